This design comes from an exercise in tuning for small area, a short achievable clock period and few clock cycles per item on the open sky130 flow, not from production work.
At most, simulation tests tie the RTL to the original design; equivalence was not proved.
Runs are listed by start time; runs that overlapped did not see each other's results, and the first one shown may already differ from the original design.
The series may have gaps, and a smaller design here may also do less where the tests do not look.
For runs 3 and 7 to 11, only the layout was checked, not whether the RTL still works.

**run.sh**
```bash
#!/bin/bash
# synth_recipe.tcl (not shown) runs the flow's synth.tcl, then flattens the netlist and writes it again
# the make line also repeats each setting of config.mk as NAME=value (left out here)
make -C /OpenROAD-flow-scripts/flow DESIGN_CONFIG=/design/flow/config.mk WORK_HOME=/design/flow/orfs CLKGATE_MAP_FILE= SYNTH_SCRIPT=/design/flow/synth_recipe.tcl finish
```
**config.mk**
```make
export PLATFORM = sky130hd
export DESIGN_NAME = mips_arith_top
export DESIGN_NICKNAME = mips_arith_top
export VERILOG_FILES = /design/flow/design.v
export SDC_FILE = /design/flow/constraint.sdc
export NUM_CORES = 4
export LEC_CHECK = 0
export CAP_MARGIN = 20
export CORE_MARGIN = 2
export CORE_UTILIZATION = 25
export PLACE_DENSITY = 0.5
export SLEW_MARGIN = 20
```
**constraint.sdc**
```tcl
create_clock -name core_clock -period 8.0 [get_ports {clk}]
set_input_delay 1.6000 -clock core_clock [delete_from_list [all_inputs] [get_ports {clk}]]
set_output_delay 1.6000 -clock core_clock [all_outputs]
set_load 0.01 [all_outputs]
```
**design.v**
```verilog
`default_nettype none
package mips_isa_pkg;
   typedef logic [32-1:0] word_t;
   typedef logic [4:0] reg_num_t;
   typedef logic [4:0] shamt_t;
   typedef logic [15:0] imm16_t;
   typedef enum logic [5:0] {
      OP_RTYPE = 6'h00,
      OP_ADDI  = 6'h08,
      OP_ADDIU = 6'h09,
      OP_SLTI  = 6'h0a,
      OP_SLTIU = 6'h0b,
      OP_ANDI  = 6'h0c,
      OP_ORI   = 6'h0d,
      OP_XORI  = 6'h0e,
      OP_LUI   = 6'h0f
   } opcode_e;
   typedef enum logic [5:0] {
      FN_SLL  = 6'h00,
      FN_SRL  = 6'h02,
      FN_SRA  = 6'h03,
      FN_SLLV = 6'h04,
      FN_SRLV = 6'h06,
      FN_SRAV = 6'h07,
      FN_ADD  = 6'h20,
      FN_ADDU = 6'h21,
      FN_SUB  = 6'h22,
      FN_SUBU = 6'h23,
      FN_AND  = 6'h24,
      FN_OR   = 6'h25,
      FN_XOR  = 6'h26,
      FN_NOR  = 6'h27,
      FN_SLT  = 6'h2a,
      FN_SLTU = 6'h2b
   } funct_e;
endpackage
`default_nettype wire
`default_nettype none
package core_pkg;
   typedef enum logic [2:0] {
      ALU_ADD,
      ALU_SUB,
      ALU_AND,
      ALU_OR,
      ALU_XOR,
      ALU_NOR,
      ALU_SLT,
      ALU_SLTU
   } alu_op_e;
   typedef enum logic [1:0] {
      SHIFT_LEFT,
      SHIFT_RIGHT_LOGICAL,
      SHIFT_RIGHT_ARITHMETIC
   } shift_op_e;
   typedef enum logic [1:0] {
      WB_ALU,
      WB_SHIFT,
      WB_LUI
   } wb_sel_e;
   typedef struct packed {
      alu_op_e   alu_op;
      shift_op_e shift_op;
      wb_sel_e   wb_sel;
      logic      use_imm;
      logic      sign_ext;
      logic      shift_v;
      logic      reads_rt;
      logic      except;
   } decode_t;
   typedef struct packed {
      alu_op_e   alu_op;
      shift_op_e shift_op;
      wb_sel_e   wb_sel;
      logic [32-1:0]  a;
      logic [32-1:0]  b;
      logic [4:0]  shamt;
      logic [15:0]  imm;
      logic [4:0]  dest;
   } exec_op_t;
   typedef struct packed {
      logic [4:0] dest;
      logic [32-1:0] value;
   } wb_report_t;
endpackage
`default_nettype wire
`default_nettype none
module mips_decode
(
   input  mips_isa_pkg::word_t   inst,
   output core_pkg::decode_t dec
);
   logic [5:0] opcode;
   logic [5:0] funct;
   assign opcode = inst[31:26];
   assign funct  = inst[5:0];
   always_comb begin
      dec          = '0;
      dec.alu_op   = core_pkg::ALU_ADD;
      dec.shift_op = core_pkg::SHIFT_LEFT;
      dec.wb_sel   = core_pkg::WB_ALU;
      case (opcode)
         mips_isa_pkg::OP_RTYPE: begin
            dec.reads_rt = 1'b1;
            case (funct)
               mips_isa_pkg::FN_SLL: begin
                  dec.wb_sel = core_pkg::WB_SHIFT;
               end
               mips_isa_pkg::FN_SRL: begin
                  dec.wb_sel   = core_pkg::WB_SHIFT;
                  dec.shift_op = core_pkg::SHIFT_RIGHT_LOGICAL;
               end
               mips_isa_pkg::FN_SRA: begin
                  dec.wb_sel   = core_pkg::WB_SHIFT;
                  dec.shift_op = core_pkg::SHIFT_RIGHT_ARITHMETIC;
               end
               mips_isa_pkg::FN_SLLV: begin
                  dec.wb_sel  = core_pkg::WB_SHIFT;
                  dec.shift_v = 1'b1;
               end
               mips_isa_pkg::FN_SRLV: begin
                  dec.wb_sel   = core_pkg::WB_SHIFT;
                  dec.shift_v  = 1'b1;
                  dec.shift_op = core_pkg::SHIFT_RIGHT_LOGICAL;
               end
               mips_isa_pkg::FN_SRAV: begin
                  dec.wb_sel   = core_pkg::WB_SHIFT;
                  dec.shift_v  = 1'b1;
                  dec.shift_op = core_pkg::SHIFT_RIGHT_ARITHMETIC;
               end
               mips_isa_pkg::FN_ADD, mips_isa_pkg::FN_ADDU: dec.alu_op = core_pkg::ALU_ADD;
               mips_isa_pkg::FN_SUB, mips_isa_pkg::FN_SUBU: dec.alu_op = core_pkg::ALU_SUB;
               mips_isa_pkg::FN_AND:  dec.alu_op = core_pkg::ALU_AND;
               mips_isa_pkg::FN_OR:   dec.alu_op = core_pkg::ALU_OR;
               mips_isa_pkg::FN_XOR:  dec.alu_op = core_pkg::ALU_XOR;
               mips_isa_pkg::FN_NOR:  dec.alu_op = core_pkg::ALU_NOR;
               mips_isa_pkg::FN_SLT:  dec.alu_op = core_pkg::ALU_SLT;
               mips_isa_pkg::FN_SLTU: dec.alu_op = core_pkg::ALU_SLTU;
               default: dec.except = 1'b1;
            endcase
         end
         mips_isa_pkg::OP_ADDI, mips_isa_pkg::OP_ADDIU: begin
            dec.use_imm  = 1'b1;
            dec.sign_ext = 1'b1;
         end
         mips_isa_pkg::OP_SLTI: begin
            dec.use_imm  = 1'b1;
            dec.sign_ext = 1'b1;
            dec.alu_op   = core_pkg::ALU_SLT;
         end
         mips_isa_pkg::OP_SLTIU: begin
            dec.use_imm  = 1'b1;
            dec.sign_ext = 1'b1;
            dec.alu_op   = core_pkg::ALU_SLTU;
         end
         mips_isa_pkg::OP_ANDI: begin
            dec.use_imm = 1'b1;
            dec.alu_op  = core_pkg::ALU_AND;
         end
         mips_isa_pkg::OP_ORI: begin
            dec.use_imm = 1'b1;
            dec.alu_op  = core_pkg::ALU_OR;
         end
         mips_isa_pkg::OP_XORI: begin
            dec.use_imm = 1'b1;
            dec.alu_op  = core_pkg::ALU_XOR;
         end
         mips_isa_pkg::OP_LUI: begin
            dec.use_imm = 1'b1;
            dec.wb_sel  = core_pkg::WB_LUI;
         end
         default: dec.except = 1'b1;
      endcase
   end
endmodule
`default_nettype wire
`default_nettype none
module regfile
(
   input  logic     clk,
   input  logic     arst_n,
   input  mips_isa_pkg::reg_num_t rs_num,
   input  mips_isa_pkg::reg_num_t rt_num,
   input  mips_isa_pkg::reg_num_t rd_num,
   input  mips_isa_pkg::word_t    rd_data,
   input  logic     rd_we,
   output mips_isa_pkg::word_t    rs_data,
   output mips_isa_pkg::word_t    rt_data
);
   mips_isa_pkg::word_t regs [32];
   always_ff @(posedge clk or negedge arst_n) begin
      if (!arst_n) begin
         for (int i = 0; i < 32; i++) begin
            regs[i] <= '0;
         end
      end else if (rd_we && (rd_num != '0)) begin
         regs[rd_num] <= rd_data;
      end
   end
   assign rs_data = regs[rs_num];
   assign rt_data = regs[rt_num];
endmodule
`default_nettype wire
`default_nettype none
module issue_stage
(
   input  logic     clk,
   input  logic     arst_n,
   input  logic     inst_req,
   input  mips_isa_pkg::word_t    inst,
   input  logic     buf_full,
   input  mips_isa_pkg::word_t    rs_data,
   input  mips_isa_pkg::word_t    rt_data,
   input  mips_isa_pkg::reg_num_t wr_num,
   input  logic     wr_en,
   output logic     inst_ack,
   output mips_isa_pkg::reg_num_t rs_num,
   output mips_isa_pkg::reg_num_t rt_num,
   output logic     push,
   output core_pkg::exec_op_t op,
   output logic     except
);
   typedef enum logic {
      IS_IDLE,
      IS_RELEASE
   } issue_state_e;
   issue_state_e              state_q;
   core_pkg::decode_t                   dec;
   mips_isa_pkg::reg_num_t                  rd_num;
   mips_isa_pkg::reg_num_t                  dest;
   mips_isa_pkg::imm16_t                    imm;
   mips_isa_pkg::word_t                     imm_ext;
   logic [32-1:0] busy_q;
   logic                      stall;
   logic                      accept;
   mips_decode i_mips_decode (
      .inst (inst),
      .dec  (dec)
   );
   assign rs_num = inst[25:21];
   assign rt_num = inst[20:16];
   assign rd_num = inst[15:11];
   assign imm    = inst[15:0];
   assign dest   = dec.use_imm ? rt_num : rd_num;
   assign imm_ext = dec.sign_ext ? {{(32-16){imm[15]}}, imm}
                                 : {{(32-16){1'b0}}, imm};
   assign stall = busy_q[rs_num] | (dec.reads_rt & busy_q[rt_num]) | busy_q[dest] | buf_full;
   assign accept = (state_q == IS_IDLE) && inst_req && (dec.except || !stall);
   assign push   = accept && !dec.except;
   always_comb begin
      op.alu_op   = dec.alu_op;
      op.shift_op = dec.shift_op;
      op.wb_sel   = dec.wb_sel;
      op.a        = rs_data;
      op.b        = dec.use_imm ? imm_ext : rt_data;
      op.shamt    = dec.shift_v ? rs_data[4:0] : inst[10:6];
      op.imm      = imm;
      op.dest     = dest;
   end
   always_ff @(posedge clk or negedge arst_n) begin
      if (!arst_n) begin
         state_q  <= IS_IDLE;
         inst_ack <= 1'b0;
         except   <= 1'b0;
      end else begin
         case (state_q)
            IS_IDLE: begin
               if (accept) begin
                  state_q  <= IS_RELEASE;
                  inst_ack <= 1'b1;
                  if (dec.except) begin
                     except <= 1'b1;
                  end
               end
            end
            IS_RELEASE: begin
               if (!inst_req) begin
                  state_q  <= IS_IDLE;
                  inst_ack <= 1'b0;
               end
            end
         endcase
      end
   end
   always_ff @(posedge clk or negedge arst_n) begin
      if (!arst_n) begin
         busy_q <= '0;
      end else begin
         if (wr_en) begin
            busy_q[wr_num] <= 1'b0;
         end
         if (push && (dest != '0)) begin
            busy_q[dest] <= 1'b1;
         end
      end
   end
endmodule
`default_nettype wire
`default_nettype none
module op_buffer
(
   input  logic     clk,
   input  logic     arst_n,
   input  logic     push,
   input  core_pkg::exec_op_t din,
   input  logic     pop,
   output core_pkg::exec_op_t dout,
   output logic     full,
   output logic     empty
);
   localparam int unsigned DEPTH = 4;
   localparam int unsigned PTR_W = (DEPTH > 1) ? $clog2(DEPTH) : 1;
   localparam int unsigned CNT_W = $clog2(DEPTH + 1);
   logic [$bits(din)-1:0] mem [DEPTH];
   logic [PTR_W-1:0] wr_ptr_q;
   logic [PTR_W-1:0] rd_ptr_q;
   logic [CNT_W-1:0] count_q;
   always_ff @(posedge clk or negedge arst_n) begin
      if (!arst_n) begin
         wr_ptr_q <= '0;
         rd_ptr_q <= '0;
         count_q  <= '0;
      end else begin
         if (push) begin
            wr_ptr_q <= (wr_ptr_q == PTR_W'(DEPTH - 1)) ? '0 : wr_ptr_q + 1'b1;
         end
         if (pop) begin
            rd_ptr_q <= (rd_ptr_q == PTR_W'(DEPTH - 1)) ? '0 : rd_ptr_q + 1'b1;
         end
         case ({push, pop})
            2'b10:   count_q <= count_q + 1'b1;
            2'b01:   count_q <= count_q - 1'b1;
            default: count_q <= count_q;
         endcase
      end
   end
   always_ff @(posedge clk) begin
      if (push) begin
         mem[wr_ptr_q] <= din;
      end
   end
   assign dout  = mem[rd_ptr_q];
   assign full  = (count_q == CNT_W'(DEPTH));
   assign empty = (count_q == '0);
endmodule
`default_nettype wire
`default_nettype none
module execute_stage
(
   input  logic       clk,
   input  logic       arst_n,
   input  core_pkg::exec_op_t   op,
   input  logic       empty,
   input  logic       wb_ack,
   output logic       pop,
   output mips_isa_pkg::reg_num_t   wr_num,
   output mips_isa_pkg::word_t      wr_data,
   output logic       wr_en,
   output logic       wb_req,
   output core_pkg::wb_report_t wb
);
   typedef enum logic [1:0] {
      EX_IDLE,
      EX_REQ,
      EX_RELEASE
   } exec_state_e;
   exec_state_e state_q;
   mips_isa_pkg::word_t       alu_res;
   mips_isa_pkg::word_t       shift_res;
   mips_isa_pkg::word_t       result;
   always_comb begin
      alu_res = op.a + op.b;
      case (op.alu_op)
         core_pkg::ALU_SUB:  alu_res = op.a - op.b;
         core_pkg::ALU_AND:  alu_res = op.a & op.b;
         core_pkg::ALU_OR:   alu_res = op.a | op.b;
         core_pkg::ALU_XOR:  alu_res = op.a ^ op.b;
         core_pkg::ALU_NOR:  alu_res = ~(op.a | op.b);
         core_pkg::ALU_SLT:  alu_res = mips_isa_pkg::word_t'($signed(op.a) < $signed(op.b));
         core_pkg::ALU_SLTU: alu_res = mips_isa_pkg::word_t'(op.a < op.b);
         default:  alu_res = op.a + op.b;
      endcase
   end
   always_comb begin
      case (op.shift_op)
         core_pkg::SHIFT_RIGHT_LOGICAL:    shift_res = op.b >> op.shamt;
         core_pkg::SHIFT_RIGHT_ARITHMETIC: shift_res = $signed(op.b) >>> op.shamt;
         default:                shift_res = op.b << op.shamt;
      endcase
   end
   always_comb begin
      case (op.wb_sel)
         core_pkg::WB_SHIFT: result = shift_res;
         core_pkg::WB_LUI:   result = {op.imm, {(32-16){1'b0}}};
         default:  result = alu_res;
      endcase
   end
   assign pop     = (state_q == EX_IDLE) && !empty;
   assign wr_en   = pop;
   assign wr_num  = op.dest;
   assign wr_data = result;
   always_ff @(posedge clk or negedge arst_n) begin
      if (!arst_n) begin
         state_q <= EX_IDLE;
         wb_req  <= 1'b0;
      end else begin
         case (state_q)
            EX_IDLE: begin
               if (pop) begin
                  state_q <= EX_REQ;
                  wb_req  <= 1'b1;
               end
            end
            EX_REQ: begin
               if (wb_ack) begin
                  state_q <= EX_RELEASE;
                  wb_req  <= 1'b0;
               end
            end
            EX_RELEASE: begin
               if (!wb_ack) begin
                  state_q <= EX_IDLE;
               end
            end
            default: state_q <= EX_IDLE;
         endcase
      end
   end
   always_ff @(posedge clk) begin
      if (pop) begin
         wb.dest  <= op.dest;
         wb.value <= result;
      end
   end
endmodule
`default_nettype wire
`default_nettype none
module mips_arith_core
(
   input  logic       clk,
   input  logic       arst_n,
   input  logic       inst_req,
   input  mips_isa_pkg::word_t      inst,
   output logic       inst_ack,
   output logic       wb_req,
   output core_pkg::wb_report_t wb,
   input  logic       wb_ack,
   output logic       except
);
   core_pkg::exec_op_t issue_op;
   logic     push;
   logic     buf_full;
   core_pkg::exec_op_t exec_op;
   logic     pop;
   logic     buf_empty;
   mips_isa_pkg::reg_num_t rs_num;
   mips_isa_pkg::reg_num_t rt_num;
   mips_isa_pkg::word_t    rs_data;
   mips_isa_pkg::word_t    rt_data;
   mips_isa_pkg::reg_num_t wr_num;
   mips_isa_pkg::word_t    wr_data;
   logic     wr_en;
   issue_stage i_issue_stage (
      .clk      (clk),
      .arst_n   (arst_n),
      .inst_req (inst_req),
      .inst     (inst),
      .buf_full (buf_full),
      .rs_data  (rs_data),
      .rt_data  (rt_data),
      .wr_num   (wr_num),
      .wr_en    (wr_en),
      .inst_ack (inst_ack),
      .rs_num   (rs_num),
      .rt_num   (rt_num),
      .push     (push),
      .op       (issue_op),
      .except   (except)
   );
   op_buffer i_op_buffer (
      .clk    (clk),
      .arst_n (arst_n),
      .push   (push),
      .din    (issue_op),
      .pop    (pop),
      .dout   (exec_op),
      .full   (buf_full),
      .empty  (buf_empty)
   );
   regfile i_regfile (
      .clk     (clk),
      .arst_n  (arst_n),
      .rs_num  (rs_num),
      .rt_num  (rt_num),
      .rd_num  (wr_num),
      .rd_data (wr_data),
      .rd_we   (wr_en),
      .rs_data (rs_data),
      .rt_data (rt_data)
   );
   execute_stage i_execute_stage (
      .clk     (clk),
      .arst_n  (arst_n),
      .op      (exec_op),
      .empty   (buf_empty),
      .wb_ack  (wb_ack),
      .pop     (pop),
      .wr_num  (wr_num),
      .wr_data (wr_data),
      .wr_en   (wr_en),
      .wb_req  (wb_req),
      .wb      (wb)
   );
endmodule
`default_nettype wire
`default_nettype none
module mips_arith_top (
   input  wire        clk,
   input  wire        arst_n,
   input  wire        inst_req,
   input  wire [31:0] inst,
   output wire        inst_ack,
   output wire        wb_req,
   output wire [4:0]  wb_dest,
   output wire [31:0] wb_value,
   input  wire        wb_ack,
   output wire        except
);
   wire [36:0] wb;
   mips_arith_core i_core (
      .clk      (clk),
      .arst_n   (arst_n),
      .inst_req (inst_req),
      .inst     (inst),
      .inst_ack (inst_ack),
      .wb_req   (wb_req),
      .wb       (wb),
      .wb_ack   (wb_ack),
      .except   (except)
   );
   assign wb_dest  = wb[36:32];
   assign wb_value = wb[31:0];
endmodule
`default_nettype wire
```
==> impl_metrics.py, run 1 <==
metrics = {
    "worst_hold_path": {
        "min_path_type": "reg -> reg",
    },
    "logic_synthesis": {
        "synth_cell_types": 101,
        "post-synth-top-count-cell": "dfrtp_1",
        "yosys_warnings": 6,
        "synth_top_flop_cell": "dfrtp_1",
        "synth_top_area_share_pct": 34.8,
        "synth_edf_count": 425,
        "netlist_area_um2": 76800,
        "synth_top_cell_by_area": "dfrtp_1",
        "ys_ff_latch": 1494,
        "synth-seq-area-share_pct": 51.5,
        "syn_inst": 7357,
        "netlist_top_cells_area": "dfrtp_1, edfxtp_1, o21ai_0, nand2_1, a221oi_1",
        "syn_avg_cell_area_um2": 10.4,
        "synth.top_cells.by_count": "dfrtp_1, nand2_1, o21ai_0",
        "synthesis.nets": 7513,
        "synthArstFlopShare_pct": 71.6,
    },
    "critical_path": {
        "cp_max_fo": 37,
        "cp.arrival_ps": 6970,
        "crit_type": "reg -> reg",
        "endpoint_kind": "register",
        "worstPathRequired_ps": 8580,
        "start_kind": "register",
    },
    "sta": {
        "whs_ps": 402,
        "max_slew_margin_pct": 13.7,
        "finalCritPeriodShare_pct": 79.8,
        "tightestPinTransition_ps": 1290,
        "fin_worst_skew_ps": 57.5,
        "period_needed_ps": 6380,
        "setup_viol": 0,
        "hold_violations": 0,
        "tns_ps": 0,
        "max_freq_mhz": 157,
        "rsz0062_at_grt": "no",
        "drv_slew": 0,
    },
    "cts": {
        "htreeDepth": 4,
        "post-cts-setup-buffer-count": 0,
        "cts_tree": "built",
        "cts_buffers": 167,
        "cts_resized": 0,
        "cts-hold-fix-buffers": 0,
        "cts-root-buf": "clkbuf_16",
        "clockBufferDepth": 3,
        "clock_latency_ps": 870,
        "clock-sinks": 1494,
        "clkSlewWorstSetupHoldPaths_ps": 60,
    },
    "cells_and_area": {
        "final_nets": 7375,
        "drive_gt1_share_pct": 15.0,
        "area_growth_pct": 16.2,
        "fillers": 31700,
        "fin_area_um2": 89300,
    },
    "grt": {
        "grt_pass1_wl_um": 540000,
        "grt_start_max_net_pins": 180,
        "grt_pass1_vias": 65100,
        "grt_use_total_pct": 24.6,
        "antenna_found_initial": 21,
        "gr-total-overflow": 0,
    },
    "routing": {
        "num_vias": 69200,
        "drtPass1Iterations": 8,
        "routed_wl_um": 393000,
        "wl_per_cell_um": 34.3,
        "antenna_left": 0,
        "drc": 0,
        "drt_iter0_drc": 11300,
        "via_per_inst": 6.04,
    },
    "die": {
        "die_height_um": 558,
        "io_pins": 76,
        "dieArea_um2": 312000,
        "core_area_um2": 306000,
        "num_rows": 203,
        "die_x_um": 558,
        "start_util_pct": 25.1,
    },
    "run": {
        "cap_violations": 0,
    },
    "place": {
        "dp_hpwl_um": 246000,
        "gp_congestion": 0.965,
        "placed_cell_area_um2": 83400,
        "numPortBuffers": 75,
    },
    "outcome": {
        "status": "complete, no violations",
    },
}
==> flip-flops by register name (all words and copies together) (netlist names) <==
| register | count |
|---|---|
| i_core.i_op_buffer.wr_ptr_q | 2 |
| i_core.i_op_buffer.mem | 388 |
| i_core.i_issue_stage.busy_q | 32 |
| i_core.i_issue_stage.state_q | 1 |
| i_core.i_issue_stage.inst_ack | 1 |
| i_core.i_op_buffer.rd_ptr_q | 2 |
| i_core.i_execute_stage.wb_req | 1 |
| i_core.i_issue_stage.except | 1 |
| i_core.i_execute_stage.wb | 37 |
| i_core.i_regfile.regs | 1024 |
| i_core.i_execute_stage.state_q | 2 |
| i_core.i_op_buffer.count_q | 3 |
==> final timing paths <==
kind                                                       startpoint                                   endpoint  slack [ps]  cells after the start
max                        i_core.i_op_buffer.rd_ptr_q[0]$_DFFE_PN0P_    i_core.i_execute_stage.wb[25]$_DFFE_PP_        1620                     15
min                          i_core.i_regfile.regs[0][26]$_DFFE_PN0P_   i_core.i_regfile.regs[0][26]$_DFFE_PN0P_         400                      0
max reg2reg                i_core.i_op_buffer.rd_ptr_q[0]$_DFFE_PN0P_    i_core.i_execute_stage.wb[25]$_DFFE_PP_        1620                     15
min reg2reg                  i_core.i_regfile.regs[0][26]$_DFFE_PN0P_   i_core.i_regfile.regs[0][26]$_DFFE_PN0P_         400                      0
max in group asynchronous                                      arst_n    i_core.i_regfile.regs[5][9]$_DFFE_PN0P_        5480                      3
min in group asynchronous                                      arst_n  i_core.i_regfile.regs[25][24]$_DFFE_PN0P_         800                      1
==> logic make-up after synthesis <==
kind of cell,count (synthesis),share of synthesized area [%]
AND/OR/NAND/NOR,1827,10.2
adder cells (fa/ha/maj),120,1.98
flip-flops,1494,51.5
AO/OA/AOI/OAI,2609,23.3
multiplexers,426,7.87
buffers and inverters,830,4.55
XOR/XNOR,51,0.582
==> cell usage in the layout (no fill, tap or decap), types with 121 or more instances in the layout <==
cell type,count
nand2_1,906
mux2_2,188
a22o_1,324
a22oi_1,323
buf_4,254
a221oi_1,339
nand4_1,134
clkbuf_16,174
edfxtp_1,425
o21ai_0,779
nor2_1,377
dfrtp_1,1067
inv_1,150
mux4_2,121
a21oi_1,335
==> stage by stage <==
stage / std cells / setup WS (ps) / utilization, %
2_1_floorplan: 7357 / -705 / -
3_3_place_gp: 11100 / 1230 / 27.3
3_5_place_dp: 11100 / 1320 / 27.3
4_1_cts: 11500 / 1600 / 29.1
5_1_grt: 11500 / 1140 / 29.2
6_report: 11500 / 1620 / 29.2
==> critical path, cell delays in order, from the launching register on <==
cell and delay, ps:
dfrtp_4 940, buf_4 400, mux4_2 590, inv_1 130, ha_1 370, a2111oi_0 460, o21ai_0 290, a21oi_1 320
a2111oi_0 200, nor2_1 620, o21ai_0 200, a221oi_1 390, xnor2_1 190, a211oi_4 260, buf_4 470, nor2_1 120
==> area by class of cell <==
type / count / area, um^2 / area share (%)
inverters: 154 / 581 / 0.650
well taps: 4100 / 5130 / 5.75
clock buffers: 249 / 4920 / 5.51
diodes: 15 / 37.5 / 0.0420
clock inverters: 56 / 746 / 0.835
repair buffers: 369 / 3500 / 3.92
flip-flops and latches: 1494 / 39500 / 44.3
multi-input cells: 5033 / 34800 / 39.0
==> routing by layer <==
metal / global-route usage, % / routed length (um) / share of wire [%] / vias up
li1: - / - / - / 27500
met1: 31.9 / 153000 / 39 / 34600
met2: 36.2 / 165000 / 42 / 5434
met3: 7.79 / 48100 / 12 / 1615
met4: 13.6 / 26800 / 6.8 / 20
met5: 0.355 / 309 / 0.079 / -
Testbench counts, summed over its fixed seeds: cycles 7,200, insts 2,400.
Power of run 1 is not shown: the default activity estimate is doubtful for this run.
==> run 2: changes to the inputs <==
==> design.v (replaced) <==
`default_nettype none
package mips_isa_pkg;
   typedef logic [32-1:0] word_t;
   typedef logic [4:0] reg_num_t;
   typedef logic [4:0] shamt_t;
   typedef logic [15:0] imm16_t;
   typedef enum logic [5:0] {
      OP_RTYPE = 6'h00,
      OP_ADDI  = 6'h08,
      OP_ADDIU = 6'h09,
      OP_SLTI  = 6'h0a,
      OP_SLTIU = 6'h0b,
      OP_ANDI  = 6'h0c,
      OP_ORI   = 6'h0d,
      OP_XORI  = 6'h0e,
      OP_LUI   = 6'h0f
   } opcode_e;
   typedef enum logic [5:0] {
      FN_SLL  = 6'h00,
      FN_SRL  = 6'h02,
      FN_SRA  = 6'h03,
      FN_SLLV = 6'h04,
      FN_SRLV = 6'h06,
      FN_SRAV = 6'h07,
      FN_ADD  = 6'h20,
      FN_ADDU = 6'h21,
      FN_SUB  = 6'h22,
      FN_SUBU = 6'h23,
      FN_AND  = 6'h24,
      FN_OR   = 6'h25,
      FN_XOR  = 6'h26,
      FN_NOR  = 6'h27,
      FN_SLT  = 6'h2a,
      FN_SLTU = 6'h2b
   } funct_e;
endpackage
`default_nettype wire
`default_nettype none
package core_pkg;
   typedef struct packed {
      logic sum;
      logic logic_op;
      logic lt;
      logic shift;
   } res_sel_t;
   typedef struct packed {
      res_sel_t  sel;
      logic      sub;
      logic      lt_unsigned;
      logic [1:0] logic_fn;
      logic      shift_left;
      logic      shift_arith;
   } exec_ctrl_t;
endpackage
`default_nettype wire
`default_nettype none
module mips_decode
(
   input  mips_isa_pkg::word_t    inst,
   output logic                   known,
   output logic                   a_shamt,
   output logic                   a_zero,
   output logic                   use_imm,
   output mips_isa_pkg::word_t    imm_b,
   output mips_isa_pkg::reg_num_t dest,
   output core_pkg::exec_ctrl_t   ctrl
);
   logic [5:0] opcode;
   logic [5:0] funct;
   logic       rtype;
   logic [15:0] imm;
   assign opcode = inst[31:26];
   assign funct  = inst[5:0];
   assign rtype  = (opcode == 6'h00);
   assign imm    = inst[15:0];
   always_comb begin
      known   = 1'b0;
      a_shamt = 1'b0;
      a_zero  = 1'b0;
      use_imm = !rtype;
      ctrl    = '0;
      if (rtype) begin
         case (funct)
            mips_isa_pkg::FN_SLL, mips_isa_pkg::FN_SRL, mips_isa_pkg::FN_SRA,
            mips_isa_pkg::FN_SLLV, mips_isa_pkg::FN_SRLV, mips_isa_pkg::FN_SRAV: begin
               known            = 1'b1;
               a_shamt          = !funct[2];
               ctrl.sel.shift   = 1'b1;
               ctrl.shift_left  = !funct[1];
               ctrl.shift_arith = funct[0];
            end
            mips_isa_pkg::FN_ADD, mips_isa_pkg::FN_ADDU: begin
               known        = 1'b1;
               ctrl.sel.sum = 1'b1;
            end
            mips_isa_pkg::FN_SUB, mips_isa_pkg::FN_SUBU: begin
               known        = 1'b1;
               ctrl.sel.sum = 1'b1;
               ctrl.sub     = 1'b1;
            end
            mips_isa_pkg::FN_AND, mips_isa_pkg::FN_OR,
            mips_isa_pkg::FN_XOR, mips_isa_pkg::FN_NOR: begin
               known             = 1'b1;
               ctrl.sel.logic_op = 1'b1;
               ctrl.logic_fn     = funct[1:0];
            end
            mips_isa_pkg::FN_SLT, mips_isa_pkg::FN_SLTU: begin
               known            = 1'b1;
               ctrl.sel.lt      = 1'b1;
               ctrl.sub         = 1'b1;
               ctrl.lt_unsigned = funct[0];
            end
            default: ;
         endcase
      end else begin
         case (opcode)
            mips_isa_pkg::OP_ADDI, mips_isa_pkg::OP_ADDIU: begin
               known        = 1'b1;
               ctrl.sel.sum = 1'b1;
            end
            mips_isa_pkg::OP_SLTI, mips_isa_pkg::OP_SLTIU: begin
               known            = 1'b1;
               ctrl.sel.lt      = 1'b1;
               ctrl.sub         = 1'b1;
               ctrl.lt_unsigned = opcode[0];
            end
            mips_isa_pkg::OP_ANDI, mips_isa_pkg::OP_ORI, mips_isa_pkg::OP_XORI: begin
               known             = 1'b1;
               ctrl.sel.logic_op = 1'b1;
               ctrl.logic_fn     = opcode[1:0];
            end
            mips_isa_pkg::OP_LUI: begin
               known        = 1'b1;
               a_zero       = 1'b1;
               ctrl.sel.sum = 1'b1;
            end
            default: ;
         endcase
      end
   end
   always_comb begin
      if (opcode[2:0] == 3'b111) begin
         imm_b = {imm, 16'h0000};
      end else if (opcode[2]) begin
         imm_b = {16'h0000, imm};
      end else begin
         imm_b = {{16{imm[15]}}, imm};
      end
   end
   assign dest = rtype ? inst[15:11] : inst[20:16];
endmodule
`default_nettype wire
`default_nettype none
module regfile
(
   input  logic     clk,
   input  logic     arst_n,
   input  mips_isa_pkg::reg_num_t rd_num,
   output mips_isa_pkg::word_t    rd_data,
   input  mips_isa_pkg::reg_num_t wr_num,
   input  mips_isa_pkg::word_t    wr_data,
   input  logic     wr_en
);
   mips_isa_pkg::word_t regs [1:32-1];
   logic [32-1:1] written_q;
   logic [32-1:0] written;
   mips_isa_pkg::word_t rd_raw;
   always_ff @(posedge clk or negedge arst_n) begin
      if (!arst_n) begin
         written_q <= '0;
      end else if (wr_en && (wr_num != '0)) begin
         written_q[wr_num] <= 1'b1;
      end
   end
   always_ff @(posedge clk) begin
      if (wr_en && (wr_num != '0)) begin
         regs[wr_num] <= wr_data;
      end
   end
   assign written = {written_q, 1'b0};
   assign rd_raw  = regs[rd_num];
   assign rd_data = written[rd_num] ? rd_raw : '0;
endmodule
`default_nettype wire
`default_nettype none
module issue_stage
(
   input  logic     clk,
   input  logic     arst_n,
   input  logic     inst_req,
   input  mips_isa_pkg::word_t    inst,
   output logic     inst_ack,
   output logic     except,
   output mips_isa_pkg::reg_num_t rd_num,
   input  mips_isa_pkg::word_t    rd_data,
   input  logic     ex_valid,
   input  logic     ex_written,
   input  logic     ex_leave,
   input  mips_isa_pkg::reg_num_t ex_dest,
   input  mips_isa_pkg::word_t    ex_result,
   output logic     push,
   output mips_isa_pkg::word_t    op_a,
   output mips_isa_pkg::word_t    op_b,
   output mips_isa_pkg::reg_num_t op_dest,
   output core_pkg::exec_ctrl_t   op_ctrl
);
   logic                   s1_q;
   logic                   s2_q;
   mips_isa_pkg::word_t    ir_q;
   mips_isa_pkg::reg_num_t rd_num_q;
   mips_isa_pkg::word_t    a_q;
   logic                   ir_free;
   logic                   accept;
   logic                   s1_adv;
   logic                   fwd;
   logic                   in_known;
   logic                   known;
   logic                   a_shamt;
   logic                   a_zero;
   logic                   use_imm;
   mips_isa_pkg::word_t    imm_b;
   mips_decode i_in_decode (
      .inst    (inst),
      .known   (in_known),
      .a_shamt (),
      .a_zero  (),
      .use_imm (),
      .imm_b   (),
      .dest    (),
      .ctrl    ()
   );
   mips_decode i_ir_decode (
      .inst    (ir_q),
      .known   (known),
      .a_shamt (a_shamt),
      .a_zero  (a_zero),
      .use_imm (use_imm),
      .imm_b   (imm_b),
      .dest    (op_dest),
      .ctrl    (op_ctrl)
   );
   assign ir_free = !s1_q && (!s2_q || !ex_valid);
   assign accept  = inst_req && !inst_ack && ir_free;
   assign s1_adv  = s1_q && (!ex_valid || ex_leave);
   assign push    = s2_q && !ex_valid;
   assign fwd = ex_valid && !ex_written && (ex_dest != '0) && (ex_dest == ir_q[25:21]);
   assign rd_num = rd_num_q;
   assign op_a   = a_q;
   assign op_b   = use_imm ? imm_b : rd_data;
   always_ff @(posedge clk or negedge arst_n) begin
      if (!arst_n) begin
         inst_ack <= 1'b0;
         except   <= 1'b0;
         s1_q     <= 1'b0;
         s2_q     <= 1'b0;
      end else begin
         if (accept) begin
            inst_ack <= 1'b1;
         end else if (!inst_req) begin
            inst_ack <= 1'b0;
         end
         if (inst_req && !in_known) begin
            except <= 1'b1;
         end
         if (accept) begin
            s1_q <= 1'b1;
         end else if (s1_adv) begin
            s1_q <= 1'b0;
         end
         if (s1_adv) begin
            s2_q <= known;
         end else if (push) begin
            s2_q <= 1'b0;
         end
      end
   end
   always_ff @(posedge clk) begin
      if (ir_free) begin
         ir_q     <= inst;
         rd_num_q <= inst[25:21];
      end else if (s1_q && !s1_adv) begin
         rd_num_q <= ir_q[25:21];
      end else begin
         rd_num_q <= ir_q[20:16];
      end
      if (s1_adv) begin
         if (a_shamt) begin
            a_q <= {27'd0, ir_q[10:6]};
         end else if (a_zero) begin
            a_q <= '0;
         end else if (fwd) begin
            a_q <= ex_result;
         end else begin
            a_q <= rd_data;
         end
      end
   end
endmodule
`default_nettype wire
`default_nettype none
module execute_stage
(
   input  logic       clk,
   input  logic       arst_n,
   input  logic       push,
   input  mips_isa_pkg::word_t    op_a,
   input  mips_isa_pkg::word_t    op_b,
   input  mips_isa_pkg::reg_num_t op_dest,
   input  core_pkg::exec_ctrl_t   op_ctrl,
   input  logic       wb_ack,
   output logic       valid,
   output logic       written,
   output logic       leave,
   output mips_isa_pkg::reg_num_t dest,
   output mips_isa_pkg::word_t    result,
   output logic       wr_en,
   output logic       wb_req,
   output mips_isa_pkg::reg_num_t wb_dest,
   output mips_isa_pkg::word_t    wb_value
);
   core_pkg::exec_ctrl_t ctrl_q;
   mips_isa_pkg::word_t  b_q;
   mips_isa_pkg::word_t  a;
   mips_isa_pkg::word_t  b;
   logic [32:0]          sum;
   logic                 lt;
   mips_isa_pkg::word_t  logic_res;
   mips_isa_pkg::word_t  shift_in;
   mips_isa_pkg::word_t  shift_out;
   mips_isa_pkg::word_t  shift_res;
   logic                 fill;
   assign a = op_a;
   assign b = b_q;
   assign sum = {1'b0, a} + {1'b0, b ^ {32{ctrl_q.sub}}} + {32'd0, ctrl_q.sub};
   assign lt = (a[31] ^ b[31]) ? (ctrl_q.lt_unsigned ? b[31] : a[31]) : sum[31];
   always_comb begin
      case (ctrl_q.logic_fn)
         2'b00:   logic_res = a & b;
         2'b01:   logic_res = a | b;
         2'b10:   logic_res = a ^ b;
         default: logic_res = ~(a | b);
      endcase
   end
   always_comb begin
      for (int i = 0; i < 32; i++) begin
         shift_in[i] = ctrl_q.shift_left ? b[31-i] : b[i];
      end
   end
   assign fill = ctrl_q.shift_arith & b[31];
   always_comb begin
      logic [63:0] wide;
      wide      = {{32{fill}}, shift_in} >> a[4:0];
      shift_out = wide[31:0];
   end
   always_comb begin
      for (int i = 0; i < 32; i++) begin
         shift_res[i] = ctrl_q.shift_left ? shift_out[31-i] : shift_out[i];
      end
   end
   always_comb begin
      result = '0;
      if (ctrl_q.sel.sum)      result = result | sum[31:0];
      if (ctrl_q.sel.logic_op) result = result | logic_res;
      if (ctrl_q.sel.lt)       result = result | {31'd0, lt};
      if (ctrl_q.sel.shift)    result = result | shift_res;
   end
   assign leave = valid && !wb_req && !wb_ack;
   assign wr_en = valid && !written;
   always_ff @(posedge clk or negedge arst_n) begin
      if (!arst_n) begin
         valid   <= 1'b0;
         written <= 1'b0;
         wb_req  <= 1'b0;
      end else begin
         if (push) begin
            valid   <= 1'b1;
            written <= 1'b0;
         end else if (leave) begin
            valid   <= 1'b0;
         end else if (valid) begin
            written <= 1'b1;
         end
         if (wb_req) begin
            if (wb_ack) begin
               wb_req <= 1'b0;
            end
         end else if (valid && !wb_ack) begin
            wb_req <= 1'b1;
         end
      end
   end
   always_ff @(posedge clk) begin
      if (push) begin
         ctrl_q <= op_ctrl;
         b_q    <= op_b;
         dest   <= op_dest;
      end
      if (!wb_req) begin
         wb_dest  <= dest;
         wb_value <= result;
      end
   end
endmodule
`default_nettype wire
`default_nettype none
module mips_arith_core
(
   input  logic       clk,
   input  logic       arst_n,
   input  logic       inst_req,
   input  mips_isa_pkg::word_t      inst,
   output logic       inst_ack,
   output logic       wb_req,
   output mips_isa_pkg::reg_num_t   wb_dest,
   output mips_isa_pkg::word_t      wb_value,
   input  logic       wb_ack,
   output logic       except
);
   mips_isa_pkg::reg_num_t rd_num;
   mips_isa_pkg::word_t    rd_data;
   logic                   ex_valid;
   logic                   ex_written;
   logic                   ex_leave;
   mips_isa_pkg::reg_num_t ex_dest;
   mips_isa_pkg::word_t    ex_result;
   logic                   wr_en;
   logic                   push;
   mips_isa_pkg::word_t    op_a;
   mips_isa_pkg::word_t    op_b;
   mips_isa_pkg::reg_num_t op_dest;
   core_pkg::exec_ctrl_t   op_ctrl;
   issue_stage i_issue_stage (
      .clk        (clk),
      .arst_n     (arst_n),
      .inst_req   (inst_req),
      .inst       (inst),
      .inst_ack   (inst_ack),
      .except     (except),
      .rd_num     (rd_num),
      .rd_data    (rd_data),
      .ex_valid   (ex_valid),
      .ex_written (ex_written),
      .ex_leave   (ex_leave),
      .ex_dest    (ex_dest),
      .ex_result  (ex_result),
      .push       (push),
      .op_a       (op_a),
      .op_b       (op_b),
      .op_dest    (op_dest),
      .op_ctrl    (op_ctrl)
   );
   regfile i_regfile (
      .clk     (clk),
      .arst_n  (arst_n),
      .rd_num  (rd_num),
      .rd_data (rd_data),
      .wr_num  (ex_dest),
      .wr_data (ex_result),
      .wr_en   (wr_en)
   );
   execute_stage i_execute_stage (
      .clk      (clk),
      .arst_n   (arst_n),
      .push     (push),
      .op_a     (op_a),
      .op_b     (op_b),
      .op_dest  (op_dest),
      .op_ctrl  (op_ctrl),
      .wb_ack   (wb_ack),
      .valid    (ex_valid),
      .written  (ex_written),
      .leave    (ex_leave),
      .dest     (ex_dest),
      .result   (ex_result),
      .wr_en    (wr_en),
      .wb_req   (wb_req),
      .wb_dest  (wb_dest),
      .wb_value (wb_value)
   );
endmodule
`default_nettype wire
`default_nettype none
module mips_arith_top (
   input  wire        clk,
   input  wire        arst_n,
   input  wire        inst_req,
   input  wire [31:0] inst,
   output wire        inst_ack,
   output wire        wb_req,
   output wire [4:0]  wb_dest,
   output wire [31:0] wb_value,
   input  wire        wb_ack,
   output wire        except
);
   mips_arith_core i_core (
      .clk      (clk),
      .arst_n   (arst_n),
      .inst_req (inst_req),
      .inst     (inst),
      .inst_ack (inst_ack),
      .wb_req   (wb_req),
      .wb_dest  (wb_dest),
      .wb_value (wb_value),
      .wb_ack   (wb_ack),
      .except   (except)
   );
endmodule
`default_nettype wire
==> run 2 against run 1 <==
Routed wire length is 57% lower. Area after synthesis decreased by 30%. Maximum frequency grew 29%. Synthesized cell count decreased by 55%. First-iteration DRC count is 69% lower. Final cell count shrank 45%. Die area decreased by 30%. Global-route usage is 9.2 points lower. Clock-buffer cell count is 110 lower. Register-to-register slack gained 1400 ps. Utilization is 0.12 points lower. Critical endpoint is now i_core.i_issue_stage.a_q[28]$_SDFFCE_PP0P_. Largest cell class unchanged.
==> impl_metrics.py, run 2 <==
metrics = {
    "sta": {
        "hold_violations": 0,
        "fin_ws_ps": 3040,
        "finalCritPeriodShare_pct": 62.0,
        "setup_viol": 0,
        "rsz0062_at_grt": "no",
        "drv_slew": 0,
        "tns_ps": 0,
        "fin_worst_skew_ps": 91.4,
        "period_needed_ps": 4960,
        "max_freq_mhz": 202,
        "max_slew_margin_pct": 15.2,
        "tightestPinTransition_ps": 1270,
    },
    "logic_synthesis": {
        "ys_ff_latch": 1183,
        "synthesis.nets": 3427,
        "synth_top_area_share_pct": 63.7,
        "synth_cell_types": 83,
        "post-synth-top-count-cell": "edfxtp_1",
        "netlist_area_um2": 53800,
        "yosys_warnings": 4,
        "synthArstFlopShare_pct": 3.21,
        "synth.top_cells.by_count": "edfxtp_1, mux4_2, nand2_1",
        "synth_edf_count": 1140,
        "syn_inst": 3283,
        "synth_top_flop_cell": "edfxtp_1",
        "synth_top_cell_by_area": "edfxtp_1",
        "netlist_top_cells_area": "edfxtp_1, mux4_2, mux2i_1, ha_1, dfrtp_1",
        "synth-seq-area-share_pct": 65.6,
        "syn_avg_cell_area_um2": 16.4,
    },
    "cells_and_area": {
        "multiInputGateArea_um2": 17600,
        "largest_reg_flops": 992,
        "drive_gt1_share_pct": 19.9,
        "fillers": 21200,
        "top_register": "i_core.i_regfile.regs",
        "area_growth_pct": 15.8,
        "final_nets": 3522,
        "final_cells": 6319,
        "regArea_um2": 35300,
        "fin_area_um2": 62300,
        "most-common-layout-cells": "edfxtp_1, mux4_2, nand2_1",
        "final_common_cell": "edfxtp_1",
    },
    "grt": {
        "grt_start_max_net_pins": 96,
        "gr-total-overflow": 0,
        "grt_use_total_pct": 15.4,
        "grt_pass1_wl_um": 241000,
        "antenna_found_initial": 8,
        "grt_pass1_vias": 31400,
    },
    "place": {
        "post-place-ws_ps": 3140,
        "dp_cells": 6094,
        "gp_congestion": 0.965,
        "placed_cell_area_um2": 58300,
        "dp_hpwl_um": 100000,
        "numPortBuffers": 75,
    },
    "cts": {
        "clock-sinks": 1183,
        "cts-root-buf": "clkbuf_16",
        "post-cts-setup-buffer-count": 0,
        "clock_latency_ps": 790,
        "clockBufferDepth": 3,
        "cts_buffers": 120,
        "cts_tree": "built",
        "cts_resized": 0,
        "clkSlewWorstSetupHoldPaths_ps": 70,
        "htreeDepth": 3,
        "cts-hold-fix-buffers": 0,
    },
    "die": {
        "num_rows": 170,
        "dieArea_um2": 219000,
        "core_area_um2": 214000,
        "start_util_pct": 25.1,
        "io_pins": 76,
        "die_height_um": 468,
        "die_x_um": 468,
    },
    "critical_path": {
        "start_kind": "register",
        "crit_path_start": "i_core.i_issue_stage.a_q[1]$_DFFE_PP_",
        "endpoint": "i_core.i_issue_stage.a_q[28]$_SDFFCE_PP0P_",
        "r2r_start": "i_core.i_issue_stage.a_q[1]$_DFFE_PP_",
        "timing.rr.end": "i_core.i_issue_stage.a_q[28]$_SDFFCE_PP0P_",
        "cp_max_fo": 35,
        "worstPathRequired_ps": 8470,
        "r2r_slack_ps": 3040,
        "worstRegToRegCells": 12,
        "cp.arrival_ps": 5430,
        "crit_type": "reg -> reg",
        "endpoint_kind": "register",
    },
    "worst_hold_path": {
        "min_path_type": "reg -> reg",
    },
    "routing": {
        "drc": 0,
        "drt_iter0_drc": 3523,
        "num_vias": 31300,
        "drtPass1Iterations": 5,
        "antenna_left": 0,
        "via_per_inst": 4.96,
        "routed_wl_um": 170000,
        "wl_per_cell_um": 27.0,
    },
    "run": {
        "cap_violations": 0,
    },
    "outcome": {
        "status": "complete, no violations",
    },
}
run 2: cell types whose count changed in the layout (fill, tap and decap cells not counted), moves of 302 or more:
cell      change
a22oi_1     -302
a22o_1      -308
o21ai_0     -688
nand2_1     -679
edfxtp_1    +715
a221oi_1    -329
dfrtp_1    -1029
run 2: final cells by class:
class                      instances  share of cell area (%)
antenna                            2                 0.00804
tap                             2838                    5.70
timing repair buffer             165                    2.34
inverter                         114                   0.687
sequential                      1183                    56.7
clock inverter                    84                    1.29
clock buffer                     139                    4.97
multi-input combinational       1794                    28.3
run 2: how the worst min path moves through the flow:
stage | depth (start not counted) | end | slack (ps) | start
after floorplan | 1 | i_core.i_regfile.written_q[1]$_DFFE_PN0P_ | 420 | i_core.i_regfile.written_q[1]$_DFFE_PN0P_
after global placement | 1 | i_core.i_regfile.written_q[1]$_DFFE_PN0P_ | 450 | i_core.i_regfile.written_q[1]$_DFFE_PN0P_
after detailed placement | 1 | i_core.i_regfile.written_q[1]$_DFFE_PN0P_ | 460 | i_core.i_regfile.written_q[1]$_DFFE_PN0P_
after CTS | 1 | i_core.i_regfile.written_q[15]$_DFFE_PN0P_ | 470 | i_core.i_regfile.written_q[15]$_DFFE_PN0P_
after global routing | 1 | i_core.i_regfile.written_q[28]$_DFFE_PN0P_ | 480 | i_core.i_regfile.written_q[28]$_DFFE_PN0P_
final | 1 | i_core.i_regfile.written_q[15]$_DFFE_PN0P_ | 470 | i_core.i_regfile.written_q[15]$_DFFE_PN0P_
run 2: per-layer routing:
metal | routed length (um) | global-route usage [%] | vias up
met2 | 83600 | 25.9 | 1131
li1 | - | - | 13300
met1 | 71600 | 20.3 | 16600
met5 | 22 | 0 | -
met4 | 5710 | 5.23 | 4
met3 | 9480 | 2.15 | 277
run 2: through the flow:
step / hold slack [ps] / util (%)
3_3_place_gp: 446 / 27.2
3_5_place_dp: 457 / 27.2
5_1_grt: 484 / 29.1
2_1_floorplan: 424 / -
4_1_cts: 472 / 29.1
6_report: 468 / 29.1
run 2: worst max-delay path: stages (launching register included):
cell and delay [ps]:
edfxtp_1 320, buf_4 410, inv_2 60, buf_4 290, fa_1 510, nor2b_1 200, o21bai_1 140, a211oi_1 730
o21ai_0 170, o211ai_1 300, nor2_1 100, or4_2 1030, a22o_1 340
run 2: kinds of logic after synthesis:
kind of cell | count (synthesis) | share of synthesized area (%)
AOI/OAI and AO/OA | 505 | 6.19
and+or+nand+nor | 617 | 5.10
adders and majority gates | 108 | 2.53
xor gates and xnor gates | 66 | 1.08
DFF | 1183 | 65.6
buffers and inverters | 306 | 2.35
muxes | 498 | 17.1
Testbench counts for the RTL of run 2, summed over its fixed seeds: cycles 4,824, insts 2,400.
Power of run 2 is not shown: the default activity estimate is doubtful for this run.
==> run 3: changes to the inputs <==
--- a/design.v
+++ b/design.v
@@ -164,7 +164,6 @@
    mips_isa_pkg::word_t regs [1:32-1];
    logic [32-1:1] written_q;
    logic [32-1:0] written;
-   mips_isa_pkg::word_t rd_raw;
    always_ff @(posedge clk or negedge arst_n) begin
       if (!arst_n) begin
          written_q <= '0;
@@ -178,8 +177,18 @@
       end
    end
    assign written = {written_q, 1'b0};
-   assign rd_raw  = regs[rd_num];
-   assign rd_data = written[rd_num] ? rd_raw : '0;
+   logic [32-1:0] rd_sel;
+   always_comb begin
+      for (int i = 0; i < 32; i++) begin
+         rd_sel[i] = (rd_num == i[4:0]) && written[i];
+      end
+   end
+   always_comb begin
+      rd_data = '0;
+      for (int i = 1; i < 32; i++) begin
+         rd_data = rd_data | (regs[i] & {32{rd_sel[i]}});
+      end
+   end
 endmodule
 `default_nettype wire
 `default_nettype none
@@ -322,6 +331,7 @@
    mips_isa_pkg::word_t  b_q;
    mips_isa_pkg::word_t  a;
    mips_isa_pkg::word_t  b;
+   logic [33:0]          sum_ext;
    logic [32:0]          sum;
    logic                 lt;
    mips_isa_pkg::word_t  logic_res;
@@ -331,7 +341,8 @@
    logic                 fill;
    assign a = op_a;
    assign b = b_q;
-   assign sum = {1'b0, a} + {1'b0, b ^ {32{ctrl_q.sub}}} + {32'd0, ctrl_q.sub};
+   assign sum_ext = {1'b0, a, 1'b1} + {1'b0, b ^ {32{ctrl_q.sub}}, ctrl_q.sub};
+   assign sum     = sum_ext[33:1];
    assign lt = (a[31] ^ b[31]) ? (ctrl_q.lt_unsigned ? b[31] : a[31]) : sum[31];
    always_comb begin
       case (ctrl_q.logic_fn)
--- a/config.mk
+++ b/config.mk
@@ -7,6 +7,7 @@
 export LEC_CHECK = 0
 export CAP_MARGIN = 20
 export CORE_MARGIN = 2
-export CORE_UTILIZATION = 25
-export PLACE_DENSITY = 0.5
+export CORE_UTILIZATION = 45
+export PLACE_DENSITY = 0.6
+export SETUP_SLACK_MARGIN = 4.5
 export SLEW_MARGIN = 20
==> run 3 against run 2 <==
Non-clock buffer count rose by 148. Final cell count shrank 14%. Worst setup slack improved by 1300 ps. Final area shrank 2.8%. Clock skew is 57 ps lower. Global-route usage rose by 17 points. Die area down 46%. Critical endpoint is now i_core.i_issue_stage.a_q[25]$_SDFFCE_PP0P_. Largest cell class unchanged. Highest routed layer is now met4.
==> impl_metrics.py, run 3 <==
metrics = {
    "sta": {
        "whs_ps": 452,
        "max_slew_margin_pct": 26.1,
        "fin_worst_skew_ps": 34.6,
        "setup_viol": 0,
        "tightestPinTransition_ps": 1110,
        "hold_violations": 0,
        "finalCritPeriodShare_pct": 45.9,
        "tns_ps": 0,
        "max_freq_mhz": 272,
        "rsz0062_at_grt": "yes",
        "drv_slew": 0,
        "period_needed_ps": 3670,
    },
    "logic_synthesis": {
        "synth_top_area_share_pct": 66.5,
        "netlist_top_cells_area": "edfxtp_1, a22oi_1, ha_1, mux4_2, dfrtp_1",
        "post-synth-top-count-cell": "edfxtp_1",
        "netlist_area_um2": 51500,
        "synth_top_cell_by_area": "edfxtp_1",
        "syn_avg_cell_area_um2": 14.4,
        "ys_ff_latch": 1183,
        "synth-seq-area-share_pct": 68.5,
        "synthesis.nets": 3727,
        "synth.top_cells.by_count": "edfxtp_1, a22oi_1, nand2_1",
        "yosys_warnings": 4,
        "syn_inst": 3584,
        "synth_top_flop_cell": "edfxtp_1",
        "synth_edf_count": 1140,
        "synth_cell_types": 87,
        "synthArstFlopShare_pct": 3.21,
    },
    "worst_hold_path": {
        "min_path_type": "reg -> reg",
    },
    "cells_and_area": {
        "final_common_cell": "edfxtp_1",
        "final_nets": 3947,
        "area_growth_pct": 17.6,
        "multiInputGateArea_um2": 16200,
        "most-common-layout-cells": "edfxtp_1, a22oi_1, nand2_1",
        "regArea_um2": 35300,
        "largest_reg_flops": 992,
        "fillers": 9460,
        "top_register": "i_core.i_regfile.regs",
        "drive_gt1_share_pct": 18.9,
    },
    "cts": {
        "cts_tree": "built",
        "clock-sinks": 1183,
        "clkSlewWorstSetupHoldPaths_ps": 60,
        "clockBufferDepth": 3,
        "cts-root-buf": "clkbuf_16",
        "cts-hold-fix-buffers": 0,
        "htreeDepth": 3,
        "cts_buffers": 117,
        "clock_latency_ps": 720,
    },
    "critical_path": {
        "critPathMaxStageDelay_ps": 470,
        "crit_chain": "buf_6, buf_16, xor2_1, ha_1, buf_4, inv_1, o21bai_1, a21oi_1, nor3_1, a211oi_4, buf_4, xnor2_4, a221o_4, o21ba_2",
        "cp_common_cell": "buf_4",
        "start_kind": "register",
        "endpoint_kind": "register",
        "cp.arrival_ps": 4140,
        "crit_path_top_delay_cell": "a221o_4",
        "cp_max_fo": 18,
        "worstPathRequired_ps": 8470,
        "crit_type": "reg -> reg",
    },
    "grt": {
        "grt_use_total_pct": 32.8,
        "grt_pass1_wl_um": 267000,
        "gr-total-overflow": 0,
        "grt_start_max_net_pins": 65,
        "antenna_found_initial": 7,
        "grt_pass1_vias": 33800,
    },
    "routing": {
        "drt_iter0_drc": 5317,
        "via_per_inst": 6.73,
        "num_vias": 36400,
        "drtPass1Iterations": 10,
        "routed_wl_um": 198000,
        "drc": 0,
        "antenna_left": 0,
        "wl_per_cell_um": 36.6,
    },
    "die": {
        "start_util_pct": 45.2,
        "die_height_um": 342,
        "core_area_um2": 114000,
        "dieArea_um2": 117000,
        "io_pins": 76,
        "die_x_um": 342,
        "num_rows": 124,
    },
    "place": {
        "numPortBuffers": 75,
        "dp_hpwl_um": 104000,
        "gp_congestion": 0.949,
    },
    "run": {
        "cap_violations": 0,
    },
    "outcome": {
        "status": "complete, no violations",
    },
}
-- run 3: cell type report --
class | instances | share of cell area, %
diodes | 2 | 0.00827
clock buffers | 147 | 5.06
clock inverters | 66 | 1.05
inverters | 112 | 0.721
multi-input cells | 2074 | 26.7
flip-flops and latches | 1183 | 58.3
well taps | 1512 | 3.13
repair buffers | 313 | 5.02
repair inverters | 3 | 0.0372
-- run 3: stage by stage --
step                      utilization, %  instances  instance area, um^2  setup slack, ps
after floorplan                        -       3584                51600             4470
after detailed placement            47.8       5060                54500             3260
after global routing                53.2       5410                60500             4250
after CTS                           52.3       5359                59600             4390
final                               53.2       5412                60500             4330
after global placement              47.8       5057                54400             3260
-- run 3: path summary, 6_finish.rpt --
kind | startpoint | to | slack, ps | cells past startpoint
max reg2reg | i_core.i_execute_stage.ctrl_q[5]$_DFFE_PP_ | i_core.i_issue_stage.a_q[25]$_SDFFCE_PP0P_ | 4330 | 14
max in group asynchronous | arst_n | i_core.i_regfile.written_q[20]$_DFFE_PN0P_ | 6310 | 1
min reg2reg | i_core.i_regfile.written_q[14]$_DFFE_PN0P_ | i_core.i_regfile.written_q[14]$_DFFE_PN0P_ | 450 | 1
min in group asynchronous | arst_n | i_core.i_regfile.written_q[1]$_DFFE_PN0P_ | 1060 | 1
max | i_core.i_execute_stage.ctrl_q[5]$_DFFE_PP_ | i_core.i_issue_stage.a_q[25]$_SDFFCE_PP0P_ | 4330 | 14
min | i_core.i_regfile.written_q[14]$_DFFE_PN0P_ | i_core.i_regfile.written_q[14]$_DFFE_PN0P_ | 450 | 1
-- run 3: critical path: cells and delay by family (launching register included) --
family          cells  cell delay [ps]
compound gates      5             1330
buf+inv             5              790
flops               1              460
fa+ha+maj           1              370
xor+xnor            2              300
simple gates        1              150
-- run 3: cell families (layout without fill, tap and decap cells) --
group | count (synthesis) | count (layout) | share of synthesized area, %
DFF | 1183 | 1183 | 68.5
AOI/OAI and AO/OA | 949 | 955 | 13.4
and+or+nand+nor | 801 | 809 | 7.66
buffers and inverters | 341 | 641 | 2.62
muxes | 137 | 137 | 4.01
adders and majority gates | 107 | 107 | 2.60
xor gates and xnor gates | 66 | 66 | 1.12
other | 0 | 2 | 0
-- run 3: layer usage --
metal  global-route usage [%]  vias to the layer above  wire, um
met4                     17.4                        0     11300
met3                     6.05                      512     23500
met5                        0                        -         0
met1                     43.4                    18700     72700
met2                     51.6                     2492     90300
li1                         -                    14800         -
-- run 3: timing repair --
| action | in CTS | in global routing |
|---|---|---|
| gates cloned | 11 | 12 |
| gates resized for setup | 137 | 129 |
| endpoints found under the setup margin | 1838 | 716 |
| pin swaps | 32 | 42 |
| setup buffers | 75 | 39 |
Power of run 3 is not shown: the default activity estimate is doubtful for this run.
==> run 4: changes to the inputs <==
--- a/design.v
+++ b/design.v
@@ -41,14 +41,14 @@
       logic sum;
       logic logic_op;
       logic lt;
-      logic shift;
+      logic shift_right;
+      logic shift_left;
    } res_sel_t;
    typedef struct packed {
       res_sel_t  sel;
       logic      sub;
       logic      lt_unsigned;
       logic [1:0] logic_fn;
-      logic      shift_left;
       logic      shift_arith;
    } exec_ctrl_t;
 endpackage
@@ -85,8 +85,8 @@
             mips_isa_pkg::FN_SLLV, mips_isa_pkg::FN_SRLV, mips_isa_pkg::FN_SRAV: begin
                known            = 1'b1;
                a_shamt          = !funct[2];
-               ctrl.sel.shift   = 1'b1;
-               ctrl.shift_left  = !funct[1];
+               ctrl.sel.shift_left  = !funct[1];
+               ctrl.sel.shift_right = funct[1];
                ctrl.shift_arith = funct[0];
             end
             mips_isa_pkg::FN_ADD, mips_isa_pkg::FN_ADDU: begin
@@ -155,7 +155,7 @@
 (
    input  logic     clk,
    input  logic     arst_n,
-   input  mips_isa_pkg::reg_num_t rd_num,
+   input  mips_isa_pkg::reg_num_t rd_num_next,
    output mips_isa_pkg::word_t    rd_data,
    input  mips_isa_pkg::reg_num_t wr_num,
    input  mips_isa_pkg::word_t    wr_data,
@@ -177,16 +177,17 @@
       end
    end
    assign written = {written_q, 1'b0};
-   logic [32-1:0] rd_sel;
-   always_comb begin
-      for (int i = 0; i < 32; i++) begin
-         rd_sel[i] = (rd_num == i[4:0]) && written[i];
+   logic [32-1:1] rd_sel_q;
+   always_ff @(posedge clk) begin
+      for (int i = 1; i < 32; i++) begin
+         rd_sel_q[i] <= (rd_num_next == i[4:0]) &&
+                        (written[i] || (wr_en && (wr_num == i[4:0])));
       end
    end
    always_comb begin
       rd_data = '0;
       for (int i = 1; i < 32; i++) begin
-         rd_data = rd_data | (regs[i] & {32{rd_sel[i]}});
+         rd_data = rd_data | (regs[i] & {32{rd_sel_q[i]}});
       end
    end
 endmodule
@@ -200,13 +201,13 @@
    input  mips_isa_pkg::word_t    inst,
    output logic     inst_ack,
    output logic     except,
-   output mips_isa_pkg::reg_num_t rd_num,
+   output mips_isa_pkg::reg_num_t rd_num_next,
    input  mips_isa_pkg::word_t    rd_data,
    input  logic     ex_valid,
-   input  logic     ex_written,
    input  logic     ex_leave,
-   input  mips_isa_pkg::reg_num_t ex_dest,
-   input  mips_isa_pkg::word_t    ex_result,
+   input  logic     wr_pend,
+   input  mips_isa_pkg::reg_num_t wr_num,
+   input  mips_isa_pkg::word_t    wr_data,
    output logic     push,
    output mips_isa_pkg::word_t    op_a,
    output mips_isa_pkg::word_t    op_b,
@@ -216,12 +217,13 @@
    logic                   s1_q;
    logic                   s2_q;
    mips_isa_pkg::word_t    ir_q;
-   mips_isa_pkg::reg_num_t rd_num_q;
    mips_isa_pkg::word_t    a_q;
    logic                   ir_free;
    logic                   accept;
    logic                   s1_adv;
-   logic                   fwd;
+   logic                   fwd_rs;
+   logic                   fwd_rt;
+   logic                   a_fix;
    logic                   in_known;
    logic                   known;
    logic                   a_shamt;
@@ -252,10 +254,30 @@
    assign accept  = inst_req && !inst_ack && ir_free;
    assign s1_adv  = s1_q && (!ex_valid || ex_leave);
    assign push    = s2_q && !ex_valid;
-   assign fwd = ex_valid && !ex_written && (ex_dest != '0) && (ex_dest == ir_q[25:21]);
-   assign rd_num = rd_num_q;
+   assign fwd_rs = wr_pend && (wr_num != '0) && (wr_num == ir_q[25:21]);
+   assign fwd_rt = wr_pend && (wr_num != '0) && (wr_num == ir_q[20:16]);
+   assign a_fix  = push && fwd_rs && !a_shamt && !a_zero;
+   always_comb begin
+      if (ir_free) begin
+         rd_num_next = inst[25:21];
+      end else if (s1_q && !s1_adv) begin
+         rd_num_next = ir_q[25:21];
+      end else begin
+         rd_num_next = ir_q[20:16];
+      end
+   end
    assign op_a   = a_q;
-   assign op_b   = use_imm ? imm_b : rd_data;
+   always_comb begin
+      mips_isa_pkg::word_t b;
+      b = use_imm ? imm_b : (fwd_rt ? wr_data : rd_data);
+      for (int i = 0; i < 32; i++) begin
+         if (op_ctrl.sel.shift_left) begin
+            op_b[i] = b[31-i];
+         end else begin
+            op_b[i] = b[i] ^ op_ctrl.sub;
+         end
+      end
+   end
    always_ff @(posedge clk or negedge arst_n) begin
       if (!arst_n) begin
          inst_ack <= 1'b0;
@@ -285,23 +307,20 @@
    end
    always_ff @(posedge clk) begin
       if (ir_free) begin
-         ir_q     <= inst;
-         rd_num_q <= inst[25:21];
-      end else if (s1_q && !s1_adv) begin
-         rd_num_q <= ir_q[25:21];
-      end else begin
-         rd_num_q <= ir_q[20:16];
+         ir_q <= inst;
       end
       if (s1_adv) begin
          if (a_shamt) begin
             a_q <= {27'd0, ir_q[10:6]};
          end else if (a_zero) begin
             a_q <= '0;
-         end else if (fwd) begin
-            a_q <= ex_result;
+         end else if (fwd_rs) begin
+            a_q <= wr_data;
          end else begin
             a_q <= rd_data;
          end
+      end else if (a_fix) begin
+         a_q <= wr_data;
       end
    end
 endmodule
@@ -318,32 +337,29 @@
    input  core_pkg::exec_ctrl_t   op_ctrl,
    input  logic       wb_ack,
    output logic       valid,
-   output logic       written,
    output logic       leave,
-   output mips_isa_pkg::reg_num_t dest,
-   output mips_isa_pkg::word_t    result,
-   output logic       wr_en,
+   output logic       wr_pend,
    output logic       wb_req,
    output mips_isa_pkg::reg_num_t wb_dest,
    output mips_isa_pkg::word_t    wb_value
 );
    core_pkg::exec_ctrl_t ctrl_q;
+   mips_isa_pkg::reg_num_t dest;
+   mips_isa_pkg::word_t  result;
    mips_isa_pkg::word_t  b_q;
    mips_isa_pkg::word_t  a;
    mips_isa_pkg::word_t  b;
-   logic [33:0]          sum_ext;
-   logic [32:0]          sum;
+   mips_isa_pkg::word_t  sum;
+   logic                 b_sign;
    logic                 lt;
    mips_isa_pkg::word_t  logic_res;
-   mips_isa_pkg::word_t  shift_in;
-   mips_isa_pkg::word_t  shift_out;
    mips_isa_pkg::word_t  shift_res;
    logic                 fill;
    assign a = op_a;
    assign b = b_q;
-   assign sum_ext = {1'b0, a, 1'b1} + {1'b0, b ^ {32{ctrl_q.sub}}, ctrl_q.sub};
-   assign sum     = sum_ext[33:1];
-   assign lt = (a[31] ^ b[31]) ? (ctrl_q.lt_unsigned ? b[31] : a[31]) : sum[31];
+   assign sum = a + b + {31'd0, ctrl_q.sub};
+   assign b_sign = !b[31];
+   assign lt = (a[31] ^ b_sign) ? (ctrl_q.lt_unsigned ? b_sign : a[31]) : sum[31];
    always_comb begin
       case (ctrl_q.logic_fn)
          2'b00:   logic_res = a & b;
@@ -352,45 +368,35 @@
          default: logic_res = ~(a | b);
       endcase
    end
-   always_comb begin
-      for (int i = 0; i < 32; i++) begin
-         shift_in[i] = ctrl_q.shift_left ? b[31-i] : b[i];
-      end
-   end
    assign fill = ctrl_q.shift_arith & b[31];
    always_comb begin
       logic [63:0] wide;
-      wide      = {{32{fill}}, shift_in} >> a[4:0];
-      shift_out = wide[31:0];
+      wide      = {{32{fill}}, b} >> a[4:0];
+      shift_res = wide[31:0];
    end
    always_comb begin
+      result = '0;
+      if (ctrl_q.sel.sum)         result = result | sum;
+      if (ctrl_q.sel.logic_op)    result = result | logic_res;
+      if (ctrl_q.sel.lt)          result = result | {31'd0, lt};
+      if (ctrl_q.sel.shift_right) result = result | shift_res;
       for (int i = 0; i < 32; i++) begin
-         shift_res[i] = ctrl_q.shift_left ? shift_out[31-i] : shift_out[i];
+         if (ctrl_q.sel.shift_left) result[i] = result[i] | shift_res[31-i];
       end
    end
-   always_comb begin
-      result = '0;
-      if (ctrl_q.sel.sum)      result = result | sum[31:0];
-      if (ctrl_q.sel.logic_op) result = result | logic_res;
-      if (ctrl_q.sel.lt)       result = result | {31'd0, lt};
-      if (ctrl_q.sel.shift)    result = result | shift_res;
-   end
    assign leave = valid && !wb_req && !wb_ack;
-   assign wr_en = valid && !written;
    always_ff @(posedge clk or negedge arst_n) begin
       if (!arst_n) begin
          valid   <= 1'b0;
-         written <= 1'b0;
+         wr_pend <= 1'b0;
          wb_req  <= 1'b0;
       end else begin
          if (push) begin
-            valid   <= 1'b1;
-            written <= 1'b0;
+            valid <= 1'b1;
          end else if (leave) begin
-            valid   <= 1'b0;
-         end else if (valid) begin
-            written <= 1'b1;
+            valid <= 1'b0;
          end
+         wr_pend <= leave;
          if (wb_req) begin
             if (wb_ack) begin
                wb_req <= 1'b0;
@@ -427,14 +433,11 @@
    input  logic       wb_ack,
    output logic       except
 );
-   mips_isa_pkg::reg_num_t rd_num;
+   mips_isa_pkg::reg_num_t rd_num_next;
    mips_isa_pkg::word_t    rd_data;
    logic                   ex_valid;
-   logic                   ex_written;
    logic                   ex_leave;
-   mips_isa_pkg::reg_num_t ex_dest;
-   mips_isa_pkg::word_t    ex_result;
-   logic                   wr_en;
+   logic                   wr_pend;
    logic                   push;
    mips_isa_pkg::word_t    op_a;
    mips_isa_pkg::word_t    op_b;
@@ -447,13 +450,13 @@
       .inst       (inst),
       .inst_ack   (inst_ack),
       .except     (except),
-      .rd_num     (rd_num),
+      .rd_num_next (rd_num_next),
       .rd_data    (rd_data),
       .ex_valid   (ex_valid),
-      .ex_written (ex_written),
       .ex_leave   (ex_leave),
-      .ex_dest    (ex_dest),
-      .ex_result  (ex_result),
+      .wr_pend    (wr_pend),
+      .wr_num     (wb_dest),
+      .wr_data    (wb_value),
       .push       (push),
       .op_a       (op_a),
       .op_b       (op_b),
@@ -463,11 +466,11 @@
    regfile i_regfile (
       .clk     (clk),
       .arst_n  (arst_n),
-      .rd_num  (rd_num),
+      .rd_num_next (rd_num_next),
       .rd_data (rd_data),
-      .wr_num  (ex_dest),
-      .wr_data (ex_result),
-      .wr_en   (wr_en)
+      .wr_num  (wb_dest),
+      .wr_data (wb_value),
+      .wr_en   (wr_pend)
    );
    execute_stage i_execute_stage (
       .clk      (clk),
@@ -479,11 +482,8 @@
       .op_ctrl  (op_ctrl),
       .wb_ack   (wb_ack),
       .valid    (ex_valid),
-      .written  (ex_written),
       .leave    (ex_leave),
-      .dest     (ex_dest),
-      .result   (ex_result),
-      .wr_en    (wr_en),
+      .wr_pend  (wr_pend),
       .wb_req   (wb_req),
       .wb_dest  (wb_dest),
       .wb_value (wb_value)
==> run 4 against run 3 <==
Final cell count shrank 5.4%. Global-route usage decreased by 1.7 points. Area after synthesis is 2.0% lower. Critical path depth decreased by 12. Still clean. Via count down 7.4%. Clock-buffer cell count grew 7. Highest routed layer unchanged. Maximum frequency increased by 6.3%. Final area decreased by 3.9%. Routed wire length is 7.9% lower. Die area down 2.0%. Register-to-register slack better by 300 ps.
==> impl_metrics.py, run 4 <==
metrics = {
    "logic_synthesis": {
        "syn_inst": 3375,
        "post-synth-top-count-cell": "edfxtp_1",
        "synth_cell_types": 79,
        "synthArstFlopShare_pct": 3.14,
        "ys_ff_latch": 1209,
        "netlist_top_cells_area": "edfxtp_1, a22oi_1, a22o_1, ha_1, dfrtp_1",
        "netlist_area_um2": 50400,
        "synth_top_cell_by_area": "edfxtp_1",
        "synth_top_flop_cell": "edfxtp_1",
        "synth-seq-area-share_pct": 71.0,
        "synth_top_area_share_pct": 67.9,
        "synth_edf_count": 1140,
        "syn_avg_cell_area_um2": 14.9,
        "synthesis.nets": 3490,
        "synth.top_cells.by_count": "edfxtp_1, a22oi_1, clkbuf_1",
        "yosys_warnings": 4,
    },
    "routing": {
        "num_vias": 33700,
        "routed_wl_um": 182000,
        "drt_iter0_drc": 5422,
        "via_per_inst": 6.59,
        "drc": 0,
        "wl_per_cell_um": 35.6,
        "drtPass1Iterations": 7,
        "antenna_left": 0,
    },
    "critical_path": {
        "worstPathRequired_ps": 6400,
        "endpoint_kind": "primary output",
        "start_kind": "register",
        "cp_max_fo": 32,
        "cp.arrival_ps": 1850,
        "crit_type": "reg -> out",
    },
    "sta": {
        "tightestPinTransition_ps": 1100,
        "rsz0062_at_grt": "yes",
        "hold_violations": 0,
        "finalCritPeriodShare_pct": 43.2,
        "setup_viol": 0,
        "period_needed_ps": 3450,
        "fin_worst_skew_ps": 36.7,
        "max_slew_margin_pct": 26.9,
        "tns_ps": 0,
        "max_freq_mhz": 289,
        "drv_slew": 0,
    },
    "cells_and_area": {
        "drive_gt1_share_pct": 13.6,
        "final_nets": 3643,
        "area_growth_pct": 15.3,
        "final_common_cell": "edfxtp_1",
        "top_register": "i_core.i_regfile.regs",
        "largest_reg_flops": 992,
        "most-common-layout-cells": "edfxtp_1, a22oi_1, nand2_1",
    },
    "die": {
        "io_pins": 76,
        "die_x_um": 339,
        "core_area_um2": 111000,
        "dieArea_um2": 115000,
        "num_rows": 122,
        "start_util_pct": 45.4,
        "die_height_um": 339,
    },
    "cts": {
        "cts_tree": "built",
        "cts-root-buf": "clkbuf_16",
        "cts-hold-fix-buffers": 0,
        "cts_buffers": 120,
        "clock_latency_ps": 740,
        "clkSlewWorstSetupHoldPaths_ps": 60,
        "clockBufferDepth": 3,
        "htreeDepth": 3,
        "clock-sinks": 1209,
    },
    "outcome": {
        "status": "complete, no violations",
    },
    "place": {
        "numPortBuffers": 75,
        "gp_congestion": 0.920,
        "dp_hpwl_um": 95900,
    },
    "grt": {
        "grt_use_total_pct": 31.1,
        "gr-total-overflow": 0,
        "antenna_found_initial": 1,
        "grt_pass1_vias": 31600,
        "grt_pass1_wl_um": 250000,
        "grt_start_max_net_pins": 96,
    },
    "worst_hold_path": {
        "min_path_type": "reg -> reg",
    },
    "run": {
        "cap_violations": 0,
    },
}
==> run 4: path summary, 6_finish.rpt <==
kind / from / slack, ps / cells after the start / to
max in group asynchronous: arst_n / 6390 / 1 / i_core.i_regfile.written_q[26]$_DFFE_PN0P_
worst min-delay path: i_core.i_execute_stage.dest[2]$_DFFE_PP_ / 420 / 0 / i_core.i_execute_stage.wb_dest[2]$_DFFE_PN_
worst max-delay path: i_core.i_execute_stage.wb_value[0]$_DFFE_PN_ / 4550 / 2 / wb_value[0]
min in group asynchronous: arst_n / 1010 / 1 / i_core.i_issue_stage.except$_DFFE_PN0P_
worst min register to register: i_core.i_execute_stage.dest[2]$_DFFE_PP_ / 420 / 0 / i_core.i_execute_stage.wb_dest[2]$_DFFE_PN_
worst max register to register: i_core.i_execute_stage.b_q[14]$_DFFE_PP_ / 4630 / 11 / i_core.i_execute_stage.wb_value[25]$_DFFE_PN_
==> run 4: cell type report <==
cell class / instances / area, um^2
clock buffer: 154 / 3250
sequential: 1209 / 35800
clock inverter: 70 / 653
timing repair buffer: 227 / 2330
tap: 1488 / 1860
antenna: 2 / 5.00
fill: 9167 / 52800
multi-input combinational: 1858 / 13800
inverter: 112 / 422
==> run 4: metal layers <==
| metal | wire (um) | global-route usage (%) |
|---|---|---|
| met1 | 71100 | 42.3 |
| met2 | 83600 | 49.0 |
| met3 | 19200 | 6.20 |
| met4 | 8150 | 12.7 |
| met5 | 0 | 0 |
==> run 4: logic make-up after synthesis <==
logic type | Yosys count | synth area share, %
xor gates and xnor gates | 70 | 1.22
adders and majority gates | 79 | 1.99
and+or+nand+nor | 633 | 6.09
muxes | 149 | 3.82
AOI/OAI and AO/OA | 927 | 13.5
DFF | 1209 | 71.0
buffers and inverters | 308 | 2.37
==> run 4: timing repair <==
item,4_1_cts,5_1_grt
pin swaps,4,4
gates resized for setup,94,18
endpoints found under the setup margin,163,48
cloned,7,0
setup buffers,26,5
hold endpoints to repair,0,0
==> run 4: critical path: stages, from the launching register on <==
cell and delay (ps):
edfxtp_1 430, buf_6 300, dlygate4sd2_1 380
==> run 4: stage by stage <==
step                      hold WS (ps)  area [um^2]  setup WS (ps)  utilization (%)  instances
after floorplan                    400        50500           4500                -       3375
after global placement             406        53400           3330             48.1       4855
after detailed placement           408        53400           3240             48.1       4855
after CTS                          422        58000           4480             52.3       5112
after global routing               428        58100           4480             52.4       5118
final                              421        58200           4550             52.4       5120
Testbench counts for the RTL of run 4, summed over its fixed seeds: cycles 4,824, insts 2,400.
Power of run 4 is not shown: the default activity estimate is doubtful for this run.
==> run 5: changes to the inputs <==
--- a/config.mk
+++ b/config.mk
@@ -7,7 +7,7 @@
 export LEC_CHECK = 0
 export CAP_MARGIN = 20
 export CORE_MARGIN = 2
-export CORE_UTILIZATION = 45
-export PLACE_DENSITY = 0.6
-export SETUP_SLACK_MARGIN = 4.5
+export CORE_UTILIZATION = 65
+export PLACE_DENSITY = 0.75
+export SETUP_SLACK_MARGIN = 5
 export SLEW_MARGIN = 20
==> run 5 against run 4 <==
Via count grew 9.4%. Final cell count is 5.9% lower. Die area shrank 30%. Clock skew rose by 46 ps. Still clean on timing, DRC and antenna. Routed wire length increased by 4.1%. Area after synthesis is the same. Final area grew 3.1%. First-iteration DRC count up 36%. Critical path depth rose by 7.
==> impl_metrics.py, run 5 <==
metrics = {
    "outcome": {
        "status": "complete, no violations",
    },
    "critical_path": {
        "cp_max_fo": 20,
        "cp.arrival_ps": 3800,
        "path_delay_family": "compound AO/OA/AOI/OAI gates",
        "crit_chain": "buf_4, bufbuf_16, a221oi_2, inv_1, mux4_2, a211oi_2, a221o_1, a221o_1, o31a_1",
        "crit_path_start": "i_core.i_issue_stage.a_q[1]$_DFFE_PP_",
        "critPathMaxStageDelay_ps": 550,
        "r2r_start": "i_core.i_issue_stage.a_q[1]$_DFFE_PP_",
        "worstPathRequired_ps": 8530,
        "crit_path_top_delay_cell": "mux4_2",
        "crit_type": "reg -> reg",
        "start_kind": "register",
        "cp_num_buf_inv": 3,
        "cp_common_cell": "a221o_1",
        "endpoint_kind": "register",
    },
    "cells_and_area": {
        "most-common-layout-cells": "edfxtp_1, a22oi_1, buf_4",
        "fin_util_pct": 77.7,
        "area_growth_pct": 18.8,
        "final_common_cell": "edfxtp_1",
        "drive_gt1_share_pct": 19.9,
        "top_register": "i_core.i_regfile.regs",
        "largest_reg_flops": 992,
        "final_nets": 3800,
    },
    "logic_synthesis": {
        "synth_top_cell_by_area": "edfxtp_1",
        "ys_ff_latch": 1209,
        "synth-seq-area-share_pct": 71.0,
        "synth_edf_count": 1140,
        "yosys_warnings": 4,
        "synthArstFlopShare_pct": 3.14,
        "synth_top_flop_cell": "edfxtp_1",
        "synth_cell_types": 79,
        "synth_top_area_share_pct": 67.9,
        "synth.top_cells.by_count": "edfxtp_1, a22oi_1, clkbuf_1",
        "netlist_area_um2": 50400,
        "netlist_top_cells_area": "edfxtp_1, a22oi_1, a22o_1, ha_1, dfrtp_1",
        "post-synth-top-count-cell": "edfxtp_1",
        "syn_inst": 3375,
        "synthesis.nets": 3490,
        "syn_avg_cell_area_um2": 14.9,
    },
    "die": {
        "dieArea_um2": 79800,
        "core_area_um2": 77100,
        "die_x_um": 283,
        "die_height_um": 283,
        "io_pins": 76,
        "num_rows": 102,
        "start_util_pct": 65.4,
    },
    "sta": {
        "rsz0062_at_grt": "yes",
        "max_slew_margin_pct": 26.5,
        "fin_ws_ps": 4730,
        "max_freq_mhz": 306,
        "tns_ps": 0,
        "hold_violations": 0,
        "drv_slew": 0,
        "fin_worst_skew_ps": 82.2,
        "period_needed_ps": 3270,
        "setup_viol": 0,
        "finalCritPeriodShare_pct": 40.8,
        "tightestPinTransition_ps": 1100,
    },
    "grt": {
        "grt_start_max_net_pins": 96,
        "grt_pass1_wl_um": 258000,
        "antenna_found_initial": 5,
        "grt_pass1_vias": 34900,
        "grt_use_total_pct": 47.2,
        "gr-total-overflow": 0,
    },
    "cts": {
        "clock_latency_ps": 740,
        "clock-sinks": 1209,
        "htreeDepth": 3,
        "cts_tree": "built",
        "cts_buffers": 111,
        "clockBufferDepth": 3,
        "cts-root-buf": "clkbuf_16",
        "clkSlewWorstSetupHoldPaths_ps": 80,
    },
    "routing": {
        "routed_wl_um": 190000,
        "num_vias": 36900,
        "drc": 0,
        "drt_iter0_drc": 7374,
        "via_per_inst": 7.66,
        "antenna_left": 0,
        "wl_per_cell_um": 39.4,
        "drtPass1Iterations": 8,
    },
    "worst_hold_path": {
        "min_path_type": "reg -> reg",
        "hold_start": "i_core.i_execute_stage.dest[1]$_DFFE_PP_",
    },
    "run": {
        "cap_violations": 0,
    },
    "place": {
        "dp_hpwl_um": 95300,
        "post-place-ws_ps": 4120,
        "gp_congestion": 1.00,
        "numPortBuffers": 75,
    },
}
run 5: layout make-up:
type | instances | area (um^2)
well taps | 1040 | 1300
clock buffers | 143 | 2900
multi-input cells | 1860 | 14500
repair buffers | 391 | 4450
inverters | 112 | 452
diodes | 5 | 12.5
fillers | 4350 | 17200
clock inverters | 56 | 494
flip-flops and latches | 1209 | 35800
run 5: per-layer routing:
| metal | GRT usage, % | up-vias | wire length, um |
|---|---|---|---|
| met5 | 0 | - | 36 |
| met4 | 30.8 | 6 | 16000 |
| met3 | 16.5 | 933 | 33000 |
| met2 | 68.1 | 3988 | 80300 |
| met1 | 61.1 | 17800 | 60300 |
| li1 | - | 14200 | - |
run 5: final timing paths:
path	endpoint	slack (ps)	cells after the start
setup reg to reg	i_core.i_execute_stage.wb_value[30]$_DFFE_PN_	4730	9
hold reg to reg	i_core.i_execute_stage.wb_dest[1]$_DFFE_PN_	430	0
setup / recovery	i_core.i_execute_stage.wb_value[30]$_DFFE_PN_	4730	9
max in group asynchronous	i_core.i_execute_stage.wb_req$_DFF_PN0_	6400	1
min in group asynchronous	i_core.i_regfile.written_q[1]$_DFFE_PN0P_	1000	1
hold / removal	i_core.i_execute_stage.wb_dest[1]$_DFFE_PN_	430	0
run 5: cells by family (layout without fill, tap and decap cells):
group           after synthesis  in the layout  synth area share, %
flops                      1209           1209                 71.0
simple gates                633            635                 6.09
mux                         149            149                 3.82
compound gates              927            927                 13.5
xor+xnor                     70             70                 1.22
other cells                   0              5                    0
fa+ha+maj                    79             79                 1.99
buf+inv                     308            702                 2.37
run 5: metrics by stage:
stage / cell area [um^2] / instances / hold slack (ps)
2_1_floorplan: 50700 / 3375 / 400
3_3_place_gp: 52900 / 4397 / 405
3_5_place_dp: 52900 / 4398 / 408
4_1_cts: 58900 / 4756 / 427
5_1_grt: 59900 / 4811 / 433
6_report: 59900 / 4816 / 430
run 5: timing repair:
item,4_1_cts,5_1_grt
hold buffers,0,0
hold endpoints to repair,0,0
gates resized for setup,340,124
setup endpoints to repair,252,309
pin swaps,36,42
setup buffers,132,52
gates cloned,27,3
run 5: worst register-to-register path, delay by kind of cell (launching register included):
| kind | cells | cell delay, ps |
|---|---|---|
| compound gates | 5 | 1500 |
| buf+inv | 3 | 640 |
| mux | 1 | 550 |
| flops | 1 | 440 |
Power of run 5 is not shown: the default activity estimate is doubtful for this run.
==> run 6: changes to the inputs <==
--- a/config.mk
+++ b/config.mk
@@ -7,7 +7,7 @@
 export LEC_CHECK = 0
 export CAP_MARGIN = 20
 export CORE_MARGIN = 2
-export CORE_UTILIZATION = 65
-export PLACE_DENSITY = 0.75
+export CORE_UTILIZATION = 45
+export PLACE_DENSITY = 0.6
 export SETUP_SLACK_MARGIN = 5
 export SLEW_MARGIN = 20
==> run 6 against run 5 <==
Sequential share of layout area fell by 0.74 points. Clock skew fell by 54 ps. Sequential cell count did not move. Worst hold slack lost 20 ps. Final cell count increased by 9.6%. Area after synthesis is the same. Final area is 1.3% higher. Maximum frequency rose by 0.97%. Utilization shrank 23 points.
==> impl_metrics.py, run 6 <==
metrics = {
    "sta": {
        "max_slew_margin_pct": 27.9,
        "tightestPinTransition_ps": 1080,
        "period_needed_ps": 3230,
        "max_freq_mhz": 309,
        "drv_slew": 0,
        "rsz0062_at_grt": "yes",
        "finalCritPeriodShare_pct": 40.4,
        "tns_ps": 0,
        "fin_worst_skew_ps": 28.7,
        "setup_viol": 0,
        "hold_violations": 0,
    },
    "place": {
        "placed_cell_area_um2": 53500,
        "dp_cells": 4855,
        "gp_congestion": 0.931,
        "numPortBuffers": 75,
        "dp_hpwl_um": 97400,
    },
    "routing": {
        "antenna_left": 0,
        "routed_wl_um": 195000,
        "wl_per_cell_um": 37.0,
        "drt_iter0_drc": 5751,
        "num_vias": 35000,
        "drtPass1Iterations": 9,
        "wl_met2_um": 87900,
        "top_layer": "met5",
        "drc": 0,
        "via_per_inst": 6.63,
        "dr_wl_met3_um": 24100,
        "drt-met1-wl_um": 71000,
    },
    "cells_and_area": {
        "final_cells": 5276,
        "final_common_cell": "edfxtp_1",
        "final_nets": 3804,
        "most-common-layout-cells": "edfxtp_1, a22oi_1, buf_4",
        "fin_util_pct": 54.7,
        "area_growth_pct": 20.3,
        "largest_reg_flops": 992,
        "fin_area_um2": 60700,
        "top_register": "i_core.i_regfile.regs",
        "drive_gt1_share_pct": 19.6,
        "fillers": 9003,
    },
    "die": {
        "start_util_pct": 45.4,
        "core_area_um2": 111000,
        "num_rows": 122,
        "die_height_um": 339,
        "die_x_um": 339,
        "dieArea_um2": 115000,
        "io_pins": 76,
    },
    "cts": {
        "cts-hold-fix-buffers": 0,
        "cts_buffers": 120,
        "clkSlewWorstSetupHoldPaths_ps": 70,
        "cts_tree": "built",
        "htreeDepth": 3,
        "cts-root-buf": "clkbuf_16",
        "clock-sinks": 1209,
        "clock_latency_ps": 730,
        "clockBufferDepth": 3,
    },
    "logic_synthesis": {
        "synthArstFlopShare_pct": 3.14,
        "synth_top_cell_by_area": "edfxtp_1",
        "ys_ff_latch": 1209,
        "synth_top_area_share_pct": 67.9,
        "syn_avg_cell_area_um2": 14.9,
        "post-synth-top-count-cell": "edfxtp_1",
        "synth_cell_types": 79,
        "synth-seq-area-share_pct": 71.0,
        "synthesis.nets": 3490,
        "syn_inst": 3375,
        "netlist_top_cells_area": "edfxtp_1, a22oi_1, a22o_1, ha_1, dfrtp_1",
        "synth.top_cells.by_count": "edfxtp_1, a22oi_1, clkbuf_1",
        "netlist_area_um2": 50400,
        "synth_edf_count": 1140,
        "synth_top_flop_cell": "edfxtp_1",
        "yosys_warnings": 4,
    },
    "critical_path": {
        "r2r_slack_ps": 4800,
        "worstPathRequired_ps": 6400,
        "timing.rr.end": "i_core.i_execute_stage.wb_value[30]$_DFFE_PN_",
        "cp.arrival_ps": 1630,
        "r2r_start": "i_core.i_issue_stage.a_q[1]$_DFFE_PP_",
        "endpoint_kind": "primary output",
        "cp_max_fo": 2,
        "crit_path_start": "i_core.i_execute_stage.wb_dest[0]$_DFFE_PN_",
        "crit_type": "reg -> out",
        "worstRegToRegCells": 10,
        "start_kind": "register",
    },
    "grt": {
        "grt_use_total_pct": 33.1,
        "gr-total-overflow": 0,
        "grt_start_max_net_pins": 96,
        "antenna_found_initial": 10,
        "grt_pass1_wl_um": 265000,
        "grt_pass1_vias": 33000,
    },
    "worst_hold_path": {
        "hold_start": "i_core.i_execute_stage.dest[4]$_DFFE_PP_",
        "min_path_type": "reg -> reg",
        "whs_endpoint": "i_core.i_execute_stage.wb_dest[4]$_DFFE_PN_",
        "holdPathStages": 0,
    },
    "outcome": {
        "status": "complete, no violations",
    },
    "run": {
        "cap_violations": 0,
    },
}
==> run 6: critical path, stage by stage (launching register included) <==
cell      delay (ps)
edfxtp_1         440
buf_6            150
buf_6            100
buf_6            100
buf_6            110
==> run 6: area by class of cell <==
cell class,instances,area [um^2],share of cell area [%]
Antenna cell,2,5.00,0.00825
Clock buffer,153,3130,5.15
Clock inverter,66,515,0.849
Inverter,112,452,0.744
Multi-Input combinational cell,1860,14300,23.6
Sequential cell,1209,35900,59.1
Tap cell,1488,1860,3.07
Timing Repair Buffer,386,4550,7.49
==> run 6: how the worst max path moves through the flow <==
stage | endpoint | cells after the start
final | wb_dest[0] | 4
after global routing | i_core.i_execute_stage.wb_value[30]$_DFFE_PN_ | 12
after CTS | wb_value[26] | 1
after detailed placement | i_core.i_regfile.rd_sel_q[28]$_DFF_P_ | 8
after global placement | i_core.i_regfile.rd_sel_q[5]$_DFF_P_ | 7
after floorplan | i_core.i_regfile.regs[8][0]$_DFFE_PP_ | 5
==> run 6: routing by layer <==
| layer | track usage (%) | vias to the layer above |
|---|---|---|
| li1 | - | 14200 |
| met1 | 43.1 | 17900 |
| met2 | 51.3 | 2413 |
| met3 | 8.46 | 459 |
| met4 | 17.1 | 20 |
| met5 | 0 | - |
==> run 6: through the flow <==
stage	worst slack (ps)	hold slack [ps]
3_3_place_gp	4270	405
4_1_cts	4670	414
2_1_floorplan	4580	400
5_1_grt	4720	425
6_report	4770	410
3_5_place_dp	4200	408
==> run 6: cell families after synthesis <==
group / count (synthesis) / share of synthesized area [%]
flip-flops: 1209 / 71.0
AO/OA/AOI/OAI: 927 / 13.5
AND/OR/NAND/NOR: 633 / 6.09
buffers and inverters: 308 / 2.37
multiplexers: 149 / 3.82
adder cells (fa/ha/maj): 79 / 1.99
XOR/XNOR: 70 / 1.22
==> run 6: timing repair <==
item,4_1_cts,5_1_grt
gates cloned,29,7
setup endpoints to repair,436,300
setup buffers,114,50
pin swaps,38,46
resized for setup,374,97
Power of run 6 is not shown: the default activity estimate is doubtful for this run.
==> run 7: changes to the inputs <==
--- a/design.v
+++ b/design.v
@@ -210,6 +210,7 @@
    input  mips_isa_pkg::word_t    wr_data,
    output logic     push,
    output mips_isa_pkg::word_t    op_a,
+   output logic [4:0] op_shamt,
    output mips_isa_pkg::word_t    op_b,
    output mips_isa_pkg::reg_num_t op_dest,
    output core_pkg::exec_ctrl_t   op_ctrl
@@ -218,6 +219,7 @@
    logic                   s2_q;
    mips_isa_pkg::word_t    ir_q;
    mips_isa_pkg::word_t    a_q;
+   logic [4:0]             shamt_q;
    logic                   ir_free;
    logic                   accept;
    logic                   s1_adv;
@@ -266,7 +268,8 @@
          rd_num_next = ir_q[20:16];
       end
    end
-   assign op_a   = a_q;
+   assign op_a     = a_q;
+   assign op_shamt = shamt_q;
    always_comb begin
       mips_isa_pkg::word_t b;
       b = use_imm ? imm_b : (fwd_rt ? wr_data : rd_data);
@@ -322,6 +325,17 @@
       end else if (a_fix) begin
          a_q <= wr_data;
       end
+      if (s1_adv && (op_ctrl.sel.shift_left || op_ctrl.sel.shift_right)) begin
+         if (a_shamt) begin
+            shamt_q <= ir_q[10:6];
+         end else if (fwd_rs) begin
+            shamt_q <= wr_data[4:0];
+         end else begin
+            shamt_q <= rd_data[4:0];
+         end
+      end else if (a_fix && (op_ctrl.sel.shift_left || op_ctrl.sel.shift_right)) begin
+         shamt_q <= wr_data[4:0];
+      end
    end
 endmodule
 `default_nettype wire
@@ -332,6 +346,7 @@
    input  logic       arst_n,
    input  logic       push,
    input  mips_isa_pkg::word_t    op_a,
+   input  logic [4:0] op_shamt,
    input  mips_isa_pkg::word_t    op_b,
    input  mips_isa_pkg::reg_num_t op_dest,
    input  core_pkg::exec_ctrl_t   op_ctrl,
@@ -339,6 +354,7 @@
    output logic       valid,
    output logic       leave,
    output logic       wr_pend,
+   output mips_isa_pkg::reg_num_t wr_num,
    output logic       wb_req,
    output mips_isa_pkg::reg_num_t wb_dest,
    output mips_isa_pkg::word_t    wb_value
@@ -371,7 +387,7 @@
    assign fill = ctrl_q.shift_arith & b[31];
    always_comb begin
       logic [63:0] wide;
-      wide      = {{32{fill}}, b} >> a[4:0];
+      wide      = {{32{fill}}, b} >> op_shamt;
       shift_res = wide[31:0];
    end
    always_comb begin
@@ -412,6 +428,9 @@
          b_q    <= op_b;
          dest   <= op_dest;
       end
+      if (leave) begin
+         wr_num <= dest;
+      end
       if (!wb_req) begin
          wb_dest  <= dest;
          wb_value <= result;
@@ -440,6 +459,8 @@
    logic                   wr_pend;
    logic                   push;
    mips_isa_pkg::word_t    op_a;
+   logic [4:0]             op_shamt;
+   mips_isa_pkg::reg_num_t wr_num;
    mips_isa_pkg::word_t    op_b;
    mips_isa_pkg::reg_num_t op_dest;
    core_pkg::exec_ctrl_t   op_ctrl;
@@ -455,10 +476,11 @@
       .ex_valid   (ex_valid),
       .ex_leave   (ex_leave),
       .wr_pend    (wr_pend),
-      .wr_num     (wb_dest),
+      .wr_num     (wr_num),
       .wr_data    (wb_value),
       .push       (push),
       .op_a       (op_a),
+      .op_shamt   (op_shamt),
       .op_b       (op_b),
       .op_dest    (op_dest),
       .op_ctrl    (op_ctrl)
@@ -468,7 +490,7 @@
       .arst_n  (arst_n),
       .rd_num_next (rd_num_next),
       .rd_data (rd_data),
-      .wr_num  (wb_dest),
+      .wr_num  (wr_num),
       .wr_data (wb_value),
       .wr_en   (wr_pend)
    );
@@ -477,6 +499,7 @@
       .arst_n   (arst_n),
       .push     (push),
       .op_a     (op_a),
+      .op_shamt (op_shamt),
       .op_b     (op_b),
       .op_dest  (op_dest),
       .op_ctrl  (op_ctrl),
@@ -484,6 +507,7 @@
       .valid    (ex_valid),
       .leave    (ex_leave),
       .wr_pend  (wr_pend),
+      .wr_num   (wr_num),
       .wb_req   (wb_req),
       .wb_dest  (wb_dest),
       .wb_value (wb_value)
--- a/config.mk
+++ b/config.mk
@@ -8,6 +8,7 @@
 export CAP_MARGIN = 20
 export CORE_MARGIN = 2
 export CORE_UTILIZATION = 45
+export CTS_BUF_LIST = sky130_fd_sc_hd__clkbuf_8
 export PLACE_DENSITY = 0.6
 export SETUP_SLACK_MARGIN = 5
 export SLEW_MARGIN = 20
==> run 7 against run 6 <==
Still clean. Synthesized cell count grew 5.7%. Routed wire length is 2.1% higher. Sequential share of layout area up 0.32 points. Clock skew up 24 ps. Register-to-register slack gained 60 ps. Final area is 0.34% higher. Maximum frequency fell by 1.2%. Area after synthesis grew 1.7%. Critical path type unchanged. Critical endpoint is now wb_value[15]. Largest cell class unchanged.
==> impl_metrics.py, run 7 <==
metrics = {
    "logic_synthesis": {
        "post-synth-top-count-cell": "edfxtp_1",
        "syn_inst": 3566,
        "synth.top_cells.by_count": "edfxtp_1, a22oi_1, nand2_1",
        "synthesis.nets": 3681,
        "synth_top_area_share_pct": 67.3,
        "netlist_top_cells_area": "edfxtp_1, a22oi_1, ha_1, dfrtp_1, nand2_1",
        "netlist_area_um2": 51300,
        "synth_top_cell_by_area": "edfxtp_1",
        "synth-seq-area-share_pct": 70.4,
        "synth_top_flop_cell": "edfxtp_1",
        "synth_cell_types": 82,
        "yosys_warnings": 4,
        "synth_edf_count": 1150,
        "syn_avg_cell_area_um2": 14.4,
        "synthArstFlopShare_pct": 3.12,
        "ys_ff_latch": 1219,
    },
    "routing": {
        "via_per_inst": 6.62,
        "drtPass1Iterations": 6,
        "antenna_left": 0,
        "drt_iter0_drc": 6713,
        "routed_wl_um": 199000,
        "wl_per_cell_um": 35.8,
        "num_vias": 36900,
        "drc": 0,
    },
    "die": {
        "die_height_um": 342,
        "start_util_pct": 45.5,
        "core_area_um2": 113000,
        "dieArea_um2": 117000,
        "die_x_um": 342,
        "num_rows": 123,
        "io_pins": 76,
    },
    "cells_and_area": {
        "regArea_um2": 36200,
        "final_common_cell": "edfxtp_1",
        "area_growth_pct": 18.7,
        "fillers": 9100,
        "drive_gt1_share_pct": 19.3,
        "most-common-layout-cells": "edfxtp_1, a22oi_1, nand2_1",
        "multiInputGateArea_um2": 14700,
        "largest_reg_flops": 992,
        "final_nets": 4043,
        "top_register": "i_core.i_regfile.regs",
    },
    "grt": {
        "antenna_found_initial": 11,
        "gr-total-overflow": 0,
        "grt_pass1_vias": 34800,
        "grt_start_max_net_pins": 96,
        "grt_pass1_wl_um": 272000,
        "grt_use_total_pct": 33.7,
    },
    "sta": {
        "max_slew_margin_pct": 25.6,
        "finalCritPeriodShare_pct": 40.9,
        "max_freq_mhz": 305,
        "drv_slew": 0,
        "setup_viol": 0,
        "tns_ps": 0,
        "period_needed_ps": 3280,
        "hold_violations": 0,
        "tightestPinTransition_ps": 1120,
        "rsz0062_at_grt": "yes",
        "fin_worst_skew_ps": 53.0,
        "fin_ws_ps": 4720,
    },
    "cts": {
        "clockBufferDepth": 3,
        "htreeDepth": 4,
        "clock_latency_ps": 900,
        "cts-root-buf": "clkbuf_8",
        "clkSlewWorstSetupHoldPaths_ps": 70,
        "clock-sinks": 1219,
        "cts_buffers": 189,
        "cts-hold-fix-buffers": 0,
        "cts_tree": "built",
    },
    "place": {
        "numPortBuffers": 75,
        "dp_hpwl_um": 105000,
        "gp_congestion": 0.912,
        "post-place-ws_ps": 3990,
    },
    "critical_path": {
        "endpoint_kind": "primary output",
        "crit_path_top_delay_cell": "edfxtp_1",
        "cp_max_fo": 2,
        "crit_type": "reg -> out",
        "cp.arrival_ps": 1680,
        "r2r_slack_ps": 4860,
        "start_kind": "register",
        "worstPathRequired_ps": 6400,
        "crit_chain": "buf_12, buf_8",
        "critPathMaxStageDelay_ps": 480,
    },
    "run": {
        "cap_violations": 0,
    },
    "outcome": {
        "status": "complete, no violations",
    },
    "worst_hold_path": {
        "min_path_type": "reg -> reg",
    },
}
run 7: critical path, delay by kind of cell, from the launching register on:
family / cells / cell delay [ps]
flops: 1 / 480
buf+inv: 2 / 320
run 7: metrics by stage:
| stage | cells | util [%] | hold slack (ps) | area, um^2 |
|---|---|---|---|---|
| after floorplan | 3566 | - | 421 | 51400 |
| after global placement | 5051 | 48.1 | 443 | 54200 |
| after detailed placement | 5053 | 48.1 | 452 | 54300 |
| after CTS | 5524 | 53.4 | 466 | 60200 |
| after global routing | 5570 | 54.0 | 485 | 60900 |
| final | 5571 | 54.0 | 464 | 60900 |
run 7: cell type report:
cell class	count	share of cell area (%)
tap	1500	3.08
clock inverter	135	1.20
clock buffer	197	4.45
multi-input combinational	2034	24.2
timing repair buffer	372	6.97
inverter	111	0.701
sequential	1219	59.4
antenna	2	0.00822
timing repair inverter	1	0.0123
run 7: worst paths after layout:
kind                       cells past startpoint                                          to                                           from
max                                            2                                wb_value[15]  i_core.i_execute_stage.wb_value[15]$_DFFE_PN_
min                                            1  i_core.i_regfile.written_q[18]$_DFFE_PN0P_     i_core.i_regfile.written_q[18]$_DFFE_PN0P_
max reg2reg                                   14  i_core.i_regfile.written_q[12]$_DFFE_PN0P_     i_core.i_execute_stage.wr_num[1]$_DFFE_PP_
min reg2reg                                    1  i_core.i_regfile.written_q[18]$_DFFE_PN0P_     i_core.i_regfile.written_q[18]$_DFFE_PN0P_
max in group asynchronous                      1  i_core.i_regfile.written_q[27]$_DFFE_PN0P_                                         arst_n
min in group asynchronous                      1     i_core.i_execute_stage.wb_req$_DFF_PN0_                                         arst_n
run 7: routing by layer:
layer / share of wire, % / wire [um] / vias to the layer above / GRT usage, %
met5: 0.050 / 99 / - / 0
met2: 45 / 89500 / 2752 / 51.6
met3: 12 / 23900 / 529 / 7.94
met4: 6.9 / 13800 / 16 / 20.1
met1: 36 / 72000 / 18600 / 43.9
li1: - / - / 15000 / -
run 7: what timing repair did:
action / CTS / global route
cloned: 28 / 2
endpoints found under the setup margin: 283 / 269
pin swaps: 33 / 31
setup buffers: 111 / 43
gates resized for setup: 382 / 68
run 7: kinds of logic after synthesis:
group                      after synthesis  synth area share (%)
AOI/OAI and AO/OA                     1003                  14.2
buffers and inverters                  315                  2.43
and+or+nand+nor                        826                  7.81
muxes                                   89                  2.58
xor gates and xnor gates                35                 0.598
DFF                                   1219                  70.4
adders and majority gates               79                  1.96
Power of run 7 is not shown: the default activity estimate is doubtful for this run.
==> run 8: changes to the inputs <==
--- a/config.mk
+++ b/config.mk
@@ -8,7 +8,8 @@
 export CAP_MARGIN = 20
 export CORE_MARGIN = 2
 export CORE_UTILIZATION = 45
-export CTS_BUF_LIST = sky130_fd_sc_hd__clkbuf_8
+export CTS_CLUSTER_DIAMETER = 80
+export CTS_CLUSTER_SIZE = 24
 export PLACE_DENSITY = 0.6
 export SETUP_SLACK_MARGIN = 5
 export SLEW_MARGIN = 20
==> run 8 against run 7 <==
Register-to-register slack lost 170 ps. Non-clock buffer count rose by 7. Synthesized cell count unchanged. Maximum frequency fell by 0.96%. Routed wire length decreased by 1.3%. Still clean on timing, DRC and antenna. Highest routed layer unchanged. Worst setup slack worse by 32 ps. Clock skew fell by 26 ps. Final area decreased by 2.6%.
==> impl_metrics.py, run 8 <==
metrics = {
    "critical_path": {
        "start_kind": "register",
        "timing.rr.end": "i_core.i_execute_stage.b_q[21]$_DFFE_PP_",
        "crit_type": "reg -> reg",
        "crit_path_start": "i_core.i_regfile.rd_sel_q[29]$_DFF_P_",
        "r2r_start": "i_core.i_regfile.rd_sel_q[29]$_DFF_P_",
        "critPathMaxStageDelay_ps": 800,
        "endpoint_kind": "register",
        "endpoint": "i_core.i_execute_stage.b_q[21]$_DFFE_PP_",
        "worstRegToRegCells": 8,
        "crit_path_top_delay_cell": "dfxtp_2",
        "worstPathRequired_ps": 8570,
        "crit_chain": "buf_4, a22oi_1, nand4_1, nor2_1, and2_1, a211oi_1, o21ai_0, a31oi_1",
        "cp.arrival_ps": 3880,
        "cp_max_fo": 19,
        "r2r_slack_ps": 4690,
    },
    "logic_synthesis": {
        "synth.top_cells.by_count": "edfxtp_1, a22oi_1, nand2_1",
        "synth-seq-area-share_pct": 70.4,
        "ys_ff_latch": 1219,
        "syn_avg_cell_area_um2": 14.4,
        "synth_top_cell_by_area": "edfxtp_1",
        "synthesis.nets": 3681,
        "netlist_top_cells_area": "edfxtp_1, a22oi_1, ha_1, dfrtp_1, nand2_1",
        "synth_top_area_share_pct": 67.3,
        "netlist_area_um2": 51300,
        "synth_top_flop_cell": "edfxtp_1",
        "synthArstFlopShare_pct": 3.12,
        "syn_inst": 3566,
        "post-synth-top-count-cell": "edfxtp_1",
        "yosys_warnings": 4,
        "synth_edf_count": 1150,
        "synth_cell_types": 82,
    },
    "sta": {
        "hold_violations": 0,
        "fin_worst_skew_ps": 27.4,
        "period_needed_ps": 3310,
        "tns_ps": 0,
        "fin_ws_ps": 4690,
        "drv_slew": 0,
        "finalCritPeriodShare_pct": 41.3,
        "max_freq_mhz": 302,
        "tightestPinTransition_ps": 1110,
        "rsz0062_at_grt": "yes",
        "setup_viol": 0,
        "max_slew_margin_pct": 25.7,
    },
    "grt": {
        "grt_use_total_pct": 33.2,
        "grt_pass1_wl_um": 268000,
        "grt_pass1_vias": 33300,
        "gr-total-overflow": 0,
        "antenna_found_initial": 7,
        "grt_start_max_net_pins": 96,
    },
    "cells_and_area": {
        "top_register": "i_core.i_regfile.regs",
        "fin_util_pct": 52.6,
        "drive_gt1_share_pct": 16.7,
        "fin_area_um2": 59300,
        "multiInputGateArea_um2": 14700,
        "final_nets": 3921,
        "fillers": 9230,
        "largest_reg_flops": 992,
        "regArea_um2": 36200,
        "area_growth_pct": 15.6,
        "final_common_cell": "edfxtp_1",
        "most-common-layout-cells": "edfxtp_1, a22oi_1, nand2_1",
    },
    "cts": {
        "clockBufferDepth": 3,
        "htreeDepth": 2,
        "clock-sinks": 1219,
        "cts_tree": "built",
        "cts-root-buf": "clkbuf_16",
        "clkSlewWorstSetupHoldPaths_ps": 100,
        "cts_buffers": 60,
        "clock_latency_ps": 730,
    },
    "die": {
        "dieArea_um2": 117000,
        "num_rows": 123,
        "core_area_um2": 113000,
        "die_height_um": 342,
        "die_x_um": 342,
        "io_pins": 76,
        "start_util_pct": 45.5,
    },
    "outcome": {
        "status": "complete, no violations",
    },
    "routing": {
        "drt-met1-wl_um": 71700,
        "antenna_left": 0,
        "wl_per_cell_um": 36.8,
        "drt_iter0_drc": 6188,
        "drc": 0,
        "num_vias": 36200,
        "drtPass1Iterations": 7,
        "top_layer": "met5",
        "via_per_inst": 6.78,
        "wl_met2_um": 89000,
        "dr_wl_met3_um": 22600,
        "routed_wl_um": 197000,
    },
    "place": {
        "dp_hpwl_um": 105000,
        "numPortBuffers": 75,
        "post-place-ws_ps": 3990,
        "gp_congestion": 0.912,
        "placed_cell_area_um2": 54300,
    },
    "run": {
        "cap_violations": 0,
    },
    "worst_hold_path": {
        "min_path_type": "reg -> reg",
    },
}
[run 8: how the worst min path moves through the flow]
stage          slack (ps)                                          end                                       start  cells after the start
5_1_grt               490   i_core.i_regfile.written_q[22]$_DFFE_PN0P_  i_core.i_regfile.written_q[22]$_DFFE_PN0P_                      1
3_5_place_dp          450   i_core.i_regfile.written_q[18]$_DFFE_PN0P_  i_core.i_regfile.written_q[18]$_DFFE_PN0P_                      1
4_1_cts               470   i_core.i_regfile.written_q[18]$_DFFE_PN0P_  i_core.i_regfile.written_q[18]$_DFFE_PN0P_                      1
2_1_floorplan         420  i_core.i_execute_stage.wb_dest[0]$_DFFE_PN_    i_core.i_execute_stage.dest[0]$_DFFE_PP_                      0
3_3_place_gp          440   i_core.i_regfile.written_q[18]$_DFFE_PN0P_  i_core.i_regfile.written_q[18]$_DFFE_PN0P_                      1
6_report              470   i_core.i_regfile.written_q[18]$_DFFE_PN0P_  i_core.i_regfile.written_q[18]$_DFFE_PN0P_                      1
[run 8: stage by stage]
| step | hold slack, ps | cells |
|---|---|---|
| after floorplan | 421 | 3566 |
| after global placement | 443 | 5051 |
| after detailed placement | 452 | 5053 |
| after CTS | 475 | 5287 |
| after global routing | 491 | 5336 |
| final | 471 | 5341 |
[run 8: kinds of logic (layout without fill, tap and decap cells)]
| family | Yosys count | count (layout) | synth area share (%) |
|---|---|---|---|
| other cells | 0 | 5 | 0 |
| simple gates | 826 | 827 | 7.81 |
| flops | 1219 | 1219 | 70.4 |
| buf+inv | 315 | 583 | 2.43 |
| xor+xnor | 35 | 35 | 0.598 |
| fa+ha+maj | 79 | 79 | 1.96 |
| compound gates | 1003 | 1004 | 14.2 |
| mux | 89 | 89 | 2.58 |
[run 8: layout make-up]
cell class              count  area share [%]
flip-flops and latches   1219            61.0
multi-input cells        2034            24.8
repair buffers            379            7.23
well taps                1500            3.16
clock buffers              78            2.65
inverters                 111           0.713
clock inverters            14           0.369
diodes                      5          0.0211
repair inverters            1          0.0127
[run 8: critical path, delay by kind of cell, from the launching register on]
family	cells	cell delay, ps
compound gates	4	1260
buf+inv	1	550
flops	1	800
simple gates	3	500
[run 8: what timing repair did]
item	CTS	global route
pin swaps	37	35
setup buffers	113	48
gates cloned	29	1
hold buffers	0	0
gates resized for setup	380	64
setup endpoints to repair	290	188
[run 8: metal layers]
metal	GRT usage, %	up-vias
met1	44.1	18500
met3	6.69	488
li1	-	14700
met2	51.4	2514
met4	18.0	8
met5	0	-
Power of run 8 is not shown: the default activity estimate is doubtful for this run.
==> run 9: changes to the inputs <==
--- a/config.mk
+++ b/config.mk
@@ -13,3 +13,4 @@
 export PLACE_DENSITY = 0.6
 export SETUP_SLACK_MARGIN = 5
 export SLEW_MARGIN = 20
+export TNS_END_PERCENT = 10
==> run 9 against run 8 <==
Largest cell class unchanged. First-iteration DRC count fell by 5.9%. Maximum frequency rose by 0.54%. Global-route usage fell by 1.3 points. Final area fell by 2.4%. Worst hold slack got worse by 6.5 ps. Routed wire length fell by 4.3%. Critical path depth did not move. Still clean. Die area did not move.
==> impl_metrics.py, run 9 <==
metrics = {
    "cells_and_area": {
        "most-common-layout-cells": "edfxtp_1, a22oi_1, nand2_1",
        "top_register": "i_core.i_regfile.regs",
        "fillers": 9353,
        "multiInputGateArea_um2": 14600,
        "largest_reg_flops": 992,
        "drive_gt1_share_pct": 13.4,
        "final_common_cell": "edfxtp_1",
        "fin_util_pct": 51.3,
        "regArea_um2": 36200,
        "final_cells": 5243,
        "fin_area_um2": 57900,
        "area_growth_pct": 12.8,
        "final_nets": 3826,
    },
    "place": {
        "gp_congestion": 0.908,
        "dp_cells": 5055,
        "dp_hpwl_um": 103000,
        "numPortBuffers": 75,
        "placed_cell_area_um2": 54200,
    },
    "logic_synthesis": {
        "netlist_top_cells_area": "edfxtp_1, a22oi_1, ha_1, dfrtp_1, nand2_1",
        "synthMuxAreaShare_pct": 2.58,
        "synth_compound_area_share_pct": 14.2,
        "synth.top_cells.by_count": "edfxtp_1, a22oi_1, nand2_1",
        "synth_xor_area_share_pct": 0.598,
        "netlist_area_um2": 51300,
        "synthAdderAreaFrac_pct": 1.96,
        "synth_comb_area_leader": "compound AO/OA/AOI/OAI gates",
        "synth_top_flop_cell": "edfxtp_1",
        "synth_edf_count": 1150,
        "ys_ff_latch": 1219,
        "synth-simple-area-share_pct": 7.81,
        "synthesis.nets": 3681,
        "yosys_warnings": 4,
        "synthArstFlopShare_pct": 3.12,
        "synth-seq-area-share_pct": 70.4,
        "synth_cell_types": 82,
        "syn_avg_cell_area_um2": 14.4,
        "synth_top_area_share_pct": 67.3,
        "post-synth-top-count-cell": "edfxtp_1",
        "syn_inst": 3566,
        "synth_top_cell_by_area": "edfxtp_1",
    },
    "cts": {
        "cts_buffers": 61,
        "clock-sinks": 1219,
        "cts-hold-fix-buffers": 0,
        "cts_tree": "built",
        "htreeDepth": 2,
        "clock_latency_ps": 740,
        "cts-root-buf": "clkbuf_16",
        "clkSlewWorstSetupHoldPaths_ps": 90,
        "clockBufferDepth": 3,
    },
    "critical_path": {
        "crit_path_top_delay_cell": "nor3_1",
        "start_kind": "register",
        "cp_max_fo": 20,
        "worstPathRequired_ps": 8550,
        "r2r_start": "i_core.i_regfile.rd_sel_q[16]$_DFF_P_",
        "r2r_slack_ps": 4710,
        "crit_type": "reg -> reg",
        "cp.arrival_ps": 3840,
        "endpoint_kind": "register",
        "worstRegToRegCells": 8,
        "crit_path_start": "i_core.i_regfile.rd_sel_q[16]$_DFF_P_",
        "endpoint": "i_core.i_execute_stage.b_q[3]$_DFFE_PP_",
        "timing.rr.end": "i_core.i_execute_stage.b_q[3]$_DFFE_PP_",
        "crit_chain": "buf_4, a22o_1, a221oi_1, nand4_1, nor3_1, a211oi_1, or3_1, a31oi_1",
        "critPathMaxStageDelay_ps": 770,
    },
    "routing": {
        "antenna_left": 0,
        "routed_wl_um": 188000,
        "num_vias": 35500,
        "drt_iter0_drc": 5820,
        "drtPass1Iterations": 8,
        "wl_per_cell_um": 35.9,
        "via_per_inst": 6.77,
        "drc": 0,
    },
    "outcome": {
        "status": "complete, no violations",
    },
    "die": {
        "core_area_um2": 113000,
        "die_x_um": 342,
        "dieArea_um2": 117000,
        "die_height_um": 342,
        "io_pins": 76,
        "num_rows": 123,
        "start_util_pct": 45.5,
    },
    "run": {
        "cap_violations": 0,
    },
    "sta": {
        "rsz0062_at_grt": "yes",
        "setup_viol": 0,
        "tns_ps": 0,
        "hold_violations": 0,
        "period_needed_ps": 3290,
        "max_freq_mhz": 304,
        "fin_worst_skew_ps": 54.5,
        "drv_slew": 0,
        "tightestPinTransition_ps": 1040,
        "max_slew_margin_pct": 30.6,
        "finalCritPeriodShare_pct": 41.1,
    },
    "grt": {
        "gr-total-overflow": 0,
        "grt_use_total_pct": 31.8,
        "grt_pass1_wl_um": 259000,
        "grt_pass1_vias": 33200,
        "grt_start_max_net_pins": 65,
        "antenna_found_initial": 1,
    },
    "worst_hold_path": {
        "min_path_type": "reg -> reg",
    },
}
==> run 9: cell counts after synthesis <==
No cell type changed its count.
==> run 9: worst min path at each step <==
stage / start / to / slack [ps] / cells past startpoint
finish: i_core.i_regfile.written_q[23]$_DFFE_PN0P_ / i_core.i_regfile.written_q[23]$_DFFE_PN0P_ / 460 / 1
global route: i_core.i_execute_stage.dest[2]$_DFFE_PP_ / i_core.i_execute_stage.wr_num[2]$_DFFE_PP_ / 490 / 0
CTS: i_core.i_regfile.written_q[23]$_DFFE_PN0P_ / i_core.i_regfile.written_q[23]$_DFFE_PN0P_ / 470 / 1
detailed placement: i_core.i_regfile.written_q[23]$_DFFE_PN0P_ / i_core.i_regfile.written_q[23]$_DFFE_PN0P_ / 450 / 1
global placement: i_core.i_regfile.written_q[22]$_DFFE_PN0P_ / i_core.i_regfile.written_q[22]$_DFFE_PN0P_ / 440 / 1
floorplan: i_core.i_execute_stage.dest[0]$_DFFE_PP_ / i_core.i_execute_stage.wb_dest[0]$_DFFE_PN_ / 420 / 0
==> run 9: final cells by class <==
class                           count  share of cell area, %
Clock inverter                     14                  0.363
Multi-Input combinational cell   2033                   25.1
Sequential cell                  1219                   62.5
Clock buffer                       79                   2.86
Antenna cell                        2                0.00865
Timing Repair Buffer              285                   5.17
Tap cell                         1500                   3.24
Inverter                          111                  0.729
==> run 9: metrics by stage <==
step / hold slack, ps / setup slack, ps
floorplan: 421 / 4860
global placement: 440 / 4130
detailed placement: 445 / 3950
CTS: 468 / 4760
global route: 490 / 4620
finish: 465 / 4710
==> run 9: critical path, delay by kind of cell, from the launching register on <==
kind | cells | cell delay, ps
simple gates | 3 | 1310
flops | 1 | 510
compound gates | 4 | 920
buf+inv | 1 | 390
==> run 9: logic make-up after synthesis <==
| family | count (synthesis) |
|---|---|
| xor+xnor | 35 |
| simple gates | 826 |
| compound gates | 1003 |
| flops | 1219 |
| mux | 89 |
| fa+ha+maj | 79 |
| buf+inv | 315 |
==> run 9: per-layer routing <==
metal  share of wire, %  global-route usage [%]  wire length [um]
met4                5.9                    15.1             11200
met1                 37                    43.0             70100
met2                 46                    50.0             85700
met3                 11                    6.04             21200
met5                  0                       0                 0
==> run 9: timing repair <==
item / in CTS / in global routing
gates resized for setup: 180 / 60
pin swaps: 8 / 24
cloned: 14 / 0
setup buffers: 55 / 24
endpoints found under the setup margin: 216 / 245
Power of run 9 is not shown: the default activity estimate is doubtful for this run.
==> run 10: changes to the inputs <==
--- a/config.mk
+++ b/config.mk
@@ -8,8 +8,6 @@
 export CAP_MARGIN = 20
 export CORE_MARGIN = 2
 export CORE_UTILIZATION = 45
-export CTS_CLUSTER_DIAMETER = 80
-export CTS_CLUSTER_SIZE = 24
 export PLACE_DENSITY = 0.6
 export SETUP_SLACK_MARGIN = 5
 export SLEW_MARGIN = 20
==> run 10 against run 9 <==
Area after synthesis unchanged. Final area increased by 2.8%. Worst setup slack got worse by 1.2 ps. Routed wire length decreased by 1.2%. Critical endpoint is now i_core.i_regfile.written_q[20]$_DFFE_PN0P_. Maximum frequency about the same. Utilization increased by 1.4 points.
==> impl_metrics.py, run 10 <==
metrics = {
    "outcome": {
        "status": "complete, no violations",
    },
    "critical_path": {
        "critPathMaxStageDelay_ps": 530,
        "cp.arrival_ps": 3940,
        "worstPathRequired_ps": 8650,
        "r2r_slack_ps": 4710,
        "crit_chain": "inv_2, ha_4, xnor2_4, nand3_2, or3_4, ha_4, or4_4, nor4_4, nand4_1, nor3_2, nand3_1, o21bai_1",
        "cp_common_cell": "ha_4",
        "path_delay_family": "simple AND/OR/NAND/NOR gates",
        "crit_type": "reg -> reg",
        "cp_max_fo": 4,
        "cp_num_buf_inv": 1,
        "crit_path_top_delay_cell": "or4_4",
        "start_kind": "register",
        "endpoint_kind": "register",
    },
    "logic_synthesis": {
        "netlist_top_cells_area": "edfxtp_1, a22oi_1, ha_1, dfrtp_1, nand2_1",
        "synthArstFlopShare_pct": 3.12,
        "synth_compound_area_share_pct": 14.2,
        "syn_inst": 3566,
        "synth_top_area_share_pct": 67.3,
        "syn_avg_cell_area_um2": 14.4,
        "synth_top_cell_by_area": "edfxtp_1",
        "synth_edf_count": 1150,
        "ys_ff_latch": 1219,
        "synthMuxAreaShare_pct": 2.58,
        "synthAdderAreaFrac_pct": 1.96,
        "synth_cell_types": 82,
        "synthesis.nets": 3681,
        "synth_comb_area_leader": "compound AO/OA/AOI/OAI gates",
        "synth_top_flop_cell": "edfxtp_1",
        "netlist_area_um2": 51300,
        "synth.top_cells.by_count": "edfxtp_1, a22oi_1, nand2_1",
        "synth-seq-area-share_pct": 70.4,
        "post-synth-top-count-cell": "edfxtp_1",
        "synth-simple-area-share_pct": 7.81,
        "yosys_warnings": 4,
        "synth_xor_area_share_pct": 0.598,
    },
    "sta": {
        "fin_worst_skew_ps": 73.4,
        "finalCritPeriodShare_pct": 41.1,
        "drv_slew": 0,
        "max_freq_mhz": 304,
        "tns_ps": 0,
        "max_slew_margin_pct": 29.5,
        "period_needed_ps": 3290,
        "hold_violations": 0,
        "tightestPinTransition_ps": 1060,
        "setup_viol": 0,
        "rsz0062_at_grt": "yes",
    },
    "place": {
        "gp_congestion": 0.908,
        "dp_hpwl_um": 103000,
        "numPortBuffers": 75,
    },
    "cells_and_area": {
        "most-common-layout-cells": "edfxtp_1, a22oi_1, nand2_1",
        "top_register": "i_core.i_regfile.regs",
        "drive_gt1_share_pct": 14.6,
        "largest_reg_flops": 992,
        "area_growth_pct": 16.0,
        "final_common_cell": "edfxtp_1",
        "fin_util_pct": 52.7,
        "fillers": 9210,
        "multiInputGateArea_um2": 14600,
        "final_nets": 3857,
        "regArea_um2": 36200,
    },
    "die": {
        "num_rows": 123,
        "io_pins": 76,
        "die_height_um": 342,
        "dieArea_um2": 117000,
        "die_x_um": 342,
        "core_area_um2": 113000,
        "start_util_pct": 45.5,
    },
    "cts": {
        "clock_latency_ps": 770,
        "cts-root-buf": "clkbuf_16",
        "clkSlewWorstSetupHoldPaths_ps": 60,
        "htreeDepth": 3,
        "clock-sinks": 1219,
        "cts_tree": "built",
        "clockBufferDepth": 3,
        "cts-hold-fix-buffers": 0,
        "cts_buffers": 121,
    },
    "routing": {
        "via_per_inst": 6.67,
        "antenna_left": 0,
        "wl_per_cell_um": 34.8,
        "drc": 0,
        "drt_iter0_drc": 5614,
        "routed_wl_um": 186000,
        "num_vias": 35700,
        "drtPass1Iterations": 8,
    },
    "grt": {
        "antenna_found_initial": 2,
        "gr-total-overflow": 0,
        "grt_pass1_wl_um": 257000,
        "grt_use_total_pct": 31.5,
        "grt_pass1_vias": 33600,
        "grt_start_max_net_pins": 65,
    },
    "worst_hold_path": {
        "min_path_type": "reg -> reg",
    },
    "run": {
        "cap_violations": 0,
    },
}
## run 10: logic make-up (layout without fill, tap and decap cells)
logic type | Yosys count | count (layout)
muxes | 89 | 89
adders and majority gates | 79 | 79
other | 0 | 1
and+or+nand+nor | 826 | 826
DFF | 1219 | 1219
xor gates and xnor gates | 35 | 35
buffers and inverters | 315 | 591
AOI/OAI and AO/OA | 1003 | 1004
## run 10: through the flow
step           cells  setup WS (ps)  area [um^2]  hold WS [ps]
3_5_place_dp    5055           3950        54200           445
5_1_grt         5343           4610        59500           490
4_1_cts         5322           4720        59000           460
6_report        5344           4710        59500           456
3_3_place_gp    5055           4130        54200           440
2_1_floorplan   3566           4860        51400           421
## run 10: worst paths after layout
path	from	endpoint	cells after the start
setup reg to reg	i_core.i_execute_stage.wr_num[0]$_DFFE_PP_	i_core.i_regfile.written_q[20]$_DFFE_PN0P_	12
setup / recovery	i_core.i_execute_stage.wr_num[0]$_DFFE_PP_	i_core.i_regfile.written_q[20]$_DFFE_PN0P_	12
min in group asynchronous	arst_n	i_core.i_execute_stage.wr_pend$_DFF_PN0_	1
hold reg to reg	i_core.i_regfile.written_q[23]$_DFFE_PN0P_	i_core.i_regfile.written_q[23]$_DFFE_PN0P_	1
max in group asynchronous	arst_n	i_core.i_execute_stage.wb_req$_DFF_PN0_	1
hold / removal	i_core.i_regfile.written_q[23]$_DFFE_PN0P_	i_core.i_regfile.written_q[23]$_DFFE_PN0P_	1
## run 10: what timing repair did
| action | CTS | global route |
|---|---|---|
| resized for setup | 162 | 55 |
| setup buffers | 34 | 20 |
| cloned | 9 | 0 |
| pin swaps | 7 | 21 |
| setup endpoints to repair | 220 | 300 |
## run 10: metal layers
layer | GRT usage [%] | part of all wire [%]
met1 | 42.3 | 37
met3 | 6.73 | 12
met5 | 0 | 0.0075
met4 | 13.6 | 4.9
met2 | 49.5 | 46
## run 10: area by class of cell
cell class              count  share of cell area (%)
clock buffers             145                    5.31
inverters                 111                   0.700
clock inverters            79                    1.12
repair buffers            256                    4.47
diodes                      1                 0.00421
flip-flops and latches   1219                    60.8
well taps                1500                    3.15
multi-input cells        2033                    24.5
## run 10: worst reg2reg max path, stage by stage (launching register included)
cell      delay [ps]
edfxtp_1         440
inv_2            130
ha_4             170
xnor2_4          130
nand3_2          120
or3_4            350
ha_4             220
or4_4            530
nor4_4           290
nand4_1          220
nor3_2           250
nand3_1          160
o21bai_1         200
Power of run 10 is not shown: the default activity estimate is doubtful for this run.
==> run 11: changes to the inputs <==
--- a/config.mk
+++ b/config.mk
@@ -11,4 +11,4 @@
 export PLACE_DENSITY = 0.6
 export SETUP_SLACK_MARGIN = 5
 export SLEW_MARGIN = 20
-export TNS_END_PERCENT = 10
+export TNS_END_PERCENT = 3
==> run 11 against run 10 <==
Critical endpoint is now i_core.i_execute_stage.b_q[23]$_DFFE_PP_. Sequential cell count unchanged. Critical path depth decreased by 4. Highest routed layer unchanged. Sequential share of layout area decreased by 0.087 points. First-iteration DRC count increased by 5.3%. Routed wire length increased by 0.54%. Global-route usage increased by 0.10 points. Via count about the same. Die area unchanged. Final cell count increased by 0.13%. Non-clock buffer count increased by 6. Clock-buffer cell count increased by 9.
==> impl_metrics.py, run 11 <==
metrics = {
    "worst_hold_path": {
        "min_path_type": "reg -> reg",
    },
    "die": {
        "start_util_pct": 45.5,
        "num_rows": 123,
        "die_height_um": 342,
        "dieArea_um2": 117000,
        "io_pins": 76,
        "die_x_um": 342,
        "core_area_um2": 113000,
    },
    "place": {
        "numPortBuffers": 75,
        "dp_hpwl_um": 102000,
        "gp_congestion": 0.938,
    },
    "critical_path": {
        "r2r_slack_ps": 4620,
        "worstRegToRegCells": 8,
        "r2r_start": "i_core.i_regfile.rd_sel_q[19]$_DFF_P_",
        "crit_path_top_delay_cell": "dfxtp_2",
        "crit_chain": "buf_4, a22oi_1, nand4_1, nor3_1, and2_1, a211oi_1, or3_1, a31oi_1",
        "crit_path_start": "i_core.i_regfile.rd_sel_q[19]$_DFF_P_",
        "endpoint_kind": "register",
        "worstPathRequired_ps": 8400,
        "cp.arrival_ps": 3780,
        "timing.rr.end": "i_core.i_execute_stage.b_q[23]$_DFFE_PP_",
        "endpoint": "i_core.i_execute_stage.b_q[23]$_DFFE_PP_",
        "crit_type": "reg -> reg",
        "start_kind": "register",
        "cp_max_fo": 20,
        "critPathMaxStageDelay_ps": 790,
    },
    "sta": {
        "period_needed_ps": 3380,
        "setup_viol": 0,
        "rsz0062_at_grt": "yes",
        "max_freq_mhz": 296,
        "hold_violations": 0,
        "max_slew_margin_pct": 28.1,
        "tns_ps": 0,
        "drv_slew": 0,
        "tightestPinTransition_ps": 1080,
        "fin_worst_skew_ps": 101,
        "whs_ps": 466,
        "finalCritPeriodShare_pct": 42.2,
    },
    "cts": {
        "clkSlewWorstSetupHoldPaths_ps": 60,
        "clockBufferDepth": 3,
        "cts-root-buf": "clkbuf_16",
        "cts_buffers": 120,
        "clock-sinks": 1219,
        "htreeDepth": 3,
        "clock_latency_ps": 780,
        "cts_tree": "built",
    },
    "routing": {
        "drtPass1Iterations": 8,
        "via_per_inst": 6.66,
        "drc": 0,
        "routed_wl_um": 187000,
        "wl_per_cell_um": 34.9,
        "drt_iter0_drc": 5910,
        "antenna_left": 0,
        "num_vias": 35700,
    },
    "logic_synthesis": {
        "synthArstFlopShare_pct": 3.12,
        "synth_top_cell_by_area": "edfxtp_1",
        "synth-seq-area-share_pct": 70.4,
        "synth.top_cells.by_count": "edfxtp_1, a22oi_1, nand2_1",
        "synth_cell_types": 82,
        "netlist_area_um2": 51300,
        "netlist_top_cells_area": "edfxtp_1, a22oi_1, ha_1, dfrtp_1, nand2_1",
        "syn_avg_cell_area_um2": 14.4,
        "synth_edf_count": 1150,
        "synth_top_flop_cell": "edfxtp_1",
        "syn_inst": 3566,
        "synth_top_area_share_pct": 67.3,
        "post-synth-top-count-cell": "edfxtp_1",
        "synthesis.nets": 3681,
        "ys_ff_latch": 1219,
        "yosys_warnings": 4,
    },
    "grt": {
        "grt_pass1_vias": 33000,
        "grt_start_max_net_pins": 65,
        "antenna_found_initial": 7,
        "grt_pass1_wl_um": 257000,
        "gr-total-overflow": 0,
        "grt_use_total_pct": 31.6,
    },
    "run": {
        "cap_violations": 0,
    },
    "cells_and_area": {
        "area_growth_pct": 16.1,
        "fin_util_pct": 52.8,
        "drive_gt1_share_pct": 14.5,
        "largest_reg_flops": 992,
        "most-common-layout-cells": "edfxtp_1, a22oi_1, nand2_1",
        "final_nets": 3863,
        "final_common_cell": "edfxtp_1",
        "top_register": "i_core.i_regfile.regs",
    },
    "outcome": {
        "status": "complete, no violations",
    },
}
[run 11: cell counts after synthesis]
Identical to the previous run, type by type.
[run 11: worst min path at each step]
| stage | slack, ps | start | cells past startpoint | endpoint |
|---|---|---|---|---|
| 3_3_place_gp | 440 | i_core.i_regfile.written_q[26]$_DFFE_PN0P_ | 1 | i_core.i_regfile.written_q[26]$_DFFE_PN0P_ |
| 4_1_cts | 470 | i_core.i_regfile.written_q[26]$_DFFE_PN0P_ | 1 | i_core.i_regfile.written_q[26]$_DFFE_PN0P_ |
| 6_report | 470 | i_core.i_regfile.written_q[26]$_DFFE_PN0P_ | 1 | i_core.i_regfile.written_q[26]$_DFFE_PN0P_ |
| 2_1_floorplan | 420 | i_core.i_execute_stage.dest[0]$_DFFE_PP_ | 0 | i_core.i_execute_stage.wb_dest[0]$_DFFE_PN_ |
| 5_1_grt | 490 | i_core.i_regfile.written_q[29]$_DFFE_PN0P_ | 1 | i_core.i_regfile.written_q[29]$_DFFE_PN0P_ |
| 3_5_place_dp | 450 | i_core.i_execute_stage.dest[1]$_DFFE_PP_ | 0 | i_core.i_execute_stage.wb_dest[1]$_DFFE_PN_ |
[run 11: critical path, delay by kind of cell, from the launching register on]
kind / cells / cell delay (ps)
simple gates: 4 / 730
buf+inv: 1 / 560
compound gates: 3 / 890
flops: 1 / 790
[run 11: layout make-up]
type                    count  area, um^2
clock buffers             154        3220
repair buffers            262        2660
flip-flops and latches   1219       36100
inverters                 111         420
diodes                      2        5.00
well taps                1500        1880
multi-input cells        2033       14500
clock inverters            69         747
repair inverters            1        7.51
fillers                  9244       53300
[run 11: repair_timing]
action	CTS	global route
gates cloned	11	0
setup buffers	42	20
pin swaps	8	17
hold buffers	0	0
gates resized for setup	177	24
endpoints found under the setup margin	252	282
[run 11: metal layers]
| metal | part of all wire (%) | global-route usage, % | wire, um |
|---|---|---|---|
| met1 | 37 | 42.5 | 69400 |
| met2 | 46 | 49.9 | 86100 |
| met3 | 11 | 6.22 | 21500 |
| met4 | 5.3 | 14.2 | 9900 |
| met5 | 0.030 | 0 | 57 |
[run 11: stage by stage]
stage          cell area, um^2  cells  setup WS [ps]
2_1_floorplan            51400   3566           4860
4_1_cts                  59300   5329           4780
3_5_place_dp             54200   5053           3960
3_3_place_gp             54200   5053           4130
5_1_grt                  59500   5349           4660
6_report                 59600   5351           4620
[run 11: cell families (layout without fill, tap and decap cells)]
logic type | Yosys count | count (layout) | synth area share, %
mux | 89 | 89 | 2.58
fa+ha+maj | 79 | 79 | 1.96
flops | 1219 | 1219 | 70.4
simple gates | 826 | 826 | 7.81
xor+xnor | 35 | 35 | 0.598
buf+inv | 315 | 597 | 2.43
compound gates | 1003 | 1004 | 14.2
other cells | 0 | 2 | 0
Power of run 11 is not shown: the default activity estimate is doubtful for this run.
==> run 12: changes to the inputs <==
--- a/design.v
+++ b/design.v
@@ -157,35 +157,41 @@
    input  logic     arst_n,
    input  mips_isa_pkg::reg_num_t rd_num_next,
    output mips_isa_pkg::word_t    rd_data,
-   input  mips_isa_pkg::reg_num_t wr_num,
-   input  mips_isa_pkg::word_t    wr_data,
-   input  logic     wr_en
+   input  logic     wr_next,
+   input  mips_isa_pkg::reg_num_t wr_num_next,
+   input  mips_isa_pkg::word_t    wr_data
 );
    mips_isa_pkg::word_t regs [1:32-1];
    logic [32-1:1] written_q;
-   logic [32-1:0] written;
+   logic [32-1:1] wr_sel_q;
+   logic [32-1:1] rd_sel_q;
+   logic                      rd_fwd_q;
+   logic                      fwd_next;
    always_ff @(posedge clk or negedge arst_n) begin
       if (!arst_n) begin
          written_q <= '0;
-      end else if (wr_en && (wr_num != '0)) begin
-         written_q[wr_num] <= 1'b1;
+      end else begin
+         written_q <= written_q | wr_sel_q;
       end
    end
    always_ff @(posedge clk) begin
-      if (wr_en && (wr_num != '0)) begin
-         regs[wr_num] <= wr_data;
+      for (int i = 1; i < 32; i++) begin
+         wr_sel_q[i] <= wr_next && (wr_num_next == i[4:0]);
+         if (wr_sel_q[i]) begin
+            regs[i] <= wr_data;
+         end
       end
    end
-   assign written = {written_q, 1'b0};
-   logic [32-1:1] rd_sel_q;
+   assign fwd_next = wr_next && (wr_num_next == rd_num_next);
    always_ff @(posedge clk) begin
       for (int i = 1; i < 32; i++) begin
-         rd_sel_q[i] <= (rd_num_next == i[4:0]) &&
-                        (written[i] || (wr_en && (wr_num == i[4:0])));
+         rd_sel_q[i] <= (rd_num_next == i[4:0]) && !fwd_next &&
+                        (written_q[i] || wr_sel_q[i]);
       end
+      rd_fwd_q <= fwd_next;
    end
    always_comb begin
-      rd_data = '0;
+      rd_data = wr_data & {32{rd_fwd_q}};
       for (int i = 1; i < 32; i++) begin
          rd_data = rd_data | (regs[i] & {32{rd_sel_q[i]}});
       end
@@ -224,7 +230,6 @@
    logic                   accept;
    logic                   s1_adv;
    logic                   fwd_rs;
-   logic                   fwd_rt;
    logic                   a_fix;
    logic                   in_known;
    logic                   known;
@@ -257,7 +262,6 @@
    assign s1_adv  = s1_q && (!ex_valid || ex_leave);
    assign push    = s2_q && !ex_valid;
    assign fwd_rs = wr_pend && (wr_num != '0) && (wr_num == ir_q[25:21]);
-   assign fwd_rt = wr_pend && (wr_num != '0) && (wr_num == ir_q[20:16]);
    assign a_fix  = push && fwd_rs && !a_shamt && !a_zero;
    always_comb begin
       if (ir_free) begin
@@ -272,7 +276,7 @@
    assign op_shamt = shamt_q;
    always_comb begin
       mips_isa_pkg::word_t b;
-      b = use_imm ? imm_b : (fwd_rt ? wr_data : rd_data);
+      b = use_imm ? imm_b : rd_data;
       for (int i = 0; i < 32; i++) begin
          if (op_ctrl.sel.shift_left) begin
             op_b[i] = b[31-i];
@@ -317,8 +321,6 @@
             a_q <= {27'd0, ir_q[10:6]};
          end else if (a_zero) begin
             a_q <= '0;
-         end else if (fwd_rs) begin
-            a_q <= wr_data;
          end else begin
             a_q <= rd_data;
          end
@@ -328,8 +330,6 @@
       if (s1_adv && (op_ctrl.sel.shift_left || op_ctrl.sel.shift_right)) begin
          if (a_shamt) begin
             shamt_q <= ir_q[10:6];
-         end else if (fwd_rs) begin
-            shamt_q <= wr_data[4:0];
          end else begin
             shamt_q <= rd_data[4:0];
          end
@@ -355,6 +355,8 @@
    output logic       leave,
    output logic       wr_pend,
    output mips_isa_pkg::reg_num_t wr_num,
+   output logic       wr_next,
+   output mips_isa_pkg::reg_num_t wr_num_next,
    output logic       wb_req,
    output mips_isa_pkg::reg_num_t wb_dest,
    output mips_isa_pkg::word_t    wb_value
@@ -401,6 +403,8 @@
       end
    end
    assign leave = valid && !wb_req && !wb_ack;
+   assign wr_next     = leave && (dest != '0);
+   assign wr_num_next = dest;
    always_ff @(posedge clk or negedge arst_n) begin
       if (!arst_n) begin
          valid   <= 1'b0;
@@ -461,6 +465,8 @@
    mips_isa_pkg::word_t    op_a;
    logic [4:0]             op_shamt;
    mips_isa_pkg::reg_num_t wr_num;
+   logic                   wr_next;
+   mips_isa_pkg::reg_num_t wr_num_next;
    mips_isa_pkg::word_t    op_b;
    mips_isa_pkg::reg_num_t op_dest;
    core_pkg::exec_ctrl_t   op_ctrl;
@@ -490,9 +496,9 @@
       .arst_n  (arst_n),
       .rd_num_next (rd_num_next),
       .rd_data (rd_data),
-      .wr_num  (wr_num),
-      .wr_data (wb_value),
-      .wr_en   (wr_pend)
+      .wr_next     (wr_next),
+      .wr_num_next (wr_num_next),
+      .wr_data     (wb_value)
    );
    execute_stage i_execute_stage (
       .clk      (clk),
@@ -508,6 +514,8 @@
       .leave    (ex_leave),
       .wr_pend  (wr_pend),
       .wr_num   (wr_num),
+      .wr_next  (wr_next),
+      .wr_num_next (wr_num_next),
       .wb_req   (wb_req),
       .wb_dest  (wb_dest),
       .wb_value (wb_value)
--- a/config.mk
+++ b/config.mk
@@ -11,4 +11,3 @@
 export PLACE_DENSITY = 0.6
 export SETUP_SLACK_MARGIN = 5
 export SLEW_MARGIN = 20
-export TNS_END_PERCENT = 3
==> run 12 against run 11 <==
Area after synthesis is 0.79% lower. Clock-buffer cell count is 10 lower. Utilization is 1.2 points higher. Register-to-register slack better by 230 ps. Worst setup slack better by 230 ps. Critical path depth is 4 higher. Via count is 0.14% higher. Clock skew is 75 ps lower. Maximum frequency is 7.3% higher. First-iteration DRC count is 8.1% higher. Global-route usage is 0.88 points higher. Final cell count hardly changed. Critical path type unchanged. Critical endpoint is now i_core.i_execute_stage.wb_value[28]$_DFFE_PN_. Largest cell class unchanged.
==> impl_metrics.py, run 12 <==
metrics = {
    "cts": {
        "cts_buffers": 121,
        "clock-sinks": 1251,
        "clkSlewWorstSetupHoldPaths_ps": 70,
        "clock_latency_ps": 730,
        "cts-hold-fix-buffers": 0,
        "clockBufferDepth": 3,
        "cts_tree": "built",
        "cts-root-buf": "clkbuf_16",
        "htreeDepth": 3,
    },
    "grt": {
        "grt_use_total_pct": 32.4,
        "gr-total-overflow": 0,
        "grt_pass1_wl_um": 262000,
        "grt_start_max_net_pins": 95,
        "antenna_found_initial": 6,
        "grt_pass1_vias": 33000,
    },
    "critical_path": {
        "start_kind": "register",
        "cp_max_fo": 4,
        "endpoint_kind": "register",
        "cp.arrival_ps": 3640,
        "worstPathRequired_ps": 8490,
        "crit_type": "reg -> reg",
    },
    "logic_synthesis": {
        "synthArstFlopShare_pct": 3.04,
        "synth_top_flop_cell": "edfxtp_1",
        "synth_cell_types": 83,
        "synth_edf_count": 1150,
        "synthesis.nets": 3574,
        "post-synth-top-count-cell": "edfxtp_1",
        "netlist_area_um2": 50900,
        "syn_avg_cell_area_um2": 14.7,
        "netlist_top_cells_area": "edfxtp_1, a22oi_1, dfxtp_1, nand2_1, dfrtp_1",
        "synth-seq-area-share_pct": 72.2,
        "ys_ff_latch": 1251,
        "synth_top_area_share_pct": 67.9,
        "syn_inst": 3472,
        "synth_top_cell_by_area": "edfxtp_1",
        "synth.top_cells.by_count": "edfxtp_1, a22oi_1, nand2_1",
        "yosys_warnings": 5,
    },
    "routing": {
        "num_vias": 35700,
        "antenna_left": 0,
        "drc": 0,
        "drtPass1Iterations": 9,
        "drt_iter0_drc": 6387,
        "wl_per_cell_um": 35.7,
        "routed_wl_um": 191000,
        "via_per_inst": 6.67,
    },
    "cells_and_area": {
        "most-common-layout-cells": "edfxtp_1, a22oi_1, nand2_1",
        "final_common_cell": "edfxtp_1",
        "drive_gt1_share_pct": 19.1,
        "area_growth_pct": 19.1,
        "final_nets": 3842,
        "multiInputGateArea_um2": 13500,
        "fillers": 9165,
        "top_register": "i_core.i_regfile.regs",
        "largest_reg_flops": 992,
        "regArea_um2": 36800,
    },
    "die": {
        "io_pins": 76,
        "num_rows": 123,
        "die_x_um": 340,
        "die_height_um": 340,
        "start_util_pct": 45.3,
        "core_area_um2": 112000,
        "dieArea_um2": 116000,
    },
    "sta": {
        "max_freq_mhz": 318,
        "period_needed_ps": 3150,
        "hold_violations": 0,
        "finalCritPeriodShare_pct": 39.4,
        "setup_viol": 0,
        "tns_ps": 0,
        "max_slew_margin_pct": 30.0,
        "tightestPinTransition_ps": 1050,
        "fin_worst_skew_ps": 26.1,
        "drv_slew": 0,
        "rsz0062_at_grt": "yes",
    },
    "place": {
        "gp_congestion": 0.939,
        "dp_hpwl_um": 93500,
        "numPortBuffers": 75,
    },
    "outcome": {
        "status": "complete, no violations",
    },
    "worst_hold_path": {
        "min_path_type": "reg -> reg",
    },
    "run": {
        "cap_violations": 0,
    },
}
==> run 12: changes by cell type after synthesis, sizes merged, moves of 36 or more <==
cell    change
xnor2      +37
a22oi      +50
nor3       -79
and2       -44
a21oi      +52
a211oi     -43
nor2       -36
==> run 12: cells by family after synthesis <==
| group | share of synthesized area (%) |
|---|---|
| AOI/OAI and AO/OA | 13.5 |
| xor gates and xnor gates | 1.02 |
| adders and majority gates | 1.65 |
| buffers and inverters | 2.45 |
| DFF | 72.2 |
| muxes | 2.10 |
| and+or+nand+nor | 7.10 |
==> run 12: metrics by stage <==
step                setup slack (ps)  utilization (%)  hold slack [ps]  instances  cell area [um^2]
global route                    4780             53.9              457       5345             60600
finish                          4850             54.0              441       5350             60600
floorplan                       4760                -              418       3472             50900
CTS                             4850             53.5              445       5317             60100
detailed placement              3480             47.7              430       4952             53600
global placement                3570             47.7              431       4952             53600
==> run 12: worst max-delay path, cell delays in order (launching register included) <==
cell and delay (ps):
edfxtp_1 450, fa_2 260, inv_2 40, fa_2 350, nor2b_2 140, o211ai_1 90, buf_4 160, a21oi_4 230
o21ai_4 100, a2111oi_4 520, o21a_4 230, nor3_2 40, a311o_1 280
==> run 12: layout make-up <==
| type | instances | share of cell area [%] |
|---|---|---|
| Antenna cell | 5 | 0.0206 |
| Clock buffer | 144 | 5.22 |
| Clock inverter | 84 | 1.16 |
| Inverter | 107 | 0.673 |
| Multi-Input combinational cell | 1912 | 22.3 |
| Sequential cell | 1251 | 60.8 |
| Tap cell | 1500 | 3.10 |
| Timing Repair Buffer | 346 | 6.72 |
| Timing Repair inverter | 1 | 0.0124 |
==> run 12: timing repair <==
item,4_1_cts,5_1_grt
resized for setup,374,68
setup buffers,105,26
setup endpoints to repair,203,133
gates cloned,32,2
pin swaps,27,23
==> run 12: worst paths after layout <==
path                                                              start                                       endpoint  slack (ps)  depth (start not counted)
worst max-delay path              i_core.i_issue_stage.a_q[0]$_DFFE_PP_  i_core.i_execute_stage.wb_value[28]$_DFFE_PN_        4850                         12
worst min-delay path            i_core.i_regfile.written_q[6]$_DFF_PN0_        i_core.i_regfile.written_q[6]$_DFF_PN0_         440                          1
worst max register to register    i_core.i_issue_stage.a_q[0]$_DFFE_PP_  i_core.i_execute_stage.wb_value[28]$_DFFE_PN_        4850                         12
worst min register to register  i_core.i_regfile.written_q[6]$_DFF_PN0_        i_core.i_regfile.written_q[6]$_DFF_PN0_         440                          1
max in group asynchronous                                        arst_n        i_core.i_execute_stage.wb_req$_DFF_PN0_        6320                          1
min in group asynchronous                                        arst_n          i_core.i_issue_stage.s2_q$_DFFE_PN0P_        1030                          1
==> run 12: routing by layer <==
| layer | share of wire [%] | track usage (%) | routed length [um] |
|---|---|---|---|
| met1 | 37 | 44.4 | 70200 |
| met2 | 45 | 50.0 | 86700 |
| met3 | 12 | 6.68 | 23700 |
| met4 | 5.6 | 14.8 | 10600 |
| met5 | 0.014 | 0 | 27 |
Testbench counts for the RTL of run 12, summed over its fixed seeds: cycles 4,824, insts 2,400.
Power of run 12 is not shown: the default activity estimate is doubtful for this run.
==> run 13: changes to the inputs <==
--- a/config.mk
+++ b/config.mk
@@ -8,6 +8,9 @@
 export CAP_MARGIN = 20
 export CORE_MARGIN = 2
 export CORE_UTILIZATION = 45
+export CTS_CLUSTER_DIAMETER = 80
+export CTS_CLUSTER_SIZE = 24
 export PLACE_DENSITY = 0.6
 export SETUP_SLACK_MARGIN = 5
 export SLEW_MARGIN = 20
+export TNS_END_PERCENT = 10
==> run 13 against run 12 <==
Still clean on timing, DRC and antenna. Via count is 5.0% lower. Critical path depth down 3. Register-to-register slack worse by 140 ps. Highest routed layer is now met4.
==> impl_metrics.py, run 13 <==
metrics = {
    "outcome": {
        "status": "complete, no violations",
    },
    "routing": {
        "dr_wl_met3_um": 20200,
        "via_per_inst": 6.66,
        "wl_per_cell_um": 35.4,
        "drt_iter0_drc": 6066,
        "wl_met2_um": 82900,
        "drc": 0,
        "drt-met1-wl_um": 68300,
        "top_layer": "met4",
        "drtPass1Iterations": 6,
        "num_vias": 33900,
        "routed_wl_um": 180000,
        "antenna_left": 0,
    },
    "grt": {
        "grt_pass1_wl_um": 247000,
        "gr-total-overflow": 0,
        "grt_use_total_pct": 30.4,
        "grt_start_max_net_pins": 95,
        "antenna_found_initial": 3,
        "grt_pass1_vias": 31500,
    },
    "die": {
        "die_height_um": 340,
        "core_area_um2": 112000,
        "io_pins": 76,
        "dieArea_um2": 116000,
        "die_x_um": 340,
        "num_rows": 123,
        "start_util_pct": 45.3,
    },
    "logic_synthesis": {
        "synth_comb_area_leader": "compound AO/OA/AOI/OAI gates",
        "synthAdderAreaFrac_pct": 1.65,
        "synth-simple-area-share_pct": 7.10,
        "synth-seq-area-share_pct": 72.2,
        "synth.top_cells.by_count": "edfxtp_1, a22oi_1, nand2_1",
        "synth_cell_types": 83,
        "syn_avg_cell_area_um2": 14.7,
        "ys_ff_latch": 1251,
        "netlist_top_cells_area": "edfxtp_1, a22oi_1, dfxtp_1, nand2_1, dfrtp_1",
        "synth_top_area_share_pct": 67.9,
        "synth_edf_count": 1150,
        "synth_xor_area_share_pct": 1.02,
        "synthMuxAreaShare_pct": 2.10,
        "netlist_area_um2": 50900,
        "yosys_warnings": 5,
        "synthArstFlopShare_pct": 3.04,
        "post-synth-top-count-cell": "edfxtp_1",
        "syn_inst": 3472,
        "synth_compound_area_share_pct": 13.5,
        "synthesis.nets": 3574,
        "synth_top_flop_cell": "edfxtp_1",
        "synth_top_cell_by_area": "edfxtp_1",
    },
    "cts": {
        "cts-hold-fix-buffers": 0,
        "cts_buffers": 67,
        "htreeDepth": 3,
        "clockBufferDepth": 3,
        "cts-root-buf": "clkbuf_16",
        "cts_tree": "built",
        "clkSlewWorstSetupHoldPaths_ps": 90,
        "clock-sinks": 1251,
        "clock_latency_ps": 680,
    },
    "critical_path": {
        "crit_cells": 9,
        "cp_num_buf_inv": 1,
        "path_delay_family": "compound AO/OA/AOI/OAI gates",
        "start_kind": "register",
        "crit_chain": "buf_4, a22o_1, a221oi_1, nand3_1, or4_1, a21oi_1, xnor2_1, nor2_1, a21oi_1",
        "crit_type": "reg -> reg",
        "crit_path_start": "i_core.i_regfile.rd_sel_q[29]$_DFF_P_",
        "worstRegToRegCells": 9,
        "endpoint_kind": "register",
        "cp.arrival_ps": 3750,
        "critPathMaxStageDelay_ps": 780,
        "worstPathRequired_ps": 8460,
        "cp_max_fo": 23,
        "r2r_start": "i_core.i_regfile.rd_sel_q[29]$_DFF_P_",
        "cp_common_cell": "a21oi_1",
        "crit_path_top_delay_cell": "or4_1",
    },
    "cells_and_area": {
        "area_growth_pct": 11.5,
        "fin_area_um2": 56800,
        "regArea_um2": 36800,
        "multiInputGateArea_um2": 13300,
        "final_common_cell": "edfxtp_1",
        "most-common-layout-cells": "edfxtp_1, a22oi_1, nand2_1",
        "drive_gt1_share_pct": 13.0,
        "final_nets": 3671,
        "top_register": "i_core.i_regfile.regs",
        "fillers": 9459,
        "largest_reg_flops": 992,
    },
    "run": {
        "cap_violations": 0,
    },
    "worst_hold_path": {
        "holdPathStages": 1,
        "min_path_type": "reg -> reg",
        "hold_start": "i_core.i_regfile.written_q[22]$_DFF_PN0_",
    },
    "sta": {
        "max_slew_margin_pct": 27.0,
        "tightestPinTransition_ps": 1080,
        "drv_slew": 0,
        "hold_violations": 0,
        "rsz0062_at_grt": "yes",
        "finalCritPeriodShare_pct": 41.2,
        "setup_viol": 0,
        "fin_worst_skew_ps": 46.7,
        "max_freq_mhz": 304,
        "period_needed_ps": 3290,
        "tns_ps": 0,
    },
    "place": {
        "gp_congestion": 0.946,
        "placed_cell_area_um2": 53600,
        "numPortBuffers": 75,
        "dp_hpwl_um": 93400,
    },
}
-- run 13: cell families (layout without fill, tap and decap cells) --
kind of cell | Yosys count | in the layout
flops | 1251 | 1251
fa+ha+maj | 66 | 66
mux | 71 | 71
compound gates | 967 | 969
buf+inv | 312 | 429
xor+xnor | 59 | 59
other cells | 0 | 1
simple gates | 746 | 746
-- run 13: final timing paths --
kind	slack, ps	endpoint
min reg2reg	450	i_core.i_regfile.written_q[22]$_DFF_PN0_
max	4710	i_core.i_execute_stage.b_q[9]$_DFFE_PP_
max in group asynchronous	6370	i_core.i_regfile.written_q[30]$_DFF_PN0_
min	450	i_core.i_regfile.written_q[22]$_DFF_PN0_
min in group asynchronous	1050	i_core.i_regfile.written_q[28]$_DFF_PN0_
max reg2reg	4710	i_core.i_execute_stage.b_q[9]$_DFFE_PP_
-- run 13: layout make-up --
type	instances	area share, %
Timing Repair inverter	1	0.00882
Clock buffer	78	3.06
Timing Repair Buffer	230	4.14
Clock inverter	13	0.364
Antenna cell	1	0.00441
Tap cell	1500	3.31
Multi-Input combinational cell	1911	23.5
Inverter	107	0.714
Sequential cell	1251	64.9
-- run 13: metal layers --
layer | up-vias | global-route usage [%]
li1 | 13900 | -
met1 | 17400 | 41.7
met2 | 2246 | 48.0
met3 | 399 | 6.11
met4 | 0 | 11.7
met5 | - | 0
-- run 13: what timing repair did --
item                       in CTS  in global routing
gates cloned                    5                  2
setup endpoints to repair     205                174
pin swaps                      14                 21
setup buffers                  22                 22
gates resized for setup       155                 66
-- run 13: stage by stage --
stage / setup slack, ps / cells / utilization [%] / hold slack (ps)
finish: 4710 / 5092 / 50.5 / 449
global route: 4700 / 5091 / 50.5 / 462
CTS: 4720 / 5067 / 50.1 / 452
detailed placement: 3490 / 4949 / 47.7 / 431
global placement: 3540 / 4949 / 47.7 / 433
floorplan: 4720 / 3472 / - / 419
Power of run 13 is not shown: the default activity estimate is doubtful for this run.
==> run 14: changes to the inputs <==
--- a/config.mk
+++ b/config.mk
@@ -7,10 +7,10 @@
 export LEC_CHECK = 0
 export CAP_MARGIN = 20
 export CORE_MARGIN = 2
-export CORE_UTILIZATION = 45
+export CORE_UTILIZATION = 40
 export CTS_CLUSTER_DIAMETER = 80
 export CTS_CLUSTER_SIZE = 24
-export PLACE_DENSITY = 0.6
+export PLACE_DENSITY = 0.55
 export SETUP_SLACK_MARGIN = 5
 export SLEW_MARGIN = 20
 export TNS_END_PERCENT = 10
==> run 14 against run 13 <==
Synthesized cell count stayed put. First-iteration DRC count fell by 3.9%. Routed wire length is 2.9% higher. Sequential cell count unchanged. Utilization shrank 5.3 points. Die area is 12% higher. Critical endpoint is now i_core.i_execute_stage.wb_value[30]$_DFFE_PN_. Via count decreased by 0.34%. Clock skew is 20 ps lower. Final cell count grew 3.0%. Still clean. Maximum frequency is 5.2% lower.
==> impl_metrics.py, run 14 <==
metrics = {
    "die": {
        "die_height_um": 361,
        "io_pins": 76,
        "dieArea_um2": 130000,
        "core_area_um2": 126000,
        "die_x_um": 361,
        "num_rows": 130,
        "start_util_pct": 40.4,
    },
    "logic_synthesis": {
        "synth_cell_types": 83,
        "syn_inst": 3472,
        "post-synth-top-count-cell": "edfxtp_1",
        "ys_ff_latch": 1251,
        "synthArstFlopShare_pct": 3.04,
        "yosys_warnings": 5,
        "synth_top_flop_cell": "edfxtp_1",
        "synth_edf_count": 1150,
        "synth.top_cells.by_count": "edfxtp_1, a22oi_1, nand2_1",
        "synth-seq-area-share_pct": 72.2,
        "synth_top_area_share_pct": 67.9,
        "synth_top_cell_by_area": "edfxtp_1",
        "synthesis.nets": 3574,
        "netlist_area_um2": 50900,
        "netlist_top_cells_area": "edfxtp_1, a22oi_1, dfxtp_1, nand2_1, dfrtp_1",
        "syn_avg_cell_area_um2": 14.7,
    },
    "critical_path": {
        "start_kind": "register",
        "cp_max_fo": 4,
        "crit_path_top_delay_cell": "o211ai_1",
        "crit_chain": "fa_2, inv_2, fa_2, nor2b_2, o211ai_1, a21oi_2, o21ai_2, a2111oi_4, buf_4, buf_6, o211ai_1, o41a_2, nand2_2",
        "endpoint_kind": "register",
        "critPathMaxStageDelay_ps": 510,
        "crit_type": "reg -> reg",
        "worstPathRequired_ps": 8420,
        "cp.arrival_ps": 3900,
    },
    "sta": {
        "tns_ps": 0,
        "rsz0062_at_grt": "yes",
        "max_freq_mhz": 288,
        "hold_violations": 0,
        "drv_slew": 0,
        "period_needed_ps": 3470,
        "fin_worst_skew_ps": 26.7,
        "whs_ps": 453,
        "setup_viol": 0,
        "finalCritPeriodShare_pct": 43.4,
        "tightestPinTransition_ps": 1150,
        "max_slew_margin_pct": 22.8,
    },
    "grt": {
        "grt_pass1_vias": 31800,
        "grt_pass1_wl_um": 254000,
        "antenna_found_initial": 5,
        "gr-total-overflow": 0,
        "grt_start_max_net_pins": 95,
        "grt_use_total_pct": 27.8,
    },
    "routing": {
        "routed_wl_um": 185000,
        "num_vias": 33800,
        "wl_per_cell_um": 35.3,
        "drc": 0,
        "antenna_left": 0,
        "drtPass1Iterations": 8,
        "drt_iter0_drc": 5830,
        "via_per_inst": 6.44,
    },
    "place": {
        "dp_hpwl_um": 97500,
        "numPortBuffers": 75,
        "dp_cells": 5104,
        "gp_congestion": 0.907,
    },
    "worst_hold_path": {
        "min_path_type": "reg -> reg",
    },
    "outcome": {
        "status": "complete, no violations",
    },
    "cells_and_area": {
        "top_register": "i_core.i_regfile.regs",
        "fillers": 11200,
        "largest_reg_flops": 992,
        "area_growth_pct": 11.8,
        "final_cells": 5245,
        "most-common-layout-cells": "edfxtp_1, a22oi_1, nand2_1",
        "drive_gt1_share_pct": 12.8,
        "final_nets": 3669,
        "multiInputGateArea_um2": 13300,
        "regArea_um2": 36800,
        "final_common_cell": "edfxtp_1",
    },
    "cts": {
        "clockBufferDepth": 3,
        "htreeDepth": 3,
        "clock-sinks": 1251,
        "cts-hold-fix-buffers": 0,
        "clock_latency_ps": 680,
        "clkSlewWorstSetupHoldPaths_ps": 100,
        "cts_buffers": 66,
        "cts-root-buf": "clkbuf_16",
        "cts_tree": "built",
    },
    "run": {
        "cap_violations": 0,
    },
}
==> run 14: path summary, 6_finish.rpt <==
check	startpoint	end	depth (start not counted)	slack (ps)
setup / recovery	i_core.i_issue_stage.a_q[0]$_DFFE_PP_	i_core.i_execute_stage.wb_value[30]$_DFFE_PN_	13	4530
hold / removal	i_core.i_regfile.written_q[6]$_DFF_PN0_	i_core.i_regfile.written_q[6]$_DFF_PN0_	1	450
setup reg to reg	i_core.i_issue_stage.a_q[0]$_DFFE_PP_	i_core.i_execute_stage.wb_value[30]$_DFFE_PN_	13	4530
hold reg to reg	i_core.i_regfile.written_q[6]$_DFF_PN0_	i_core.i_regfile.written_q[6]$_DFF_PN0_	1	450
max in group asynchronous	arst_n	i_core.i_execute_stage.wr_pend$_DFF_PN0_	1	6350
min in group asynchronous	arst_n	i_core.i_regfile.written_q[27]$_DFF_PN0_	1	1050
==> run 14: routing by layer <==
metal / routed length [um] / track usage (%) / up-vias / part of all wire (%)
met4: 5410 / 7.37 / 4 / 2.9
met2: 86300 / 44.3 / 2092 / 47
li1: - / - / 13900 / -
met3: 19200 / 4.79 / 274 / 10
met1: 74300 / 39.5 / 17500 / 40
met5: 17 / 0 / - / 0.0092
==> run 14: cell type report <==
class / instances / area share [%]
antenna: 3 / 0.0132
clock buffer: 75 / 3.00
clock inverter: 18 / 0.413
inverter: 107 / 0.717
multi-input combinational: 1912 / 23.4
sequential: 1251 / 64.7
tap: 1650 / 3.63
timing repair buffer: 228 / 4.14
timing repair inverter: 1 / 0.0132
==> run 14: stage by stage <==
stage / setup slack [ps] / util [%] / cell area, um^2
finish: 4530 / 45.2 / 56900
global route: 4530 / 45.2 / 56900
CTS: 4700 / 44.8 / 56400
detailed placement: 3410 / 42.8 / 53800
global placement: 3540 / 42.8 / 53800
floorplan: 4720 / - / 50900
==> run 14: cell families (layout without fill, tap and decap cells) <==
logic type,count (synthesis),after routing,share of synthesized area [%]
AOI/OAI and AO/OA,967,969,13.5
and+or+nand+nor,746,747,7.10
muxes,71,71,2.10
DFF,1251,1251,72.2
buffers and inverters,312,429,2.45
adders and majority gates,66,66,1.65
other,0,3,0
xor gates and xnor gates,59,59,1.02
==> run 14: worst max-delay path, delay by kind of cell, from the launching register on <==
kind                       cells  cell delay [ps]
AOI/OAI and AO/OA              6             1610
adders and majority gates      2              650
buffers and inverters          3              360
DFF                            1              490
and+or+nand+nor                2              110
==> run 14: repair_timing <==
action                     in CTS  in global routing
setup buffers                  22                 13
resized for setup             140                 74
pin swaps                      14                 30
hold endpoints to repair        0                  0
cloned                          6                  3
setup endpoints to repair     206                195
Power of run 14 is not shown: the default activity estimate is doubtful for this run.
==> run 15: changes to the inputs <==
--- a/config.mk
+++ b/config.mk
@@ -7,10 +7,10 @@
 export LEC_CHECK = 0
 export CAP_MARGIN = 20
 export CORE_MARGIN = 2
-export CORE_UTILIZATION = 40
-export CTS_CLUSTER_DIAMETER = 80
-export CTS_CLUSTER_SIZE = 24
-export PLACE_DENSITY = 0.55
+export CORE_UTILIZATION = 45
+export CTS_CLUSTER_DIAMETER = 70
+export CTS_CLUSTER_SIZE = 28
+export PLACE_DENSITY = 0.6
 export SETUP_SLACK_MARGIN = 5
 export SLEW_MARGIN = 20
-export TNS_END_PERCENT = 10
+export TNS_END_PERCENT = 20
==> run 15 against run 14 <==
Non-clock buffer count is 10 higher. Maximum frequency up 6.1%. Critical endpoint is now wb_value[16]. Still clean on timing, DRC and antenna. Worst hold slack worse by 1.1 ps. Utilization rose by 5.7 points.
==> impl_metrics.py, run 15 <==
metrics = {
    "sta": {
        "max_freq_mhz": 306,
        "max_slew_margin_pct": 28.9,
        "drv_slew": 0,
        "tightestPinTransition_ps": 1070,
        "tns_ps": 0,
        "fin_worst_skew_ps": 77.5,
        "rsz0062_at_grt": "yes",
        "fin_ws_ps": 4730,
        "hold_violations": 0,
        "setup_viol": 0,
        "finalCritPeriodShare_pct": 40.9,
        "period_needed_ps": 3270,
    },
    "logic_synthesis": {
        "synth-seq-area-share_pct": 72.2,
        "synth_top_flop_cell": "edfxtp_1",
        "synthesis.nets": 3574,
        "synth_xor_area_share_pct": 1.02,
        "synth.top_cells.by_count": "edfxtp_1, a22oi_1, nand2_1",
        "synth_comb_area_leader": "compound AO/OA/AOI/OAI gates",
        "synth_top_area_share_pct": 67.9,
        "netlist_top_cells_area": "edfxtp_1, a22oi_1, dfxtp_1, nand2_1, dfrtp_1",
        "synthMuxAreaShare_pct": 2.10,
        "synth-simple-area-share_pct": 7.10,
        "synthAdderAreaFrac_pct": 1.65,
        "synthArstFlopShare_pct": 3.04,
        "syn_avg_cell_area_um2": 14.7,
        "synth_cell_types": 83,
        "synth_edf_count": 1150,
        "syn_inst": 3472,
        "netlist_area_um2": 50900,
        "synth_compound_area_share_pct": 13.5,
        "yosys_warnings": 5,
        "ys_ff_latch": 1251,
        "synth_top_cell_by_area": "edfxtp_1",
        "post-synth-top-count-cell": "edfxtp_1",
    },
    "routing": {
        "drc": 0,
        "antenna_left": 0,
        "num_vias": 34100,
        "wl_met2_um": 83800,
        "wl_per_cell_um": 35.2,
        "dr_wl_met3_um": 21100,
        "top_layer": "met5",
        "drt_iter0_drc": 5949,
        "drtPass1Iterations": 9,
        "drt-met1-wl_um": 67400,
        "routed_wl_um": 181000,
        "via_per_inst": 6.66,
    },
    "die": {
        "core_area_um2": 112000,
        "dieArea_um2": 116000,
        "die_height_um": 340,
        "die_x_um": 340,
        "num_rows": 123,
        "io_pins": 76,
        "start_util_pct": 45.3,
    },
    "cells_and_area": {
        "area_growth_pct": 12.4,
        "largest_reg_flops": 992,
        "final_common_cell": "edfxtp_1",
        "most-common-layout-cells": "edfxtp_1, a22oi_1, nand2_1",
        "final_cells": 5123,
        "top_register": "i_core.i_regfile.regs",
        "final_nets": 3677,
        "drive_gt1_share_pct": 13.7,
    },
    "cts": {
        "cts-root-buf": "clkbuf_16",
        "htreeDepth": 3,
        "clock_latency_ps": 690,
        "clkSlewWorstSetupHoldPaths_ps": 100,
        "cts_buffers": 66,
        "clock-sinks": 1251,
        "cts_tree": "built",
        "clockBufferDepth": 3,
        "cts-hold-fix-buffers": 0,
    },
    "place": {
        "numPortBuffers": 75,
        "dp_hpwl_um": 93400,
        "dp_cells": 4949,
        "post-place-ws_ps": 3490,
        "gp_congestion": 0.946,
    },
    "critical_path": {
        "critPathMaxStageDelay_ps": 510,
        "cp_max_fo": 3,
        "crit_path_top_delay_cell": "edfxtp_1",
        "worstPathRequired_ps": 6400,
        "crit_chain": "buf_12, dlygate4sd2_1",
        "crit_type": "reg -> out",
        "cp.arrival_ps": 1670,
        "endpoint_kind": "primary output",
        "start_kind": "register",
    },
    "outcome": {
        "status": "complete, no violations",
    },
    "grt": {
        "grt_pass1_wl_um": 247000,
        "antenna_found_initial": 7,
        "grt_pass1_vias": 31400,
        "grt_use_total_pct": 30.4,
        "gr-total-overflow": 0,
        "grt_start_max_net_pins": 95,
    },
    "worst_hold_path": {
        "min_path_type": "reg -> reg",
    },
    "run": {
        "cap_violations": 0,
    },
}
-- run 15: cell counts after synthesis --
No cell type changed its count.
-- run 15: what timing repair did --
item	in CTS	in global routing
endpoints found under the setup margin	205	186
setup buffers	23	25
pin swaps	13	17
gates resized for setup	157	82
cloned	5	5
-- run 15: stage by stage --
| stage | utilization [%] | cell area, um^2 | hold slack (ps) |
|---|---|---|---|
| 2_1_floorplan | - | 50900 | 419 |
| 3_3_place_gp | 47.7 | 53600 | 433 |
| 3_5_place_dp | 47.7 | 53600 | 431 |
| 4_1_cts | 50.4 | 56600 | 453 |
| 5_1_grt | 50.9 | 57200 | 463 |
| 6_report | 50.9 | 57200 | 452 |
-- run 15: worst max-delay path, delay by kind of cell (launching register included) --
family	cells	cell delay, ps
flops	1	510
buf+inv	2	470
-- run 15: cell families (layout without fill, tap and decap cells) --
group                      after synthesis  in the layout
buffers and inverters                  312            460
AOI/OAI and AO/OA                      967            968
muxes                                   71             71
xor gates and xnor gates                59             59
and+or+nand+nor                        746            746
DFF                                   1251           1251
adders and majority gates               66             66
other                                    0              2
-- run 15: final timing paths --
check | cells after the start | to | from | slack, ps
setup / recovery | 2 | wb_value[16] | i_core.i_execute_stage.wb_value[16]$_DFFE_PN_ | 4730
hold / removal | 1 | i_core.i_regfile.written_q[23]$_DFF_PN0_ | i_core.i_regfile.written_q[23]$_DFF_PN0_ | 450
hold reg to reg | 1 | i_core.i_regfile.written_q[23]$_DFF_PN0_ | i_core.i_regfile.written_q[23]$_DFF_PN0_ | 450
max in group asynchronous | 1 | i_core.i_regfile.written_q[21]$_DFF_PN0_ | arst_n | 6370
setup reg to reg | 9 | i_core.i_execute_stage.b_q[4]$_DFFE_PP_ | i_core.i_regfile.rd_sel_q[20]$_DFF_P_ | 4740
min in group asynchronous | 1 | i_core.i_regfile.written_q[1]$_DFF_PN0_ | arst_n | 1040
-- run 15: routing by layer --
metal	up-vias	GRT usage, %
li1	13900	-
met1	17400	41.8
met3	404	5.70
met5	-	0
met4	6	11.4
met2	2417	48.4
-- run 15: layout make-up --
| cell class | instances | area, um^2 |
|---|---|---|
| fillers | 9432 | 55100 |
| clock buffers | 76 | 1740 |
| flip-flops and latches | 1251 | 36800 |
| diodes | 2 | 5.00 |
| repair inverters | 1 | 7.51 |
| clock inverters | 38 | 507 |
| well taps | 1500 | 1880 |
| inverters | 107 | 408 |
| multi-input cells | 1910 | 13300 |
| repair buffers | 238 | 2530 |
Power of run 15 is not shown: the default activity estimate is doubtful for this run.

what the ideal ports hide:
The flow's constraints put no driver on any port. The routed layouts listed below were extracted and timed again, unchanged, in two steps. Step 1 (the two cells are an assumption about what drives the block):
set clk [get_ports {clk}]
set_driving_cell -lib_cell sky130_fd_sc_hd__clkbuf_16 $clk
set_driving_cell -lib_cell sky130_fd_sc_hd__buf_2 [delete_from_list [all_inputs] $clk]
Step 2 moves the port delays by t, midway between the first and last clock arrival at a register: inputs arrive t later, outputs are due t later. That takes back most of the time a late clock gives input paths. a / b / c = ideal ports / drivers / drivers and shift; a / b = the first two.
run | t, ns | setup slack, ns | worst hold slack (ns) | slew at the worst register clock pin (ns) | pins driven straight from the clock port
run 1 | 0.946 | 1.616 / 1.616 / 1.324 | 0.402 / 0.402 / 0.402 | 0.07 / 0.07 | 1
run 2 | 0.827 | 3.044 / 3.044 / 3.044 | 0.468 / 0.468 / 0.468 | 0.08 / 0.08 | 1
run 3 | 0.777 | 4.329 / 4.329 / 4.192 | 0.452 / 0.452 / 0.452 | 0.07 / 0.07 | 1
run 4 | 0.796 | 4.546 / 4.472 / 3.970 | 0.421 / 0.421 / 0.421 | 0.07 / 0.07 | 1
run 5 | 0.766 | 4.734 / 4.716 / 4.662 | 0.430 / 0.430 / 0.430 | 0.08 / 0.08 | 1
run 6 | 0.782 | 4.765 / 4.697 / 4.361 | 0.410 / 0.410 / 0.410 | 0.07 / 0.07 | 1
run 7 | 0.937 | 4.725 / 4.664 / 4.177 | 0.464 / 0.464 / 0.464 | 0.07 / 0.07 | 1
run 8 | 0.793 | 4.693 / 4.693 / 4.531 | 0.471 / 0.471 / 0.471 | 0.10 / 0.10 | 1
run 9 | 0.797 | 4.710 / 4.660 / 4.082 | 0.465 / 0.465 / 0.465 | 0.10 / 0.10 | 1
run 10 | 0.810 | 4.709 / 4.652 / 4.074 | 0.456 / 0.456 / 0.456 | 0.08 / 0.08 | 1
run 11 | 0.809 | 4.622 / 4.622 / 4.064 | 0.466 / 0.466 / 0.466 | 0.07 / 0.07 | 1
run 12 | 0.789 | 4.851 / 4.805 / 4.379 | 0.441 / 0.441 / 0.441 | 0.07 / 0.07 | 1
run 13 | 0.729 | 4.708 / 4.642 / 4.448 | 0.449 / 0.449 / 0.449 | 0.10 / 0.10 | 1
run 14 | 0.737 | 4.528 / 4.528 / 4.438 | 0.453 / 0.453 / 0.453 | 0.10 / 0.10 | 1
run 15 | 0.730 | 4.727 / 4.653 / 4.419 | 0.452 / 0.452 / 0.452 | 0.11 / 0.11 | 1
After both steps setup and hold are still met in every run listed. For run 10, which loses most, drivers alone change the setup slack by -0.057 ns; drivers and shift together by -0.635 ns.
